What follows belongs to an exercise in optimizing a design on an open flow for small area; a production flow would make more cautious choices.
At most, simulation tests tie the RTL to the original design; equivalence was not proved.
Order is by start time. A run may have started before the one above it ended, and the first run may already hold edits.
Not every run is shown, and edits may drop behaviour that the tests do not exercise.
For runs 1 to 3, only the layout was checked, not whether the RTL still works.
Power and IR drop assume default switching activity.

### design/flow/design.v
package user_adder_pkg;
  localparam int DEF_AXI_DATA_BITS = 512;
  localparam int ADD_LANES         = DEF_AXI_DATA_BITS / 32;
  localparam logic [63:0] ID_VALUE_DEF = 64'hADD0_C000_0000_0001;
  localparam logic [2:0] REG_CTRL      = 3'd0;
  localparam logic [2:0] REG_ADD_CONST = 3'd1;
  localparam logic [2:0] REG_BEAT_CNT  = 3'd2;
  localparam logic [2:0] REG_PKT_CNT   = 3'd3;
  localparam logic [2:0] REG_ID        = 3'd4;
  localparam int CTRL_ENABLE_BIT = 0;
  localparam int CTRL_CLR_BIT    = 1;
  localparam logic [1:0] BUF_EMPTY = 2'd0;
  localparam logic [1:0] BUF_ONE   = 2'd1;
  localparam logic [1:0] BUF_FULL  = 2'd2;
  function automatic integer lanes_for(input integer data_bits);
    lanes_for = data_bits / 32;
  endfunction
endpackage
import user_adder_pkg::*;
module axis_skid_buffer
#(
  parameter int DATA_BITS = 512,
  parameter int KEEP_BITS = 64,
  parameter int ID_BITS   = 6
) (
  input  logic                 clk,
  input  logic                 rst,
  input  logic [DATA_BITS-1:0] s_tdata,
  input  logic [KEEP_BITS-1:0] s_tkeep,
  input  logic [ID_BITS-1:0]   s_tid,
  input  logic                 s_tlast,
  input  logic                 s_tvalid,
  output logic                 s_tready,
  output logic [DATA_BITS-1:0] m_tdata,
  output logic [KEEP_BITS-1:0] m_tkeep,
  output logic [ID_BITS-1:0]   m_tid,
  output logic                 m_tlast,
  output logic                 m_tvalid,
  input  logic                 m_tready
);
  localparam int PAYLOAD_BITS = DATA_BITS + KEEP_BITS + ID_BITS + 1;
  logic [1:0]              state_reg, state_next;
  logic [PAYLOAD_BITS-1:0] main_reg, skid_reg;
  logic [PAYLOAD_BITS-1:0] s_payload;
  logic                    m_valid_reg, ready_reg;
  logic                    accept, drain;
  logic                    load_main_in, load_main_skid, load_skid;
  assign s_payload = {s_tdata, s_tkeep, s_tid, s_tlast};
  assign accept    = s_tvalid & ready_reg;
  assign drain     = m_valid_reg & m_tready;
  always_comb begin
    state_next     = state_reg;
    load_main_in   = 1'b0;
    load_main_skid = 1'b0;
    load_skid      = 1'b0;
    case (state_reg)
      BUF_EMPTY: begin
        if (accept) begin
          state_next   = BUF_ONE;
          load_main_in = 1'b1;
        end
      end
      BUF_ONE: begin
        if (accept && !drain) begin
          state_next = BUF_FULL;
          load_skid  = 1'b1;
        end else if (!accept && drain) begin
          state_next = BUF_EMPTY;
        end else if (accept && drain) begin
          load_main_in = 1'b1;
        end
      end
      BUF_FULL: begin
        if (drain) begin
          state_next     = BUF_ONE;
          load_main_skid = 1'b1;
        end
      end
      default: state_next = BUF_EMPTY;
    endcase
  end
  always_ff @(posedge clk or posedge rst) begin
    if (rst) begin
      state_reg   <= BUF_EMPTY;
      main_reg    <= '0;
      skid_reg    <= '0;
      m_valid_reg <= 1'b0;
      ready_reg   <= 1'b0;
    end else begin
      state_reg <= state_next;
      if (load_main_in) begin
        main_reg <= s_payload;
      end else if (load_main_skid) begin
        main_reg <= skid_reg;
      end
      if (load_skid) begin
        skid_reg <= s_payload;
      end
      m_valid_reg <= (state_next != BUF_EMPTY);
      ready_reg   <= (state_next != BUF_FULL);
    end
  end
  assign s_tready = ready_reg;
  assign m_tvalid = m_valid_reg;
  assign {m_tdata, m_tkeep, m_tid, m_tlast} = main_reg;
endmodule
import user_adder_pkg::*;
module user_stream_adder_c0
#(
  parameter int          AXI_DATA_BITS  = 512,
  parameter int          AXIL_DATA_BITS = 64,
  parameter int          AXI_ADDR_BITS  = 64,
  parameter int          PID_BITS       = 6,
  parameter logic [63:0] ID_VALUE       = ID_VALUE_DEF
) (
  input  logic                          aclk,
  input  logic                          areset,
  input  logic [AXI_ADDR_BITS-1:0]      axi_ctrl_awaddr,
  input  logic                          axi_ctrl_awvalid,
  output logic                          axi_ctrl_awready,
  input  logic [AXIL_DATA_BITS-1:0]     axi_ctrl_wdata,
  input  logic [AXIL_DATA_BITS/8-1:0]   axi_ctrl_wstrb,
  input  logic                          axi_ctrl_wvalid,
  output logic                          axi_ctrl_wready,
  output logic [1:0]                    axi_ctrl_bresp,
  output logic                          axi_ctrl_bvalid,
  input  logic                          axi_ctrl_bready,
  input  logic [AXI_ADDR_BITS-1:0]      axi_ctrl_araddr,
  input  logic                          axi_ctrl_arvalid,
  output logic                          axi_ctrl_arready,
  output logic [AXIL_DATA_BITS-1:0]     axi_ctrl_rdata,
  output logic [1:0]                    axi_ctrl_rresp,
  output logic                          axi_ctrl_rvalid,
  input  logic                          axi_ctrl_rready,
  input  logic [AXI_DATA_BITS-1:0]      s_axis_host_sink_tdata,
  input  logic [AXI_DATA_BITS/8-1:0]    s_axis_host_sink_tkeep,
  input  logic [PID_BITS-1:0]           s_axis_host_sink_tid,
  input  logic                          s_axis_host_sink_tlast,
  input  logic                          s_axis_host_sink_tvalid,
  output logic                          s_axis_host_sink_tready,
  output logic [AXI_DATA_BITS-1:0]      m_axis_host_src_tdata,
  output logic [AXI_DATA_BITS/8-1:0]    m_axis_host_src_tkeep,
  output logic [PID_BITS-1:0]           m_axis_host_src_tid,
  output logic                          m_axis_host_src_tlast,
  output logic                          m_axis_host_src_tvalid,
  input  logic                          m_axis_host_src_tready
);
  localparam int LANES = AXI_DATA_BITS / 32;
  logic [1:0] rst_pipe;
  logic       rst;
  always_ff @(posedge aclk or posedge areset) begin
    if (areset) begin
      rst_pipe <= 2'b11;
    end else begin
      rst_pipe <= {rst_pipe[0], 1'b0};
    end
  end
  assign rst = rst_pipe[1];
  logic                      enable_reg;
  logic [31:0]               add_const_reg, add_const_wr;
  logic [63:0]               beat_cnt_reg, pkt_cnt_reg;
  logic                      awready_reg, bvalid_reg, arready_reg, rvalid_reg;
  logic [AXIL_DATA_BITS-1:0] rdata_reg;
  logic [63:0]               rd_word;
  logic [2:0]                wr_sel, rd_sel;
  logic                      wr_fire, rd_fire, clr_cnt, sink_accept;
  logic [AXI_DATA_BITS-1:0]  sum_data;
  assign wr_sel  = axi_ctrl_awaddr[5:3];
  assign rd_sel  = axi_ctrl_araddr[5:3];
  assign wr_fire = awready_reg & axi_ctrl_awvalid & axi_ctrl_wvalid;
  assign rd_fire = arready_reg & axi_ctrl_arvalid;
  assign clr_cnt = wr_fire && (wr_sel == REG_CTRL) && axi_ctrl_wstrb[0]
                   && axi_ctrl_wdata[CTRL_CLR_BIT];
  genvar gi;
  generate
    for (gi = 0; gi < 4; gi++) begin : g_const_byte
      assign add_const_wr[gi*8 +: 8] = axi_ctrl_wstrb[gi] ? axi_ctrl_wdata[gi*8 +: 8]
                                                          : add_const_reg[gi*8 +: 8];
    end
  endgenerate
  always_ff @(posedge aclk or posedge rst) begin
    if (rst) begin
      awready_reg   <= 1'b0;
      bvalid_reg    <= 1'b0;
      enable_reg    <= 1'b0;
      add_const_reg <= '0;
    end else begin
      awready_reg <= axi_ctrl_awvalid & axi_ctrl_wvalid & ~bvalid_reg & ~awready_reg;
      if (wr_fire) begin
        bvalid_reg <= 1'b1;
      end else if (axi_ctrl_bready) begin
        bvalid_reg <= 1'b0;
      end
      if (wr_fire && (wr_sel == REG_CTRL) && axi_ctrl_wstrb[0]) begin
        enable_reg <= axi_ctrl_wdata[CTRL_ENABLE_BIT];
      end
      if (wr_fire && (wr_sel == REG_ADD_CONST)) begin
        add_const_reg <= add_const_wr;
      end
    end
  end
  always_comb begin
    rd_word = '0;
    case (rd_sel)
      REG_CTRL:      rd_word[CTRL_ENABLE_BIT] = enable_reg;
      REG_ADD_CONST: rd_word[31:0] = add_const_reg;
      REG_BEAT_CNT:  rd_word = beat_cnt_reg;
      REG_PKT_CNT:   rd_word = pkt_cnt_reg;
      REG_ID:        rd_word = ID_VALUE;
      default:       rd_word = '0;
    endcase
  end
  always_ff @(posedge aclk or posedge rst) begin
    if (rst) begin
      arready_reg <= 1'b0;
      rvalid_reg  <= 1'b0;
      rdata_reg   <= '0;
    end else begin
      arready_reg <= axi_ctrl_arvalid & ~rvalid_reg & ~arready_reg;
      if (rd_fire) begin
        rvalid_reg <= 1'b1;
        rdata_reg  <= rd_word[AXIL_DATA_BITS-1:0];
      end else if (axi_ctrl_rready) begin
        rvalid_reg <= 1'b0;
      end
    end
  end
  assign axi_ctrl_awready = awready_reg;
  assign axi_ctrl_wready  = awready_reg;
  assign axi_ctrl_bvalid  = bvalid_reg;
  assign axi_ctrl_bresp   = 2'b00;
  assign axi_ctrl_arready = arready_reg;
  assign axi_ctrl_rvalid  = rvalid_reg;
  assign axi_ctrl_rdata   = rdata_reg;
  assign axi_ctrl_rresp   = 2'b00;
  assign sink_accept = s_axis_host_sink_tvalid & s_axis_host_sink_tready;
  always_ff @(posedge aclk or posedge rst) begin
    if (rst) begin
      beat_cnt_reg <= '0;
      pkt_cnt_reg  <= '0;
    end else if (clr_cnt) begin
      beat_cnt_reg <= '0;
      pkt_cnt_reg  <= '0;
    end else if (sink_accept) begin
      beat_cnt_reg <= beat_cnt_reg + 64'd1;
      if (s_axis_host_sink_tlast) begin
        pkt_cnt_reg <= pkt_cnt_reg + 64'd1;
      end
    end
  end
  generate
    for (gi = 0; gi < LANES; gi++) begin : g_lane
      assign sum_data[gi*32 +: 32] = enable_reg
          ? s_axis_host_sink_tdata[gi*32 +: 32] + add_const_reg
          : s_axis_host_sink_tdata[gi*32 +: 32];
    end
  endgenerate
  axis_skid_buffer #(
    .DATA_BITS (AXI_DATA_BITS),
    .KEEP_BITS (AXI_DATA_BITS/8),
    .ID_BITS   (PID_BITS)
  ) u_skid (
    .clk      (aclk),
    .rst      (rst),
    .s_tdata  (sum_data),
    .s_tkeep  (s_axis_host_sink_tkeep),
    .s_tid    (s_axis_host_sink_tid),
    .s_tlast  (s_axis_host_sink_tlast),
    .s_tvalid (s_axis_host_sink_tvalid),
    .s_tready (s_axis_host_sink_tready),
    .m_tdata  (m_axis_host_src_tdata),
    .m_tkeep  (m_axis_host_src_tkeep),
    .m_tid    (m_axis_host_src_tid),
    .m_tlast  (m_axis_host_src_tlast),
    .m_tvalid (m_axis_host_src_tvalid),
    .m_tready (m_axis_host_src_tready)
  );
  logic unused_bits;
  assign unused_bits = ^{axi_ctrl_awaddr[AXI_ADDR_BITS-1:6], axi_ctrl_awaddr[2:0],
                         axi_ctrl_araddr[AXI_ADDR_BITS-1:6], axi_ctrl_araddr[2:0],
                         axi_ctrl_wdata[AXIL_DATA_BITS-1:32],
                         axi_ctrl_wstrb[AXIL_DATA_BITS/8-1:4]};
endmodule
### design/flow/run.sh
#!/bin/bash
# synth_recipe.tcl (not shown) runs the flow's synth.tcl, then flattens the netlist and writes it again
# the make line also repeats each setting of config.mk as NAME=value (left out here)
make -C /OpenROAD-flow-scripts/flow DESIGN_CONFIG=/design/flow/config.mk WORK_HOME=/design/flow/orfs CLKGATE_MAP_FILE= SYNTH_SCRIPT=/design/flow/synth_recipe.tcl finish
### design/flow/config.mk
export PLATFORM = sky130hd
export DESIGN_NAME = user_stream_adder_c0
export DESIGN_NICKNAME = user_stream_adder_c0
export VERILOG_FILES = /design/flow/design.v
export SDC_FILE = /design/flow/constraint.sdc
export NUM_CORES = 4
export LEC_CHECK = 0
export CAP_MARGIN = 20
export CORE_MARGIN = 2
export CORE_UTILIZATION = 40
export SLEW_MARGIN = 20
### design/flow/constraint.sdc
create_clock -name core_clock -period 5.0 [get_ports {aclk}]
set_input_delay 1.0000 -clock core_clock [delete_from_list [all_inputs] [get_ports {aclk}]]
set_output_delay 1.0000 -clock core_clock [all_outputs]
set_load 0.01 [all_outputs]
==> summary.json, run 1 <==
{
  "pwr": {
    "total_leakage_power_uw": 0.0525,
    "power.switching_fraction_pct": 40.0,
    "pwr_density_cell_nw_per_um2": 510,
    "clkPwrFrac_pct": 22.7,
    "power_frac_seq_pct": 34.2,
    "combinationalPowerShare_pct": 43.2,
    "p_int_uw": 34000,
    "vdd.ir_drop.worst_mv": 0.343,
    "switching_power_uw": 22600
  },
  "run_status": {
    "run_status": "finished clean"
  },
  "global_route": {
    "first_pass_grt_wire_length_mm": 571,
    "grt.overflow.total": 0,
    "grt_start_max_net_pins": 239,
    "antenna_violations_before_repair": 180,
    "vias_in_the_first_global_route": 80400,
    "track_usage_pct": 34.7
  },
  "floorplanning": {
    "placeableCoreArea_sq_um": 220000,
    "horizontal_die_dimension_um": 474,
    "floorplan.rows": 172,
    "initial_core_util_pct": 40.2,
    "die-area_sq_um": 225000,
    "pin_count": 1450,
    "fp.dieH_um": 474
  },
  "finish": {
    "finish.utilization_pct": 50.6,
    "area_of_all_placed_cells_without_fillers_sq_um": 111000,
    "num-nets-final": 12700,
    "drive_above_1_share_pct": 6.80,
    "syn_to_final_growth_pct": 25.8,
    "final_cell_count_without_fillers": 14500
  },
  "critical_path": {
    "cp.buffers_inverters": 1,
    "crit_type": "reg2reg",
    "critical_path.startpoint_type": "flop",
    "worst-endpoint-required_ns": 5.72,
    "crit_end_category": "flop",
    "crit_fanout": 9,
    "critical-path-max-stage-delay_ns": 0.83,
    "arrival_ns": 5.39,
    "cp_top_family": "compound AO/OA/AOI/OAI gates",
    "worstPathCellList": "buf_4 > ha_1 > o21ai_0 > o211ai_1 > a211oi_1 > o31ai_1 > a21oi_1 > o21ai_1 > a2111oi_1 > a2111oi_0 > a221oi_1",
    "cp_slowest_cell": "a2111oi_1"
  },
  "synthesis": {
    "seq_area_frac_synth_pct": 39.7,
    "ys_ff_latch": 1401,
    "number_of_synthesized_flops_with_an_enable_pin": 0,
    "yosys_most_used_dff": "dfrtp_1",
    "syn-mean-instance-area_sq_um": 8.54,
    "ys_top_cells_by_area": "dfrtp_1 40%, nand2_1 9.0%, ha_1 7.1%",
    "yosysTopAreaCellShare_pct": 39.6,
    "post_syn_instances": 10300,
    "synth_warnings": 2,
    "synth.lib_cells_used.distinct": 104,
    "synth_largest_area_cell": "dfrtp_1",
    "synth-async-reset-ratio_pct": 100,
    "post_synth_most_frequent_cells": "2108 x nand2_1, 1399 x dfrtp_1, 882 x a21oi_1, 729 x nor2_1, 728 x o21ai_0",
    "synthesis.area_sq_um": 88300,
    "cell_with_the_most_instances_after_synthesis": "nand2_1"
  },
  "clock_network": {
    "worst_skew_pair_later_pin_latency_ns": 0.87,
    "clock_tree.buffer_depth": 3,
    "cts_inserted_buffers": 166,
    "clkSinkCount": 1401,
    "hold_buffers": 0,
    "ctsResizeCount": 0,
    "htreeDepth": 4,
    "post_cts_buffers": 0,
    "path_clk_slew_ns": 0.06,
    "cts_tree": "built",
    "cts-root-buf": "clkbuf_16"
  },
  "hold_path": {
    "hold_path.class": "reg2reg"
  },
  "route": {
    "drt-vias-per-instance": 5.84,
    "drc": 0,
    "drt-pass1-iter-count": 6,
    "drtIter0Drc": 7211,
    "via_count": 84900,
    "drtAntennaViolNets": 0,
    "totalWireLength_mm": 404,
    "routed_wire_length_per_instance_um": 27.8
  },
  "placed_design": {
    "detailed_place.area_sq_um": 105000,
    "place_hpwl_mm": 301,
    "dpl.cell_count": 14100,
    "io_buffer_count": 1287,
    "place.gp.congestion": 0.956
  },
  "timing": {
    "timing.setup.tns_ns": 0,
    "rsz0062_at_grt": "false",
    "tightest_pin_transition_ns": 1.42,
    "clock-skew-final_ns": 0.0480,
    "slew_limit_fails": 0,
    "setup_viol": 0,
    "layout_worst_path_cycle_share_pct": 93.5,
    "period_minus_slack_ns": 4.67,
    "final-hold-violation-count": 0,
    "headroom_to_the_max_slew_limit_pct": 5.51,
    "maximum_clock_rate_mhz": 214
  },
  "job": {
    "max-cap-violations": 0
  }
}
through the flow:
step           worst slack, ns  power, uW  hold slack, ns
3_5_place_dp             0.131      43700           0.351
2_1_floorplan           -14.72      31500           0.345
4_1_cts                  0.440      56700           0.359
6_report                 0.327      56700           0.357
5_1_grt                  0.106      59800           0.364
3_3_place_gp             0.188      43100           0.348
layout make-up:
| class | count | area (sq um) |
|---|---|---|
| fill | 20500 | 108000 |
| clock inverter | 63 | 891 |
| clock buffer | 242 | 4780 |
| inverter | 135 | 518 |
| antenna | 81 | 203 |
| tap | 2871 | 3590 |
| multi-input combinational | 8244 | 50700 |
| timing repair buffer | 1491 | 15300 |
| sequential | 1401 | 35100 |
path summary, 6_finish.rpt:
kind | from | endpoint | slack (ns) | cells past startpoint
worst max-delay path | add_const_reg[3]$_DFFE_PP0P_ | u_skid.skid_reg[198]$_DFFE_PP0P_ | 0.33 | 11
max in group asynchronous | rst_pipe[1]$_DFF_PP1_ | u_skid.skid_reg[459]$_DFFE_PP0P_ | 3.06 | 3
worst min register to register | rst_pipe[0]$_DFF_PP1_ | rst_pipe[1]$_DFF_PP1_ | 0.36 | 0
worst min-delay path | rst_pipe[0]$_DFF_PP1_ | rst_pipe[1]$_DFF_PP1_ | 0.36 | 0
min in group asynchronous | rst_pipe[1]$_DFF_PP1_ | add_const_reg[28]$_DFFE_PP0P_ | 0.38 | 1
worst max register to register | add_const_reg[3]$_DFFE_PP0P_ | u_skid.skid_reg[198]$_DFFE_PP0P_ | 0.33 | 11
kinds of logic (layout without fill, tap and decap cells):
kind of cell    count (synthesis)  count (layout)  synth area share (%)
fa+ha+maj                     514             514                  7.42
other cells                     1              86               0.00424
buf+inv                       702            1931                  3.02
compound gates               2849            2849                  19.5
xor+xnor                      516             516                  5.12
mux                           516             516                  6.14
flops                        1401            1401                  39.7
simple gates                 3844            3844                  19.1
routing by layer:
metal	track usage (%)	share of wire (%)	vias up
li1	-	-	38900
met1	44.4	41	41700
met2	51.7	43	3383
met3	11.2	9.7	822
met4	18.9	5.8	136
met5	0	0.21	-
power by group through the flow:
stage | clock network, uW | registers, uW | logic [uW]
after floorplan | 0 | 19600 | 11900
after global placement | 0 | 19200 | 23900
after detailed placement | 0 | 19400 | 24300
after CTS | 13000 | 19300 | 24500
after global routing | 13400 | 19800 | 26500
final | 12800 | 19400 | 24500
worst register-to-register path: cells and delay by family (launching register included):
kind,cells,cell delay [ns]
AOI/OAI and AO/OA,9,2.86
DFF,1,0.82
buffers and inverters,1,0.49
adders and majority gates,1,0.37
layout by cell type, fill, tap and decap left out, types with 19 or more instances in the layout:
cell / count
buf_12: 72
clkbuf_8: 32
o211ai_1: 29
xor2_1: 189
and3_1: 372
nand2b_1: 39
nand2_1: 2103
clkbuf_16: 167
diode_2: 81
dfrtp_2: 28
clkdlybuf4s50_1: 1286
a21o_1: 277
o21bai_1: 89
and2_1: 25
mux2_2: 204
o21a_1: 65
ha_1: 498
clkbuf_1: 43
a211oi_1: 162
inv_1: 132
clkinv_2: 25
o31ai_1: 48
dfrtp_1: 1366
xnor2_1: 327
nand3_1: 166
nor2_1: 725
a21oi_1: 882
o21ai_0: 728
nand4_1: 58
a31oi_1: 257
nor3_1: 89
buf_4: 132
a221oi_1: 19
mux2i_1: 311
o21ai_1: 58
nor2b_1: 90
or3_1: 64
a22oi_1: 37
==> run 2, diff against run 1 <==
--- a/design/flow/design.v
+++ b/design/flow/design.v
@@ -39,65 +39,48 @@
   input  logic                 m_tready
 );
   localparam int PAYLOAD_BITS = DATA_BITS + KEEP_BITS + ID_BITS + 1;
-  logic [1:0]              state_reg, state_next;
-  logic [PAYLOAD_BITS-1:0] main_reg, skid_reg;
+  logic [PAYLOAD_BITS-1:0] main_reg, skid_reg, skid_next;
   logic [PAYLOAD_BITS-1:0] s_payload;
   logic                    m_valid_reg, ready_reg;
-  logic                    accept, drain;
-  logic                    load_main_in, load_main_skid, load_skid;
+  logic                    m_valid_next, ready_next;
+  logic                    accept, drain, main_free;
   assign s_payload = {s_tdata, s_tkeep, s_tid, s_tlast};
   assign accept    = s_tvalid & ready_reg;
   assign drain     = m_valid_reg & m_tready;
+  assign main_free = ~m_valid_reg | m_tready;
   always_comb begin
-    state_next     = state_reg;
-    load_main_in   = 1'b0;
-    load_main_skid = 1'b0;
-    load_skid      = 1'b0;
-    case (state_reg)
-      BUF_EMPTY: begin
-        if (accept) begin
-          state_next   = BUF_ONE;
-          load_main_in = 1'b1;
-        end
-      end
-      BUF_ONE: begin
-        if (accept && !drain) begin
-          state_next = BUF_FULL;
-          load_skid  = 1'b1;
-        end else if (!accept && drain) begin
-          state_next = BUF_EMPTY;
-        end else if (accept && drain) begin
-          load_main_in = 1'b1;
-        end
-      end
-      BUF_FULL: begin
-        if (drain) begin
-          state_next     = BUF_ONE;
-          load_main_skid = 1'b1;
-        end
+    m_valid_next = m_valid_reg;
+    ready_next   = ready_reg;
+    case ({m_valid_reg, ready_reg})
+      2'b01: begin
+        m_valid_next = accept;
+      end
+      2'b11: begin
+        m_valid_next = accept | ~drain;
+        ready_next   = ~(accept & ~drain);
+      end
+      2'b10: begin
+        ready_next = drain;
+      end
+      default: begin
+        ready_next = 1'b1;
       end
-      default: state_next = BUF_EMPTY;
     endcase
   end
   always_ff @(posedge clk or posedge rst) begin
     if (rst) begin
-      state_reg   <= BUF_EMPTY;
-      main_reg    <= '0;
-      skid_reg    <= '0;
       m_valid_reg <= 1'b0;
       ready_reg   <= 1'b0;
     end else begin
-      state_reg <= state_next;
-      if (load_main_in) begin
-        main_reg <= s_payload;
-      end else if (load_main_skid) begin
-        main_reg <= skid_reg;
-      end
-      if (load_skid) begin
-        skid_reg <= s_payload;
-      end
-      m_valid_reg <= (state_next != BUF_EMPTY);
-      ready_reg   <= (state_next != BUF_FULL);
+      m_valid_reg <= m_valid_next;
+      ready_reg   <= ready_next;
+    end
+  end
+  assign skid_next = ready_reg ? s_payload : skid_reg;
+  always_ff @(posedge clk) begin
+    skid_reg <= skid_next;
+    if (main_free) begin
+      main_reg <= skid_next;
     end
   end
   assign s_tready = ready_reg;
@@ -214,17 +197,20 @@
     if (rst) begin
       arready_reg <= 1'b0;
       rvalid_reg  <= 1'b0;
-      rdata_reg   <= '0;
     end else begin
       arready_reg <= axi_ctrl_arvalid & ~rvalid_reg & ~arready_reg;
       if (rd_fire) begin
         rvalid_reg <= 1'b1;
-        rdata_reg  <= rd_word[AXIL_DATA_BITS-1:0];
       end else if (axi_ctrl_rready) begin
         rvalid_reg <= 1'b0;
       end
     end
   end
+  always_ff @(posedge aclk) begin
+    if (rd_fire) begin
+      rdata_reg <= rd_word[AXIL_DATA_BITS-1:0];
+    end
+  end
   assign axi_ctrl_awready = awready_reg;
   assign axi_ctrl_wready  = awready_reg;
   assign axi_ctrl_bvalid  = bvalid_reg;
@@ -248,11 +234,11 @@
       end
     end
   end
+  logic [31:0] add_eff;
+  assign add_eff = add_const_reg & {32{enable_reg}};
   generate
     for (gi = 0; gi < LANES; gi++) begin : g_lane
-      assign sum_data[gi*32 +: 32] = enable_reg
-          ? s_axis_host_sink_tdata[gi*32 +: 32] + add_const_reg
-          : s_axis_host_sink_tdata[gi*32 +: 32];
+      lane_add u_add (.a(s_axis_host_sink_tdata[gi*32 +: 32]), .b(add_eff), .s(sum_data[gi*32 +: 32]));
     end
   endgenerate
   axis_skid_buffer #(
@@ -281,3 +267,111 @@
                          axi_ctrl_wdata[AXIL_DATA_BITS-1:32],
                          axi_ctrl_wstrb[AXIL_DATA_BITS/8-1:4]};
 endmodule
+module lane_add (input logic [31:0] a, input logic [31:0] b, output logic [31:0] s);
+  wire [31:0] g0 = a & b;
+  wire [31:0] p0 = a ^ b;
+  wire [32:0] c0, c1;
+  wire [32:0] c;
+  assign c[0]=1'b0;
+  assign c0[0]=1'b0; assign c1[0]=1'b1;
+  assign c0[1] = g0[0] | (p0[0] & c0[0]);
+  assign c1[1] = g0[0] | (p0[0] & c1[0]);
+  assign c0[2] = g0[1] | (p0[1] & c0[1]);
+  assign c1[2] = g0[1] | (p0[1] & c1[1]);
+  assign c0[3] = g0[2] | (p0[2] & c0[2]);
+  assign c1[3] = g0[2] | (p0[2] & c1[2]);
+  assign c0[4] = g0[3] | (p0[3] & c0[3]);
+  assign c1[4] = g0[3] | (p0[3] & c1[3]);
+  assign c0[5] = g0[4] | (p0[4] & c0[4]);
+  assign c1[5] = g0[4] | (p0[4] & c1[4]);
+  assign c0[6] = g0[5] | (p0[5] & c0[5]);
+  assign c1[6] = g0[5] | (p0[5] & c1[5]);
+  assign c0[7] = g0[6] | (p0[6] & c0[6]);
+  assign c1[7] = g0[6] | (p0[6] & c1[6]);
+  assign c0[8] = g0[7] | (p0[7] & c0[7]);
+  assign c1[8] = g0[7] | (p0[7] & c1[7]);
+  assign c[1] = c[0] ? c1[1] : c0[1];
+  assign c[2] = c[0] ? c1[2] : c0[2];
+  assign c[3] = c[0] ? c1[3] : c0[3];
+  assign c[4] = c[0] ? c1[4] : c0[4];
+  assign c[5] = c[0] ? c1[5] : c0[5];
+  assign c[6] = c[0] ? c1[6] : c0[6];
+  assign c[7] = c[0] ? c1[7] : c0[7];
+  assign c[8] = c[0] ? c1[8] : c0[8];
+  assign c0[8]=1'b0; assign c1[8]=1'b1;
+  assign c0[9] = g0[8] | (p0[8] & c0[8]);
+  assign c1[9] = g0[8] | (p0[8] & c1[8]);
+  assign c0[10] = g0[9] | (p0[9] & c0[9]);
+  assign c1[10] = g0[9] | (p0[9] & c1[9]);
+  assign c0[11] = g0[10] | (p0[10] & c0[10]);
+  assign c1[11] = g0[10] | (p0[10] & c1[10]);
+  assign c0[12] = g0[11] | (p0[11] & c0[11]);
+  assign c1[12] = g0[11] | (p0[11] & c1[11]);
+  assign c0[13] = g0[12] | (p0[12] & c0[12]);
+  assign c1[13] = g0[12] | (p0[12] & c1[12]);
+  assign c0[14] = g0[13] | (p0[13] & c0[13]);
+  assign c1[14] = g0[13] | (p0[13] & c1[13]);
+  assign c0[15] = g0[14] | (p0[14] & c0[14]);
+  assign c1[15] = g0[14] | (p0[14] & c1[14]);
+  assign c0[16] = g0[15] | (p0[15] & c0[15]);
+  assign c1[16] = g0[15] | (p0[15] & c1[15]);
+  assign c[9] = c[8] ? c1[9] : c0[9];
+  assign c[10] = c[8] ? c1[10] : c0[10];
+  assign c[11] = c[8] ? c1[11] : c0[11];
+  assign c[12] = c[8] ? c1[12] : c0[12];
+  assign c[13] = c[8] ? c1[13] : c0[13];
+  assign c[14] = c[8] ? c1[14] : c0[14];
+  assign c[15] = c[8] ? c1[15] : c0[15];
+  assign c[16] = c[8] ? c1[16] : c0[16];
+  assign c0[16]=1'b0; assign c1[16]=1'b1;
+  assign c0[17] = g0[16] | (p0[16] & c0[16]);
+  assign c1[17] = g0[16] | (p0[16] & c1[16]);
+  assign c0[18] = g0[17] | (p0[17] & c0[17]);
+  assign c1[18] = g0[17] | (p0[17] & c1[17]);
+  assign c0[19] = g0[18] | (p0[18] & c0[18]);
+  assign c1[19] = g0[18] | (p0[18] & c1[18]);
+  assign c0[20] = g0[19] | (p0[19] & c0[19]);
+  assign c1[20] = g0[19] | (p0[19] & c1[19]);
+  assign c0[21] = g0[20] | (p0[20] & c0[20]);
+  assign c1[21] = g0[20] | (p0[20] & c1[20]);
+  assign c0[22] = g0[21] | (p0[21] & c0[21]);
+  assign c1[22] = g0[21] | (p0[21] & c1[21]);
+  assign c0[23] = g0[22] | (p0[22] & c0[22]);
+  assign c1[23] = g0[22] | (p0[22] & c1[22]);
+  assign c0[24] = g0[23] | (p0[23] & c0[23]);
+  assign c1[24] = g0[23] | (p0[23] & c1[23]);
+  assign c[17] = c[16] ? c1[17] : c0[17];
+  assign c[18] = c[16] ? c1[18] : c0[18];
+  assign c[19] = c[16] ? c1[19] : c0[19];
+  assign c[20] = c[16] ? c1[20] : c0[20];
+  assign c[21] = c[16] ? c1[21] : c0[21];
+  assign c[22] = c[16] ? c1[22] : c0[22];
+  assign c[23] = c[16] ? c1[23] : c0[23];
+  assign c[24] = c[16] ? c1[24] : c0[24];
+  assign c0[24]=1'b0; assign c1[24]=1'b1;
+  assign c0[25] = g0[24] | (p0[24] & c0[24]);
+  assign c1[25] = g0[24] | (p0[24] & c1[24]);
+  assign c0[26] = g0[25] | (p0[25] & c0[25]);
+  assign c1[26] = g0[25] | (p0[25] & c1[25]);
+  assign c0[27] = g0[26] | (p0[26] & c0[26]);
+  assign c1[27] = g0[26] | (p0[26] & c1[26]);
+  assign c0[28] = g0[27] | (p0[27] & c0[27]);
+  assign c1[28] = g0[27] | (p0[27] & c1[27]);
+  assign c0[29] = g0[28] | (p0[28] & c0[28]);
+  assign c1[29] = g0[28] | (p0[28] & c1[28]);
+  assign c0[30] = g0[29] | (p0[29] & c0[29]);
+  assign c1[30] = g0[29] | (p0[29] & c1[29]);
+  assign c0[31] = g0[30] | (p0[30] & c0[30]);
+  assign c1[31] = g0[30] | (p0[30] & c1[30]);
+  assign c0[32] = g0[31] | (p0[31] & c0[31]);
+  assign c1[32] = g0[31] | (p0[31] & c1[31]);
+  assign c[25] = c[24] ? c1[25] : c0[25];
+  assign c[26] = c[24] ? c1[26] : c0[26];
+  assign c[27] = c[24] ? c1[27] : c0[27];
+  assign c[28] = c[24] ? c1[28] : c0[28];
+  assign c[29] = c[24] ? c1[29] : c0[29];
+  assign c[30] = c[24] ? c1[30] : c0[30];
+  assign c[31] = c[24] ? c1[31] : c0[31];
+  assign c[32] = c[24] ? c1[32] : c0[32];
+  assign s = p0 ^ c[31:0];
+endmodule
==> run 2 against run 1 <==
The flow now stops in I/O pin placement. Area after synthesis fell by 35%. Synthesized cell count decreased by 66%.
==> summary.json, run 2 <==
{
  "run_status": {
    "run_status": "did not finish",
    "haltStage": "I/O pin placement",
    "error_message": "[ERROR PPL-0024] Number of IO pins (1450) exceeds maximum number of available positions (1382). Increase the die perimeter from 1530.48um to 1972.00um."
  },
  "synthesis": {
    "seq_area_frac_synth": {"value": 61.6, "unit": "%", "change": "+22 points"},
    "ys_ff_latch": {"value": 1399, "change": "-0.14%"},
    "synth.lib_cells_used.distinct": {"value": 49, "change": "-53%"},
    "post_syn_instances": {"value": 3539, "change": "-66%"},
    "yosysTopAreaCellShare": {"value": 33.9, "unit": "%", "change": "-5.7 points"},
    "synth-async-reset-ratio": {"value": 12.1, "unit": "%", "change": "-88 points"},
    "number_of_synthesized_flops_with_an_enable_pin": {"value": 647, "change": "+647"},
    "syn-mean-instance-area": {"value": 16.2, "unit": "sq um", "change": "+90%"},
    "yosys_most_used_dff": "edfxtp_1",
    "cell_with_the_most_instances_after_synthesis": "mux2_2",
    "synthesis.area": {"value": 57300, "unit": "sq um", "change": "-35%"},
    "synth_largest_area_cell": "edfxtp_1",
    "ys_top_cells_by_area": "edfxtp_1 34%, dfxtp_1 20%, fa_1 13%",
    "post_synth_most_frequent_cells": "648 x mux2_2, 647 x edfxtp_1, 583 x dfxtp_1, 384 x fa_1, 167 x dfrtp_1",
    "synth_warnings": {"value": 8, "change": "+6"}
  },
  "floorplanning": {
    "fp.dieH": {"value": 383, "unit": "um", "change": "-19%"},
    "floorplan.rows": {"value": 138, "change": "-20%"},
    "initial_core_util": {"value": 40.4, "unit": "%", "change": "+0.16 points"},
    "horizontal_die_dimension": {"value": 383, "unit": "um", "change": "-19%"}
  }
}
## run 2: cell types whose count changed after synthesis, moves of 275 or more
| cell | delta |
|---|---|
| mux2_2 | +444 |
| nor2_1 | -602 |
| dfrtp_1 | -1232 |
| a21o_1 | -275 |
| edfxtp_1 | +647 |
| mux2i_1 | -277 |
| ha_1 | -432 |
| nand2_1 | -2039 |
| fa_1 | +368 |
| a21oi_1 | -810 |
| clkbuf_1 | -398 |
| dfxtp_1 | +583 |
| o21ai_0 | -700 |
| and3_1 | -356 |
## run 2: kinds of logic after synthesis
group / synth area share (%)
and+or+nand+nor: 4.52
buffers and inverters: 1.01
AOI/OAI and AO/OA: 1.95
DFF: 61.6
xor gates and xnor gates: 2.73
adders and majority gates: 14.8
other: 0.00654
muxes: 13.3
==> run 3, diff against run 2 <==
--- a/design/flow/config.mk
+++ b/design/flow/config.mk
@@ -7,5 +7,6 @@
 export LEC_CHECK = 0
 export CAP_MARGIN = 20
 export CORE_MARGIN = 2
-export CORE_UTILIZATION = 40
+export CORE_UTILIZATION = 65
+export CTS_BUF_LIST = sky130_fd_sc_hd__clkbuf_8
 export SLEW_MARGIN = 20
==> run 3 against run 2 <==
The flow again stops in I/O pin placement. Synthesized cell count is the same. Area after synthesis is the same.
==> summary.json, run 3 <==
{
  "synthesis": {
    "syn-mean-instance-area": {"value": 16.2, "unit": "sq um", "change": "unchanged"},
    "post_syn_instances": {"value": 3539, "change": "unchanged"},
    "yosysTopAreaCellShare": {"value": 33.9, "unit": "%", "change": "unchanged"},
    "yosys_most_used_dff": "edfxtp_1",
    "synthesis.area": {"value": 57300, "unit": "sq um", "change": "unchanged"},
    "number_of_synthesized_flops_with_an_enable_pin": {"value": 647, "change": "unchanged"},
    "seq_area_frac_synth": {"value": 61.6, "unit": "%", "change": "unchanged"},
    "post_synth_most_frequent_cells": "648 x mux2_2, 647 x edfxtp_1, 583 x dfxtp_1, 384 x fa_1, 167 x dfrtp_1",
    "synth_warnings": {"value": 8, "change": "unchanged"},
    "synth-async-reset-ratio": {"value": 12.1, "unit": "%", "change": "unchanged"},
    "ys_top_cells_by_area": "edfxtp_1 34%, dfxtp_1 20%, fa_1 13%",
    "ys_ff_latch": {"value": 1399, "change": "unchanged"},
    "synth.lib_cells_used.distinct": {"value": 49, "change": "unchanged"},
    "cell_with_the_most_instances_after_synthesis": "mux2_2",
    "synth_largest_area_cell": "edfxtp_1"
  },
  "floorplanning": {
    "initial_core_util": {"value": 65.8, "unit": "%", "change": "+25 points"},
    "floorplan.rows": {"value": 108, "change": "-22%"},
    "fp.dieH": {"value": 301, "unit": "um", "change": "-21%"},
    "horizontal_die_dimension": {"value": 301, "unit": "um", "change": "-21%"}
  },
  "run_status": {
    "error_message": "[ERROR PPL-0024] Number of IO pins (1450) exceeds maximum number of available positions (1084). Increase the die perimeter from 1204.06um to 1972.00um.",
    "haltStage": "I/O pin placement",
    "run_status": "did not finish"
  }
}
==> run 3: cell counts after synthesis <==
No cell type changed its count.
==> run 3: logic make-up after synthesis <==
| logic type | synth area share, % |
|---|---|
| DFF | 61.6 |
| muxes | 13.3 |
| and+or+nand+nor | 4.52 |
| adders and majority gates | 14.8 |
| AOI/OAI and AO/OA | 1.95 |
| xor gates and xnor gates | 2.73 |
| buffers and inverters | 1.01 |
| other | 0.00654 |
==> run 4, diff against run 3 <==
--- a/design/flow/design.v
+++ b/design/flow/design.v
@@ -270,108 +270,196 @@
 module lane_add (input logic [31:0] a, input logic [31:0] b, output logic [31:0] s);
   wire [31:0] g0 = a & b;
   wire [31:0] p0 = a ^ b;
-  wire [32:0] c0, c1;
-  wire [32:0] c;
-  assign c[0]=1'b0;
-  assign c0[0]=1'b0; assign c1[0]=1'b1;
-  assign c0[1] = g0[0] | (p0[0] & c0[0]);
-  assign c1[1] = g0[0] | (p0[0] & c1[0]);
-  assign c0[2] = g0[1] | (p0[1] & c0[1]);
-  assign c1[2] = g0[1] | (p0[1] & c1[1]);
-  assign c0[3] = g0[2] | (p0[2] & c0[2]);
-  assign c1[3] = g0[2] | (p0[2] & c1[2]);
-  assign c0[4] = g0[3] | (p0[3] & c0[3]);
-  assign c1[4] = g0[3] | (p0[3] & c1[3]);
-  assign c0[5] = g0[4] | (p0[4] & c0[4]);
-  assign c1[5] = g0[4] | (p0[4] & c1[4]);
-  assign c0[6] = g0[5] | (p0[5] & c0[5]);
-  assign c1[6] = g0[5] | (p0[5] & c1[5]);
-  assign c0[7] = g0[6] | (p0[6] & c0[6]);
-  assign c1[7] = g0[6] | (p0[6] & c1[6]);
-  assign c0[8] = g0[7] | (p0[7] & c0[7]);
-  assign c1[8] = g0[7] | (p0[7] & c1[7]);
-  assign c[1] = c[0] ? c1[1] : c0[1];
-  assign c[2] = c[0] ? c1[2] : c0[2];
-  assign c[3] = c[0] ? c1[3] : c0[3];
-  assign c[4] = c[0] ? c1[4] : c0[4];
-  assign c[5] = c[0] ? c1[5] : c0[5];
-  assign c[6] = c[0] ? c1[6] : c0[6];
-  assign c[7] = c[0] ? c1[7] : c0[7];
-  assign c[8] = c[0] ? c1[8] : c0[8];
-  assign c0[8]=1'b0; assign c1[8]=1'b1;
-  assign c0[9] = g0[8] | (p0[8] & c0[8]);
-  assign c1[9] = g0[8] | (p0[8] & c1[8]);
-  assign c0[10] = g0[9] | (p0[9] & c0[9]);
-  assign c1[10] = g0[9] | (p0[9] & c1[9]);
-  assign c0[11] = g0[10] | (p0[10] & c0[10]);
-  assign c1[11] = g0[10] | (p0[10] & c1[10]);
-  assign c0[12] = g0[11] | (p0[11] & c0[11]);
-  assign c1[12] = g0[11] | (p0[11] & c1[11]);
-  assign c0[13] = g0[12] | (p0[12] & c0[12]);
-  assign c1[13] = g0[12] | (p0[12] & c1[12]);
-  assign c0[14] = g0[13] | (p0[13] & c0[13]);
-  assign c1[14] = g0[13] | (p0[13] & c1[13]);
-  assign c0[15] = g0[14] | (p0[14] & c0[14]);
-  assign c1[15] = g0[14] | (p0[14] & c1[14]);
-  assign c0[16] = g0[15] | (p0[15] & c0[15]);
-  assign c1[16] = g0[15] | (p0[15] & c1[15]);
-  assign c[9] = c[8] ? c1[9] : c0[9];
-  assign c[10] = c[8] ? c1[10] : c0[10];
-  assign c[11] = c[8] ? c1[11] : c0[11];
-  assign c[12] = c[8] ? c1[12] : c0[12];
-  assign c[13] = c[8] ? c1[13] : c0[13];
-  assign c[14] = c[8] ? c1[14] : c0[14];
-  assign c[15] = c[8] ? c1[15] : c0[15];
-  assign c[16] = c[8] ? c1[16] : c0[16];
-  assign c0[16]=1'b0; assign c1[16]=1'b1;
-  assign c0[17] = g0[16] | (p0[16] & c0[16]);
-  assign c1[17] = g0[16] | (p0[16] & c1[16]);
-  assign c0[18] = g0[17] | (p0[17] & c0[17]);
-  assign c1[18] = g0[17] | (p0[17] & c1[17]);
-  assign c0[19] = g0[18] | (p0[18] & c0[18]);
-  assign c1[19] = g0[18] | (p0[18] & c1[18]);
-  assign c0[20] = g0[19] | (p0[19] & c0[19]);
-  assign c1[20] = g0[19] | (p0[19] & c1[19]);
-  assign c0[21] = g0[20] | (p0[20] & c0[20]);
-  assign c1[21] = g0[20] | (p0[20] & c1[20]);
-  assign c0[22] = g0[21] | (p0[21] & c0[21]);
-  assign c1[22] = g0[21] | (p0[21] & c1[21]);
-  assign c0[23] = g0[22] | (p0[22] & c0[22]);
-  assign c1[23] = g0[22] | (p0[22] & c1[22]);
-  assign c0[24] = g0[23] | (p0[23] & c0[23]);
-  assign c1[24] = g0[23] | (p0[23] & c1[23]);
-  assign c[17] = c[16] ? c1[17] : c0[17];
-  assign c[18] = c[16] ? c1[18] : c0[18];
-  assign c[19] = c[16] ? c1[19] : c0[19];
-  assign c[20] = c[16] ? c1[20] : c0[20];
-  assign c[21] = c[16] ? c1[21] : c0[21];
-  assign c[22] = c[16] ? c1[22] : c0[22];
-  assign c[23] = c[16] ? c1[23] : c0[23];
-  assign c[24] = c[16] ? c1[24] : c0[24];
-  assign c0[24]=1'b0; assign c1[24]=1'b1;
-  assign c0[25] = g0[24] | (p0[24] & c0[24]);
-  assign c1[25] = g0[24] | (p0[24] & c1[24]);
-  assign c0[26] = g0[25] | (p0[25] & c0[25]);
-  assign c1[26] = g0[25] | (p0[25] & c1[25]);
-  assign c0[27] = g0[26] | (p0[26] & c0[26]);
-  assign c1[27] = g0[26] | (p0[26] & c1[26]);
-  assign c0[28] = g0[27] | (p0[27] & c0[27]);
-  assign c1[28] = g0[27] | (p0[27] & c1[27]);
-  assign c0[29] = g0[28] | (p0[28] & c0[28]);
-  assign c1[29] = g0[28] | (p0[28] & c1[28]);
-  assign c0[30] = g0[29] | (p0[29] & c0[29]);
-  assign c1[30] = g0[29] | (p0[29] & c1[29]);
-  assign c0[31] = g0[30] | (p0[30] & c0[30]);
-  assign c1[31] = g0[30] | (p0[30] & c1[30]);
-  assign c0[32] = g0[31] | (p0[31] & c0[31]);
-  assign c1[32] = g0[31] | (p0[31] & c1[31]);
-  assign c[25] = c[24] ? c1[25] : c0[25];
-  assign c[26] = c[24] ? c1[26] : c0[26];
-  assign c[27] = c[24] ? c1[27] : c0[27];
-  assign c[28] = c[24] ? c1[28] : c0[28];
-  assign c[29] = c[24] ? c1[29] : c0[29];
-  assign c[30] = c[24] ? c1[30] : c0[30];
-  assign c[31] = c[24] ? c1[31] : c0[31];
-  assign c[32] = c[24] ? c1[32] : c0[32];
-  assign s = p0 ^ c[31:0];
+  wire gn1 = g0[1] | (p0[1] & g0[0]);
+  wire pn1 = p0[1] & p0[0];
+  wire gn2 = g0[3] | (p0[3] & g0[2]);
+  wire pn2 = p0[3] & p0[2];
+  wire gn3 = g0[5] | (p0[5] & g0[4]);
+  wire pn3 = p0[5] & p0[4];
+  wire gn4 = g0[7] | (p0[7] & g0[6]);
+  wire pn4 = p0[7] & p0[6];
+  wire gn5 = g0[9] | (p0[9] & g0[8]);
+  wire pn5 = p0[9] & p0[8];
+  wire gn6 = g0[11] | (p0[11] & g0[10]);
+  wire pn6 = p0[11] & p0[10];
+  wire gn7 = g0[13] | (p0[13] & g0[12]);
+  wire pn7 = p0[13] & p0[12];
+  wire gn8 = g0[15] | (p0[15] & g0[14]);
+  wire pn8 = p0[15] & p0[14];
+  wire gn9 = g0[17] | (p0[17] & g0[16]);
+  wire pn9 = p0[17] & p0[16];
+  wire gn10 = g0[19] | (p0[19] & g0[18]);
+  wire pn10 = p0[19] & p0[18];
+  wire gn11 = g0[21] | (p0[21] & g0[20]);
+  wire pn11 = p0[21] & p0[20];
+  wire gn12 = g0[23] | (p0[23] & g0[22]);
+  wire pn12 = p0[23] & p0[22];
+  wire gn13 = g0[25] | (p0[25] & g0[24]);
+  wire pn13 = p0[25] & p0[24];
+  wire gn14 = g0[27] | (p0[27] & g0[26]);
+  wire pn14 = p0[27] & p0[26];
+  wire gn15 = g0[29] | (p0[29] & g0[28]);
+  wire pn15 = p0[29] & p0[28];
+  wire gn16 = g0[31] | (p0[31] & g0[30]);
+  wire pn16 = p0[31] & p0[30];
+  wire gn17 = g0[2] | (p0[2] & gn1);
+  wire pn17 = p0[2] & pn1;
+  wire gn18 = gn2 | (pn2 & gn1);
+  wire pn18 = pn2 & pn1;
+  wire gn19 = g0[6] | (p0[6] & gn3);
+  wire pn19 = p0[6] & pn3;
+  wire gn20 = gn4 | (pn4 & gn3);
+  wire pn20 = pn4 & pn3;
+  wire gn21 = g0[10] | (p0[10] & gn5);
+  wire pn21 = p0[10] & pn5;
+  wire gn22 = gn6 | (pn6 & gn5);
+  wire pn22 = pn6 & pn5;
+  wire gn23 = g0[14] | (p0[14] & gn7);
+  wire pn23 = p0[14] & pn7;
+  wire gn24 = gn8 | (pn8 & gn7);
+  wire pn24 = pn8 & pn7;
+  wire gn25 = g0[18] | (p0[18] & gn9);
+  wire pn25 = p0[18] & pn9;
+  wire gn26 = gn10 | (pn10 & gn9);
+  wire pn26 = pn10 & pn9;
+  wire gn27 = g0[22] | (p0[22] & gn11);
+  wire pn27 = p0[22] & pn11;
+  wire gn28 = gn12 | (pn12 & gn11);
+  wire pn28 = pn12 & pn11;
+  wire gn29 = g0[26] | (p0[26] & gn13);
+  wire pn29 = p0[26] & pn13;
+  wire gn30 = gn14 | (pn14 & gn13);
+  wire pn30 = pn14 & pn13;
+  wire gn31 = g0[30] | (p0[30] & gn15);
+  wire pn31 = p0[30] & pn15;
+  wire gn32 = gn16 | (pn16 & gn15);
+  wire pn32 = pn16 & pn15;
+  wire gn33 = g0[4] | (p0[4] & gn18);
+  wire pn33 = p0[4] & pn18;
+  wire gn34 = gn3 | (pn3 & gn18);
+  wire pn34 = pn3 & pn18;
+  wire gn35 = gn19 | (pn19 & gn18);
+  wire pn35 = pn19 & pn18;
+  wire gn36 = gn20 | (pn20 & gn18);
+  wire pn36 = pn20 & pn18;
+  wire gn37 = g0[12] | (p0[12] & gn22);
+  wire pn37 = p0[12] & pn22;
+  wire gn38 = gn7 | (pn7 & gn22);
+  wire pn38 = pn7 & pn22;
+  wire gn39 = gn23 | (pn23 & gn22);
+  wire pn39 = pn23 & pn22;
+  wire gn40 = gn24 | (pn24 & gn22);
+  wire pn40 = pn24 & pn22;
+  wire gn41 = g0[20] | (p0[20] & gn26);
+  wire pn41 = p0[20] & pn26;
+  wire gn42 = gn11 | (pn11 & gn26);
+  wire pn42 = pn11 & pn26;
+  wire gn43 = gn27 | (pn27 & gn26);
+  wire pn43 = pn27 & pn26;
+  wire gn44 = gn28 | (pn28 & gn26);
+  wire pn44 = pn28 & pn26;
+  wire gn45 = g0[28] | (p0[28] & gn30);
+  wire pn45 = p0[28] & pn30;
+  wire gn46 = gn15 | (pn15 & gn30);
+  wire pn46 = pn15 & pn30;
+  wire gn47 = gn31 | (pn31 & gn30);
+  wire pn47 = pn31 & pn30;
+  wire gn48 = gn32 | (pn32 & gn30);
+  wire pn48 = pn32 & pn30;
+  wire gn49 = g0[8] | (p0[8] & gn36);
+  wire pn49 = p0[8] & pn36;
+  wire gn50 = gn5 | (pn5 & gn36);
+  wire pn50 = pn5 & pn36;
+  wire gn51 = gn21 | (pn21 & gn36);
+  wire pn51 = pn21 & pn36;
+  wire gn52 = gn22 | (pn22 & gn36);
+  wire pn52 = pn22 & pn36;
+  wire gn53 = gn37 | (pn37 & gn36);
+  wire pn53 = pn37 & pn36;
+  wire gn54 = gn38 | (pn38 & gn36);
+  wire pn54 = pn38 & pn36;
+  wire gn55 = gn39 | (pn39 & gn36);
+  wire pn55 = pn39 & pn36;
+  wire gn56 = gn40 | (pn40 & gn36);
+  wire pn56 = pn40 & pn36;
+  wire gn57 = g0[24] | (p0[24] & gn44);
+  wire pn57 = p0[24] & pn44;
+  wire gn58 = gn13 | (pn13 & gn44);
+  wire pn58 = pn13 & pn44;
+  wire gn59 = gn29 | (pn29 & gn44);
+  wire pn59 = pn29 & pn44;
+  wire gn60 = gn30 | (pn30 & gn44);
+  wire pn60 = pn30 & pn44;
+  wire gn61 = gn45 | (pn45 & gn44);
+  wire pn61 = pn45 & pn44;
+  wire gn62 = gn46 | (pn46 & gn44);
+  wire pn62 = pn46 & pn44;
+  wire gn63 = gn47 | (pn47 & gn44);
+  wire pn63 = pn47 & pn44;
+  wire gn64 = gn48 | (pn48 & gn44);
+  wire pn64 = pn48 & pn44;
+  wire gn65 = g0[16] | (p0[16] & gn56);
+  wire pn65 = p0[16] & pn56;
+  wire gn66 = gn9 | (pn9 & gn56);
+  wire pn66 = pn9 & pn56;
+  wire gn67 = gn25 | (pn25 & gn56);
+  wire pn67 = pn25 & pn56;
+  wire gn68 = gn26 | (pn26 & gn56);
+  wire pn68 = pn26 & pn56;
+  wire gn69 = gn41 | (pn41 & gn56);
+  wire pn69 = pn41 & pn56;
+  wire gn70 = gn42 | (pn42 & gn56);
+  wire pn70 = pn42 & pn56;
+  wire gn71 = gn43 | (pn43 & gn56);
+  wire pn71 = pn43 & pn56;
+  wire gn72 = gn44 | (pn44 & gn56);
+  wire pn72 = pn44 & pn56;
+  wire gn73 = gn57 | (pn57 & gn56);
+  wire pn73 = pn57 & pn56;
+  wire gn74 = gn58 | (pn58 & gn56);
+  wire pn74 = pn58 & pn56;
+  wire gn75 = gn59 | (pn59 & gn56);
+  wire pn75 = pn59 & pn56;
+  wire gn76 = gn60 | (pn60 & gn56);
+  wire pn76 = pn60 & pn56;
+  wire gn77 = gn61 | (pn61 & gn56);
+  wire pn77 = pn61 & pn56;
+  wire gn78 = gn62 | (pn62 & gn56);
+  wire pn78 = pn62 & pn56;
+  wire gn79 = gn63 | (pn63 & gn56);
+  wire pn79 = pn63 & pn56;
+  wire gn80 = gn64 | (pn64 & gn56);
+  wire pn80 = pn64 & pn56;
+  assign s[0] = p0[0];
+  assign s[1] = p0[1] ^ g0[0];
+  assign s[2] = p0[2] ^ gn1;
+  assign s[3] = p0[3] ^ gn17;
+  assign s[4] = p0[4] ^ gn18;
+  assign s[5] = p0[5] ^ gn33;
+  assign s[6] = p0[6] ^ gn34;
+  assign s[7] = p0[7] ^ gn35;
+  assign s[8] = p0[8] ^ gn36;
+  assign s[9] = p0[9] ^ gn49;
+  assign s[10] = p0[10] ^ gn50;
+  assign s[11] = p0[11] ^ gn51;
+  assign s[12] = p0[12] ^ gn52;
+  assign s[13] = p0[13] ^ gn53;
+  assign s[14] = p0[14] ^ gn54;
+  assign s[15] = p0[15] ^ gn55;
+  assign s[16] = p0[16] ^ gn56;
+  assign s[17] = p0[17] ^ gn65;
+  assign s[18] = p0[18] ^ gn66;
+  assign s[19] = p0[19] ^ gn67;
+  assign s[20] = p0[20] ^ gn68;
+  assign s[21] = p0[21] ^ gn69;
+  assign s[22] = p0[22] ^ gn70;
+  assign s[23] = p0[23] ^ gn71;
+  assign s[24] = p0[24] ^ gn72;
+  assign s[25] = p0[25] ^ gn73;
+  assign s[26] = p0[26] ^ gn74;
+  assign s[27] = p0[27] ^ gn75;
+  assign s[28] = p0[28] ^ gn76;
+  assign s[29] = p0[29] ^ gn77;
+  assign s[30] = p0[30] ^ gn78;
+  assign s[31] = p0[31] ^ gn79;
 endmodule
==> design/flow/flow/run.sh (new file) <==
#!/bin/bash
# Standard ORFS layout (standard.sh), with the port buffers made of
# the smallest buffer cell instead of the default delay-buffer choice.
set -euo pipefail
export BUFFER_PORTS_ARGS="-buffer_cell sky130_fd_sc_hd__buf_1"
bash standard.sh synth > synth.log 2>&1
bash standard.sh finish > finish.log 2>&1
==> design/flow/standard.sh (new file) <==
#!/bin/bash
# synth_recipe.tcl (not shown) runs the flow's synth.tcl, then flattens the netlist and writes it again
# the make line also repeats each setting of config.mk as NAME=value (left out here)
make -C /OpenROAD-flow-scripts/flow DESIGN_CONFIG=/design/flow/config.mk WORK_HOME=/design/flow/orfs CLKGATE_MAP_FILE= SYNTH_SCRIPT=/design/flow/synth_recipe.tcl "${@:-finish}"
--- a/design/flow/config.mk
+++ b/design/flow/config.mk
@@ -6,7 +6,7 @@
 export NUM_CORES = 4
 export LEC_CHECK = 0
 export CAP_MARGIN = 20
-export CORE_MARGIN = 2
-export CORE_UTILIZATION = 65
+export CORE_AREA = 2 2 198 798
 export CTS_BUF_LIST = sky130_fd_sc_hd__clkbuf_8
+export DIE_AREA = 0 0 200 800
 export SLEW_MARGIN = 20
removed: design/flow/run.sh
==> run 4 against run 3 <==
Now clean on timing, DRC and antenna. Synthesized cell count increased by 53%. Area after synthesis is 15% higher.
==> summary.json, run 4 <==
{
  "timing": {
    "layout_worst_path_cycle_share_pct": 93.6,
    "slew_limit_fails": 0,
    "tightest_pin_transition_ns": 1.25,
    "period_minus_slack_ns": 4.68,
    "maximum_clock_rate_mhz": 214,
    "final-hold-violation-count": 0,
    "setup_viol": 0,
    "headroom_to_the_max_slew_limit_pct": 16.8,
    "hold_ws_ns": 0.254,
    "rsz0062_at_grt": "false",
    "clock-skew-final_ns": 0.0974
  },
  "critical_path": {
    "crit_fanout": 13,
    "critical-path-max-stage-delay_ns": 0.50,
    "worst-r2r-setup-slack_ns": 0.32,
    "crit_type": "reg2reg",
    "cp_top_family": "compound AO/OA/AOI/OAI gates",
    "cp_slowest_cell": "fa_1",
    "critical_path.startpoint_type": "flop",
    "r2r-start": "enable_reg$_DFFE_PP0P_",
    "critical_path.reg2reg.endpoint": "u_skid.main_reg[134]$_DFFE_PP_",
    "number_of_cells_on_the_worst_reg_to_reg_path": 14,
    "worst-endpoint-required_ns": 5.68,
    "cp.buffers_inverters": 2,
    "worstPathCellList": "and2_2 > buf_4 > ha_1 > fa_1 > o211ai_1 > a21oi_1 > o21ai_0 > buf_4 > o21ai_1 > a221oi_2 > o211ai_1 > o41ai_1 > xnor2_1 > mux2_2",
    "arrival_ns": 5.37,
    "crit_end_category": "flop"
  },
  "global_route": {
    "vias_in_the_first_global_route": 50000,
    "grt.overflow.total": 0,
    "grt_start_max_net_pins": 142,
    "track_usage_pct": 33.9,
    "antenna_violations_before_repair": 143,
    "first_pass_grt_wire_length_mm": 372
  },
  "floorplanning": {
    "initial_core_util": {"value": 42.4, "unit": "%", "change": "-23 points"},
    "pin_count": 1450,
    "die-area_sq_um": 160000,
    "floorplan.rows": {"value": 292, "change": "+170%"},
    "placeableCoreArea_sq_um": 155000,
    "fp.dieH": {"value": 800, "unit": "um", "change": "+170%"},
    "horizontal_die_dimension": {"value": 200, "unit": "um", "change": "-34%"}
  },
  "synthesis": {
    "synth.lib_cells_used.distinct": {"value": 76, "change": "+55%"},
    "post_syn_instances": {"value": 5429, "change": "+53%"},
    "seq_area_frac_synth": {"value": 53.6, "unit": "%", "change": "-8.0 points"},
    "syn-mean-instance-area": {"value": 12.1, "unit": "sq um", "change": "-25%"},
    "synth-async-reset-ratio": {"value": 12.1, "unit": "%", "change": "unchanged"},
    "post_synth_most_frequent_cells": "647 x edfxtp_1, 583 x dfxtp_1, 482 x ha_1, 469 x mux2_2, 368 x nand2_1",
    "cell_with_the_most_instances_after_synthesis": "edfxtp_1",
    "yosysTopAreaCellShare": {"value": 29.5, "unit": "%", "change": "-4.4 points"},
    "number_of_synthesized_flops_with_an_enable_pin": {"value": 647, "change": "unchanged"},
    "ys_top_cells_by_area": "edfxtp_1 29%, dfxtp_1 18%, ha_1 9.2%",
    "yosys_most_used_dff": "edfxtp_1",
    "synthesis.area": {"value": 65900, "unit": "sq um", "change": "+15%"},
    "ys_ff_latch": {"value": 1399, "change": "unchanged"},
    "synth_largest_area_cell": "edfxtp_1",
    "synth_warnings": {"value": 2, "change": "-6"}
  },
  "placed_design": {
    "place.gp.congestion": 0.974,
    "place_hpwl_mm": 213,
    "dpl.cell_count": 8782,
    "io_buffer_count": 1287
  },
  "finish": {
    "multi_input_area_sq_um": 29500,
    "drive_above_1_share_pct": 13.9,
    "fillerInstances": 14300,
    "finish.utilization_pct": 50.4,
    "mostFrequentLayoutCells": "1286 x buf_1, 647 x edfxtp_1, 583 x dfxtp_1, 482 x ha_1, 469 x mux2_2",
    "sequential_cell_area_sq_um": 35300,
    "mostFrequentLayoutCell": "buf_1",
    "num-nets-final": 8246,
    "final_cell_count_without_fillers": 9197,
    "syn_to_final_growth_pct": 18.7
  },
  "clock_network": {
    "cts_tree": "built",
    "clock_tree.buffer_depth": 4,
    "path_clk_slew_ns": 0.08,
    "cts-root-buf": "clkbuf_8",
    "htreeDepth": 4,
    "cts_inserted_buffers": 181,
    "worst_skew_pair_later_pin_latency_ns": 0.97,
    "clkSinkCount": 1399
  },
  "hold_path": {
    "hold_path.class": "in2reg",
    "worstHoldEndpoint": "add_const_reg[9]$_DFFE_PP0P_",
    "worst_hold_path.num_cells": 2,
    "hold_start": "axi_ctrl_wdata[9]"
  },
  "route": {
    "routed_wire_length_per_instance_um": 29.9,
    "drt-vias-per-instance": 5.48,
    "drt-pass1-iter-count": 6,
    "drc": 0,
    "totalWireLength_mm": 275,
    "via_count": 50400,
    "drtIter0Drc": 3236,
    "drtAntennaViolNets": 0
  },
  "pwr": {
    "pwr_density_cell_nw_per_um2": 343,
    "vdd.ir_drop.worst_mv": 0.355,
    "total_leakage_power_uw": 0.0329
  },
  "run_status": {
    "run_status": "finished clean"
  },
  "job": {
    "max-cap-violations": 0
  }
}
run 4: power by group:
part	internal (uW)	leakage (uW)	switching (uW)
sequential	13400	0.0137	482
clock	4560	0.00208	4780
combinational	1240	0.0171	2430
total	19200	0.0329	7700
run 4: cell type report:
cell class	count	area share [%]
antenna	88	0.282
clock buffer	212	3.73
clock inverter	114	1.09
inverter	137	0.674
multi-input combinational	3753	37.8
sequential	1399	45.2
tap	2058	3.29
timing repair buffer	1436	7.98
run 4: routing by layer:
layer  global-route usage [%]  vias up  wire, um
li1                         -    22900         -
met1                     33.2    24200     89700
met2                     55.5     2420    131000
met3                     14.0      703     30400
met4                     27.1       94     23800
met5                        0        -       619
run 4: worst max-delay path by stage:
stage	cells past startpoint	slack (ns)	end	start
after floorplan	1	-0.53	u_skid.main_reg[0]$_DFFE_PP_	m_axis_host_src_tready
after global placement	11	0.38	u_skid.main_reg[343]$_DFFE_PP_	s_axis_host_sink_tdata[256]
after detailed placement	13	0.36	u_skid.main_reg[422]$_DFFE_PP_	enable_reg$_DFFE_PP0P_
after CTS	13	0.27	u_skid.main_reg[422]$_DFFE_PP_	enable_reg$_DFFE_PP0P_
after global routing	14	0.04	u_skid.main_reg[134]$_DFFE_PP_	enable_reg$_DFFE_PP0P_
final	14	0.32	u_skid.main_reg[134]$_DFFE_PP_	enable_reg$_DFFE_PP0P_
run 4: kinds of logic (layout without fill, tap and decap cells):
family / after synthesis / after routing / synth area share (%)
flip-flops: 1399 / 1399 / 53.6
AO/OA/AOI/OAI: 1078 / 1078 / 10.4
buffers and inverters: 281 / 1899 / 1.63
adder cells (fa/ha/maj): 546 / 546 / 11.1
XOR/XNOR: 488 / 488 / 6.49
multiplexers: 509 / 509 / 8.63
AND/OR/NAND/NOR: 1127 / 1127 / 8.13
other: 1 / 93 / 0.00569
run 4: repair_timing:
item | in CTS | in global routing
hold buffers | 1 | 0
resized for setup | 0 | 1
hold endpoints to repair | 2 | 0
setup buffers | 0 | 0
setup endpoints to repair | 0 | 1
run 4: worst reg2reg max path, stage by stage (launching register included):
cell and delay, ns:
dfrtp_2 0.49, and2_2 0.40, buf_4 0.33, ha_1 0.21, fa_1 0.50, o211ai_1 0.29, a21oi_1 0.14, o21ai_0 0.24
buf_4 0.18, o21ai_1 0.12, a221oi_2 0.46, o211ai_1 0.28, o41ai_1 0.36, xnor2_1 0.13, mux2_2 0.28
run 4: stage by stage:
stage	setup slack, ns	cell area (sq um)	TNS (ns)	total power [uW]
CTS	0.266	78000	0	27100
finish	0.318	78200	0	26900
global placement	0.378	74200	0	17700
global route	0.0440	78100	0	27800
detailed placement	0.358	74200	0	17700
floorplan	-0.533	65900	-311.46	15900
==> run 5, diff against run 4 <==
==> design/flow/run.sh (new file) <==
#!/bin/bash
# synth_recipe.tcl (not shown) runs the flow's synth.tcl, then flattens the netlist and writes it again
# the make line also repeats each setting of config.mk as NAME=value (left out here)
make -C /OpenROAD-flow-scripts/flow DESIGN_CONFIG=/design/flow/config.mk WORK_HOME=/design/flow/orfs CLKGATE_MAP_FILE= SYNTH_SCRIPT=/design/flow/synth_recipe.tcl finish
removed: design/flow/flow/run.sh
removed: design/flow/standard.sh
==> run 5 against run 4 <==
Final cell count is essentially flat. Die area is the same. Still clean. Clock-buffer cell count is the same. Critical path depth shrank 1. Utilization grew 5.3 points. Largest cell class unchanged. Highest routed layer unchanged. Design area grew 11%. Fmax shrank 1.9%. Non-clock buffer count grew 19. First-iteration DRC count shrank 7.4%. Register-to-register slack lost 0.09 ns.
==> summary.json, run 5 <==
{
  "clock_network": {
    "cts_tree": "built",
    "clkSinkCount": {"value": 1399, "change": "unchanged"},
    "htreeDepth": {"value": 4, "change": "unchanged"},
    "worst_skew_pair_later_pin_latency": {"value": 0.93, "unit": "ns", "change": "-0.04 ns"},
    "clock_tree.buffer_depth": {"value": 4, "change": "unchanged"},
    "post_cts_buffers": {"value": 0, "change": "unchanged"},
    "cts-root-buf": "clkbuf_8",
    "cts_inserted_buffers": {"value": 179, "change": "-1.1%"},
    "path_clk_slew": {"value": 0.08, "unit": "ns", "change": "about the same"},
    "hold_buffers": {"value": 0, "change": "-1"}
  },
  "pwr": {
    "vdd.ir_drop.worst": {"value": 0.340, "unit": "mV", "change": "-4.2%"},
    "total_leakage_power": {"value": 0.0365, "unit": "uW", "change": "+11%"},
    "pwr_density_cell": {"value": 324, "unit": "nW/um^2", "change": "-5.8%"}
  },
  "global_route": {
    "top_usage_layer": "met2",
    "grt.overflow.total": {"value": 0, "change": "unchanged"},
    "grt_start_max_net_pins": {"value": 132, "change": "-7.0%"},
    "vias_in_the_first_global_route": {"value": 49900, "change": "-0.31%"},
    "met1_usage": {"value": 33.9, "unit": "%", "change": "+0.75 points"},
    "track_usage": {"value": 34.5, "unit": "%", "change": "+0.59 points"},
    "grt_use_met2": {"value": 57.5, "unit": "%", "change": "+2.0 points"},
    "antenna_violations_before_repair": {"value": 117, "change": "-18%"},
    "grt.met3_usage": {"value": 14.6, "unit": "%", "change": "+0.56 points"},
    "first_pass_grt_wire_length": {"value": 377, "unit": "mm", "change": "+1.4%"}
  },
  "finish": {
    "mostFrequentLayoutCells": "1286 x clkdlybuf4s50_1, 647 x edfxtp_1, 583 x dfxtp_1, 482 x ha_1, 469 x mux2_2",
    "area_of_all_placed_cells_without_fillers": {"value": 86400, "unit": "sq um", "change": "+11%"},
    "syn_to_final_growth_pct": 31.2,
    "mostFrequentLayoutCell": "clkdlybuf4s50_1",
    "fillerInstances": {"value": 13500, "change": "-5.8%"},
    "drive_above_1_share": {"value": 14.1, "unit": "%", "change": "+0.28 points"},
    "num-nets-final": {"value": 8263, "change": "+0.21%"},
    "final_cell_count_without_fillers": {"value": 9200, "change": "+0.033%"}
  },
  "timing": {
    "maximum_clock_rate": {"value": 210, "unit": "MHz", "change": "-1.9%"},
    "layout_setup_ws": {"value": 0.228, "unit": "ns", "change": "-0.0894 ns"},
    "tightest_pin_transition": {"value": 1.15, "unit": "ns", "change": "-0.101 ns"},
    "layout_worst_path_cycle_share": {"value": 95.4, "unit": "%", "change": "+1.8 points"},
    "rsz0062_at_grt": "false",
    "headroom_to_the_max_slew_limit": {"value": 23.6, "unit": "%", "change": "+6.8 points"},
    "final-hold-violation-count": {"value": 0, "change": "unchanged"},
    "setup_viol": {"value": 0, "change": "unchanged"},
    "slew_limit_fails": {"value": 0, "change": "unchanged"},
    "period_minus_slack": {"value": 4.77, "unit": "ns", "change": "+0.0894 ns"},
    "clock-skew-final": {"value": 0.0562, "unit": "ns", "change": "-0.0412 ns"}
  },
  "floorplanning": {
    "floorplan.rows": {"value": 292, "change": "unchanged"},
    "die-area": {"value": 160000, "unit": "sq um", "change": "unchanged"},
    "fp.dieH": {"value": 800, "unit": "um", "change": "unchanged"},
    "pin_count": {"value": 1450, "change": "unchanged"},
    "placeableCoreArea": {"value": 155000, "unit": "sq um", "change": "unchanged"},
    "horizontal_die_dimension": {"value": 200, "unit": "um", "change": "unchanged"},
    "initial_core_util": {"value": 42.4, "unit": "%", "change": "unchanged"}
  },
  "synthesis": {
    "synth_warnings": {"value": 2, "change": "unchanged"},
    "ys_ff_latch": {"value": 1399, "change": "unchanged"},
    "syn-mean-instance-area": {"value": 12.1, "unit": "sq um", "change": "unchanged"},
    "number_of_synthesized_flops_with_an_enable_pin": {"value": 647, "change": "unchanged"},
    "yosysTopAreaCellShare": {"value": 29.5, "unit": "%", "change": "unchanged"},
    "synth-async-reset-ratio": {"value": 12.1, "unit": "%", "change": "unchanged"},
    "seq_area_frac_synth": {"value": 53.6, "unit": "%", "change": "unchanged"},
    "post_syn_instances": {"value": 5429, "change": "unchanged"},
    "post_synth_most_frequent_cells": "647 x edfxtp_1, 583 x dfxtp_1, 482 x ha_1, 469 x mux2_2, 368 x nand2_1",
    "ys_top_cells_by_area": "edfxtp_1 29%, dfxtp_1 18%, ha_1 9.2%",
    "cell_with_the_most_instances_after_synthesis": "edfxtp_1",
    "synthesis.area": {"value": 65900, "unit": "sq um", "change": "unchanged"},
    "synth.lib_cells_used.distinct": {"value": 76, "change": "unchanged"},
    "yosys_most_used_dff": "edfxtp_1",
    "synth_largest_area_cell": "edfxtp_1"
  },
  "critical_path": {
    "crit_type": "reg2reg",
    "critical_path_start": "enable_reg$_DFFE_PP0P_",
    "r2r-start": "enable_reg$_DFFE_PP0P_",
    "endpoint": "u_skid.main_reg[134]$_DFFE_PP_",
    "critical_path.startpoint_type": "flop",
    "critical_path.reg2reg.endpoint": "u_skid.main_reg[134]$_DFFE_PP_",
    "worst-endpoint-required": {"value": 5.66, "unit": "ns", "change": "-0.02 ns"},
    "worst-r2r-setup-slack": {"value": 0.23, "unit": "ns", "change": "-0.09 ns"},
    "crit_end_category": "flop",
    "arrival": {"value": 5.44, "unit": "ns", "change": "+0.07 ns"},
    "number_of_cells_on_the_worst_reg_to_reg_path": {"value": 13, "change": "-1"},
    "crit_fanout": {"value": 14, "change": "+1"}
  },
  "run_status": {
    "run_status": "finished clean"
  },
  "route": {
    "drt-vias-per-instance": {"value": 5.41, "change": "-1.2%"},
    "drtAntennaViolNets": {"value": 0, "change": "unchanged"},
    "via_count": {"value": 49800, "change": "-1.2%"},
    "drtIter0Drc": {"value": 2995, "change": "-7.4%"},
    "drt-pass1-iter-count": {"value": 8, "change": "+2"},
    "routed_wire_length_per_instance": {"value": 30.4, "unit": "um", "change": "+1.5%"},
    "drc": {"value": 0, "change": "unchanged"},
    "totalWireLength": {"value": 279, "unit": "mm", "change": "+1.6%"}
  },
  "placed_design": {
    "dp_worst_setup_slack": {"value": 0.0610, "unit": "ns", "change": "-0.297 ns"},
    "place.gp.congestion": {"value": 0.960, "change": "-1.5%"},
    "detailed_place.area": {"value": 82400, "unit": "sq um", "change": "+11%"},
    "place_hpwl": {"value": 219, "unit": "mm", "change": "+2.6%"},
    "dpl.cell_count": {"value": 8802, "change": "+0.23%"},
    "io_buffer_count": {"value": 1287, "change": "unchanged"}
  },
  "job": {
    "max-cap-violations": {"value": 0, "change": "unchanged"}
  },
  "hold_path": {
    "worst_hold_path.num_cells": {"value": 0, "change": "-2"},
    "hold_path.class": "reg2reg"
  }
}
run 5: cell count changes in the layout (fill, tap and decap cells not counted), sizes merged:
cell,previous run,this run
dlygate4sd3,1,0
buf,1435,169
clkdlybuf4s50,0,1286
diode,88,74
inv,181,177
bufinv,13,15
run 5: worst min-delay path by stage:
stage,end,startpoint
after detailed placement,rst_pipe[1]$_DFF_PP1_,rst_pipe[0]$_DFF_PP1_
after CTS,rst_pipe[0]$_DFF_PP1_,areset
after global routing,rst_pipe[1]$_DFF_PP1_,rst_pipe[0]$_DFF_PP1_
after global placement,rst_pipe[1]$_DFF_PP1_,rst_pipe[0]$_DFF_PP1_
after floorplan,rst_pipe[1]$_DFF_PP1_,rst_pipe[0]$_DFF_PP1_
final,rst_pipe[1]$_DFF_PP1_,rst_pipe[0]$_DFF_PP1_
run 5: critical path, stage by stage (launching register included):
cell and delay (ns):
dfrtp_2 0.50, and2_2 0.47, ha_1 0.38, fa_1 0.49, o211ai_1 0.26, a21oi_1 0.13, o21ai_0 0.22, buf_4 0.16
o21ai_1 0.18, a221oi_2 0.51, o211ai_1 0.28, o41ai_1 0.38, xnor2_1 0.14, mux2_2 0.29
run 5: power by group:
part           internal (uW)  switching (uW)  leakage (uW)
combinational           2320            2470        0.0207
sequential             13400             471        0.0137
clock                   4660            4710       0.00210
total                  20300            7650        0.0365
run 5: cell families (layout without fill, tap and decap cells):
group | count (synthesis) | in the layout | synth area share [%]
compound gates | 1078 | 1078 | 10.4
fa+ha+maj | 546 | 546 | 11.1
simple gates | 1127 | 1127 | 8.13
buf+inv | 281 | 1916 | 1.63
flops | 1399 | 1399 | 53.6
xor+xnor | 488 | 488 | 6.49
mux | 509 | 509 | 8.63
other cells | 1 | 79 | 0.00569
run 5: final cells by class:
class,instances,area (sq um),share of cell area (%)
Timing Repair Buffer,1455,14500,16.7
Multi-Input combinational cell,3753,29500,34.2
Clock buffer,212,2920,3.38
Inverter,137,527,0.609
Antenna cell,74,185,0.214
Clock inverter,112,892,1.03
Sequential cell,1399,35300,40.9
Tap cell,2058,2570,2.98
run 5: stage by stage:
step	hold WS [ns]	setup TNS (ns)	util [%]	total power, uW
floorplan	0.345	-311.46	-	15900
global placement	0.347	0	53.1	18800
detailed placement	0.350	0	53.1	18800
CTS	0.354	0	55.6	28200
global route	0.367	0	55.6	28900
finish	0.358	0	55.7	28000
run 5: per-layer routing:
layer	wire length, um	vias up
met1	91900	23900
met2	135000	2220
met4	20800	64
li1	-	22900
met3	31400	623
met5	417	-
run 5: repair_timing:
item / CTS / global route
gates resized for setup: 0 / 1
endpoints found under the setup margin: 0 / 1
hold endpoints to repair: 0 / 0
==> run 6, diff against run 5 <==
--- a/design/flow/design.v
+++ b/design/flow/design.v
@@ -220,11 +220,8 @@
   assign axi_ctrl_rdata   = rdata_reg;
   assign axi_ctrl_rresp   = 2'b00;
   assign sink_accept = s_axis_host_sink_tvalid & s_axis_host_sink_tready;
-  always_ff @(posedge aclk or posedge rst) begin
-    if (rst) begin
-      beat_cnt_reg <= '0;
-      pkt_cnt_reg  <= '0;
-    end else if (clr_cnt) begin
+  always_ff @(posedge aclk) begin
+    if (rst || clr_cnt) begin
       beat_cnt_reg <= '0;
       pkt_cnt_reg  <= '0;
     end else if (sink_accept) begin
==> design/flow/flow/run.sh (new file) <==
#!/bin/bash
# Standard ORFS layout (standard.sh) with two changes to how it is
# built: port buffers use the smallest buffer cell instead of the default
# delay-buffer choice, and clock tree synthesis clusters more flip-flops per
# leaf buffer and inserts no dummy balancing loads.
set -euo pipefail
export BUFFER_PORTS_ARGS="-buffer_cell sky130_fd_sc_hd__buf_1"
export CTS_ARGS="-sink_clustering_enable -repair_clock_nets -buf_list sky130_fd_sc_hd__clkbuf_8 -dont_use_dummy_load -sink_clustering_size 13 -sink_clustering_max_diameter 50"
bash standard.sh synth > synth.log 2>&1
bash standard.sh finish > finish.log 2>&1
==> design/flow/standard.sh (new file) <==
#!/bin/bash
# synth_recipe.tcl (not shown) runs the flow's synth.tcl, then flattens the netlist and writes it again
# the make line also repeats each setting of config.mk as NAME=value (left out here)
make -C /OpenROAD-flow-scripts/flow DESIGN_CONFIG=/design/flow/config.mk WORK_HOME=/design/flow/orfs CLKGATE_MAP_FILE= SYNTH_SCRIPT=/design/flow/synth_recipe.tcl "${@:-finish}"
--- a/design/flow/config.mk
+++ b/design/flow/config.mk
@@ -5,8 +5,8 @@
 export SDC_FILE = /design/flow/constraint.sdc
 export NUM_CORES = 4
 export LEC_CHECK = 0
-export CAP_MARGIN = 20
+export CAP_MARGIN = 5
 export CORE_AREA = 2 2 198 798
 export CTS_BUF_LIST = sky130_fd_sc_hd__clkbuf_8
 export DIE_AREA = 0 0 200 800
-export SLEW_MARGIN = 20
+export SLEW_MARGIN = 5
removed: design/flow/run.sh
==> run 6 against run 5 <==
Hold slack got worse by 0.24 ns. Fmax decreased by 0.32%. Clock power shrank 35%. Still clean on timing, DRC and antenna. Highest routed layer unchanged. Largest cell class unchanged. Die area unchanged. Clock skew grew 0.042 ns.
==> summary.json, run 6 <==
{
  "run_status": {
    "run_status": "finished clean"
  },
  "synthesis": {
    "number_of_synthesized_flops_with_an_enable_pin": {"value": 647, "change": "unchanged"},
    "post_synth_most_frequent_cells": "711 x dfxtp_1, 647 x edfxtp_1, 482 x ha_1, 465 x mux2_2, 360 x nand2_1",
    "cell_with_the_most_instances_after_synthesis": "dfxtp_1",
    "yosysTopAreaCellShare": {"value": 29.4, "unit": "%", "change": "-0.062 points"},
    "syn-mean-instance-area": {"value": 12.0, "unit": "sq um", "change": "-1.3%"},
    "synth.lib_cells_used.distinct": {"value": 96, "change": "+26%"},
    "synth-async-reset-ratio": {"value": 2.93, "unit": "%", "change": "-9.1 points"},
    "post_syn_instances": {"value": 5513, "change": "+1.5%"},
    "seq_area_frac_synth": {"value": 52.6, "unit": "%", "change": "-1.1 points"},
    "synthesis.area": {"value": 66000, "unit": "sq um", "change": "+0.21%"},
    "yosys_most_used_dff": "dfxtp_1",
    "ys_ff_latch": {"value": 1399, "change": "unchanged"},
    "synth_largest_area_cell": "edfxtp_1",
    "synth_warnings": {"value": 2, "change": "unchanged"},
    "ys_top_cells_by_area": "edfxtp_1 29%, dfxtp_1 22%, ha_1 9.1%"
  },
  "clock_network": {
    "ctsResizeCount": {"value": 0, "change": "unchanged"},
    "htreeDepth": {"value": 3, "change": "-1"},
    "clock_tree.buffer_depth": {"value": 3, "change": "-1"},
    "clkSinkCount": {"value": 1399, "change": "unchanged"},
    "path_clk_slew": {"value": 0.09, "unit": "ns", "change": "about the same"},
    "cts_tree": "built",
    "hold_buffers": {"value": 0, "change": "unchanged"},
    "worst_skew_pair_later_pin_latency": {"value": 0.92, "unit": "ns", "change": "about the same"},
    "post_cts_buffers": {"value": 0, "change": "unchanged"},
    "cts-root-buf": "clkbuf_8",
    "cts_inserted_buffers": {"value": 117, "change": "-35%"}
  },
  "route": {
    "drt-pass1-iter-count": {"value": 6, "change": "-2"},
    "routed_wire_length_per_instance": {"value": 30.3, "unit": "um", "change": "about the same"},
    "drc": {"value": 0, "change": "unchanged"},
    "drtIter0Drc": {"value": 3124, "change": "+4.3%"},
    "drt-vias-per-instance": {"value": 5.53, "change": "+2.2%"},
    "drtAntennaViolNets": {"value": 0, "change": "unchanged"},
    "via_count": {"value": 50300, "change": "+0.97%"},
    "totalWireLength": {"value": 276, "unit": "mm", "change": "-1.3%"}
  },
  "timing": {
    "slew_limit_fails": {"value": 0, "change": "unchanged"},
    "period_minus_slack": {"value": 4.79, "unit": "ns", "change": "+0.0151 ns"},
    "timing.setup.tns": {"value": 0, "unit": "ns", "change": "unchanged"},
    "rsz0062_at_grt": "false",
    "headroom_to_the_max_slew_limit": {"value": 26.5, "unit": "%", "change": "+2.9 points"},
    "maximum_clock_rate": {"value": 209, "unit": "MHz", "change": "-0.32%"},
    "setup_viol": {"value": 0, "change": "unchanged"},
    "tightest_pin_transition": {"value": 1.10, "unit": "ns", "change": "-0.0436 ns"},
    "layout_worst_path_cycle_share": {"value": 95.7, "unit": "%", "change": "+0.30 points"},
    "final-hold-violation-count": {"value": 0, "change": "unchanged"},
    "clock-skew-final": {"value": 0.0980, "unit": "ns", "change": "+0.0419 ns"}
  },
  "finish": {
    "sequential_cell_area": {"value": 34700, "unit": "sq um", "change": "-1.8%"},
    "num-nets-final": {"value": 8233, "change": "-0.36%"},
    "mostFrequentLayoutCell": "buf_1",
    "finish.utilization": {"value": 49.0, "unit": "%", "change": "-6.7 points"},
    "fillerInstances": {"value": 14600, "change": "+8.4%"},
    "syn_to_final_growth_pct": 15.2,
    "multi_input_area": {"value": 30300, "unit": "sq um", "change": "+2.6%"},
    "mostFrequentLayoutCells": "1283 x buf_1, 711 x dfxtp_1, 647 x edfxtp_1, 482 x ha_1, 465 x mux2_2",
    "drive_above_1_share": {"value": 11.7, "unit": "%", "change": "-2.4 points"}
  },
  "critical_path": {
    "crit_end_category": "flop",
    "cp_top_family": "compound AO/OA/AOI/OAI gates",
    "worst-endpoint-required": {"value": 5.70, "unit": "ns", "change": "+0.04 ns"},
    "crit_type": "reg2reg",
    "critical_path.startpoint_type": "flop",
    "worst-r2r-setup-slack": {"value": 0.21, "unit": "ns", "change": "-0.02 ns"},
    "critical-path-max-stage-delay": {"value": 0.57, "unit": "ns", "change": "+0.06 ns"},
    "worst-path-stages": {"value": 14, "change": "+1"},
    "crit_fanout": {"value": 13, "change": "-1"},
    "cp.buffers_inverters": {"value": 3, "change": "+2"},
    "cp_slowest_cell": "dfrtp_2",
    "worstPathCellList": "and2_1 > buf_4 > ha_1 > fa_1 > o211ai_1 > a21oi_1 > a21oi_1 > buf_4 > o221ai_2 > a21boi_0 > buf_4 > o21bai_1 > xor2_1 > mux2_2",
    "cpMostUsedCell": "buf_4",
    "number_of_cells_on_the_worst_reg_to_reg_path": {"value": 14, "change": "+1"},
    "arrival": {"value": 5.48, "unit": "ns", "change": "+0.04 ns"}
  },
  "floorplanning": {
    "die-area": {"value": 160000, "unit": "sq um", "change": "unchanged"},
    "pin_count": {"value": 1450, "change": "unchanged"},
    "horizontal_die_dimension": {"value": 200, "unit": "um", "change": "unchanged"},
    "fp.dieH": {"value": 800, "unit": "um", "change": "unchanged"},
    "initial_core_util": {"value": 42.5, "unit": "%", "change": "+0.089 points"},
    "placeableCoreArea": {"value": 155000, "unit": "sq um", "change": "unchanged"},
    "floorplan.rows": {"value": 292, "change": "unchanged"}
  },
  "placed_design": {
    "place_hpwl": {"value": 218, "unit": "mm", "change": "about the same"},
    "place.gp.congestion": {"value": 0.987, "change": "+2.8%"},
    "io_buffer_count": {"value": 1287, "change": "unchanged"}
  },
  "pwr": {
    "total_leakage_power": {"value": 0.0306, "unit": "uW", "change": "-16%"},
    "vdd.ir_drop.worst": {"value": 0.280, "unit": "mV", "change": "-18%"},
    "pwr_density_cell": {"value": 306, "unit": "nW/um^2", "change": "-5.4%"}
  },
  "global_route": {
    "antenna_violations_before_repair": {"value": 190, "change": "+62%"},
    "first_pass_grt_wire_length": {"value": 372, "unit": "mm", "change": "-1.4%"},
    "track_usage": {"value": 33.9, "unit": "%", "change": "-0.62 points"},
    "grt_start_max_net_pins": {"value": 148, "change": "+12%"},
    "grt.overflow.total": {"value": 0, "change": "unchanged"},
    "vias_in_the_first_global_route": {"value": 49500, "change": "-0.70%"}
  },
  "job": {
    "max-cap-violations": {"value": 0, "change": "unchanged"}
  },
  "hold_path": {
    "hold_path.class": "in2async"
  }
}
-- run 6: cell count changes after synthesis, sizes merged, moves of 19 or more --
cell / delta
dfrtp: -128
dfxtp: +128
xnor2: -57
nand3: +48
o21ai: -41
a21oi: -34
a21o: -31
a211oi: -29
nand3b: +29
o31ai: +28
or3: +28
inv: -20
a221oi: +19
-- run 6: metrics by stage --
| stage | std cells | instance area, sq um | setup slack (ns) | total power, uW | hold slack (ns) |
|---|---|---|---|---|---|
| floorplan | 5517 | 66000 | -0.533 | 15800 | 0.345 |
| global placement | 8834 | 74100 | 0.323 | 17400 | 0.346 |
| detailed placement | 8834 | 74100 | 0.293 | 17500 | 0.350 |
| CTS | 8951 | 75700 | 0.344 | 23500 | 0.0253 |
| global route | 9043 | 76000 | 0.0758 | 24200 | 0.108 |
| finish | 9085 | 76100 | 0.213 | 23300 | 0.120 |
-- run 6: worst paths after layout --
kind	startpoint	endpoint
setup / recovery	enable_reg$_DFFE_PP0P_	u_skid.main_reg[380]$_DFFE_PP_
hold / removal	areset	rst_pipe[1]$_DFF_PP1_
setup reg to reg	enable_reg$_DFFE_PP0P_	u_skid.main_reg[380]$_DFFE_PP_
hold reg to reg	rst_pipe[0]$_DFF_PP1_	rst_pipe[1]$_DFF_PP1_
max in group asynchronous	rst_pipe[1]$_DFF_PP1_	u_skid.ready_reg$_DFFE_PP0N_
min in group core_clock	axi_ctrl_wdata[10]	add_const_reg[10]$_DFFE_PP0P_
-- run 6: final cells by class --
cell class	instances	share of cell area, %
Clock buffer	117	2.12
Inverter	117	0.587
Antenna cell	134	0.441
Sequential cell	1399	45.6
Tap cell	2058	3.39
Multi-Input combinational cell	3845	39.8
Timing Repair Buffer	1415	8.02
-- run 6: worst register-to-register path, cell delays in order, from the launching register on --
cell and delay [ns]:
dfrtp_2 0.57, and2_1 0.24, buf_4 0.19, ha_1 0.21
fa_1 0.52, o211ai_1 0.28, a21oi_1 0.15, a21oi_1 0.57
buf_4 0.25, o221ai_2 0.32, a21boi_0 0.33, buf_4 0.17
o21bai_1 0.07, xor2_1 0.48, mux2_2 0.28
-- run 6: power breakdown --
| part | internal [uW] | switching, uW | total (uW) |
|---|---|---|---|
| clock network | 2070 | 3980 | 6060 |
| registers | 13300 | 426 | 13700 |
| logic | 1220 | 2310 | 3530 |
-- run 6: logic make-up (layout without fill, tap and decap cells) --
group / after synthesis / in the layout / synth area share (%)
flops: 1399 / 1399 / 52.6
simple gates: 1307 / 1307 / 9.95
compound gates: 1058 / 1058 / 10.6
fa+ha+maj: 546 / 546 / 11.1
mux: 501 / 501 / 8.48
xor+xnor: 428 / 428 / 5.68
buf+inv: 273 / 1649 / 1.64
other cells: 1 / 139 / 0.00568
-- run 6: routing by layer --
layer  global-route usage (%)  share of wire (%)  vias to the layer above
met5                        0               0.19                        -
met4                     31.5                 10                       82
met3                     13.5                 11                      657
met2                     54.8                 47                     2268
met1                     32.2                 32                    24000
li1                         -                  -                    23200
==> run 7, diff against run 6 <==
--- a/design/flow/config.mk
+++ b/design/flow/config.mk
@@ -5,8 +5,8 @@
 export SDC_FILE = /design/flow/constraint.sdc
 export NUM_CORES = 4
 export LEC_CHECK = 0
-export CAP_MARGIN = 5
+export CAP_MARGIN = 20
 export CORE_AREA = 2 2 198 798
 export CTS_BUF_LIST = sky130_fd_sc_hd__clkbuf_8
 export DIE_AREA = 0 0 200 800
-export SLEW_MARGIN = 5
+export SLEW_MARGIN = 20
==> run 7 against run 6 <==
Still clean on timing, DRC and antenna. First-iteration DRC count is the same. Hold slack stayed put. Area after synthesis is the same. Clock-buffer cell count did not move. Final cell count did not move. Register-to-register slack is essentially flat. Non-clock buffer count unchanged. Critical path depth is the same. Clock skew unchanged. Fmax unchanged.
==> summary.json, run 7 <==
{
  "run_status": {
    "run_status": "finished clean"
  },
  "synthesis": {
    "post_syn_instances": {"value": 5513, "change": "unchanged"},
    "ys_ff_latch": {"value": 1399, "change": "unchanged"},
    "synth_largest_area_cell": "edfxtp_1",
    "synth.lib_cells_used.distinct": {"value": 96, "change": "unchanged"},
    "synthesis.area": {"value": 66000, "unit": "sq um", "change": "unchanged"},
    "syn-mean-instance-area": {"value": 12.0, "unit": "sq um", "change": "unchanged"},
    "synth_warnings": {"value": 2, "change": "unchanged"},
    "yosys_most_used_dff": "dfxtp_1",
    "ys_top_cells_by_area": "edfxtp_1 29%, dfxtp_1 22%, ha_1 9.1%",
    "synth-async-reset-ratio": {"value": 2.93, "unit": "%", "change": "unchanged"},
    "yosysTopAreaCellShare": {"value": 29.4, "unit": "%", "change": "unchanged"},
    "seq_area_frac_synth": {"value": 52.6, "unit": "%", "change": "unchanged"},
    "post_synth_most_frequent_cells": "711 x dfxtp_1, 647 x edfxtp_1, 482 x ha_1, 465 x mux2_2, 360 x nand2_1",
    "number_of_synthesized_flops_with_an_enable_pin": {"value": 647, "change": "unchanged"},
    "cell_with_the_most_instances_after_synthesis": "dfxtp_1"
  },
  "global_route": {
    "antenna_violations_before_repair": {"value": 190, "change": "unchanged"},
    "grt_start_max_net_pins": {"value": 148, "change": "unchanged"},
    "first_pass_grt_wire_length": {"value": 372, "unit": "mm", "change": "unchanged"},
    "grt.overflow.total": {"value": 0, "change": "unchanged"},
    "track_usage": {"value": 33.9, "unit": "%", "change": "unchanged"},
    "vias_in_the_first_global_route": {"value": 49500, "change": "unchanged"}
  },
  "floorplanning": {
    "die-area": {"value": 160000, "unit": "sq um", "change": "unchanged"},
    "fp.dieH": {"value": 800, "unit": "um", "change": "unchanged"},
    "floorplan.rows": {"value": 292, "change": "unchanged"},
    "placeableCoreArea": {"value": 155000, "unit": "sq um", "change": "unchanged"},
    "pin_count": {"value": 1450, "change": "unchanged"},
    "initial_core_util": {"value": 42.5, "unit": "%", "change": "unchanged"},
    "horizontal_die_dimension": {"value": 200, "unit": "um", "change": "unchanged"}
  },
  "timing": {
    "headroom_to_the_max_slew_limit": {"value": 26.5, "unit": "%", "change": "unchanged"},
    "clock-skew-final": {"value": 0.0980, "unit": "ns", "change": "unchanged"},
    "rsz0062_at_grt": "false",
    "tightest_pin_transition": {"value": 1.10, "unit": "ns", "change": "unchanged"},
    "setup_viol": {"value": 0, "change": "unchanged"},
    "maximum_clock_rate": {"value": 209, "unit": "MHz", "change": "unchanged"},
    "final-hold-violation-count": {"value": 0, "change": "unchanged"},
    "slew_limit_fails": {"value": 0, "change": "unchanged"},
    "layout_worst_path_cycle_share": {"value": 95.7, "unit": "%", "change": "unchanged"},
    "period_minus_slack": {"value": 4.79, "unit": "ns", "change": "unchanged"}
  },
  "finish": {
    "final_cell_count_without_fillers": {"value": 9085, "change": "unchanged"},
    "drive_above_1_share": {"value": 11.7, "unit": "%", "change": "unchanged"},
    "area_of_all_placed_cells_without_fillers": {"value": 76100, "unit": "sq um", "change": "unchanged"},
    "num-nets-final": {"value": 8233, "change": "unchanged"},
    "mostFrequentLayoutCell": "buf_1",
    "mostFrequentLayoutCells": "1283 x buf_1, 711 x dfxtp_1, 647 x edfxtp_1, 482 x ha_1, 465 x mux2_2",
    "syn_to_final_growth": {"value": 15.2, "unit": "%", "change": "unchanged"},
    "fillerInstances": {"value": 14600, "change": "unchanged"},
    "multi_input_area": {"value": 30300, "unit": "sq um", "change": "unchanged"},
    "sequential_cell_area": {"value": 34700, "unit": "sq um", "change": "unchanged"}
  },
  "clock_network": {
    "path_clk_slew": {"value": 0.09, "unit": "ns", "change": "about the same"},
    "cts_inserted_buffers": {"value": 117, "change": "unchanged"},
    "cts-root-buf": "clkbuf_8",
    "clock_tree.buffer_depth": {"value": 3, "change": "unchanged"},
    "ctsResizeCount": {"value": 0, "change": "unchanged"},
    "clkSinkCount": {"value": 1399, "change": "unchanged"},
    "post_cts_buffers": {"value": 0, "change": "unchanged"},
    "hold_buffers": {"value": 0, "change": "unchanged"},
    "htreeDepth": {"value": 3, "change": "unchanged"},
    "cts_tree": "built",
    "worst_skew_pair_later_pin_latency": {"value": 0.92, "unit": "ns", "change": "about the same"}
  },
  "route": {
    "drtAntennaViolNets": {"value": 0, "change": "unchanged"},
    "totalWireLength": {"value": 276, "unit": "mm", "change": "unchanged"},
    "met2_length": {"value": 129, "unit": "mm", "change": "unchanged"},
    "drt-vias-per-instance": {"value": 5.53, "change": "unchanged"},
    "drt-pass1-iter-count": {"value": 6, "change": "unchanged"},
    "routed_wire_length_per_instance": {"value": 30.3, "unit": "um", "change": "unchanged"},
    "drc": {"value": 0, "change": "unchanged"},
    "met3_wirelength": {"value": 30.3, "unit": "mm", "change": "unchanged"},
    "drtIter0Drc": {"value": 3124, "change": "unchanged"},
    "via_count": {"value": 50300, "change": "unchanged"},
    "detail_route.wirelength.met1": {"value": 87.6, "unit": "mm", "change": "unchanged"},
    "highest_layer": "met5"
  },
  "placed_design": {
    "dpl.cell_count": {"value": 8834, "change": "unchanged"},
    "detailed_place.area": {"value": 74100, "unit": "sq um", "change": "unchanged"},
    "place.gp.congestion": {"value": 0.987, "change": "unchanged"},
    "place_hpwl": {"value": 218, "unit": "mm", "change": "unchanged"},
    "io_buffer_count": {"value": 1287, "change": "unchanged"}
  },
  "critical_path": {
    "endpoint": "u_skid.main_reg[380]$_DFFE_PP_",
    "number_of_cells_on_the_worst_reg_to_reg_path": {"value": 14, "change": "unchanged"},
    "critical_path_start": "enable_reg$_DFFE_PP0P_",
    "worst-r2r-setup-slack": {"value": 0.21, "unit": "ns", "change": "about the same"},
    "critical_path.reg2reg.endpoint": "u_skid.main_reg[380]$_DFFE_PP_",
    "crit_fanout": {"value": 13, "change": "unchanged"},
    "critical_path.startpoint_type": "flop",
    "worst-endpoint-required": {"value": 5.70, "unit": "ns", "change": "about the same"},
    "arrival": {"value": 5.48, "unit": "ns", "change": "about the same"},
    "crit_end_category": "flop",
    "crit_type": "reg2reg",
    "r2r-start": "enable_reg$_DFFE_PP0P_"
  },
  "pwr": {
    "combinationalPowerShare": {"value": 15.2, "unit": "%", "change": "about the same"},
    "total_leakage_power": {"value": 0.0306, "unit": "uW", "change": "unchanged"},
    "pwr_density_cell": {"value": 306, "unit": "nW/um^2", "change": "unchanged"},
    "p_int": {"value": 16600, "unit": "uW", "change": "unchanged"},
    "vdd.ir_drop.worst": {"value": 0.280, "unit": "mV", "change": "unchanged"},
    "clkPwrFrac": {"value": 26.0, "unit": "%", "change": "about the same"},
    "power.switching_fraction": {"value": 28.8, "unit": "%", "change": "unchanged"},
    "power_frac_seq": {"value": 58.8, "unit": "%", "change": "about the same"},
    "post-layout-total-power": {"value": 23300, "unit": "uW", "change": "unchanged"},
    "switching_power": {"value": 6720, "unit": "uW", "change": "unchanged"}
  },
  "job": {
    "max-cap-violations": {"value": 0, "change": "unchanged"}
  },
  "hold_path": {
    "hold_path.class": "in2async"
  }
}
## run 7: through the flow
stage	worst slack [ns]	setup TNS (ns)	hold WS (ns)	utilization (%)
detailed placement	0.293	0	0.350	47.7
global route	0.0758	0	0.108	48.9
CTS	0.344	0	0.0253	48.8
finish	0.213	0	0.120	49.0
global placement	0.323	0	0.346	47.7
floorplan	-0.533	-311.46	0.345	-
## run 7: power groups by stage
stage          clock network, uW  logic [uW]  registers, uW
3_3_place_gp                   0        3460          13900
5_1_grt                     6530        3820          13800
2_1_floorplan                  0        1590          14200
6_report                    6060        3530          13700
3_5_place_dp                   0        3490          14000
4_1_cts                     6250        3510          13700
## run 7: routing by layer
metal	vias up	global-route usage, %
met5	-	0
met1	24000	32.2
met3	657	13.5
met4	82	31.5
li1	23200	-
met2	2268	54.8
## run 7: cells by family (layout without fill, tap and decap cells)
group / after synthesis / in the layout / synth area share [%]
fa+ha+maj: 546 / 546 / 11.1
simple gates: 1307 / 1307 / 9.95
xor+xnor: 428 / 428 / 5.68
buf+inv: 273 / 1649 / 1.64
flops: 1399 / 1399 / 52.6
mux: 501 / 501 / 8.48
compound gates: 1058 / 1058 / 10.6
other cells: 1 / 139 / 0.00568
## run 7: final cells by class
class                      count  share of cell area [%]
timing repair buffer        1415                    8.02
tap                         2058                    3.39
multi-input combinational   3845                    39.8
inverter                     117                   0.587
sequential                  1399                    45.6
antenna                      134                   0.441
clock buffer                 117                    2.12
## run 7: worst min-delay path by stage
stage	slack (ns)	to	from
3_5_place_dp	0.35	rst_pipe[1]$_DFF_PP1_	rst_pipe[0]$_DFF_PP1_
4_1_cts	0.03	rst_pipe[0]$_DFF_PP1_	areset
6_report	0.12	rst_pipe[1]$_DFF_PP1_	areset
5_1_grt	0.11	rst_pipe[0]$_DFF_PP1_	areset
2_1_floorplan	0.35	rst_pipe[1]$_DFF_PP1_	rst_pipe[0]$_DFF_PP1_
3_3_place_gp	0.35	rst_pipe[1]$_DFF_PP1_	rst_pipe[0]$_DFF_PP1_
## run 7: critical path, stage by stage (launching register included)
cell and delay, ns:
dfrtp_2 0.57, and2_1 0.24, buf_4 0.19, ha_1 0.21
fa_1 0.52, o211ai_1 0.28, a21oi_1 0.15, a21oi_1 0.57
buf_4 0.25, o221ai_2 0.32, a21boi_0 0.31, buf_4 0.17
o21bai_1 0.07, xor2_1 0.48, mux2_2 0.28
==> run 8, diff against run 7 <==
--- a/design/flow/config.mk
+++ b/design/flow/config.mk
@@ -6,7 +6,7 @@
 export NUM_CORES = 4
 export LEC_CHECK = 0
 export CAP_MARGIN = 20
-export CORE_AREA = 2 2 198 798
+export CORE_AREA = 2 2 148 848
 export CTS_BUF_LIST = sky130_fd_sc_hd__clkbuf_8
-export DIE_AREA = 0 0 200 800
+export DIE_AREA = 0 0 150 850
 export SLEW_MARGIN = 20
==> run 8 against run 7 <==
Sequential cell count unchanged. Hold slack improved by 0.048 ns. Clock power is 2% lower. Combinational power fell by 6.2%.
==> summary.json, run 8 <==
{
  "run_status": {
    "run_status": "finished clean"
  },
  "synthesis": {
    "synth_largest_area_cell": "edfxtp_1",
    "cell_with_the_most_instances_after_synthesis": "dfxtp_1",
    "yosysTopAreaCellShare": {"value": 29.4, "unit": "%", "change": "unchanged"},
    "synth-async-reset-ratio": {"value": 2.93, "unit": "%", "change": "unchanged"},
    "synth_warnings": {"value": 2, "change": "unchanged"},
    "ys_ff_latch": {"value": 1399, "change": "unchanged"},
    "synthesis.area": {"value": 66000, "unit": "sq um", "change": "unchanged"},
    "post_synth_most_frequent_cells": "711 x dfxtp_1, 647 x edfxtp_1, 482 x ha_1, 465 x mux2_2, 360 x nand2_1",
    "yosys_most_used_dff": "dfxtp_1",
    "number_of_synthesized_flops_with_an_enable_pin": {"value": 647, "change": "unchanged"},
    "ys_top_cells_by_area": "edfxtp_1 29%, dfxtp_1 22%, ha_1 9.1%",
    "seq_area_frac_synth": {"value": 52.6, "unit": "%", "change": "unchanged"},
    "post_syn_instances": {"value": 5513, "change": "unchanged"},
    "synth.lib_cells_used.distinct": {"value": 96, "change": "unchanged"},
    "syn-mean-instance-area": {"value": 12.0, "unit": "sq um", "change": "unchanged"}
  },
  "clock_network": {
    "clkSinkCount": {"value": 1399, "change": "unchanged"},
    "clock_tree.buffer_depth": {"value": 3, "change": "unchanged"},
    "cts-root-buf": "clkbuf_8",
    "htreeDepth": {"value": 3, "change": "unchanged"},
    "hold_buffers": {"value": 0, "change": "unchanged"},
    "worst_skew_pair_later_pin_latency": {"value": 0.86, "unit": "ns", "change": "-0.06 ns"},
    "path_clk_slew": {"value": 0.09, "unit": "ns", "change": "about the same"},
    "cts_tree": "built",
    "ctsResizeCount": {"value": 0, "change": "unchanged"},
    "cts_inserted_buffers": {"value": 117, "change": "unchanged"},
    "post_cts_buffers": {"value": 0, "change": "unchanged"}
  },
  "pwr": {
    "post-layout-total-power": {"value": 22900, "unit": "uW", "change": "-1.6%"},
    "pwr_density_cell": {"value": 306, "unit": "nW/um^2", "change": "-0.26%"},
    "vdd.ir_drop.worst": {"value": 0.302, "unit": "mV", "change": "+7.9%"},
    "total_leakage_power": {"value": 0.0305, "unit": "uW", "change": "-0.29%"}
  },
  "global_route": {
    "vias_in_the_first_global_route": {"value": 48100, "change": "-2.8%"},
    "grt_use_met2": {"value": 52.8, "unit": "%", "change": "-2.0 points"},
    "grt_start_max_net_pins": {"value": 158, "change": "+6.8%"},
    "first_pass_grt_wire_length": {"value": 300, "unit": "mm", "change": "-19%"},
    "top_usage_layer": "met2",
    "antenna_violations_before_repair": {"value": 93, "change": "-51%"},
    "grt.overflow.total": {"value": 0, "change": "unchanged"},
    "track_usage": {"value": 31.9, "unit": "%", "change": "-1.9 points"},
    "grt.met3_usage": {"value": 13.2, "unit": "%", "change": "-0.33 points"},
    "met1_usage": {"value": 34.6, "unit": "%", "change": "+2.3 points"}
  },
  "placed_design": {
    "dpl.cell_count": {"value": 8321, "change": "-5.8%"},
    "io_buffer_count": {"value": 1287, "change": "unchanged"},
    "place.gp.congestion": {"value": 0.907, "change": "-8.1%"},
    "place_hpwl": {"value": 159, "unit": "mm", "change": "-27%"}
  },
  "timing": {
    "period_minus_slack": {"value": 4.52, "unit": "ns", "change": "-0.267 ns"},
    "rsz0062_at_grt": "false",
    "clock-skew-final": {"value": 0.0757, "unit": "ns", "change": "-0.0223 ns"},
    "slew_limit_fails": {"value": 0, "change": "unchanged"},
    "setup_viol": {"value": 0, "change": "unchanged"},
    "final-hold-violation-count": {"value": 0, "change": "unchanged"},
    "headroom_to_the_max_slew_limit": {"value": 29.5, "unit": "%", "change": "+3.0 points"},
    "maximum_clock_rate": {"value": 221, "unit": "MHz", "change": "+5.9%"},
    "layout_worst_path_cycle_share": {"value": 90.4, "unit": "%", "change": "-5.3 points"},
    "tightest_pin_transition": {"value": 1.06, "unit": "ns", "change": "-0.0447 ns"}
  },
  "job": {
    "max-cap-violations": {"value": 0, "change": "unchanged"}
  },
  "finish": {
    "mostFrequentLayoutCell": "buf_1",
    "drive_above_1_share": {"value": 11.6, "unit": "%", "change": "-0.13 points"},
    "final_cell_count_without_fillers": {"value": 8480, "change": "-6.7%"},
    "num-nets-final": {"value": 8218, "change": "-0.18%"},
    "syn_to_final_growth_pct": 13.7,
    "mostFrequentLayoutCells": "1286 x buf_1, 711 x dfxtp_1, 647 x edfxtp_1, 482 x ha_1, 465 x mux2_2",
    "finish.utilization": {"value": 61.2, "unit": "%", "change": "+12 points"}
  },
  "critical_path": {
    "crit_fanout": {"value": 20, "change": "+7"},
    "cp.buffers_inverters": {"value": 0, "change": "-3"},
    "critical_path.startpoint_type": "flop",
    "arrival": {"value": 5.21, "unit": "ns", "change": "-0.27 ns"},
    "crit_type": "reg2reg",
    "critical-path-max-stage-delay": {"value": 0.67, "unit": "ns", "change": "+0.10 ns"},
    "worstPathCellList": "and2_2 > fa_1 > o211ai_1 > a21oi_1 > a21oi_1 > o221ai_2 > a21boi_1 > o211a_1 > or4b_1 > nand3_1",
    "cp_slowest_cell": "and2_2",
    "crit_end_category": "flop",
    "cpMostUsedCell": "a21oi_1",
    "worst-r2r-setup-slack": {"value": 0.48, "unit": "ns", "change": "+0.27 ns"},
    "worst-endpoint-required": {"value": 5.69, "unit": "ns", "change": "about the same"},
    "cp_top_family": "compound AO/OA/AOI/OAI gates"
  },
  "route": {
    "drtIter0Drc": {"value": 2280, "change": "-27%"},
    "drtAntennaViolNets": {"value": 0, "change": "unchanged"},
    "via_count": {"value": 48600, "change": "-3.3%"},
    "drt-pass1-iter-count": {"value": 5, "change": "-1"},
    "drc": {"value": 0, "change": "unchanged"},
    "drt-vias-per-instance": {"value": 5.73, "change": "+3.6%"},
    "totalWireLength": {"value": 207, "unit": "mm", "change": "-25%"},
    "routed_wire_length_per_instance": {"value": 24.4, "unit": "um", "change": "-20%"}
  },
  "floorplanning": {
    "floorplan.rows": {"value": 310, "change": "+6.2%"},
    "fp.dieH": {"value": 850, "unit": "um", "change": "+6.3%"},
    "pin_count": {"value": 1450, "change": "unchanged"},
    "die-area": {"value": 128000, "unit": "sq um", "change": "-20%"},
    "horizontal_die_dimension": {"value": 150, "unit": "um", "change": "-25%"},
    "initial_core_util": {"value": 53.8, "unit": "%", "change": "+11 points"},
    "placeableCoreArea": {"value": 123000, "unit": "sq um", "change": "-21%"}
  },
  "hold_path": {
    "hold_path.class": "in2async"
  }
}
[run 8: worst paths after layout]
path	cells after the start	start	end
worst max-delay path	10	enable_reg$_DFFE_PP0P_	u_skid.main_reg[230]$_DFFE_PP_
worst min-delay path	2	areset	rst_pipe[1]$_DFF_PP1_
worst max register to register	10	enable_reg$_DFFE_PP0P_	u_skid.main_reg[230]$_DFFE_PP_
worst min register to register	0	rst_pipe[0]$_DFF_PP1_	rst_pipe[1]$_DFF_PP1_
max in group asynchronous	2	rst_pipe[1]$_DFF_PP1_	enable_reg$_DFFE_PP0P_
min in group core_clock	0	rst_pipe[0]$_DFF_PP1_	rst_pipe[1]$_DFF_PP1_
[run 8: cells by family after synthesis]
family	synth area share [%]
flip-flops	52.6
multiplexers	8.48
buffers and inverters	1.64
AO/OA/AOI/OAI	10.6
other	0.00568
AND/OR/NAND/NOR	9.95
adder cells (fa/ha/maj)	11.1
XOR/XNOR	5.68
[run 8: report_power, final]
group | leakage [uW] | internal, uW | switching, uW
sequential | 0.0130 | 13300 | 376
combinational | 0.0167 | 1210 | 2100
clock | 0.000841 | 2080 | 3880
[run 8: through the flow]
step | TNS (ns) | instance area, sq um | hold WS (ns) | worst slack, ns
2_1_floorplan | -311.46 | 66000 | 0.345 | -0.533
4_1_cts | 0 | 74900 | 0.108 | 0.437
3_5_place_dp | 0 | 73300 | 0.349 | 0.408
6_report | 0 | 75000 | 0.168 | 0.480
3_3_place_gp | 0 | 73300 | 0.348 | 0.421
5_1_grt | 0 | 75000 | 0.181 | 0.326
[run 8: routing by layer]
layer / part of all wire (%) / up-vias
met5: 0.32 / -
met4: 6.0 / 98
met3: 12 / 455
met2: 47 / 1995
met1: 35 / 23000
li1: - / 23000
[run 8: worst reg2reg max path: stages (launching register included)]
cell and delay (ns):
dfrtp_2 0.61, and2_2 0.67, fa_1 0.45, o211ai_1 0.14, a21oi_1 0.50, a21oi_1 0.30
o221ai_2 0.51, a21boi_1 0.26, o211a_1 0.33, or4b_1 0.53, nand3_1 0.12
[run 8: cell type report]
| type | count | area, sq um |
|---|---|---|
| Antenna cell | 42 | 105 |
| Clock buffer | 117 | 1610 |
| Fill cell | 10600 | 47500 |
| Inverter | 117 | 447 |
| Multi-Input combinational cell | 3845 | 30300 |
| Sequential cell | 1399 | 34700 |
| Tap cell | 1560 | 1950 |
| Timing Repair Buffer | 1400 | 5920 |
==> run 9, diff against run 8 <==
--- a/design/flow/config.mk
+++ b/design/flow/config.mk
@@ -6,7 +6,7 @@
 export NUM_CORES = 4
 export LEC_CHECK = 0
 export CAP_MARGIN = 20
-export CORE_AREA = 2 2 148 848
+export CORE_AREA = 2 2 118 878
 export CTS_BUF_LIST = sky130_fd_sc_hd__clkbuf_8
-export DIE_AREA = 0 0 150 850
+export DIE_AREA = 0 0 120 880
 export SLEW_MARGIN = 20
==> run 9 against run 8 <==
Still clean on timing, DRC and antenna. Via count increased by 3.0%. Hold slack lost 0.0044 ns. Fmax down 1.2%. Utilization is 13 points higher. Register-to-register slack worse by 0.06 ns. Final cell count down 3.2%. Area after synthesis stayed put. First-iteration DRC count is 35% higher. Wire length increased by 0.58%. Design area is 0.50% lower. Non-clock buffer count up 2. Largest power group unchanged.
==> summary.json, run 9 <==
{
  "route": {
    "drtAntennaViolNets": {"value": 0, "change": "unchanged"},
    "routed_wire_length_per_instance": {"value": 25.4, "unit": "um", "change": "+3.9%"},
    "drtIter0Drc": {"value": 3088, "change": "+35%"},
    "totalWireLength": {"value": 208, "unit": "mm", "change": "+0.58%"},
    "drt-pass1-iter-count": {"value": 6, "change": "+1"},
    "drt-vias-per-instance": {"value": 6.10, "change": "+6.4%"},
    "via_count": {"value": 50100, "change": "+3.0%"},
    "drc": {"value": 0, "change": "unchanged"}
  },
  "synthesis": {
    "number_of_synthesized_flops_with_an_enable_pin": {"value": 647, "change": "unchanged"},
    "yosysTopAreaCellShare": {"value": 29.4, "unit": "%", "change": "unchanged"},
    "synth.lib_cells_used.distinct": {"value": 96, "change": "unchanged"},
    "syn-mean-instance-area": {"value": 12.0, "unit": "sq um", "change": "unchanged"},
    "cell_with_the_most_instances_after_synthesis": "dfxtp_1",
    "synth-async-reset-ratio": {"value": 2.93, "unit": "%", "change": "unchanged"},
    "ys_top_cells_by_area": "edfxtp_1 29%, dfxtp_1 22%, ha_1 9.1%",
    "post_synth_most_frequent_cells": "711 x dfxtp_1, 647 x edfxtp_1, 482 x ha_1, 465 x mux2_2, 360 x nand2_1",
    "yosys_most_used_dff": "dfxtp_1",
    "synthesis.area": {"value": 66000, "unit": "sq um", "change": "unchanged"},
    "post_syn_instances": {"value": 5513, "change": "unchanged"},
    "seq_area_frac_synth": {"value": 52.6, "unit": "%", "change": "unchanged"},
    "synth_largest_area_cell": "edfxtp_1",
    "synth_warnings": {"value": 2, "change": "unchanged"},
    "ys_ff_latch": {"value": 1399, "change": "unchanged"}
  },
  "pwr": {
    "total_leakage_power": {"value": 0.0305, "unit": "uW", "change": "about the same"},
    "pwr_density_cell": {"value": 307, "unit": "nW/um^2", "change": "+0.50%"},
    "vdd.ir_drop.worst": {"value": 0.331, "unit": "mV", "change": "+9.4%"},
    "post-layout-total-power": {"value": 22900, "unit": "uW", "change": "about the same"}
  },
  "timing": {
    "rsz0062_at_grt": "false",
    "maximum_clock_rate": {"value": 219, "unit": "MHz", "change": "-1.2%"},
    "hold_ws": {"value": 0.163, "unit": "ns", "change": "-0.00440 ns"},
    "tightest_pin_transition": {"value": 1.02, "unit": "ns", "change": "-0.0372 ns"},
    "period_minus_slack": {"value": 4.58, "unit": "ns", "change": "+0.0555 ns"},
    "clock-skew-final": {"value": 0.0595, "unit": "ns", "change": "-0.0162 ns"},
    "layout_worst_path_cycle_share": {"value": 91.5, "unit": "%", "change": "+1.1 points"},
    "layout_setup_ws": {"value": 0.425, "unit": "ns", "change": "-0.0555 ns"},
    "headroom_to_the_max_slew_limit": {"value": 32.0, "unit": "%", "change": "+2.5 points"},
    "final-hold-violation-count": {"value": 0, "change": "unchanged"},
    "setup_viol": {"value": 0, "change": "unchanged"},
    "slew_limit_fails": {"value": 0, "change": "unchanged"}
  },
  "placed_design": {
    "dp_worst_setup_slack": {"value": 0.590, "unit": "ns", "change": "+0.181 ns"},
    "io_buffer_count": {"value": 1287, "change": "unchanged"},
    "place.gp.congestion": {"value": 0.974, "change": "+7.5%"},
    "place_hpwl": {"value": 162, "unit": "mm", "change": "+1.5%"}
  },
  "critical_path": {
    "critical_path.reg2reg.endpoint": "u_skid.main_reg[227]$_DFFE_PP_",
    "worst-endpoint-required": {"value": 5.62, "unit": "ns", "change": "-0.07 ns"},
    "arrival": {"value": 5.19, "unit": "ns", "change": "-0.02 ns"},
    "number_of_cells_on_the_worst_reg_to_reg_path": {"value": 13, "change": "+3"},
    "r2r-start": "enable_reg$_DFFE_PP0P_",
    "worst-r2r-setup-slack": {"value": 0.42, "unit": "ns", "change": "-0.06 ns"},
    "crit_fanout": {"value": 21, "change": "+5.0%"},
    "crit_end_category": "flop",
    "critical_path.startpoint_type": "flop",
    "crit_type": "reg2reg"
  },
  "clock_network": {
    "cts_inserted_buffers": {"value": 117, "change": "unchanged"},
    "clock_tree.buffer_depth": {"value": 3, "change": "unchanged"},
    "cts-root-buf": "clkbuf_8",
    "worst_skew_pair_later_pin_latency": {"value": 0.86, "unit": "ns", "change": "about the same"},
    "hold_buffers": {"value": 0, "change": "unchanged"},
    "path_clk_slew": {"value": 0.10, "unit": "ns", "change": "about the same"},
    "clkSinkCount": {"value": 1399, "change": "unchanged"},
    "cts_tree": "built",
    "htreeDepth": {"value": 3, "change": "unchanged"},
    "ctsResizeCount": {"value": 0, "change": "unchanged"},
    "post_cts_buffers": {"value": 0, "change": "unchanged"}
  },
  "floorplanning": {
    "floorplan.rows": {"value": 321, "change": "+3.5%"},
    "placeableCoreArea": {"value": 101000, "unit": "sq um", "change": "-18%"},
    "horizontal_die_dimension": {"value": 120, "unit": "um", "change": "-20%"},
    "die-area": {"value": 106000, "unit": "sq um", "change": "-17%"},
    "initial_core_util": {"value": 65.5, "unit": "%", "change": "+12 points"},
    "fp.dieH": {"value": 880, "unit": "um", "change": "+3.5%"},
    "pin_count": {"value": 1450, "change": "unchanged"}
  },
  "global_route": {
    "vias_in_the_first_global_route": {"value": 51000, "change": "+6.0%"},
    "grt.overflow.total": {"value": 0, "change": "unchanged"},
    "first_pass_grt_wire_length": {"value": 303, "unit": "mm", "change": "+0.94%"},
    "track_usage": {"value": 38.9, "unit": "%", "change": "+6.9 points"},
    "grt_start_max_net_pins": {"value": 147, "change": "-7.0%"},
    "antenna_violations_before_repair": {"value": 50, "change": "-46%"}
  },
  "finish": {
    "mostFrequentLayoutCells": "1286 x buf_1, 711 x dfxtp_1, 647 x edfxtp_1, 482 x ha_1, 465 x mux2_2",
    "num-nets-final": {"value": 8220, "change": "+0.024%"},
    "mostFrequentLayoutCell": "buf_1",
    "syn_to_final_growth_pct": 13.1,
    "drive_above_1_share": {"value": 11.6, "unit": "%", "change": "-0.032 points"}
  },
  "hold_path": {
    "hold_path.class": "in2async"
  },
  "job": {
    "max-cap-violations": {"value": 0, "change": "unchanged"}
  },
  "run_status": {
    "run_status": "finished clean"
  }
}
==> run 9: cell counts after synthesis <==
Identical to the previous run, type by type.
==> run 9: worst max path at each step <==
stage / slack [ns] / cells after the start / end / start
floorplan: -0.53 / 1 / u_skid.main_reg[0]$_DFFE_PP_ / m_axis_host_src_tready
global placement: 0.64 / 13 / u_skid.main_reg[227]$_DFFE_PP_ / enable_reg$_DFFE_PP0P_
detailed placement: 0.59 / 13 / u_skid.main_reg[227]$_DFFE_PP_ / enable_reg$_DFFE_PP0P_
CTS: 0.51 / 13 / u_skid.main_reg[227]$_DFFE_PP_ / enable_reg$_DFFE_PP0P_
global route: 0.34 / 14 / u_skid.main_reg[222]$_DFFE_PP_ / enable_reg$_DFFE_PP0P_
finish: 0.42 / 13 / u_skid.main_reg[227]$_DFFE_PP_ / enable_reg$_DFFE_PP0P_
==> run 9: cell type report <==
class,instances,area (sq um)
tap,1292,1620
clock buffer,117,1610
fill,7369,26200
multi-input combinational,3845,30300
timing repair buffer,1402,5900
antenna,35,87.6
sequential,1399,34700
inverter,117,447
==> run 9: logic make-up after synthesis <==
group	share of synthesized area, %
compound gates	10.6
xor+xnor	5.68
fa+ha+maj	11.1
buf+inv	1.64
flops	52.6
mux	8.48
other cells	0.00568
simple gates	9.95
==> run 9: critical path, cell delays in order, from the launching register on <==
cell	delay, ns
dfrtp_2	0.59
and2_1	0.24
buf_4	0.24
ha_1	0.28
fa_1	0.46
o211ai_1	0.26
a21oi_1	0.14
buf_4	0.19
a21oi_1	0.28
o221ai_2	0.18
a21boi_1	0.58
o21ai_0	0.30
and2_1	0.25
o31ai_1	0.28
==> run 9: where the power goes <==
group          switching [uW]  leakage (uW)  internal (uW)
clock                    3840      0.000841           2080
sequential                392        0.0130          13300
combinational            2120        0.0167           1200
total                    6360        0.0305          16600
==> run 9: layer usage <==
metal / track usage (%) / up-vias / routed length [um]
li1: - / 23000 / -
met1: 37.0 / 23800 / 65000
met2: 65.6 / 2445 / 102000
met3: 13.8 / 682 / 21600
met4: 31.1 / 40 / 19900
met5: 0 / - / 276
==> run 9: through the flow <==
step	TNS (ns)	instance area (sq um)	cells	util [%]
final	0	74700	8207	74.1
after global routing	0	74600	8184	74.0
after CTS	0	74600	8172	74.0
after detailed placement	0	73000	8055	72.4
after global placement	0	73000	8055	72.4
after floorplan	-311.46	66000	5517	-
==> run 10, diff against run 9 <==
==> design/flow/flow/run.sh (replaced) <==
#!/bin/bash
# Standard ORFS layout (standard.sh) with two changes to how it is
# built: port buffers use the smallest buffer cell instead of the default
# delay-buffer choice, and clock tree synthesis clusters more flip-flops per
# leaf buffer and inserts no dummy balancing loads.
set -euo pipefail
export BUFFER_PORTS_ARGS="-buffer_cell sky130_fd_sc_hd__buf_1"
export CTS_ARGS='-sink_clustering_enable -repair_clock_nets -buf_list {sky130_fd_sc_hd__clkbuf_4 sky130_fd_sc_hd__clkbuf_8} -dont_use_dummy_load -sink_clustering_size 10 -sink_clustering_max_diameter 40'
bash standard.sh synth > synth.log 2>&1
bash standard.sh finish > finish.log 2>&1
--- a/design/flow/config.mk
+++ b/design/flow/config.mk
@@ -6,7 +6,7 @@
 export NUM_CORES = 4
 export LEC_CHECK = 0
 export CAP_MARGIN = 20
-export CORE_AREA = 2 2 118 878
+export CORE_AREA = 2 2 148 848
 export CTS_BUF_LIST = sky130_fd_sc_hd__clkbuf_8
-export DIE_AREA = 0 0 120 880
+export DIE_AREA = 0 0 150 850
 export SLEW_MARGIN = 20
==> run 10 against run 9 <==
Still clean on timing, DRC and antenna. Utilization decreased by 12 points. Fmax increased by 1.4%. Design area increased by 1.4%. First-iteration DRC count decreased by 24%. Clock power increased by 21%. Sequential power about the same. Sequential cell count unchanged. Critical path type unchanged. Largest power group unchanged.
==> summary.json, run 10 <==
{
  "synthesis": {
    "synthesis.area": {"value": 66000, "unit": "sq um", "change": "unchanged"},
    "ys_top_cells_by_area": "edfxtp_1 29%, dfxtp_1 22%, ha_1 9.1%",
    "synth.lib_cells_used.distinct": {"value": 96, "change": "unchanged"},
    "number_of_synthesized_flops_with_an_enable_pin": {"value": 647, "change": "unchanged"},
    "synth_largest_area_cell": "edfxtp_1",
    "synth-compound-area-share": {"value": 10.6, "unit": "%", "change": "unchanged"},
    "synthXorXnorAreaFrac": {"value": 5.68, "unit": "%", "change": "unchanged"},
    "syn-mean-instance-area": {"value": 12.0, "unit": "sq um", "change": "unchanged"},
    "ys_ff_latch": {"value": 1399, "change": "unchanged"},
    "post_syn_instances": {"value": 5513, "change": "unchanged"},
    "post_synth_and_or_nand_nor_area_fraction": {"value": 9.95, "unit": "%", "change": "unchanged"},
    "yosysTopAreaCellShare": {"value": 29.4, "unit": "%", "change": "unchanged"},
    "cell_with_the_most_instances_after_synthesis": "dfxtp_1",
    "post_synth_fa_ha_maj_area_fraction": {"value": 11.1, "unit": "%", "change": "unchanged"},
    "synth-async-reset-ratio": {"value": 2.93, "unit": "%", "change": "unchanged"},
    "post_synth_most_frequent_cells": "711 x dfxtp_1, 647 x edfxtp_1, 482 x ha_1, 465 x mux2_2, 360 x nand2_1",
    "yosys_most_used_dff": "dfxtp_1",
    "synth_warnings": {"value": 2, "change": "unchanged"},
    "seq_area_frac_synth": {"value": 52.6, "unit": "%", "change": "unchanged"},
    "largest_family_of_logic_cells_by_synthesized_area": "adder cells",
    "synth.area.mux_share": {"value": 8.48, "unit": "%", "change": "unchanged"}
  },
  "pwr": {
    "power_frac_seq": {"value": 56.6, "unit": "%", "change": "-3.1 points"},
    "pwr_density_cell": {"value": 319, "unit": "nW/um^2", "change": "+3.8%"},
    "switching_power": {"value": 6680, "unit": "uW", "change": "+5.1%"},
    "clkPwrFrac": {"value": 29.6, "unit": "%", "change": "+3.8 points"},
    "total_leakage_power": {"value": 0.0309, "unit": "uW", "change": "+1.1%"},
    "p_int": {"value": 17400, "unit": "uW", "change": "+5.3%"},
    "power.switching_fraction": {"value": 27.7, "unit": "%", "change": "-0.028 points"},
    "combinationalPowerShare": {"value": 13.7, "unit": "%", "change": "-0.8 points"},
    "vdd.ir_drop.worst": {"value": 0.265, "unit": "mV", "change": "-20%"},
    "post-layout-total-power": {"value": 24100, "unit": "uW", "change": "+5.2%"}
  },
  "global_route": {
    "grt.overflow.total": {"value": 0, "change": "unchanged"},
    "antenna_violations_before_repair": {"value": 94, "change": "+88%"},
    "track_usage": {"value": 32.2, "unit": "%", "change": "-6.6 points"},
    "grt_start_max_net_pins": {"value": 158, "change": "+7.5%"},
    "first_pass_grt_wire_length": {"value": 303, "unit": "mm", "change": "about the same"},
    "vias_in_the_first_global_route": {"value": 48600, "change": "-4.7%"}
  },
  "timing": {
    "setup_viol": {"value": 0, "change": "unchanged"},
    "slew_limit_fails": {"value": 0, "change": "unchanged"},
    "tightest_pin_transition": {"value": 1.19, "unit": "ns", "change": "+0.165 ns"},
    "maximum_clock_rate": {"value": 222, "unit": "MHz", "change": "+1.4%"},
    "period_minus_slack": {"value": 4.51, "unit": "ns", "change": "-0.0627 ns"},
    "rsz0062_at_grt": "false",
    "final-hold-violation-count": {"value": 0, "change": "unchanged"},
    "layout_worst_path_cycle_share": {"value": 90.3, "unit": "%", "change": "-1.3 points"},
    "clock-skew-final": {"value": 0.0751, "unit": "ns", "change": "+0.0156 ns"},
    "headroom_to_the_max_slew_limit": {"value": 20.1, "unit": "%", "change": "-12 points"}
  },
  "critical_path": {
    "crit_type": "reg2reg",
    "crit_end_category": "flop",
    "arrival": {"value": 5.25, "unit": "ns", "change": "+0.06 ns"},
    "crit_fanout": {"value": 20, "change": "-4.8%"},
    "critical_path.startpoint_type": "flop",
    "worst-endpoint-required": {"value": 5.73, "unit": "ns", "change": "+0.11 ns"}
  },
  "finish": {
    "num-nets-final": {"value": 8266, "change": "+0.56%"},
    "drive_above_1_share": {"value": 12.2, "unit": "%", "change": "+0.65 points"},
    "fillerInstances": {"value": 10600, "change": "+43%"},
    "mostFrequentLayoutCells": "1286 x buf_1, 711 x dfxtp_1, 647 x edfxtp_1, 482 x ha_1, 465 x mux2_2",
    "syn_to_final_growth_pct": 14.7,
    "area_of_all_placed_cells_without_fillers": {"value": 75700, "unit": "sq um", "change": "+1.4%"},
    "mostFrequentLayoutCell": "buf_1"
  },
  "route": {
    "drtIter0Drc": {"value": 2350, "change": "-24%"},
    "drtAntennaViolNets": {"value": 0, "change": "unchanged"},
    "drt-vias-per-instance": {"value": 5.72, "change": "-6.2%"},
    "routed_wire_length_per_instance": {"value": 24.5, "unit": "um", "change": "-3.4%"},
    "via_count": {"value": 48800, "change": "-2.6%"},
    "drc": {"value": 0, "change": "unchanged"},
    "drt-pass1-iter-count": {"value": 7, "change": "+1"},
    "totalWireLength": {"value": 209, "unit": "mm", "change": "+0.40%"}
  },
  "clock_network": {
    "cts_inserted_buffers": {"value": 165, "change": "+41%"},
    "clkSinkCount": {"value": 1399, "change": "unchanged"},
    "htreeDepth": {"value": 4, "change": "+1"},
    "cts_tree": "built",
    "post_cts_buffers": {"value": 0, "change": "unchanged"},
    "worst_skew_pair_later_pin_latency": {"value": 0.91, "unit": "ns", "change": "+0.05 ns"},
    "ctsResizeCount": {"value": 0, "change": "unchanged"},
    "cts-root-buf": "clkbuf_8",
    "path_clk_slew": {"value": 0.08, "unit": "ns", "change": "-0.02 ns"},
    "clock_tree.buffer_depth": {"value": 4, "change": "+1"},
    "hold_buffers": {"value": 0, "change": "unchanged"}
  },
  "floorplanning": {
    "die-area": {"value": 128000, "unit": "sq um", "change": "+21%"},
    "pin_count": {"value": 1450, "change": "unchanged"},
    "fp.dieH": {"value": 850, "unit": "um", "change": "-3.4%"},
    "placeableCoreArea": {"value": 123000, "unit": "sq um", "change": "+22%"},
    "floorplan.rows": {"value": 310, "change": "-3.4%"},
    "initial_core_util": {"value": 53.8, "unit": "%", "change": "-12 points"},
    "horizontal_die_dimension": {"value": 150, "unit": "um", "change": "+25%"}
  },
  "placed_design": {
    "detailed_place.area": {"value": 73300, "unit": "sq um", "change": "+0.49%"},
    "place_hpwl": {"value": 159, "unit": "mm", "change": "-1.4%"},
    "io_buffer_count": {"value": 1287, "change": "unchanged"},
    "place.gp.congestion": {"value": 0.907, "change": "-6.9%"}
  },
  "hold_path": {
    "hold_path.class": "in2async"
  },
  "job": {
    "max-cap-violations": {"value": 0, "change": "unchanged"}
  },
  "run_status": {
    "run_status": "finished clean"
  }
}
[run 10: layout make-up]
| cell class | count | area [sq um] | area share, % |
|---|---|---|---|
| Sequential cell | 1399 | 34700 | 45.8 |
| Multi-Input combinational cell | 3845 | 30300 | 40.0 |
| Timing Repair Buffer | 1400 | 5920 | 7.82 |
| Clock buffer | 165 | 2270 | 3.00 |
| Tap cell | 1560 | 1950 | 2.58 |
| Inverter | 117 | 447 | 0.590 |
| Antenna cell | 43 | 108 | 0.142 |
[run 10: kinds of logic (layout without fill, tap and decap cells)]
family          Yosys count  after routing
flops                  1399           1399
simple gates           1307           1307
compound gates         1058           1058
fa+ha+maj               546            546
mux                     501            501
xor+xnor                428            428
buf+inv                 273           1682
other cells               1             48
[run 10: worst paths after layout]
path / startpoint / endpoint / slack (ns) / cells past startpoint
max: enable_reg$_DFFE_PP0P_ / u_skid.main_reg[230]$_DFFE_PP_ / 0.49 / 10
min: areset / rst_pipe[0]$_DFF_PP1_ / 0.11 / 2
max reg2reg: enable_reg$_DFFE_PP0P_ / u_skid.main_reg[230]$_DFFE_PP_ / 0.49 / 10
min reg2reg: rst_pipe[0]$_DFF_PP1_ / rst_pipe[1]$_DFF_PP1_ / 0.36 / 0
max in group asynchronous: rst_pipe[1]$_DFF_PP1_ / enable_reg$_DFFE_PP0P_ / 4.05 / 2
min in group core_clock: s_axis_host_sink_tid[3] / u_skid.skid_reg[4]$_DFF_P_ / 0.33 / 2
[run 10: power groups by stage]
stage               Clock, uW  Combinational, uW  Sequential [uW]
floorplan                   0               1590            14200
global placement            0               3250            13900
detailed placement          0               3300            13900
CTS                      7400               3310            13700
global route             7640               3620            13800
finish                   7150               3310            13700
[run 10: metal layers]
layer / vias to the layer above / part of all wire, % / global-route usage, %
met5: - / 0.28 / 0
met4: 92 / 6.1 / 17.8
met3: 487 / 11 / 13.0
met2: 1904 / 47 / 53.0
met1: 23100 / 35 / 34.7
li1: 23200 / - / -
[run 10: critical path, cell delays in order (launching register included)]
cell	delay, ns
dfrtp_2	0.60
and2_2	0.69
fa_1	0.40
o211ai_1	0.15
a21oi_1	0.49
a21oi_1	0.28
o221ai_2	0.50
a21boi_1	0.26
o211a_1	0.33
or4b_1	0.53
nand3_1	0.11
[run 10: stage by stage]
stage               hold slack [ns]  instances  utilization (%)  setup WS [ns]  TNS (ns)
global placement              0.348       8321             59.8          0.421         0
detailed placement            0.349       8321             59.8          0.408         0
CTS                          0.0510       8486             61.7          0.428         0
finish                        0.106       8529             61.8          0.487         0
global route                  0.127       8501             61.7          0.291         0
floorplan                     0.345       5517                -         -0.533   -311.46
==> run 11, diff against run 10 <==
==> design/flow/flow/run.sh (replaced) <==
#!/bin/bash
# Standard ORFS layout (standard.sh) with two changes to how it is
# built: port buffers use the smallest buffer cell instead of the default
# delay-buffer choice, and clock tree synthesis clusters more flip-flops per
# leaf buffer and inserts no dummy balancing loads.
set -euo pipefail
export BUFFER_PORTS_ARGS="-buffer_cell sky130_fd_sc_hd__buf_1"
export CTS_ARGS="-sink_clustering_enable -repair_clock_nets -buf_list sky130_fd_sc_hd__clkbuf_16 -dont_use_dummy_load -sink_clustering_size 26 -sink_clustering_max_diameter 45"
bash standard.sh synth > synth.log 2>&1
bash standard.sh finish > finish.log 2>&1
--- a/design/flow/config.mk
+++ b/design/flow/config.mk
@@ -6,7 +6,7 @@
 export NUM_CORES = 4
 export LEC_CHECK = 0
 export CAP_MARGIN = 20
-export CORE_AREA = 2 2 148 848
-export CTS_BUF_LIST = sky130_fd_sc_hd__clkbuf_8
-export DIE_AREA = 0 0 150 850
+export CORE_AREA = 2 2 118 878
+export CTS_BUF_LIST = sky130_fd_sc_hd__clkbuf_16
+export DIE_AREA = 0 0 120 880
 export SLEW_MARGIN = 20
==> run 11 against run 10 <==
Wire length down 1.4%. First-iteration DRC count grew 35%. Critical endpoint is now u_skid.main_reg[227]$_DFFE_PP_. Area after synthesis unchanged. Sequential share of layout area increased by 0.72 points. Power shrank 5.9%. Highest routed layer unchanged. Die area down 17%.
==> summary.json, run 11 <==
{
  "run_status": {
    "run_status": "finished clean"
  },
  "synthesis": {
    "syn-mean-instance-area": {"value": 12.0, "unit": "sq um", "change": "unchanged"},
    "synth.lib_cells_used.distinct": {"value": 96, "change": "unchanged"},
    "yosys_most_used_dff": "dfxtp_1",
    "post_syn_instances": {"value": 5513, "change": "unchanged"},
    "synth-async-reset-ratio": {"value": 2.93, "unit": "%", "change": "unchanged"},
    "number_of_synthesized_flops_with_an_enable_pin": {"value": 647, "change": "unchanged"},
    "ys_ff_latch": {"value": 1399, "change": "unchanged"},
    "synth_largest_area_cell": "edfxtp_1",
    "synthesis.area": {"value": 66000, "unit": "sq um", "change": "unchanged"},
    "seq_area_frac_synth": {"value": 52.6, "unit": "%", "change": "unchanged"},
    "synth_warnings": {"value": 2, "change": "unchanged"},
    "post_synth_most_frequent_cells": "711 x dfxtp_1, 647 x edfxtp_1, 482 x ha_1, 465 x mux2_2, 360 x nand2_1",
    "yosysTopAreaCellShare": {"value": 29.4, "unit": "%", "change": "unchanged"},
    "ys_top_cells_by_area": "edfxtp_1 29%, dfxtp_1 22%, ha_1 9.1%",
    "cell_with_the_most_instances_after_synthesis": "dfxtp_1"
  },
  "clock_network": {
    "hold_buffers": {"value": 0, "change": "unchanged"},
    "htreeDepth": {"value": 2, "change": "-2"},
    "clkSinkCount": {"value": 1399, "change": "unchanged"},
    "path_clk_slew": {"value": 0.12, "unit": "ns", "change": "+0.04 ns"},
    "worst_skew_pair_later_pin_latency": {"value": 0.74, "unit": "ns", "change": "-0.17 ns"},
    "clock_tree.buffer_depth": {"value": 3, "change": "-1"},
    "cts_tree": "built",
    "cts-root-buf": "clkbuf_16",
    "ctsResizeCount": {"value": 0, "change": "unchanged"},
    "post_cts_buffers": {"value": 0, "change": "unchanged"},
    "cts_inserted_buffers": {"value": 59, "change": "-64%"}
  },
  "hold_path": {
    "hold_path.class": "in2async"
  },
  "critical_path": {
    "worst-endpoint-required": {"value": 5.52, "unit": "ns", "change": "-0.21 ns"},
    "crit_fanout": {"value": 21, "change": "+5.0%"},
    "critical_path.startpoint_type": "flop",
    "number_of_cells_on_the_worst_reg_to_reg_path": {"value": 13, "change": "+3"},
    "crit_end_category": "flop",
    "critical_path.reg2reg.endpoint": "u_skid.main_reg[227]$_DFFE_PP_",
    "worst-r2r-setup-slack": {"value": 0.49, "unit": "ns", "change": "about the same"},
    "arrival": {"value": 5.03, "unit": "ns", "change": "-0.22 ns"},
    "crit_type": "reg2reg",
    "r2r-start": "enable_reg$_DFFE_PP0P_"
  },
  "finish": {
    "mostFrequentLayoutCell": "buf_1",
    "num-nets-final": {"value": 8162, "change": "-1.3%"},
    "area_of_all_placed_cells_without_fillers": {"value": 74500, "unit": "sq um", "change": "-1.5%"},
    "drive_above_1_share": {"value": 10.8, "unit": "%", "change": "-1.4 points"},
    "mostFrequentLayoutCells": "1286 x buf_1, 711 x dfxtp_1, 647 x edfxtp_1, 482 x ha_1, 465 x mux2_2",
    "syn_to_final_growth_pct": 12.9,
    "finish.utilization": {"value": 73.9, "unit": "%", "change": "+12 points"}
  },
  "route": {
    "drc": {"value": 0, "change": "unchanged"},
    "drt-pass1-iter-count": {"value": 5, "change": "-2"},
    "totalWireLength": {"value": 206, "unit": "mm", "change": "-1.4%"},
    "routed_wire_length_per_instance": {"value": 25.3, "unit": "um", "change": "+3.2%"},
    "drtAntennaViolNets": {"value": 0, "change": "unchanged"},
    "drtIter0Drc": {"value": 3177, "change": "+35%"},
    "via_count": {"value": 49600, "change": "+1.8%"},
    "drt-vias-per-instance": {"value": 6.09, "change": "+6.5%"}
  },
  "placed_design": {
    "io_buffer_count": {"value": 1287, "change": "unchanged"},
    "dp_worst_setup_slack": {"value": 0.590, "unit": "ns", "change": "+0.181 ns"},
    "place_hpwl": {"value": 162, "unit": "mm", "change": "+1.5%"},
    "place.gp.congestion": {"value": 0.974, "change": "+7.5%"},
    "detailed_place.area": {"value": 73000, "unit": "sq um", "change": "-0.49%"}
  },
  "global_route": {
    "grt_start_max_net_pins": {"value": 147, "change": "-7.0%"},
    "antenna_violations_before_repair": {"value": 50, "change": "-47%"},
    "first_pass_grt_wire_length": {"value": 300, "unit": "mm", "change": "-0.91%"},
    "grt_use_met2": {"value": 65.0, "unit": "%", "change": "+12 points"},
    "track_usage": {"value": 38.4, "unit": "%", "change": "+6.1 points"},
    "grt.overflow.total": {"value": 0, "change": "unchanged"},
    "top_usage_layer": "met2",
    "vias_in_the_first_global_route": {"value": 50300, "change": "+3.5%"},
    "grt.met3_usage": {"value": 13.2, "unit": "%", "change": "+0.19 points"},
    "met1_usage": {"value": 37.4, "unit": "%", "change": "+2.7 points"}
  },
  "timing": {
    "setup_viol": {"value": 0, "change": "unchanged"},
    "slew_limit_fails": {"value": 0, "change": "unchanged"},
    "final-hold-violation-count": {"value": 0, "change": "unchanged"},
    "layout_setup_ws": {"value": 0.488, "unit": "ns", "change": "+0.000304 ns"},
    "clock-skew-final": {"value": 0.0450, "unit": "ns", "change": "-0.0301 ns"},
    "headroom_to_the_max_slew_limit": {"value": 29.9, "unit": "%", "change": "+9.8 points"},
    "maximum_clock_rate": {"value": 222, "unit": "MHz", "change": "about the same"},
    "period_minus_slack": {"value": 4.51, "unit": "ns", "change": "-0.000304 ns"},
    "rsz0062_at_grt": "false",
    "tightest_pin_transition": {"value": 1.05, "unit": "ns", "change": "-0.135 ns"},
    "layout_worst_path_cycle_share": {"value": 90.2, "unit": "%", "change": "about the same"}
  },
  "pwr": {
    "total_leakage_power": {"value": 0.0304, "unit": "uW", "change": "-1.5%"},
    "vdd.ir_drop.worst": {"value": 0.453, "unit": "mV", "change": "+71%"},
    "pwr_density_cell": {"value": 305, "unit": "nW/um^2", "change": "-4.4%"}
  },
  "floorplanning": {
    "placeableCoreArea": {"value": 101000, "unit": "sq um", "change": "-18%"},
    "floorplan.rows": {"value": 321, "change": "+3.5%"},
    "pin_count": {"value": 1450, "change": "unchanged"},
    "fp.dieH": {"value": 880, "unit": "um", "change": "+3.5%"},
    "initial_core_util": {"value": 65.5, "unit": "%", "change": "+12 points"},
    "horizontal_die_dimension": {"value": 120, "unit": "um", "change": "-20%"},
    "die-area": {"value": 106000, "unit": "sq um", "change": "-17%"}
  },
  "job": {
    "max-cap-violations": {"value": 0, "change": "unchanged"}
  }
}
[run 11: cell counts after synthesis]
No cell type changed its count.
[run 11: worst max-delay path by stage]
stage / slack [ns] / cells after the start / from / endpoint
final: 0.49 / 13 / enable_reg$_DFFE_PP0P_ / u_skid.main_reg[227]$_DFFE_PP_
after global routing: 0.31 / 14 / enable_reg$_DFFE_PP0P_ / u_skid.main_reg[222]$_DFFE_PP_
after CTS: 0.53 / 13 / enable_reg$_DFFE_PP0P_ / u_skid.main_reg[227]$_DFFE_PP_
after detailed placement: 0.59 / 13 / enable_reg$_DFFE_PP0P_ / u_skid.main_reg[227]$_DFFE_PP_
after global placement: 0.64 / 13 / enable_reg$_DFFE_PP0P_ / u_skid.main_reg[227]$_DFFE_PP_
after floorplan: -0.53 / 1 / m_axis_host_src_tready / u_skid.main_reg[0]$_DFFE_PP_
[run 11: layout make-up]
cell class | instances | area, sq um
sequential | 1399 | 34700
multi-input combinational | 3845 | 30300
fill | 7353 | 26300
timing repair buffer | 1402 | 5900
tap | 1292 | 1620
clock buffer | 59 | 1480
inverter | 117 | 447
antenna | 37 | 92.6
[run 11: kinds of logic (layout without fill, tap and decap cells)]
family                     Yosys count  count (layout)  synth area share [%]
xor gates and xnor gates           428             428                  5.68
DFF                               1399            1399                  52.6
and+or+nand+nor                   1307            1307                  9.95
AOI/OAI and AO/OA                 1058            1058                  10.6
buffers and inverters              273            1578                  1.64
muxes                              501             501                  8.48
adders and majority gates          546             546                  11.1
other                                1              42               0.00568
[run 11: per-layer routing]
layer | wire length (um) | part of all wire (%) | up-vias
met1 | 65800 | 32 | 23700
met5 | 227 | 0.11 | -
li1 | - | - | 22900
met2 | 100000 | 49 | 2379
met3 | 21000 | 10 | 592
met4 | 18800 | 9.1 | 34
[run 11: where the power goes]
part | switching, uW | internal, uW | leakage, uW | total (uW)
clock network | 3580 | 2110 | 0.000727 | 5690
logic | 2120 | 1200 | 0.0167 | 3330
registers | 396 | 13300 | 0.0130 | 13700
total | 6100 | 16600 | 0.0304 | 22700
[run 11: worst max-delay path: stages, from the launching register on]
cell and delay (ns):
dfrtp_2 0.59, and2_1 0.24, buf_4 0.23, ha_1 0.28, fa_1 0.46, o211ai_1 0.25
a21oi_1 0.13, buf_4 0.20, a21oi_1 0.28, o221ai_2 0.18, a21boi_1 0.56, o21ai_0 0.31
and2_1 0.25, o31ai_1 0.28
[run 11: metrics by stage]
stage | cells | setup TNS, ns | power (uW) | hold WS [ns]
finish | 8151 | 0 | 22700 | 0.302
global route | 8127 | 0 | 23400 | 0.328
CTS | 8114 | 0 | 22700 | 0.279
detailed placement | 8055 | 0 | 17200 | 0.348
global placement | 8055 | 0 | 17100 | 0.347
floorplan | 5517 | -311.46 | 15800 | 0.345
==> run 12, diff against run 11 <==
--- a/design/flow/config.mk
+++ b/design/flow/config.mk
@@ -9,4 +9,5 @@
 export CORE_AREA = 2 2 118 878
 export CTS_BUF_LIST = sky130_fd_sc_hd__clkbuf_16
 export DIE_AREA = 0 0 120 880
+export GPL_TIMING_DRIVEN = 0
 export SLEW_MARGIN = 20
==> run 12 against run 11 <==
Still clean on timing, DRC and antenna. Sequential power hardly changed. Non-clock buffer count is 104 higher. Combinational power is 11% higher. Global-route usage is 5.6 points higher. Die area stayed put. Final cell count is 1.4% higher. Clock power is 2% higher. Wire length is 14% higher. Via count is 4.0% higher. Fmax is 9.6% lower. Critical path type unchanged. Largest cell class unchanged.
==> summary.json, run 12 <==
{
  "pwr": {
    "power_frac_seq": {"value": 59.0, "unit": "%", "change": "-1.3 points"},
    "pwr_density_cell": {"value": 307, "unit": "nW/um^2", "change": "+0.67%"},
    "post-layout-total-power": {"value": 23200, "unit": "uW", "change": "+2.0%"},
    "clkPwrFrac": {"value": 25.1, "unit": "%", "change": "about the same"},
    "switching_power": {"value": 6500, "unit": "uW", "change": "+6.6%"},
    "p_int": {"value": 16700, "unit": "uW", "change": "+0.30%"},
    "power.switching_fraction": {"value": 28.1, "unit": "%", "change": "+1.2 points"},
    "vdd.ir_drop.worst": {"value": 0.509, "unit": "mV", "change": "+12%"},
    "total_leakage_power": {"value": 0.0307, "unit": "uW", "change": "+0.88%"},
    "combinationalPowerShare": {"value": 15.9, "unit": "%", "change": "+1.2 points"}
  },
  "synthesis": {
    "cell_with_the_most_instances_after_synthesis": "dfxtp_1",
    "synth_largest_area_cell": "edfxtp_1",
    "number_of_synthesized_flops_with_an_enable_pin": {"value": 647, "change": "unchanged"},
    "synth_warnings": {"value": 2, "change": "unchanged"},
    "syn-mean-instance-area": {"value": 12.0, "unit": "sq um", "change": "unchanged"},
    "yosys_most_used_dff": "dfxtp_1",
    "yosysTopAreaCellShare": {"value": 29.4, "unit": "%", "change": "unchanged"},
    "synth-async-reset-ratio": {"value": 2.93, "unit": "%", "change": "unchanged"},
    "post_syn_instances": {"value": 5513, "change": "unchanged"},
    "ys_top_cells_by_area": "edfxtp_1 29%, dfxtp_1 22%, ha_1 9.1%",
    "post_synth_most_frequent_cells": "711 x dfxtp_1, 647 x edfxtp_1, 482 x ha_1, 465 x mux2_2, 360 x nand2_1",
    "synthesis.area": {"value": 66000, "unit": "sq um", "change": "unchanged"},
    "seq_area_frac_synth": {"value": 52.6, "unit": "%", "change": "unchanged"},
    "synth.lib_cells_used.distinct": {"value": 96, "change": "unchanged"},
    "ys_ff_latch": {"value": 1399, "change": "unchanged"}
  },
  "critical_path": {
    "number_of_cells_on_the_worst_reg_to_reg_path": {"value": 16, "change": "+3"},
    "endpoint": "u_skid.main_reg[195]$_DFFE_PP_",
    "r2r-start": "enable_reg$_DFFE_PP0P_",
    "crit_fanout": {"value": 11, "change": "-48%"},
    "crit_type": "reg2reg",
    "worst-endpoint-required": {"value": 5.49, "unit": "ns", "change": "-0.03 ns"},
    "critical_path.startpoint_type": "flop",
    "arrival": {"value": 5.48, "unit": "ns", "change": "+0.45 ns"},
    "worst-r2r-setup-slack": {"value": 0.01, "unit": "ns", "change": "-0.48 ns"},
    "crit_end_category": "flop",
    "critical_path_start": "enable_reg$_DFFE_PP0P_",
    "critical_path.reg2reg.endpoint": "u_skid.main_reg[195]$_DFFE_PP_"
  },
  "floorplanning": {
    "horizontal_die_dimension": {"value": 120, "unit": "um", "change": "unchanged"},
    "fp.dieH": {"value": 880, "unit": "um", "change": "unchanged"},
    "floorplan.rows": {"value": 321, "change": "unchanged"},
    "initial_core_util": {"value": 65.5, "unit": "%", "change": "unchanged"},
    "die-area": {"value": 106000, "unit": "sq um", "change": "unchanged"},
    "pin_count": {"value": 1450, "change": "unchanged"},
    "placeableCoreArea": {"value": 101000, "unit": "sq um", "change": "unchanged"}
  },
  "global_route": {
    "grt.overflow.total": {"value": 0, "change": "unchanged"},
    "vias_in_the_first_global_route": {"value": 52400, "change": "+4.3%"},
    "first_pass_grt_wire_length": {"value": 334, "unit": "mm", "change": "+11%"},
    "antenna_violations_before_repair": {"value": 55, "change": "+10%"},
    "grt_start_max_net_pins": {"value": 54, "change": "-63%"},
    "track_usage": {"value": 44.0, "unit": "%", "change": "+5.6 points"}
  },
  "job": {
    "max-cap-violations": {"value": 0, "change": "unchanged"}
  },
  "timing": {
    "period_minus_slack": {"value": 4.99, "unit": "ns", "change": "+0.477 ns"},
    "headroom_to_the_max_slew_limit": {"value": 15.9, "unit": "%", "change": "-14 points"},
    "hold_ws": {"value": 0.209, "unit": "ns", "change": "-0.0929 ns"},
    "rsz0062_at_grt": "false",
    "clock-skew-final": {"value": 0.0444, "unit": "ns", "change": "-0.000673 ns"},
    "maximum_clock_rate": {"value": 200, "unit": "MHz", "change": "-9.6%"},
    "slew_limit_fails": {"value": 0, "change": "unchanged"},
    "layout_worst_path_cycle_share": {"value": 99.8, "unit": "%", "change": "+9.5 points"},
    "final-hold-violation-count": {"value": 0, "change": "unchanged"},
    "setup_viol": {"value": 0, "change": "unchanged"},
    "tightest_pin_transition": {"value": 1.26, "unit": "ns", "change": "+0.210 ns"}
  },
  "route": {
    "totalWireLength": {"value": 235, "unit": "mm", "change": "+14%"},
    "drt-vias-per-instance": {"value": 6.25, "change": "+2.6%"},
    "drtIter0Drc": {"value": 3636, "change": "+14%"},
    "via_count": {"value": 51600, "change": "+4.0%"},
    "drt-pass1-iter-count": {"value": 6, "change": "+1"},
    "drtAntennaViolNets": {"value": 0, "change": "unchanged"},
    "routed_wire_length_per_instance": {"value": 28.5, "unit": "um", "change": "+12%"},
    "drc": {"value": 0, "change": "unchanged"}
  },
  "finish": {
    "syn_to_final_growth_pct": 14.4,
    "mostFrequentLayoutCell": "buf_1",
    "mostFrequentLayoutCells": "1291 x buf_1, 711 x dfxtp_1, 647 x edfxtp_1, 481 x ha_1, 465 x mux2_2",
    "num-nets-final": {"value": 8267, "change": "+1.3%"},
    "drive_above_1_share": {"value": 11.0, "unit": "%", "change": "+0.15 points"}
  },
  "placed_design": {
    "place_hpwl": {"value": 185, "unit": "mm", "change": "+14%"},
    "io_buffer_count": {"value": 1284, "change": "-0.23%"},
    "place.gp.congestion": {"value": 0.998, "change": "+2.4%"}
  },
  "clock_network": {
    "clkSinkCount": {"value": 1399, "change": "unchanged"},
    "path_clk_slew": {"value": 0.11, "unit": "ns", "change": "about the same"},
    "htreeDepth": {"value": 2, "change": "unchanged"},
    "clock_tree.buffer_depth": {"value": 3, "change": "unchanged"},
    "cts_inserted_buffers": {"value": 59, "change": "unchanged"},
    "worst_skew_pair_later_pin_latency": {"value": 0.75, "unit": "ns", "change": "about the same"},
    "hold_buffers": {"value": 0, "change": "unchanged"},
    "cts-root-buf": "clkbuf_16",
    "cts_tree": "built"
  },
  "run_status": {
    "run_status": "finished clean"
  },
  "hold_path": {
    "hold_path.class": "reg2async"
  }
}
[run 12: logic make-up (layout without fill, tap and decap cells)]
logic type | Yosys count | in the layout | synth area share, %
adders and majority gates | 546 | 546 | 11.1
muxes | 501 | 501 | 8.48
DFF | 1399 | 1399 | 52.6
xor gates and xnor gates | 428 | 428 | 5.68
and+or+nand+nor | 1307 | 1308 | 9.95
AOI/OAI and AO/OA | 1058 | 1058 | 10.6
buffers and inverters | 273 | 1682 | 1.64
other | 1 | 55 | 0.00568
[run 12: critical path: stages (launching register included)]
cell and delay (ns):
dfrtp_1 0.49, buf_6 0.27, buf_6 0.30, buf_12 0.27, clkbuf_8 0.24, and2_4 0.40, ha_1 0.26, fa_1 0.28
o211ai_1 0.23, a21oi_1 0.23, a21o_1 0.19, a21oi_2 0.12, o31a_1 0.26, buf_4 0.17, o21ai_0 0.54, xor2_1 0.12
mux2_2 0.30
[run 12: power by group through the flow]
stage,clock (uW),combinational [uW],sequential [uW]
detailed placement,0,3560,13900
floorplan,0,1590,14200
CTS,5840,3590,13700
global route,6090,3880,13800
global placement,0,3410,14000
finish,5800,3680,13700
[run 12: metal layers]
layer  wire length (um)  up-vias  GRT usage, %
met2             109000     3007          70.9
li1                   -    23200             -
met5                182        -             0
met3              24500      981          14.6
met1              69600    24500          40.8
met4              31600       26          45.7
[run 12: worst min-delay path by stage]
stage / end / from / slack [ns] / cells after the start
6_report: add_const_reg[22]$_DFFE_PP0P_ / rst_pipe[1]$_DFF_PP1_ / 0.21 / 1
5_1_grt: add_const_reg[3]$_DFFE_PP0P_ / rst_pipe[1]$_DFF_PP1_ / 0.23 / 1
4_1_cts: add_const_reg[3]$_DFFE_PP0P_ / rst_pipe[1]$_DFF_PP1_ / 0.21 / 1
3_5_place_dp: arready_reg$_DFF_PP0_ / rst_pipe[1]$_DFF_PP1_ / 0.23 / 1
3_3_place_gp: rst_pipe[1]$_DFF_PP1_ / rst_pipe[0]$_DFF_PP1_ / 0.35 / 0
2_1_floorplan: rst_pipe[1]$_DFF_PP1_ / rst_pipe[0]$_DFF_PP1_ / 0.35 / 0
[run 12: area by class of cell]
cell class,count,area (sq um)
Antenna cell,50,125
Buffer,156,708
Clock buffer,59,1480
Fill cell,7211,25300
Inverter,117,439
Multi-Input combinational cell,3846,30500
Sequential cell,1399,34700
Tap cell,1292,1620
Timing Repair Buffer,1350,5990
[run 12: what timing repair did]
item,4_1_cts,5_1_grt
gates cloned,1,0
endpoints found under the setup margin,724,83
endpoints found under the hold margin,0,0
gates resized for setup,34,13
setup buffers,13,5
pin swaps,8,3
[run 12: per-stage QoR]
stage | worst slack, ns | area, sq um | setup TNS [ns] | cells | util [%]
floorplan | -0.533 | 66000 | -311.46 | 5517 | -
detailed placement | -1.60 | 73600 | -331.73 | 8141 | 73.0
global placement | -2.93 | 72500 | -2546.10 | 8093 | 71.9
global route | 0.0204 | 75400 | 0 | 8233 | 74.8
finish | 0.0110 | 75500 | 0 | 8269 | 74.9
CTS | -0.0139 | 75300 | -0.0139 | 8214 | 74.7
==> run 13, diff against run 12 <==
--- a/design/flow/config.mk
+++ b/design/flow/config.mk
@@ -6,8 +6,7 @@
 export NUM_CORES = 4
 export LEC_CHECK = 0
 export CAP_MARGIN = 20
-export CORE_AREA = 2 2 118 878
+export CORE_AREA = 2 2 108 888
 export CTS_BUF_LIST = sky130_fd_sc_hd__clkbuf_16
-export DIE_AREA = 0 0 120 880
-export GPL_TIMING_DRIVEN = 0
+export DIE_AREA = 0 0 110 890
 export SLEW_MARGIN = 20
==> run 13 against run 12 <==
Design area shrank 1.4%. Area after synthesis stayed put. Synthesized cell count is the same. Wire length down 6.6%. Clock-buffer cell count stayed put. Sequential cell count did not move. Die area is 7.3% lower.
==> summary.json, run 13 <==
{
  "synthesis": {
    "seq_area_frac_synth": {"value": 52.6, "unit": "%", "change": "unchanged"},
    "synth.lib_cells_used.distinct": {"value": 96, "change": "unchanged"},
    "cell_with_the_most_instances_after_synthesis": "dfxtp_1",
    "number_of_synthesized_flops_with_an_enable_pin": {"value": 647, "change": "unchanged"},
    "syn-mean-instance-area": {"value": 12.0, "unit": "sq um", "change": "unchanged"},
    "ys_top_cells_by_area": "edfxtp_1 29%, dfxtp_1 22%, ha_1 9.1%",
    "yosys_most_used_dff": "dfxtp_1",
    "synth_largest_area_cell": "edfxtp_1",
    "synthesis.area": {"value": 66000, "unit": "sq um", "change": "unchanged"},
    "synth_warnings": {"value": 2, "change": "unchanged"},
    "ys_ff_latch": {"value": 1399, "change": "unchanged"},
    "yosysTopAreaCellShare": {"value": 29.4, "unit": "%", "change": "unchanged"},
    "post_syn_instances": {"value": 5513, "change": "unchanged"},
    "synth-async-reset-ratio": {"value": 2.93, "unit": "%", "change": "unchanged"},
    "post_synth_most_frequent_cells": "711 x dfxtp_1, 647 x edfxtp_1, 482 x ha_1, 465 x mux2_2, 360 x nand2_1"
  },
  "global_route": {
    "antenna_violations_before_repair": {"value": 44, "change": "-20%"},
    "track_usage": {"value": 44.4, "unit": "%", "change": "+0.48 points"},
    "grt.overflow.total": {"value": 0, "change": "unchanged"},
    "first_pass_grt_wire_length": {"value": 313, "unit": "mm", "change": "-6.1%"},
    "vias_in_the_first_global_route": {"value": 51600, "change": "-1.7%"},
    "grt_start_max_net_pins": {"value": 143, "change": "+160%"}
  },
  "timing": {
    "slew_limit_fails": {"value": 0, "change": "unchanged"},
    "headroom_to_the_max_slew_limit": {"value": 19.8, "unit": "%", "change": "+3.9 points"},
    "clock-skew-final": {"value": 0.0383, "unit": "ns", "change": "-0.00610 ns"},
    "final-hold-violation-count": {"value": 0, "change": "unchanged"},
    "layout_setup_ws": {"value": 0.0342, "unit": "ns", "change": "+0.0232 ns"},
    "layout_worst_path_cycle_share": {"value": 99.3, "unit": "%", "change": "-0.46 points"},
    "period_minus_slack": {"value": 4.97, "unit": "ns", "change": "-0.0232 ns"},
    "rsz0062_at_grt": "false",
    "maximum_clock_rate": {"value": 201, "unit": "MHz", "change": "+0.47%"},
    "setup_viol": {"value": 0, "change": "unchanged"},
    "tightest_pin_transition": {"value": 1.20, "unit": "ns", "change": "-0.0578 ns"}
  },
  "clock_network": {
    "worst_skew_pair_later_pin_latency": {"value": 0.73, "unit": "ns", "change": "-0.02 ns"},
    "hold_buffers": {"value": 0, "change": "unchanged"},
    "clkSinkCount": {"value": 1399, "change": "unchanged"},
    "path_clk_slew": {"value": 0.12, "unit": "ns", "change": "about the same"},
    "cts_inserted_buffers": {"value": 59, "change": "unchanged"},
    "htreeDepth": {"value": 2, "change": "unchanged"},
    "post_cts_buffers": {"value": 0, "change": "-13"},
    "cts_tree": "built",
    "cts-root-buf": "clkbuf_16",
    "clock_tree.buffer_depth": {"value": 3, "change": "unchanged"}
  },
  "finish": {
    "fillerInstances": {"value": 5759, "change": "-20%"},
    "area_of_all_placed_cells_without_fillers": {"value": 74500, "unit": "sq um", "change": "-1.4%"},
    "num-nets-final": {"value": 8171, "change": "-1.2%"},
    "syn_to_final_growth_pct": 12.8,
    "mostFrequentLayoutCell": "buf_1",
    "mostFrequentLayoutCells": "1285 x buf_1, 711 x dfxtp_1, 647 x edfxtp_1, 482 x ha_1, 465 x mux2_2",
    "drive_above_1_share": {"value": 10.9, "unit": "%", "change": "-0.065 points"},
    "final_cell_count_without_fillers": {"value": 8015, "change": "-3.1%"}
  },
  "pwr": {
    "total_leakage_power": {"value": 0.0304, "unit": "uW", "change": "-0.77%"},
    "pwr_density_cell": {"value": 307, "unit": "nW/um^2", "change": "+0.18%"},
    "vdd.ir_drop.worst": {"value": 0.610, "unit": "mV", "change": "+20%"},
    "post-layout-total-power": {"value": 22900, "unit": "uW", "change": "-1.2%"}
  },
  "placed_design": {
    "detailed_place.area": {"value": 72900, "unit": "sq um", "change": "-0.95%"},
    "place.gp.congestion": {"value": 1.02, "change": "+2.0%"},
    "dpl.cell_count": {"value": 7916, "change": "-2.8%"},
    "place_hpwl": {"value": 166, "unit": "mm", "change": "-10%"},
    "io_buffer_count": {"value": 1287, "change": "+0.23%"},
    "dp_worst_setup_slack": {"value": -0.223, "unit": "ns", "change": "+1.38 ns"}
  },
  "critical_path": {
    "arrival": {"value": 5.43, "unit": "ns", "change": "-0.05 ns"},
    "worst-endpoint-required": {"value": 5.46, "unit": "ns", "change": "-0.03 ns"},
    "critical_path.startpoint_type": "flop",
    "crit_fanout": {"value": 24, "change": "+13"},
    "crit_type": "reg2reg",
    "crit_end_category": "flop"
  },
  "route": {
    "drtIter0Drc": {"value": 4676, "change": "+29%"},
    "totalWireLength": {"value": 220, "unit": "mm", "change": "-6.6%"},
    "via_count": {"value": 51300, "change": "-0.70%"},
    "drt-pass1-iter-count": {"value": 6, "change": "unchanged"},
    "drtAntennaViolNets": {"value": 0, "change": "unchanged"},
    "routed_wire_length_per_instance": {"value": 27.4, "unit": "um", "change": "-3.7%"},
    "drt-vias-per-instance": {"value": 6.40, "change": "+2.4%"},
    "drc": {"value": 0, "change": "unchanged"}
  },
  "floorplanning": {
    "floorplan.rows": {"value": 325, "change": "+1.2%"},
    "initial_core_util": {"value": 70.9, "unit": "%", "change": "+5.4 points"},
    "pin_count": {"value": 1450, "change": "unchanged"},
    "fp.dieH": {"value": 890, "unit": "um", "change": "+1.1%"},
    "horizontal_die_dimension": {"value": 110, "unit": "um", "change": "-8.3%"},
    "die-area": {"value": 97900, "unit": "sq um", "change": "-7.3%"},
    "placeableCoreArea": {"value": 93100, "unit": "sq um", "change": "-7.6%"}
  },
  "hold_path": {
    "hold_path.class": "in2async"
  },
  "job": {
    "max-cap-violations": {"value": 0, "change": "unchanged"}
  },
  "run_status": {
    "run_status": "finished clean"
  }
}
[run 13: cell counts after synthesis]
No cell type changed its count.
[run 13: final timing paths]
| check | startpoint | cells after the start | endpoint | slack (ns) |
|---|---|---|---|---|
| setup reg to reg | enable_reg$_DFFE_PP0P_ | 13 | u_skid.main_reg[326]$_DFFE_PP_ | 0.03 |
| min in group core_clock | rst_pipe[0]$_DFF_PP1_ | 0 | rst_pipe[1]$_DFF_PP1_ | 0.37 |
| hold reg to reg | rst_pipe[0]$_DFF_PP1_ | 0 | rst_pipe[1]$_DFF_PP1_ | 0.37 |
| setup / recovery | enable_reg$_DFFE_PP0P_ | 13 | u_skid.main_reg[326]$_DFFE_PP_ | 0.03 |
| max in group asynchronous | rst_pipe[1]$_DFF_PP1_ | 2 | u_skid.ready_reg$_DFFE_PP0N_ | 4.14 |
| hold / removal | areset | 2 | rst_pipe[1]$_DFF_PP1_ | 0.28 |
[run 13: where the power goes]
part	internal, uW	switching, uW
clock	2120	3650
sequential	13300	455
combinational	1210	2160
[run 13: logic make-up after synthesis]
kind of cell    Yosys count  share of synthesized area (%)
mux                     501                           8.48
buf+inv                 273                           1.64
fa+ha+maj               546                           11.1
simple gates           1307                           9.95
xor+xnor                428                           5.68
other cells               1                        0.00568
compound gates         1058                           10.6
flops                  1399                           52.6
[run 13: per-layer routing]
metal | global-route usage, % | vias to the layer above | share of wire (%)
met5 | 0 | - | 0.058
met4 | 45.3 | 18 | 13
met3 | 13.7 | 755 | 11
met2 | 65.9 | 3307 | 44
met1 | 46.9 | 24200 | 31
li1 | - | 23000 | -
[run 13: per-stage QoR]
step                util (%)  hold slack (ns)  setup TNS, ns
floorplan                  -            0.345        -311.46
global placement        78.2            0.347         -0.916
detailed placement      78.2            0.357          -1.59
CTS                     79.8            0.261              0
global route            79.9            0.311              0
finish                  80.0            0.284              0
[run 13: layout make-up]
type                       instances  area (sq um)  area share, %
antenna                           40           100          0.134
tap                             1144          1430           1.92
timing repair buffer            1411          5990           8.05
clock buffer                      59          1480           1.98
multi-input combinational       3845         30300           40.7
sequential                      1399         34700           46.6
inverter                         117           447          0.600
[run 13: worst max-delay path: stages (launching register included)]
cell,delay (ns)
dfrtp_1,0.39
buf_4,0.32
and2_2,0.51
ha_1,0.37
a21oi_1,0.45
buf_4,0.28
o21ai_0,0.12
a221oi_2,0.61
buf_4,0.25
o32a_1,0.21
o21ai_1,0.14
o211a_1,0.26
or3_1,0.30
a31oi_1,0.48
[run 13: timing repair]
action                                  CTS  global route
cloned                                    0             0
endpoints found under the setup margin   21             8
gates resized for setup                   2             3
endpoints found under the hold margin     0             0

==> separate check: timing with driven ports <==
How much do the figures lean on ideal ports? The routed layouts below were timed once more, with nothing changed but the port constraints.
Step 1, drivers: a clkbuf_16 drives aclk and a buf_2 each remaining input, both assumed.
Step 2 times the ports against the registers' clock, not the clock port: input delays grow and output delays shrink by t, the midpoint of the rising clock arrivals with the driver on.
Three values: ideal, step 1, step 2; two values: the first two.
run	shift t [ns]	setup slack, ns	hold slack, ns	clock arrival spread, ns
run 1	0.938	0.327 / 0.327 / -0.021	0.357 / 0.357 / 0.357	0.052 / 0.052
run 4	1.022	0.318 / 0.318 / 0.284	0.254 / 0.205 / 0.352	0.098 / 0.098
run 5	1.012	0.228 / 0.228 / -0.002	0.358 / 0.356 / 0.358	0.057 / 0.057
run 6	0.969	0.213 / 0.213 / 0.077	0.120 / 0.040 / 0.358	0.099 / 0.098
run 7	0.969	0.213 / 0.213 / 0.077	0.120 / 0.040 / 0.358	0.099 / 0.098
run 8	0.914	0.480 / 0.480 / 0.480	0.168 / 0.093 / 0.357	0.076 / 0.076
run 9	0.941	0.425 / 0.425 / 0.425	0.163 / 0.082 / 0.340	0.072 / 0.071
run 10	0.972	0.487 / 0.487 / 0.487	0.106 / 0.023 / 0.358	0.089 / 0.089
run 11	0.818	0.488 / 0.488 / 0.488	0.302 / 0.216 / 0.359	0.053 / 0.052
run 12	0.831	0.011 / 0.011 / 0.011	0.209 / 0.199 / 0.209	0.047 / 0.047
run 13	0.816	0.034 / 0.034 / 0.034	0.284 / 0.200 / 0.368	0.044 / 0.045
With both steps, setup timing fails in run 1 and run 5, where it was met with ideal ports. The setup slack of run 1, which loses most, moves by 0.000 ns with the drivers and by -0.348 ns with both steps.
